What follows belongs to an exercise in optimizing a design on an open flow for a short achievable clock period and few clock cycles; a production flow would make more cautious choices. At most, simulation tests tie the RTL to the original design; equivalence was not proved. Runs are listed by start time; runs that overlapped did not see each other's results, and the first one shown may already differ from the original design. Some runs may be left out. An edit can pass the tests and still lose a function that they never use. No functional check of the RTL was part of runs 2, 4, 5, 7 to 11 and 14. No activity file was given, so power comes from the tool's default toggle rates.

==> config.mk <==
export PLATFORM = sky130hd
export DESIGN_NAME = cache_top
export DESIGN_NICKNAME = cache_top
export VERILOG_FILES = /design/flow/design.v
export SDC_FILE = /design/flow/constraint.sdc
export NUM_CORES = 4
export LEC_CHECK = 0
export CAP_MARGIN = 20
export CORE_MARGIN = 2
export CORE_UTILIZATION = 40
export SETUP_SLACK_MARGIN = 0.15
export SLEW_MARGIN = 20
==> constraint.sdc <==
create_clock -name core_clock -period 5.8 [get_ports {clk}]
set_input_delay 1.1600 -clock core_clock [delete_from_list [all_inputs] [get_ports {clk}]]
set_output_delay 1.1600 -clock core_clock [all_outputs]
set_load 0.01 [all_outputs]
==> design.v <==
package cache_pkg;
    localparam int ADDR_W = 32;
    localparam int DATA_W = 32;
    typedef enum logic [1:0] {
        SIZE_BYTE = 2'b00,
        SIZE_HALF = 2'b01,
        SIZE_WORD = 2'b10
    } size_t;
    typedef enum logic [2:0] {
        ST_IDLE,
        ST_LOOKUP,
        ST_EVICT,
        ST_WAIT_DRAIN,
        ST_REFILL,
        ST_FINISH
    } ctrl_state_t;
    typedef struct packed {
        logic [ADDR_W-3:0] waddr;
        logic [DATA_W-1:0] data;
    } evict_t;
    function automatic logic [3:0] apply_size(size_t size, logic [1:0] off);
        case (size)
            2'b00:     apply_size = 4'b0001 << off;
            2'b01:     apply_size = off[1] ? 4'b1100 : 4'b0011;
            default:   apply_size = 4'b1111;
        endcase
    endfunction
endpackage
module cache_way #(
    parameter int INDEX_BITS = 4
) (
    input  logic                                     clk,
    input  logic                                     rst,
    input  logic [cache_pkg::ADDR_W-1:0]             addr,
    input  cache_pkg::size_t                         size,
    input  logic [cache_pkg::DATA_W-1:0]             wdata,
    input  logic                                     we,
    input  logic                                     fill,
    input  logic                                     store,
    output logic                                     hit,
    output logic                                     dirty,
    output logic [cache_pkg::ADDR_W-3-INDEX_BITS:0]  victim_tag,
    output logic [cache_pkg::DATA_W-1:0]             line_data,
    output logic [cache_pkg::DATA_W-1:0]             load_data
);
    localparam int TAG_W = cache_pkg::ADDR_W - 2 - INDEX_BITS;
    localparam int LINES = 1 << INDEX_BITS;
    logic [TAG_W-1:0]      addr_tag;
    logic [INDEX_BITS-1:0] addr_idx;
    logic [1:0]            addr_off;
    logic [LINES-1:0]  valid_bits;
    logic [LINES-1:0]  dirty_bits;
    logic [TAG_W-1:0]  tag_mem  [LINES];
    logic [cache_pkg::DATA_W-1:0] data_mem [LINES];
    logic [3:0]        lane_mask;
    logic [cache_pkg::DATA_W-1:0] aligned_wdata;
    assign addr_tag = addr[cache_pkg::ADDR_W-1 -: TAG_W];
    assign addr_idx = addr[INDEX_BITS+1:2];
    assign addr_off = addr[1:0];
    assign lane_mask     = cache_pkg::apply_size(size, addr_off);
    assign aligned_wdata = wdata << {addr_off, 3'b000};
    always_ff @(posedge clk) begin
        if (rst) begin
            valid_bits <= '0;
            dirty_bits <= '0;
        end else if (we) begin
            if (fill) begin
                valid_bits[addr_idx] <= 1'b1;
                dirty_bits[addr_idx] <= 1'b0;
            end else if (store) begin
                dirty_bits[addr_idx] <= 1'b1;
            end
        end
    end
    always_ff @(posedge clk) begin
        if (we && fill) begin
            tag_mem[addr_idx]  <= addr_tag;
            data_mem[addr_idx] <= wdata;
        end else if (we && store) begin
            for (int i = 0; i < 4; i++) begin
                if (lane_mask[i]) begin
                    data_mem[addr_idx][8*i +: 8] <= aligned_wdata[8*i +: 8];
                end
            end
        end
    end
    assign victim_tag = tag_mem[addr_idx];
    assign line_data  = data_mem[addr_idx];
    assign hit        = valid_bits[addr_idx] && (victim_tag == addr_tag);
    assign dirty      = valid_bits[addr_idx] && dirty_bits[addr_idx];
    assign load_data = line_data >> {addr_off, 3'b000};
endmodule
module cache_ctrl #(
    parameter int INDEX_BITS = 4
) (
    input  logic                                     clk,
    input  logic                                     rst,
    input  logic                                     psel,
    input  logic                                     penable,
    input  logic                                     pwrite,
    input  logic [cache_pkg::ADDR_W-1:0]             paddr,
    input  logic [cache_pkg::DATA_W-1:0]             pwdata,
    input  cache_pkg::size_t                         psize,
    output logic [cache_pkg::DATA_W-1:0]             prdata,
    output logic                                     pready,
    output logic                                     pslverr,
    input  logic                                     hit,
    input  logic                                     dirty,
    input  logic [cache_pkg::ADDR_W-3-INDEX_BITS:0]  victim_tag,
    input  logic [cache_pkg::DATA_W-1:0]             line_data,
    input  logic [cache_pkg::DATA_W-1:0]             load_data,
    output logic [cache_pkg::ADDR_W-1:0]             way_addr,
    output cache_pkg::size_t                         way_size,
    output logic [cache_pkg::DATA_W-1:0]             way_wdata,
    output logic                                     way_we,
    output logic                                     way_fill,
    output logic                                     way_store,
    input  logic                                     full,
    input  logic                                     empty,
    output logic                                     push,
    output cache_pkg::evict_t                        push_entry,
    input  logic                                     master_busy,
    output logic                                     refill_req,
    output logic [cache_pkg::ADDR_W-3:0]             refill_addr,
    input  logic                                     refill_done,
    input  logic [cache_pkg::DATA_W-1:0]             refill_data
);
    cache_pkg::ctrl_state_t state;
    cache_pkg::ctrl_state_t next_state;
    always_ff @(posedge clk) begin
        if (rst) begin
            state <= cache_pkg::ST_IDLE;
        end else begin
            state <= next_state;
        end
    end
    always_comb begin
        next_state = state;
        pready     = 1'b0;
        way_fill   = 1'b0;
        way_store  = 1'b0;
        push       = 1'b0;
        refill_req = 1'b0;
        case (state)
            cache_pkg::ST_IDLE: begin
                if (psel && !penable) begin
                    next_state = cache_pkg::ST_LOOKUP;
                end
            end
            cache_pkg::ST_LOOKUP: begin
                if (psel && penable) begin
                    if (hit) begin
                        pready     = 1'b1;
                        way_store  = pwrite;
                        next_state = cache_pkg::ST_IDLE;
                    end else if (dirty) begin
                        next_state = cache_pkg::ST_EVICT;
                    end else begin
                        next_state = cache_pkg::ST_WAIT_DRAIN;
                    end
                end
            end
            cache_pkg::ST_EVICT: begin
                if (!full) begin
                    push       = 1'b1;
                    next_state = cache_pkg::ST_WAIT_DRAIN;
                end
            end
            cache_pkg::ST_WAIT_DRAIN: begin
                if (empty && !master_busy) begin
                    next_state = cache_pkg::ST_REFILL;
                end
            end
            cache_pkg::ST_REFILL: begin
                refill_req = 1'b1;
                if (refill_done) begin
                    way_fill   = 1'b1;
                    next_state = cache_pkg::ST_FINISH;
                end
            end
            cache_pkg::ST_FINISH: begin
                pready     = 1'b1;
                way_store  = pwrite;
                next_state = cache_pkg::ST_IDLE;
            end
            default: begin
                next_state = cache_pkg::ST_IDLE;
            end
        endcase
    end
    assign way_addr  = paddr;
    assign way_size  = psize;
    assign way_wdata = (state == cache_pkg::ST_REFILL) ? refill_data : pwdata;
    assign way_we    = way_fill | way_store;
    assign push_entry.waddr = {victim_tag, paddr[INDEX_BITS+1:2]};
    assign push_entry.data  = line_data;
    assign refill_addr = paddr[cache_pkg::ADDR_W-1:2];
    assign prdata  = load_data;
    assign pslverr = 1'b0;
endmodule
module evict_buffer #(
    parameter int EVICT_DEPTH = 2
) (
    input  logic              clk,
    input  logic              rst,
    input  logic              push,
    input  cache_pkg::evict_t push_entry,
    input  logic              pop,
    output cache_pkg::evict_t head_entry,
    output logic              empty,
    output logic              full
);
    localparam int PTR_W = (EVICT_DEPTH > 1) ? $clog2(EVICT_DEPTH) : 1;
    localparam int CNT_W = $clog2(EVICT_DEPTH + 1);
    logic [cache_pkg::ADDR_W+cache_pkg::DATA_W-3:0] entries [EVICT_DEPTH];
    logic [PTR_W-1:0] wr_ptr;
    logic [PTR_W-1:0] rd_ptr;
    logic [CNT_W-1:0] count;
    logic             do_push;
    logic             do_pop;
    assign do_push = push && !full;
    assign do_pop  = pop && !empty;
    always_ff @(posedge clk) begin
        if (rst) begin
            wr_ptr <= '0;
            rd_ptr <= '0;
            count  <= '0;
        end else begin
            if (do_push) begin
                wr_ptr <= (wr_ptr == PTR_W'(EVICT_DEPTH - 1)) ? '0 : wr_ptr + 1'b1;
            end
            if (do_pop) begin
                rd_ptr <= (rd_ptr == PTR_W'(EVICT_DEPTH - 1)) ? '0 : rd_ptr + 1'b1;
            end
            if (do_push && !do_pop) begin
                count <= count + 1'b1;
            end else if (do_pop && !do_push) begin
                count <= count - 1'b1;
            end
        end
    end
    always_ff @(posedge clk) begin
        if (do_push) begin
            entries[wr_ptr] <= push_entry;
        end
    end
    assign head_entry = entries[rd_ptr];
    assign empty      = (count == '0);
    assign full       = (count == CNT_W'(EVICT_DEPTH));
endmodule
module mem_master (
    input  logic                         clk,
    input  logic                         rst,
    input  cache_pkg::evict_t            head_entry,
    input  logic                         empty,
    output logic                         pop,
    output logic                         master_busy,
    input  logic                         refill_req,
    input  logic [cache_pkg::ADDR_W-3:0] refill_addr,
    output logic                         refill_done,
    output logic [cache_pkg::DATA_W-1:0] refill_data,
    output logic                         m_psel,
    output logic                         m_penable,
    output logic                         m_pwrite,
    output logic [cache_pkg::ADDR_W-1:0] m_paddr,
    output logic [cache_pkg::DATA_W-1:0] m_pwdata,
    input  logic [cache_pkg::DATA_W-1:0] m_prdata,
    input  logic                         m_pready
);
    typedef enum logic [1:0] {
        M_IDLE,
        M_SETUP,
        M_ACCESS
    } m_state_t;
    m_state_t          state;
    logic              write_q;
    logic [cache_pkg::ADDR_W-3:0] waddr_q;
    logic [cache_pkg::DATA_W-1:0] wdata_q;
    logic              done;
    always_ff @(posedge clk) begin
        if (rst) begin
            state   <= M_IDLE;
            write_q <= 1'b0;
        end else begin
            case (state)
                M_IDLE: begin
                    if (!empty) begin
                        write_q <= 1'b1;
                        state   <= M_SETUP;
                    end else if (refill_req) begin
                        write_q <= 1'b0;
                        state   <= M_SETUP;
                    end
                end
                M_SETUP:  state <= M_ACCESS;
                M_ACCESS: begin
                    if (m_pready) begin
                        state <= M_IDLE;
                    end
                end
                default:  state <= M_IDLE;
            endcase
        end
    end
    always_ff @(posedge clk) begin
        if (state == M_IDLE) begin
            waddr_q <= !empty ? head_entry.waddr : refill_addr;
            wdata_q <= head_entry.data;
        end
    end
    assign done        = (state == M_ACCESS) && m_pready;
    assign pop         = done && write_q;
    assign refill_done = done && !write_q;
    assign refill_data = m_prdata;
    assign master_busy = (state != M_IDLE);
    assign m_psel    = (state != M_IDLE);
    assign m_penable = (state == M_ACCESS);
    assign m_pwrite  = write_q;
    assign m_paddr   = {waddr_q, 2'b00};
    assign m_pwdata  = wdata_q;
endmodule
module cache_top #(
    parameter int INDEX_BITS  = 4,
    parameter int EVICT_DEPTH = 2
) (
    input  logic                         clk,
    input  logic                         rst,
    input  logic                         psel,
    input  logic                         penable,
    input  logic                         pwrite,
    input  logic [31:0]                  paddr,
    input  logic [31:0]                  pwdata,
    input  logic [1:0]                   psize,
    output logic [31:0]                  prdata,
    output logic                         pready,
    output logic                         pslverr,
    output logic                         m_psel,
    output logic                         m_penable,
    output logic                         m_pwrite,
    output logic [31:0]                  m_paddr,
    output logic [31:0]                  m_pwdata,
    input  logic [31:0]                  m_prdata,
    input  logic                         m_pready
);
    logic                       hit;
    logic                       dirty;
    logic [cache_pkg::ADDR_W-3-INDEX_BITS:0] victim_tag;
    logic [cache_pkg::DATA_W-1:0]          line_data;
    logic [cache_pkg::DATA_W-1:0]          load_data;
    logic [cache_pkg::ADDR_W-1:0]          way_addr;
    cache_pkg::size_t                      way_size;
    logic [cache_pkg::DATA_W-1:0]          way_wdata;
    logic                       way_we;
    logic                       way_fill;
    logic                       way_store;
    logic                       push;
    cache_pkg::evict_t                     push_entry;
    logic                       pop;
    cache_pkg::evict_t                     head_entry;
    logic                       empty;
    logic                       full;
    logic                       master_busy;
    logic                       refill_req;
    logic [cache_pkg::ADDR_W-3:0]          refill_addr;
    logic                       refill_done;
    logic [cache_pkg::DATA_W-1:0]          refill_data;
    cache_ctrl #(
        .INDEX_BITS (INDEX_BITS)
    ) u_ctrl (
        .clk         (clk),
        .rst         (rst),
        .psel        (psel),
        .penable     (penable),
        .pwrite      (pwrite),
        .paddr       (paddr),
        .pwdata      (pwdata),
        .psize       (cache_pkg::size_t'(psize)),
        .prdata      (prdata),
        .pready      (pready),
        .pslverr     (pslverr),
        .hit         (hit),
        .dirty       (dirty),
        .victim_tag  (victim_tag),
        .line_data   (line_data),
        .load_data   (load_data),
        .way_addr    (way_addr),
        .way_size    (way_size),
        .way_wdata   (way_wdata),
        .way_we      (way_we),
        .way_fill    (way_fill),
        .way_store   (way_store),
        .full        (full),
        .empty       (empty),
        .push        (push),
        .push_entry  (push_entry),
        .master_busy (master_busy),
        .refill_req  (refill_req),
        .refill_addr (refill_addr),
        .refill_done (refill_done),
        .refill_data (refill_data)
    );
    cache_way #(
        .INDEX_BITS (INDEX_BITS)
    ) u_way (
        .clk        (clk),
        .rst        (rst),
        .addr       (way_addr),
        .size       (way_size),
        .wdata      (way_wdata),
        .we         (way_we),
        .fill       (way_fill),
        .store      (way_store),
        .hit        (hit),
        .dirty      (dirty),
        .victim_tag (victim_tag),
        .line_data  (line_data),
        .load_data  (load_data)
    );
    evict_buffer #(
        .EVICT_DEPTH (EVICT_DEPTH)
    ) u_buffer (
        .clk        (clk),
        .rst        (rst),
        .push       (push),
        .push_entry (push_entry),
        .pop        (pop),
        .head_entry (head_entry),
        .empty      (empty),
        .full       (full)
    );
    mem_master u_master (
        .clk         (clk),
        .rst         (rst),
        .head_entry  (head_entry),
        .empty       (empty),
        .pop         (pop),
        .master_busy (master_busy),
        .refill_req  (refill_req),
        .refill_addr (refill_addr),
        .refill_done (refill_done),
        .refill_data (refill_data),
        .m_psel      (m_psel),
        .m_penable   (m_penable),
        .m_pwrite    (m_pwrite),
        .m_paddr     (m_paddr),
        .m_pwdata    (m_pwdata),
        .m_prdata    (m_prdata),
        .m_pready    (m_pready)
    );
endmodule
==> run.sh <==
#!/bin/bash
# synth_recipe.tcl (not shown) runs the flow's synth.tcl, then flattens the netlist and writes it again
# the make line also repeats each setting of config.mk as NAME=value (left out here)
make -C /OpenROAD-flow-scripts/flow DESIGN_CONFIG=/design/flow/config.mk WORK_HOME=/design/flow/orfs CLKGATE_MAP_FILE= SYNTH_SCRIPT=/design/flow/synth_recipe.tcl finish
==> results by group, run 1 <==
Outcome
  – Status: finished clean

Critical path
  – Type of the worst setup path: primary input to output port
  – Req. time, crit path: roughly 4.6 ns
  – Endpoint class of the critical path: output port
  – Worst Path Arrival: 4.32 ns
  – Worst setup SP type: primary input
  – Worst-path fanout max: 21
  – Flop-to-flop setup slack: between 0.9 and 1 ns

Synth
  – Synth Cell Area: between 0.04 and 0.05 mm²
  – Area leader, netlist: edfxtp_1
  – Post-synth EDFFs: about 1100
  – #FFs+latches synth: around 1200
  – Synth warn: 4
  – Post-synth ARST share: 0%
  – Post-Syn Area per Cell: about 18 µm²
  – Top cells by area, synth: edfxtp_1 71%, mux4_2 11%, mux2i_1 3.6%
  – Commonest cells in the netlist: 1114 x edfxtp_1, 240 x mux4_2, 175 x nor2_1
  – Count leader, synth: edfxtp_1
  – Post-Syn Instances: between 2000 and 3000
  – Synth unique cells: 76
  – Most used DFF post-synth: edfxtp_1
  – Synth top area share: between 70 and 80%
  – Sequential cell area fraction in the yosys report: 72.7%

Die
  – IO Count: just over 200
  – Cell Rows: around 130
  – Die area: ~0.12 mm²
  – Starting Density: about two fifths
  – Die Width: roughly 350 µm
  – Die H: between 300 and 400 µm
  – Core area: approximately 0.12 mm²

Route
  – Total Wirelength: roughly 130000 µm
  – DR WL/cell: between 20 and 30 µm
  – DR DRC count: 0
  – Initial drt markers: 2987
  – DR vias: between 20000 and 30000
  – Final ANT Viol Nets: 0
  – Post-DR vias/cell: 5.75
  – Initial DRT Pass Iterations: 8

Clock network
  – Clk sinks: 1157
  – Clock Path Buffers: 3
  – H-tree depth: 3
  – Clock-pin slew on the worst setup and hold paths: 0.06 ns
  – CTS buffer count: roughly 120
  – Clock latency on the worst-skew pair: around 0.73 ns
  – Root buffer cell: clkbuf_16
  – CTS Hold Bufs: 0
  – CTS tree: done

Cells and area
  – Area Overhead vs Synth: 20.6%
  – Final Core Density: ~48%
  – Share of cells above drive strength 1: between 20 and 30%
  – Layout Cells excl Fill: approximately 4600
  – Net count, final: approximately 3100
  – Fillers: 9714

Power
  – Reported leakage power: 18.6 nW
  – Pwr Total: roughly 0.018 W
  – Max VDD drop: between 200 and 250 µV
  – PwrDens: around 320 mW/mm²

Placed design
  – HPWL after detailed placement: slightly above 80000 µm
  – # port buffers: ~200
  – Placed Cells: ~4400
  – Routability cong.: 0.868

Timing
  – Period utilization: between 90% and 100%
  – Hold Violations, Final: 0
  – Slew @ Worst Pin: 1.07 ns
  – Final setup violation count: 0
  – Setup TNS: 0 ns
  – RSZ-0062 raised after global routing: no
  – Peak Freq: 183 MHz
  – Post-Route Skew: roughly 0.039 ns
  – Crit path time final: approximately 5.5 ns
  – Rel. slew slack: roughly 29%
  – Max-slew violation count: 0

Global routing
  – Vias in the first global route: approximately 27000
  – Largest net degree at the start of global routing: 97
  – First-pass GRT wire length: 185000 µm
  – All-Layer GR Usage: approximately a fifth
  – Antenna violations before repair: 3
  – Grt total ovfl: 0

Hold path
  – Worst Hold Class: register to register

Run
  – Max Cap Viol: 0
-- layer usage --
metal  vias to the layer above  track usage, %  part of all wire [%]
met3                       233            3.31                   6.8
met1                     13959            28.5                    41
li1                      11333               -                     -
met4                         6            5.98                   2.5
met2                      1119            35.2                    50
met5                         -               0                 0.044
-- area by class of cell --
cell class / instances / area, µm² / share of cell area, %
Clock buffer: 150 / 3050 / 5.36
Tap cell: 1536 / 1920 / 3.38
Inverter: 23 / 90.1 / 0.158
Sequential cell: 1157 / 34300 / 60.3
Multi-Input combinational cell: 1228 / 12300 / 21.6
Antenna cell: 2 / 5.00 / 0.00879
Clock inverter: 70 / 801 / 1.41
Timing Repair Buffer: 470 / 4430 / 7.79
-- critical path, cell delays in order --
cell and delay (ns):
buf_8 0.09, buf_12 0.15, buf_12 0.19, buf_12 0.23, buf_16 0.24, mux4_2 0.57
mux4_2 0.55, nor2b_1 0.22, a211oi_1 0.30, a21oi_1 0.07, clkdlybuf4s50_1 0.50
-- flip-flops by register name, indices dropped and copies added, names as in the netlist, 2 cells and up, named ones only --
register and flops:
u_master.state 2, u_way.data_mem 512, u_master.waddr_q 30, u_way.tag_mem 416
u_ctrl.state 3, u_way.valid_bits 16, u_master.wdata_q 32, u_buffer.count 2
u_buffer.entries 124
-- stage by stage --
| stage | hold WS, ns | instance area, µm² | worst slack [ns] |
|---|---|---|---|
| 6_report | 0.468 | 56900 | 0.322 |
| 5_1_grt | 0.487 | 56900 | 0.199 |
| 3_5_place_dp | 0.452 | 52800 | -0.151 |
| 2_1_floorplan | 0.432 | 47200 | 0.399 |
| 3_3_place_gp | 0.441 | 52800 | -0.190 |
| 4_1_cts | 0.467 | 56700 | 0.0918 |
-- layout by cell type, fill, tap and decap left out, types with 15 or more instances in the layout --
cell / instances
a21oi_1: 64
a22oi_1: 29
a31oi_1: 33
and2_1: 17
buf_12: 21
buf_4: 242
clkbuf_1: 33
clkbuf_16: 119
clkdlybuf4s50_1: 194
clkinv_1: 19
clkinv_2: 23
dfxtp_1: 42
edfxtp_1: 1114
inv_1: 17
mux2_2: 40
mux2i_1: 163
mux4_2: 240
nand2_1: 118
nor2_1: 159
nor2_4: 16
nor2b_1: 16
nor3_1: 20
nor4_1: 15
o21ai_0: 26
o22ai_1: 19
-- what timing repair did --
item / 4_1_cts / 5_1_grt
setup buffers: 1 / 1
resized for setup: 11 / 22
gates cloned: 1 / 2
endpoints found under the setup margin: 11 / 9
pin swaps: 2 / 4
-- path summary, 6_finish.rpt --
path,cells after the start,from,end
worst max-delay path,11,paddr[2],prdata[2]
worst max register to register,13,u_way.tag_mem[10][15],u_way.data_mem[1][28]
worst min register to register,2,u_way.valid_bits[10],u_way.valid_bits[10]
worst min-delay path,2,u_way.valid_bits[10],u_way.valid_bits[10]
-- power by group --
group / leakage [nW] / switching, W / internal [W]
logic: 6.31 / 0.000740 / 0.000548
registers: 10.5 / 0.0000146 / 0.00921
clock network: 1.86 / 0.00324 / 0.00436
-- logic make-up after synthesis --
logic type | Yosys count | share of synthesized area (%)
xor+xnor | 22 | 0.408
simple gates | 432 | 4.15
other cells | 1 | 0.00794
buf+inv | 187 | 1.89
fa+ha+maj | 6 | 0.159
mux | 450 | 16.0
compound gates | 315 | 4.66
flops | 1157 | 72.7
Testbench counts, summed over its fixed seeds: cycles 34,743.
==> run 2, diff against run 1 <==
==> design.v (replaced) <==
package cache_pkg;
    localparam int ADDR_W = 32;
    localparam int DATA_W = 32;
    typedef enum logic [1:0] {
        SIZE_BYTE = 2'b00,
        SIZE_HALF = 2'b01,
        SIZE_WORD = 2'b10
    } size_t;
    typedef enum logic [2:0] {
        ST_IDLE,
        ST_LOOKUP,
        ST_EVICT,
        ST_WAIT_DRAIN,
        ST_REFILL,
        ST_FINISH
    } ctrl_state_t;
    typedef struct packed {
        logic [ADDR_W-3:0] waddr;
        logic [DATA_W-1:0] data;
    } evict_t;
    function automatic logic [3:0] apply_size(size_t size, logic [1:0] off);
        case (size)
            2'b00:     apply_size = 4'b0001 << off;
            2'b01:     apply_size = off[1] ? 4'b1100 : 4'b0011;
            default:   apply_size = 4'b1111;
        endcase
    endfunction
endpackage
module cache_top (
    input  logic        clk,
    input  logic        rst,
    input  logic        psel,
    input  logic        penable,
    input  logic        pwrite,
    input  logic [31:0] paddr,
    input  logic [31:0] pwdata,
    input  logic [1:0]  psize,
    output logic [31:0] prdata,
    output logic        pready,
    output logic        pslverr,
    output logic        m_psel,
    output logic        m_penable,
    output logic        m_pwrite,
    output logic [31:0] m_paddr,
    output logic [31:0] m_pwdata,
    input  logic [31:0] m_prdata,
    input  logic        m_pready
);
    localparam int NE = 4;    
    logic [15:0]       valid;
    logic [15:0]       dirty;
    logic [25:0]       tag_mem  [16];
    logic [31:0]       data_mem [16];
    logic [3:0]  idx;
    logic [25:0] atag;
    logic [1:0]  off;
    logic [3:0]  lanes;
    logic [31:0] wsh;
    assign idx   = paddr[5:2];
    assign atag  = paddr[31:6];
    assign off   = paddr[1:0];
    assign lanes = cache_pkg::apply_size(cache_pkg::size_t'(psize), off);
    assign wsh   = pwdata << {off, 3'b000};
    function automatic logic [31:0] merge(input logic [31:0] old, input logic [31:0] d,
                                          input logic [3:0] m);
        for (int i = 0; i < 4; i++) merge[8*i +: 8] = m[i] ? d[8*i +: 8] : old[8*i +: 8];
    endfunction
    logic [15:0] dec;
    logic [15:0] eq;
    logic        hit;
    logic        vdirty;
    logic [31:0] line;
    logic [25:0] vtag;
    always_comb begin
        for (int i = 0; i < 16; i++) begin
            dec[i] = (idx == 4'(i));
            eq[i]  = valid[i] && (tag_mem[i] == atag);
        end
    end
    assign hit    = |(dec & eq);
    assign vdirty = |(dec & valid & dirty);
    assign line   = data_mem[idx];
    assign vtag   = tag_mem[idx];
    logic c_hit;       
    logic c_miss;      
    logic c_fwd;       
    logic c_vp;        
    logic c_chk;       
    logic [31:0] rdata_q;
    logic [31:0] fwd_word;
    logic        st_pend;
    logic [3:0]  st_idx;
    logic [31:0] st_word;
    logic setup;
    assign setup = psel && !penable && !c_hit && !c_miss;
    logic [29:0] e_addr [NE];
    logic [31:0] e_data [NE];
    logic [$clog2(NE+1)-1:0] e_cnt;
    logic        pop;
    logic        push;
    logic [29:0] push_addr;
    logic [31:0] push_data;
    logic       b_busy;     
    logic       b_acc;      
    logic       b_wr;
    logic [29:0] b_addr;
    logic [31:0] b_data;
    logic       b_free;     
    logic       rd_done;
    logic       rd_req;     
    assign b_free  = !b_busy || (b_acc && m_pready);
    assign rd_done = b_acc && !b_wr && m_pready;
    assign pop     = b_acc && b_wr && m_pready;
    logic setup_miss;
    assign setup_miss = setup && !hit;
    logic room;
    assign room = (e_cnt != NE) || pop;
    logic victim_now;       
    assign victim_now = (setup_miss && vdirty && room) || (c_vp && room);
    assign push       = victim_now;
    assign push_addr  = {vtag, idx};
    assign push_data  = line;
    logic want_rd;
    logic rd_pending;
    assign rd_pending = setup_miss || rd_req;
    assign want_rd    = rd_pending && !(setup_miss && vdirty && !room) && !(c_vp && !room);
    logic [$clog2(NE+1)-1:0] cnt_after_pop;
    assign cnt_after_pop = e_cnt - pop;
    logic wb_ok;
    assign wb_ok = (cnt_after_pop != 0) &&
                   ((setup && hit) || !psel || c_vp || (cnt_after_pop == NE));
    logic start_rd, start_wb;
    assign start_rd = b_free && want_rd;
    assign start_wb = b_free && !want_rd && wb_ok;
    logic        fmatch;
    logic [31:0] fdata;
    always_comb begin
        fmatch = 1'b0;
        fdata  = e_data[0];
        for (int i = 0; i < NE; i++) begin
            if (i < e_cnt && e_addr[i] == paddr[31:2]) begin
                fmatch = 1'b1;
                fdata  = e_data[i];
            end
        end
    end
    logic [31:0] fill_base;
    logic [31:0] fill_word;
    assign fill_base = c_fwd ? fwd_word : m_prdata;
    assign fill_word = pwrite ? merge(fill_base, wsh, lanes) : fill_base;
    always_ff @(posedge clk) begin
        if (rst) begin
            valid   <= '0;
            dirty   <= '0;
            c_hit   <= 1'b0;
            c_miss  <= 1'b0;
            c_vp    <= 1'b0;
            c_chk   <= 1'b0;
            c_fwd   <= 1'b0;
            st_pend <= 1'b0;
            rd_req  <= 1'b0;
            e_cnt   <= '0;
            b_busy  <= 1'b0;
            b_acc   <= 1'b0;
            b_wr    <= 1'b0;
        end else begin
            c_hit   <= setup && hit;
            st_pend <= setup && hit && pwrite;
            c_chk   <= setup_miss;
            if (setup_miss) begin
                c_miss <= 1'b1;
                c_fwd  <= 1'b0;
                c_vp   <= vdirty && !room;
            end
            if (c_vp && room) c_vp <= 1'b0;
            if (c_chk) c_fwd <= fmatch;
            if (rd_done) begin
                c_miss           <= 1'b0;
                valid[idx]       <= 1'b1;
                dirty[idx]       <= pwrite;
            end
            if (st_pend) dirty[st_idx] <= 1'b1;
            rd_req <= rd_pending && !start_rd;
            e_cnt <= e_cnt - pop + push;
            if (b_free) begin
                b_busy <= start_rd || start_wb;
                b_acc  <= 1'b0;
                b_wr   <= start_wb;
            end else begin
                b_acc  <= 1'b1;
            end
        end
    end
    always_ff @(posedge clk) begin
        if (setup) rdata_q <= line >> {off, 3'b000};
        if (c_chk) begin
            fwd_word <= fdata;
            rdata_q  <= fdata >> {off, 3'b000};
        end
        if (setup) begin
            st_idx  <= idx;
            st_word <= merge(line, wsh, lanes);
        end
        if (st_pend) data_mem[st_idx] <= st_word;
        if (rd_done) begin
            data_mem[idx] <= fill_word;
            tag_mem[idx]  <= atag;
        end
        if (pop) begin
            for (int i = 0; i < NE - 1; i++) begin
                e_addr[i] <= e_addr[i+1];
                e_data[i] <= e_data[i+1];
            end
        end
        if (push) begin
            e_addr[cnt_after_pop] <= push_addr;
            e_data[cnt_after_pop] <= push_data;
        end
        if (b_free) begin
            if (start_rd) begin
                b_addr <= paddr[31:2];
            end else begin
                b_addr <= pop ? e_addr[1] : e_addr[0];
                b_data <= pop ? e_data[1] : e_data[0];
            end
        end
    end
    assign pready  = c_hit || (c_miss && rd_done);
    assign prdata  = (c_miss && !c_fwd) ? (m_prdata >> {off, 3'b000}) : rdata_q;
    assign pslverr = 1'b0;
    assign m_psel    = b_busy;
    assign m_penable = b_acc;
    assign m_pwrite  = b_wr;
    assign m_paddr   = {b_addr, 2'b00};
    assign m_pwdata  = b_data;
endmodule
--- a/config.mk
+++ b/config.mk
@@ -5,8 +5,9 @@
 export SDC_FILE = /design/flow/constraint.sdc
 export NUM_CORES = 4
 export LEC_CHECK = 0
+export ABC_CLOCK_PERIOD_IN_PS = 3000
 export CAP_MARGIN = 20
 export CORE_MARGIN = 2
 export CORE_UTILIZATION = 40
-export SETUP_SLACK_MARGIN = 0.15
+export SETUP_SLACK_MARGIN = 2.6
 export SLEW_MARGIN = 20
==> run 2 against run 1 <==
Compared with the run above:
- setup slack improved by 1.9 ns
- count of clock-buffer cells in the layout rose by 58
- sequential share of layout area fell by 13 points
- power rose by 29%
- routed wire length rose by 100%
- still clean on timing, DRC and antenna
- highest routed layer unchanged
==> results by group, run 2 <==
Clock network
  – Clock Path Buffers: 3 (unchanged)
  – CTS buffer count: 154 (was 116)
  – Clock latency on the worst-skew pair: 0.82 ns (was 0.73 ns)
  – CTS tree: done (unchanged)
  – H-tree depth: 4 (was 3)
  – Root buffer cell: clkbuf_16 (unchanged)
  – Clock-pin slew on the worst setup and hold paths: 0.06 ns (about the same)
  – CTS Hold Bufs: 0 (unchanged)
  – Clk sinks: 1383 (was 1157)

Synth
  – Top cells by area, synth: edfxtp_1 56%, mux4_2 9.5%, nand2_1 4.2% (was edfxtp_1 71%, mux4_2 11%, mux2i_1 3.6%)
  – Area leader, netlist: edfxtp_1 (unchanged)
  – Post-synth ARST share: 0% (unchanged)
  – Count leader, synth: edfxtp_1 (unchanged)
  – Synth unique cells: 66 (was 76)
  – Post-Syn Area per Cell: 13.0 µm² (was 18.4 µm²)
  – #FFs+latches synth: 1383 (was 1157)
  – Sequential cell area fraction in the yosys report: 59.1% (was 72.7%)
  – Synth top area share: 56.0% (was 70.9%)
  – Synth warn: 1 (was 4)
  – Commonest cells in the netlist: 1276 x edfxtp_1, 769 x nand2_1, 570 x o21ai_0 (was 1114 x edfxtp_1, 240 x mux4_2, 175 x nor2_1)
  – Synth Cell Area: 0.0685 mm² (was 0.0472 mm²)
  – Most used DFF post-synth: edfxtp_1 (unchanged)
  – Post-Syn Instances: 5258 (was 2570)
  – Post-synth EDFFs: 1276 (was 1114)

Timing
  – Post-Route Skew: 0.0555 ns (was 0.0389 ns)
  – Rel. slew slack: 27.3% (was 28.8%)
  – Hold Violations, Final: 0 (unchanged)
  – Max-slew violation count: 0 (unchanged)
  – Peak Freq: 283 MHz (was 183 MHz)
  – Period utilization: 60.9% (was 94.4%)
  – Final setup violation count: 0 (unchanged)
  – Slew @ Worst Pin: 1.09 ns (was 1.07 ns)
  – RSZ-0062 raised after global routing: yes (was no)
  – Setup TNS: 0 ns (unchanged)
  – Final Worst Setup Slack: 2.27 ns (was 0.322 ns)
  – Crit path time final: 3.53 ns (was 5.48 ns)

Route
  – DR vias: 48876 (was 26650)
  – Initial drt markers: 7326 (was 2987)
  – DR WL/cell: 32.6 µm (was 28.0 µm)
  – DR DRC count: 0 (unchanged)
  – Initial DRT Pass Iterations: 6 (was 8)
  – Total Wirelength: 261000 µm (was 130000 µm)
  – Post-DR vias/cell: 6.10 (was 5.75)
  – Final ANT Viol Nets: 0 (unchanged)

Global routing
  – Grt total ovfl: 0 (unchanged)
  – Antenna violations before repair: 7 (was 3)
  – Vias in the first global route: 45799 (was 26686)
  – All-Layer GR Usage: 28.7% (was 21.0%)
  – Largest net degree at the start of global routing: 78 (was 97)
  – First-pass GRT wire length: 355000 µm (was 185000 µm)

Cells and area
  – Area Overhead vs Synth: 24.5% (was 20.6%)
  – Max reg flops: 512 (unchanged)
  – Reg with most FFs: data_mem (was u_way.data_mem)
  – Share of cells above drive strength 1: 28.3% (was 25.7%)
  – Commonest cells after routing, fill and taps aside: 1276 x edfxtp_1, 754 x nand2_1, 540 x o21ai_0 (was 1114 x edfxtp_1, 242 x buf_4, 240 x mux4_2)
  – Top flop regs: data_mem (512), tag_mem (416), e_data (128) (was u_way.data_mem (512), u_way.tag_mem (416), u_buffer.entries (124))
  – Most common cell after layout, fill and taps aside: edfxtp_1 (unchanged)
  – Net count, final: 5776 (was 3106)
  – Layout Cells excl Fill: 8008 (was 4636)

Critical path
  – Critical Path Slowest Stage Cell: nor4_2 (was mux4_2)
  – Worst setup SP type: primary input (unchanged)
  – Flop-to-flop setup slack: 2.47 ns (was 0.95 ns)
  – Worst-path fanout max: 8 (was 21)
  – Req. time, crit path: 6.35 ns (was 4.64 ns)
  – Worst stage delay on the critical path: 0.38 ns (was 0.57 ns)
  – Worst Path Arrival: 4.09 ns (was 4.32 ns)
  – Type of the worst setup path: primary input to register (was primary input to output port)
  – Endpoint class of the critical path: register (was output port)
  – Worst-path cell chain: buf_16 > inv_12 > ha_4 > nand4b_1 > nor4_2 > nand4_1 > o22ai_2 > nor2_4 > and4_4 > buf_6 > a21o_4 > a22oi_2 > nor2_4 > buf_12 > buf_6 > buf_12 (was buf_8 > buf_12 > buf_12 > buf_12 > buf_16 > mux4_2 > mux4_2 > nor2b_1 > a211oi_1 > a21oi_1 > clkdlybuf4s50_1)

Placed design
  – HPWL after detailed placement: 156000 µm (was 82200 µm)
  – Worst slack, placed: 0.338 ns (was -0.151 ns)
  – Placed Cells: 7402 (was 4409)
  – # port buffers: 201 (unchanged)
  – Routability cong.: 0.949 (was 0.868)

Die
  – Die H: 418 µm (was 348 µm)
  – IO Count: 205 (unchanged)
  – Die Width: 418 µm (was 348 µm)
  – Core area: 0.170 mm² (was 0.118 mm²)
  – Die area: 0.174 mm² (was 0.121 mm²)
  – Starting Density: 40.4% (was 40.1%)
  – Cell Rows: 151 (was 126)

Hold path
  – Worst Hold Class: register to register (unchanged)

Power
  – PwrDens: 275 mW/mm² (was 318 mW/mm²)
  – Max VDD drop: 301 µV (was 249 µV)
  – Reported leakage power: 30.0 nW (was 18.6 nW)

Run
  – Max Cap Viol: 0 (unchanged)

Outcome
  – Status: finished clean (unchanged)
-- run 2: cell count changes after synthesis, sizes merged, moves of 50 or more --
cell | before | now
mux2 | 42 | 208
dfxtp | 43 | 107
nand4 | 8 | 93
o21ai | 29 | 579
edfxtp | 1114 | 1276
inv | 22 | 98
a21oi | 73 | 127
xnor2 | 13 | 284
mux4 | 240 | 290
xor2 | 9 | 261
clkbuf | 89 | 302
buf | 75 | 171
nor4 | 16 | 82
nand2 | 119 | 769
-- run 2: metrics by stage --
step,hold WS (ns),power (W),instance area [µm²],utilization [%]
3_3_place_gp,0.441,0.0135,73200,43.1
3_5_place_dp,0.439,0.0135,73200,43.2
6_report,0.446,0.0234,85300,50.3
5_1_grt,0.483,0.0240,85300,50.2
4_1_cts,0.446,0.0233,82800,48.8
2_1_floorplan,0.421,0.0125,68700,-
-- run 2: what timing repair did --
item / 4_1_cts / 5_1_grt
setup endpoints to repair: 1471 / 584
resized for setup: 790 / 256
setup buffers: 130 / 99
pin swaps: 93 / 93
gates cloned: 64 / 24
-- run 2: critical path: cells and delay by family --
kind / cells / cell delay, ns
simple gates: 6 / 1.16
compound gates: 3 / 0.79
fa+ha+maj: 1 / 0.18
buf+inv: 6 / 0.76
-- run 2: path summary, 6_finish.rpt --
kind / from / endpoint / cells past startpoint
setup / recovery: paddr[3] / b_data[31] / 16
setup reg to reg: tag_mem[6][8] / b_data[31] / 13
hold / removal: valid[8] / valid[8] / 2
hold reg to reg: valid[8] / valid[8] / 2
-- run 2: cell families (layout without fill, tap and decap cells) --
logic type,count (synthesis),in the layout,share of synthesized area [%]
flip-flops,1383,1383,59.1
XOR/XNOR,545,545,6.97
buffers and inverters,571,1066,3.45
AO/OA/AOI/OAI,853,857,6.88
AND/OR/NAND/NOR,1226,1242,7.95
multiplexers,664,664,15.4
other,1,18,0.00548
adder cells (fa/ha/maj),15,15,0.274
-- run 2: where the power goes --
group | switching, W | internal (W) | leakage, nW
Combinational | 0.00158 | 0.00110 | 15.2
Sequential | 0.000134 | 0.0110 | 12.5
Clock | 0.00418 | 0.00540 | 2.35
Total | 0.00590 | 0.0175 | 30.0
-- run 2: layout make-up --
| class | instances | area (µm²) |
|---|---|---|
| flip-flops and latches | 1383 | 40500 |
| inverters | 98 | 413 |
| multi-input cells | 3326 | 28400 |
| clock inverters | 66 | 616 |
| repair buffers | 694 | 8370 |
| diodes | 15 | 37.5 |
| clock buffers | 208 | 4200 |
| well taps | 2218 | 2780 |
| fillers | 14293 | 84400 |
-- run 2: layer usage --
metal	up-vias	share of wire, %	track usage (%)	wire length (µm)
li1	20364	-	-	-
met1	24549	37	37.9	95900
met2	3324	45	43.8	118000
met3	637	11	6.06	29200
met4	2	7.0	17.0	18200
met5	-	0.0027	0	7
==> run 3, diff against run 2 <==
==> design.v (replaced) <==
package cache_pkg;
    localparam int ADDR_W = 32;
    localparam int DATA_W = 32;
    typedef enum logic [1:0] {
        SIZE_BYTE = 2'b00,
        SIZE_HALF = 2'b01,
        SIZE_WORD = 2'b10
    } size_t;
    typedef enum logic [2:0] {
        ST_IDLE,
        ST_LOOKUP,
        ST_EVICT,
        ST_WAIT_DRAIN,
        ST_REFILL,
        ST_FINISH
    } ctrl_state_t;
    typedef struct packed {
        logic [ADDR_W-3:0] waddr;
        logic [DATA_W-1:0] data;
    } evict_t;
    function automatic logic [3:0] apply_size(size_t size, logic [1:0] off);
        case (size)
            2'b00:     apply_size = 4'b0001 << off;
            2'b01:     apply_size = off[1] ? 4'b1100 : 4'b0011;
            default:   apply_size = 4'b1111;
        endcase
    endfunction
endpackage
module cache_top (
    input  logic        clk,
    input  logic        rst,
    input  logic        psel,
    input  logic        penable,
    input  logic        pwrite,
    input  logic [31:0] paddr,
    input  logic [31:0] pwdata,
    input  logic [1:0]  psize,
    output logic [31:0] prdata,
    output logic        pready,
    output logic        pslverr,
    output logic        m_psel,
    output logic        m_penable,
    output logic        m_pwrite,
    output logic [31:0] m_paddr,
    output logic [31:0] m_pwdata,
    input  logic [31:0] m_prdata,
    input  logic        m_pready
);
    localparam int NE = 4;    
    logic [15:0] valid;
    logic [15:0] dirty;
    logic [25:0] tag_mem  [16];
    logic [31:0] data_mem [16];
    logic [3:0]  idx;
    logic [25:0] atag;
    logic [1:0]  off;
    logic [3:0]  lanes;
    logic [31:0] wsh;
    assign idx   = paddr[5:2];
    assign atag  = paddr[31:6];
    assign off   = paddr[1:0];
    assign lanes = cache_pkg::apply_size(cache_pkg::size_t'(psize), off);
    assign wsh   = pwdata << {off, 3'b000};
    function automatic logic [31:0] merge(input logic [31:0] old, input logic [31:0] d,
                                          input logic [3:0] m);
        for (int i = 0; i < 4; i++) merge[8*i +: 8] = m[i] ? d[8*i +: 8] : old[8*i +: 8];
    endfunction
    logic [15:0] dec;
    logic [15:0] eq;
    logic        hit;
    logic        vdirty;
    logic [31:0] line;
    logic [25:0] vtag;
    always_comb begin
        for (int i = 0; i < 16; i++) begin
            dec[i] = (idx == 4'(i));
            eq[i]  = valid[i] && (tag_mem[i] == atag);
        end
    end
    assign hit    = |(dec & eq);
    assign vdirty = |(dec & valid & dirty);
    assign line   = data_mem[idx];
    assign vtag   = tag_mem[idx];
    logic c_hit;       
    logic c_miss;      
    logic c_wait;      
    logic c_fwd;       
    logic c_chk;       
    logic pv;          
    logic [31:0] rdata_q;
    logic [31:0] fwd_word;
    logic        st_pend;   
    logic        po_pend;   
    logic [3:0]  st_idx;
    logic [25:0] st_tag;
    logic [31:0] st_word;
    logic        pf_v;
    logic        pf_req;    
    logic        pf_chk;
    logic        pf_fwd;
    logic [31:0] pf_word;
    logic [3:0]  pf_idx;
    logic [3:0]  pf_mask;
    logic [29:0] pf_addr;
    logic try;
    logic block;
    logic look;
    logic lhit;
    logic lmiss;
    logic post;
    logic rmiss;
    logic [29:0] e_addr [NE];
    logic [31:0] e_data [NE];
    logic [$clog2(NE+1)-1:0] e_cnt;
    logic        pop;
    logic        push;
    logic        b_busy;     
    logic        b_acc;      
    logic        b_wr;
    logic        b_pf;       
    logic [29:0] b_raddr;
    logic        b_free;
    logic        rd_done;
    logic        pf_done;
    logic        cpu_done;
    logic        rd_req;     
    assign b_free   = !b_busy || (b_acc && m_pready);
    assign rd_done  = b_acc && !b_wr && m_pready;
    assign pf_done  = rd_done && b_pf;
    assign cpu_done = rd_done && !b_pf;
    assign pop      = b_acc && b_wr && m_pready;
    logic [$clog2(NE+1)-1:0] cnt_after_pop;
    logic room;
    assign cnt_after_pop = e_cnt - pop;
    assign room          = (cnt_after_pop != NE);
    logic pf_free;      
    assign pf_free = !pf_v || pf_done;
    assign try   = (psel && !penable && !c_hit && !c_miss && !c_wait) || c_wait;
    assign block = pf_v && ((idx == pf_idx) || (pwrite && !hit && !pf_done));
    assign look  = try && !block;
    assign lhit  = look && hit;
    assign lmiss = look && !hit;
    assign post  = lmiss && pwrite && (!vdirty || room);
    assign rmiss = lmiss && !post;
    assign push = pv && room;
    logic rd_pending;
    logic want_rd;
    assign rd_pending = rmiss || rd_req;
    assign want_rd    = rd_pending && !(rmiss && vdirty && !room) && !(pv && !room) &&
                        !(pf_v && !pf_done);
    logic wb_ok;
    assign wb_ok = (cnt_after_pop != 0) &&
                   (lhit || !psel || pv || (cnt_after_pop == NE));
    logic pf_want;
    logic start_pf, start_rd, start_wb;
    assign pf_want  = post || pf_req;
    assign start_pf = b_free && pf_want;
    assign start_rd = b_free && !pf_want && want_rd;
    assign start_wb = b_free && !pf_want && !want_rd && wb_ok;
    logic        fmatch;
    logic [31:0] fdata;
    always_comb begin
        fmatch = 1'b0;
        fdata  = e_data[0];
        for (int i = 0; i < NE; i++) begin
            if (i < e_cnt && e_addr[i] == paddr[31:2]) begin
                fmatch = 1'b1;
                fdata  = e_data[i];
            end
        end
    end
    logic [31:0] fill_base;
    logic [31:0] fill_word;
    assign fill_base = c_fwd ? fwd_word : m_prdata;
    assign fill_word = pwrite ? merge(fill_base, wsh, lanes) : fill_base;
    logic [31:0] pf_base;
    assign pf_base = pf_fwd ? pf_word : m_prdata;
    always_ff @(posedge clk) begin
        if (rst) begin
            valid   <= '0;
            dirty   <= '0;
            c_hit   <= 1'b0;
            c_miss  <= 1'b0;
            c_wait  <= 1'b0;
            c_chk   <= 1'b0;
            c_fwd   <= 1'b0;
            pv      <= 1'b0;
            st_pend <= 1'b0;
            po_pend <= 1'b0;
            pf_v    <= 1'b0;
            pf_req  <= 1'b0;
            pf_chk  <= 1'b0;
            pf_fwd  <= 1'b0;
            rd_req  <= 1'b0;
            e_cnt   <= '0;
            b_busy  <= 1'b0;
            b_acc   <= 1'b0;
            b_wr    <= 1'b0;
            b_pf    <= 1'b0;
        end else begin
            c_wait  <= try && block;
            c_hit   <= lhit || post;
            st_pend <= lhit && pwrite;
            po_pend <= post;
            c_chk   <= rmiss;
            pf_chk  <= post;
            if (rmiss) begin
                c_miss <= 1'b1;
                c_fwd  <= 1'b0;
            end
            if (c_chk) c_fwd <= fmatch;
            if (lmiss && vdirty) pv <= 1'b1;
            else if (push)       pv <= 1'b0;
            if (cpu_done) begin
                c_miss     <= 1'b0;
                valid[idx] <= 1'b1;
                dirty[idx] <= pwrite;
            end
            if (st_pend || po_pend) begin
                valid[st_idx] <= 1'b1;
                dirty[st_idx] <= 1'b1;
            end
            if (pf_done) pf_v <= 1'b0;
            if (post) begin
                pf_v   <= 1'b1;
                pf_fwd <= 1'b0;
            end
            if (pf_chk) pf_fwd <= fmatch;
            pf_req <= pf_want && !start_pf;
            rd_req <= rd_pending && !start_rd;
            e_cnt <= cnt_after_pop + push;
            if (b_free) begin
                b_busy <= start_pf || start_rd || start_wb;
                b_acc  <= 1'b0;
                b_wr   <= start_wb;
                b_pf   <= start_pf;
            end else begin
                b_acc  <= 1'b1;
            end
        end
    end
    always_ff @(posedge clk) begin
        if (try) begin
            rdata_q <= line >> {off, 3'b000};
            st_idx  <= idx;
            st_tag  <= atag;
            st_word <= merge(line, wsh, lanes);
        end
        if (c_chk) begin
            fwd_word <= fdata;
            rdata_q  <= fdata >> {off, 3'b000};
        end
        if (pf_chk) pf_word <= fdata;
        if (try && pf_free) begin
            pf_idx  <= idx;
            pf_mask <= lanes;
            pf_addr <= paddr[31:2];
        end
        if (st_pend || po_pend) data_mem[st_idx] <= st_word;
        if (po_pend) tag_mem[st_idx] <= st_tag;
        if (cpu_done) begin
            data_mem[idx] <= fill_word;
            tag_mem[idx]  <= atag;
        end
        if (pf_done) data_mem[pf_idx] <= merge(pf_base, data_mem[pf_idx], pf_mask);
        if (pop) begin
            for (int i = 0; i < NE - 1; i++) begin
                e_addr[i] <= e_addr[i+1];
                e_data[i] <= e_data[i+1];
            end
        end
        if (push) begin
            e_addr[cnt_after_pop] <= {vtag, idx};
            e_data[cnt_after_pop] <= line;
        end
        if (b_free) b_raddr <= pf_req ? pf_addr : paddr[31:2];
    end
    logic       q_cpuacc;    
    logic [3:0] q_mem;       
    logic       q_rq;        
    logic       nx_cpuacc;
    logic       nx_fwd;
    assign nx_cpuacc = b_busy && !b_free && !b_wr && !b_pf;
    assign nx_fwd    = c_chk ? fmatch : c_fwd;
    always_ff @(posedge clk) begin
        if (rst) begin
            q_cpuacc <= 1'b0;
            q_mem    <= '0;
            q_rq     <= 1'b1;
        end else begin
            q_cpuacc <= nx_cpuacc;
            for (int k = 0; k < 4; k++) q_mem[k] <= nx_cpuacc && !nx_fwd && (off == 2'(k));
            q_rq     <= !(nx_cpuacc && !nx_fwd);
        end
    end
    always_comb begin
        prdata = {32{q_rq}} & rdata_q;
        for (int k = 0; k < 4; k++) prdata = prdata | ({32{q_mem[k]}} & (m_prdata >> (8*k)));
    end
    assign pready  = c_hit || (q_cpuacc && m_pready);
    assign pslverr = 1'b0;
    assign m_psel    = b_busy;
    assign m_penable = b_acc;
    assign m_pwrite  = b_wr;
    assign m_paddr   = {b_wr ? e_addr[0] : b_raddr, 2'b00};
    assign m_pwdata  = e_data[0];
endmodule
==> run 3 against run 2 <==
Compared with the run above:
- still clean
- via count rose by 13%
- sequential share of layout area fell by 1.1 points
- non-clock buffer count fell by 161
- clock power rose by 9%
- routed wire length rose by 23%
- hold slack improved by 0.022 ns
- critical path type is now primary input to output port
- largest power group unchanged
- highest routed layer unchanged
==> results by group, run 3 <==
Route
  – Initial drt markers: 7011 (was 7326)
  – Final ANT Viol Nets: 0 (unchanged)
  – DR WL/cell: 36.4 µm (was 32.6 µm)
  – Initial DRT Pass Iterations: 10 (was 6)
  – DR vias: 55300 (was 48876)
  – DR DRC count: 0 (unchanged)
  – Post-DR vias/cell: 6.28 (was 6.10)
  – Total Wirelength: 321000 µm (was 261000 µm)

Global routing
  – Antenna violations before repair: 33 (was 7)
  – First-pass GRT wire length: 434000 µm (was 355000 µm)
  – All-Layer GR Usage: 31.0% (was 28.7%)
  – Largest net degree at the start of global routing: 87 (was 78)
  – Vias in the first global route: 53142 (was 45799)
  – Grt total ovfl: 0 (unchanged)

Synth
  – Commonest cells in the netlist: 1398 x edfxtp_1, 1065 x mux2_2, 493 x xor2_1 (was 1276 x edfxtp_1, 769 x nand2_1, 570 x o21ai_0)
  – #FFs+latches synth: 1455 (was 1383)
  – Post-synth EDFFs: 1398 (was 1276)
  – Synth top area share: 53.2% (was 56.0%)
  – Sequential cell area fraction in the yosys report: 54.6% (was 59.1%)
  – Area leader, netlist: edfxtp_1 (unchanged)
  – Synth Cell Area: 0.0789 mm² (was 0.0685 mm²)
  – Synth unique cells: 72 (was 66)
  – Synth warn: 1 (unchanged)
  – Post-Syn Area per Cell: 13.7 µm² (was 13.0 µm²)
  – Count leader, synth: edfxtp_1 (unchanged)
  – Post-Syn Instances: 5762 (was 5258)
  – Most used DFF post-synth: edfxtp_1 (unchanged)
  – Top cells by area, synth: edfxtp_1 53%, mux2_2 15%, mux4_2 7.8% (was edfxtp_1 56%, mux4_2 9.5%, nand2_1 4.2%)
  – Post-synth ARST share: 0% (unchanged)

Timing
  – Slew @ Worst Pin: 1.27 ns (was 1.09 ns)
  – Peak Freq: 295 MHz (was 283 MHz)
  – Final setup violation count: 0 (unchanged)
  – Hold Violations, Final: 0 (unchanged)
  – Crit path time final: 3.39 ns (was 3.53 ns)
  – Rel. slew slack: 15.0% (was 27.3%)
  – RSZ-0062 raised after global routing: yes (unchanged)
  – Period utilization: 58.4% (was 60.9%)
  – Max-slew violation count: 0 (unchanged)
  – Setup TNS: 0 ns (unchanged)
  – Post-Route Skew: 0.0375 ns (was 0.0555 ns)

Critical path
  – Worst-path fanout max: 3 (was 8)
  – Worst Path Arrival: 2.23 ns (was 4.09 ns)
  – Type of the worst setup path: primary input to output port (was primary input to register)
  – Worst setup SP type: primary input (unchanged)
  – Req. time, crit path: 4.64 ns (was 6.35 ns)
  – Endpoint class of the critical path: output port (was register)

Die
  – Core area: 0.197 mm² (was 0.170 mm²)
  – Die H: 448 µm (was 418 µm)
  – Cell Rows: 163 (was 151)
  – IO Count: 205 (unchanged)
  – Die Width: 448 µm (was 418 µm)
  – Starting Density: 40.1% (was 40.4%)
  – Die area: 0.201 mm² (was 0.174 mm²)

Clock network
  – Root buffer cell: clkbuf_16 (unchanged)
  – Clock latency on the worst-skew pair: 0.85 ns (was 0.82 ns)
  – Clk sinks: 1455 (was 1383)
  – CTS Hold Bufs: 0 (unchanged)
  – Clock-pin slew on the worst setup and hold paths: 0.06 ns (about the same)
  – CTS buffer count: 164 (was 154)
  – H-tree depth: 4 (unchanged)
  – CTS tree: done (unchanged)
  – Clock Path Buffers: 3 (unchanged)

Placed design
  – # port buffers: 201 (unchanged)
  – HPWL after detailed placement: 219000 µm (was 156000 µm)
  – Routability cong.: 0.978 (was 0.949)
  – Placed Instance Area: 0.0842 mm² (was 0.0732 mm²)

Power
  – PwrDens: 271 mW/mm² (was 275 mW/mm²)
  – Sequential power share: 47.0% (was 47.6%)
  – Max VDD drop: 260 µV (was 301 µV)
  – Clock power share: 41.6% (was 40.9%)
  – Reported leakage power: 31.6 nW (was 30.0 nW)
  – Cell Int Power: 0.0186 W (was 0.0175 W)
  – Switching share of power: 26.3% (was 25.2%)
  – Switching component of the power: 0.00665 W (was 0.00590 W)
  – Comb power frac: 11.4% (about the same)
  – Pwr Total: 0.0253 W (was 0.0234 W)

Cells and area
  – Share of cells above drive strength 1: 37.5% (was 28.3%)
  – Max reg flops: 512 (unchanged)
  – Reg with most FFs: data_mem (unchanged)
  – Top flop regs: data_mem (512), tag_mem (416), e_data (128) (unchanged)
  – Commonest cells after routing, fill and taps aside: 1398 x edfxtp_1, 1033 x mux2_2, 462 x xor2_1 (was 1276 x edfxtp_1, 754 x nand2_1, 540 x o21ai_0)
  – Cell area after layout: 0.0931 mm² (was 0.0853 mm²)
  – Area Overhead vs Synth: 17.9% (was 24.5%)
  – Net count, final: 6134 (was 5776)
  – Most common cell after layout, fill and taps aside: edfxtp_1 (unchanged)

Outcome
  – Status: finished clean (unchanged)

Run
  – Max Cap Viol: 0 (unchanged)

Hold path
  – Worst Hold Class: register to register (unchanged)
[run 3: worst paths after layout]
kind | start | end | depth (start not counted) | slack, ns
min | dirty[13] | dirty[13] | 2 | 0.47
min reg2reg | dirty[13] | dirty[13] | 2 | 0.47
max | m_prdata[5] | prdata[5] | 4 | 2.41
max reg2reg | b_wr | tag_mem[12][22] | 7 | 2.59
[run 3: routing by layer]
layer	part of all wire (%)	global-route usage, %	up-vias
li1	-	-	22775
met1	38	40.2	28757
met2	46	48.7	3124
met3	9.5	6.88	634
met4	6.0	15.7	10
met5	0.022	0	-
[run 3: what timing repair did]
action / CTS / global route
setup endpoints to repair: 1898 / 902
pin swaps: 49 / 47
resized for setup: 602 / 241
setup buffers: 55 / 62
cloned: 22 / 15
[run 3: metrics by stage]
| step | cells | setup slack [ns] | hold WS [ns] | utilization [%] |
|---|---|---|---|---|
| after floorplan | 5764 | 2.05 | 0.432 | - |
| after global placement | 8329 | 0.738 | 0.445 | 42.8 |
| after detailed placement | 8334 | 0.763 | 0.453 | 42.8 |
| after CTS | 8715 | 2.40 | 0.460 | 46.4 |
| after global routing | 8799 | 2.38 | 0.481 | 47.3 |
| final | 8807 | 2.41 | 0.468 | 47.3 |
[run 3: layout make-up]
class / instances / area [µm²]
tap: 2640 / 3300
inverter: 73 / 322
clock buffer: 206 / 4320
multi-input combinational: 3790 / 35500
sequential: 1455 / 43200
clock inverter: 98 / 946
antenna: 12 / 30.0
timing repair buffer: 533 / 5580
fill: 17369 / 104000
[run 3: power by group through the flow]
stage	combinational [W]	clock (W)	sequential (W)
after floorplan	0.00151	0	0.0119
after global placement	0.00256	0	0.0121
after detailed placement	0.00258	0	0.0121
after CTS	0.00270	0.0106	0.0119
after global routing	0.00296	0.0110	0.0119
final	0.00288	0.0105	0.0119
[run 3: cell families (layout without fill, tap and decap cells)]
logic type / after synthesis / in the layout / share of synthesized area, %
adders and majority gates: 13 / 13 / 0.206
and+or+nand+nor: 1112 / 1125 / 6.84
other: 1 / 15 / 0.00475
AOI/OAI and AO/OA: 638 / 642 / 4.80
muxes: 1454 / 1454 / 24.5
DFF: 1455 / 1455 / 54.6
xor gates and xnor gates: 553 / 553 / 6.19
buffers and inverters: 536 / 910 / 2.86
[run 3: worst max-delay path, stage by stage]
cell and delay [ns]:
clkdlybuf4s50_1 0.47, a22oi_2 0.22, nand2_1 0.08, dlygate4sd2_1 0.30
Testbench counts for the RTL of run 3, summed over its fixed seeds: cycles 15,996.
==> run 4, diff against run 3 <==
--- a/design.v
+++ b/design.v
@@ -46,7 +46,7 @@
     input  logic [31:0] m_prdata,
     input  logic        m_pready
 );
-    localparam int NE = 4;    
+    localparam int NE = 8;    
     logic [15:0] valid;
     logic [15:0] dirty;
     logic [25:0] tag_mem  [16];
@@ -96,7 +96,6 @@
     logic [31:0] st_word;
     logic        pf_v;
     logic        pf_req;    
-    logic        pf_chk;
     logic        pf_fwd;
     logic [31:0] pf_word;
     logic [3:0]  pf_idx;
@@ -118,7 +117,7 @@
     logic        b_acc;      
     logic        b_wr;
     logic        b_pf;       
-    logic [29:0] b_raddr;
+    logic [29:0] b_addr;
     logic        b_free;
     logic        rd_done;
     logic        pf_done;
@@ -150,13 +149,20 @@
                         !(pf_v && !pf_done);
     logic wb_ok;
     assign wb_ok = (cnt_after_pop != 0) &&
-                   (lhit || !psel || pv || (cnt_after_pop == NE));
+                   (lhit || !psel || pv || (cnt_after_pop >= NE - 1));
     logic pf_want;
     logic start_pf, start_rd, start_wb;
     assign pf_want  = post || pf_req;
     assign start_pf = b_free && pf_want;
     assign start_rd = b_free && !pf_want && want_rd;
     assign start_wb = b_free && !pf_want && !want_rd && wb_ok;
+    logic       q_cpuacc;    
+    logic [3:0] q_mem;       
+    logic       nx_cpuacc;
+    logic       nx_fwd;
+    logic       nx_rq;
+    logic [31:0] rdata_nx;
+    logic [31:0] rz;          
     logic        fmatch;
     logic [31:0] fdata;
     always_comb begin
@@ -189,7 +195,6 @@
             po_pend <= 1'b0;
             pf_v    <= 1'b0;
             pf_req  <= 1'b0;
-            pf_chk  <= 1'b0;
             pf_fwd  <= 1'b0;
             rd_req  <= 1'b0;
             e_cnt   <= '0;
@@ -203,12 +208,10 @@
             st_pend <= lhit && pwrite;
             po_pend <= post;
             c_chk   <= rmiss;
-            pf_chk  <= post;
             if (rmiss) begin
                 c_miss <= 1'b1;
-                c_fwd  <= 1'b0;
+                c_fwd  <= fmatch;
             end
-            if (c_chk) c_fwd <= fmatch;
             if (lmiss && vdirty) pv <= 1'b1;
             else if (push)       pv <= 1'b0;
             if (cpu_done) begin
@@ -223,9 +226,8 @@
             if (pf_done) pf_v <= 1'b0;
             if (post) begin
                 pf_v   <= 1'b1;
-                pf_fwd <= 1'b0;
+                pf_fwd <= fmatch;
             end
-            if (pf_chk) pf_fwd <= fmatch;
             pf_req <= pf_want && !start_pf;
             rd_req <= rd_pending && !start_rd;
             e_cnt <= cnt_after_pop + push;
@@ -240,18 +242,16 @@
         end
     end
     always_ff @(posedge clk) begin
+        rdata_q <= rdata_nx;
+        rz      <= nx_rq ? rdata_nx : '0;
         if (try) begin
-            rdata_q <= line >> {off, 3'b000};
+            fwd_word <= fdata;
             st_idx  <= idx;
             st_tag  <= atag;
             st_word <= merge(line, wsh, lanes);
         end
-        if (c_chk) begin
-            fwd_word <= fdata;
-            rdata_q  <= fdata >> {off, 3'b000};
-        end
-        if (pf_chk) pf_word <= fdata;
         if (try && pf_free) begin
+            pf_word <= fdata;
             pf_idx  <= idx;
             pf_mask <= lanes;
             pf_addr <= paddr[31:2];
@@ -273,28 +273,31 @@
             e_addr[cnt_after_pop] <= {vtag, idx};
             e_data[cnt_after_pop] <= line;
         end
-        if (b_free) b_raddr <= pf_req ? pf_addr : paddr[31:2];
+        if (b_free) begin
+            if (start_wb)    b_addr <= pop ? e_addr[1] : e_addr[0];
+            else if (pf_req) b_addr <= pf_addr;
+            else             b_addr <= paddr[31:2];
+        end
     end
-    logic       q_cpuacc;    
-    logic [3:0] q_mem;       
-    logic       q_rq;        
-    logic       nx_cpuacc;
-    logic       nx_fwd;
     assign nx_cpuacc = b_busy && !b_free && !b_wr && !b_pf;
-    assign nx_fwd    = c_chk ? fmatch : c_fwd;
+    assign nx_fwd    = c_fwd;
+    assign nx_rq     = !(nx_cpuacc && !nx_fwd);
+    always_comb begin
+        rdata_nx = rdata_q;
+        if (try)            rdata_nx = line >> {off, 3'b000};
+        if (c_chk && c_fwd) rdata_nx = fwd_word >> {off, 3'b000};
+    end
     always_ff @(posedge clk) begin
         if (rst) begin
             q_cpuacc <= 1'b0;
             q_mem    <= '0;
-            q_rq     <= 1'b1;
         end else begin
             q_cpuacc <= nx_cpuacc;
             for (int k = 0; k < 4; k++) q_mem[k] <= nx_cpuacc && !nx_fwd && (off == 2'(k));
-            q_rq     <= !(nx_cpuacc && !nx_fwd);
         end
     end
     always_comb begin
-        prdata = {32{q_rq}} & rdata_q;
+        prdata = rz;
         for (int k = 0; k < 4; k++) prdata = prdata | ({32{q_mem[k]}} & (m_prdata >> (8*k)));
     end
     assign pready  = c_hit || (q_cpuacc && m_pready);
@@ -302,6 +305,6 @@
     assign m_psel    = b_busy;
     assign m_penable = b_acc;
     assign m_pwrite  = b_wr;
-    assign m_paddr   = {b_wr ? e_addr[0] : b_raddr, 2'b00};
+    assign m_paddr   = {b_addr, 2'b00};
     assign m_pwdata  = e_data[0];
 endmodule
==> config.mk (replaced) <==
export PLATFORM = sky130hd
export DESIGN_NAME = cache_top
export DESIGN_NICKNAME = cache_top
export VERILOG_FILES = /design/flow/design.v
export SDC_FILE = /design/flow/constraint.sdc
export NUM_CORES = 4
export LEC_CHECK = 0
export ABC_CLOCK_PERIOD_IN_PS = 2500
export CAP_MARGIN = 20
export CORE_MARGIN = 2
export CORE_UTILIZATION = 55
export SETUP_SLACK_MARGIN = 2.9
export SLEW_MARGIN = 20
==> run 4 against run 3 <==
Compared with the run above:
- synthesized cell count is 17% higher
- non-clock buffer count increased by 354
- utilization grew 22 points
- still clean on timing, DRC and antenna
- critical path type is now primary input to register
- clock skew shrank 0.0037 ns
- hold slack got worse by 0.029 ns
- power increased by 19%
- die area down 15%
- combinational power increased by 35%
- critical path depth grew 10
- sequential cell count increased by 280
==> results by group, run 4 <==
Timing
  – Setup TNS: 0 ns (unchanged)
  – Slew @ Worst Pin: 1.16 ns (was 1.27 ns)
  – Max-slew violation count: 0 (unchanged)
  – RSZ-0062 raised after global routing: yes (unchanged)
  – Crit path time final: 3.59 ns (was 3.39 ns)
  – Final setup violation count: 0 (unchanged)
  – Post-Route Skew: 0.0337 ns (was 0.0375 ns)
  – Rel. slew slack: 22.1% (was 15.0%)
  – Period utilization: 61.9% (was 58.4%)
  – Hold Violations, Final: 0 (unchanged)
  – Peak Freq: 278 MHz (was 295 MHz)

Cells and area
  – Top flop regs: data_mem (512), tag_mem (416), e_data (256) (was data_mem (512), tag_mem (416), e_data (128))
  – Net count, final: 7341 (was 6134)
  – Max reg flops: 512 (unchanged)
  – Most common cell after layout, fill and taps aside: edfxtp_1 (unchanged)
  – Share of cells above drive strength 1: 43.6% (was 37.5%)
  – Cell area after layout: 0.116 mm² (was 0.0931 mm²)
  – Area Overhead vs Synth: 25.8% (was 17.9%)
  – Reg with most FFs: data_mem (unchanged)
  – Commonest cells after routing, fill and taps aside: 1584 x edfxtp_1, 1005 x mux2_2, 439 x xor2_1 (was 1398 x edfxtp_1, 1033 x mux2_2, 462 x xor2_1)

Power
  – Switching share of power: 25.7% (was 26.3%)
  – PwrDens: 258 mW/mm² (was 271 mW/mm²)
  – Switching component of the power: 0.00772 W (was 0.00665 W)
  – Max VDD drop: 340 µV (was 260 µV)
  – Clock power share: 40.3% (was 41.6%)
  – Sequential power share: 46.7% (was 47.0%)
  – Comb power frac: 12.9% (was 11.4%)
  – Cell Int Power: 0.0224 W (was 0.0186 W)
  – Reported leakage power: 41.4 nW (was 31.6 nW)

Placed design
  – # port buffers: 201 (unchanged)
  – Placed Instance Area: 0.0985 mm² (was 0.0842 mm²)
  – Routability cong.: 0.977 (was 0.978)
  – HPWL after detailed placement: 237000 µm (was 219000 µm)

Synth
  – Simple-Gate Fraction of Synth Area: 6.40% (was 6.84%)
  – Post-Syn Instances: 6714 (was 5762)
  – Compound-cell area share of the yosys netlist: 4.39% (was 4.80%)
  – Post-synthesis adder-cell area fraction: 0.176% (was 0.206%)
  – Multiplexer share of the synthesized area: 25.1% (was 24.5%)
  – Count leader, synth: edfxtp_1 (unchanged)
  – Top cells by area, synth: edfxtp_1 51%, mux2_2 15%, mux4_2 7.1% (was edfxtp_1 53%, mux2_2 15%, mux4_2 7.8%)
  – Post-Syn Area per Cell: 13.8 µm² (was 13.7 µm²)
  – Post-synth EDFFs: 1584 (was 1398)
  – Most used DFF post-synth: edfxtp_1 (unchanged)
  – Synth top area share: 51.4% (was 53.2%)
  – #FFs+latches synth: 1735 (was 1455)
  – Sequential cell area fraction in the yosys report: 54.7% (was 54.6%)
  – Synth warn: 1 (unchanged)
  – Synth Cell Area: 0.0925 mm² (was 0.0789 mm²)
  – Largest family of logic cells by synthesized area: multiplexers (unchanged)
  – Post-synth ARST share: 0% (unchanged)
  – Commonest cells in the netlist: 1584 x edfxtp_1, 1270 x mux2_2, 496 x xor2_1 (was 1398 x edfxtp_1, 1065 x mux2_2, 493 x xor2_1)
  – Area leader, netlist: edfxtp_1 (unchanged)
  – XOR/XNOR Fraction of Synth Area: 6.38% (was 6.19%)
  – Synth unique cells: 74 (was 72)

Global routing
  – Antenna violations before repair: 11 (was 33)
  – Vias in the first global route: 64918 (was 53142)
  – Grt total ovfl: 0 (unchanged)
  – Largest net degree at the start of global routing: 65 (was 87)
  – All-Layer GR Usage: 43.9% (was 31.0%)
  – First-pass GRT wire length: 526000 µm (was 434000 µm)

Clock network
  – CTS tree: done (unchanged)
  – Clk sinks: 1735 (was 1455)
  – Clock Path Buffers: 3 (unchanged)
  – Clock-pin slew on the worst setup and hold paths: 0.06 ns (about the same)
  – Clock latency on the worst-skew pair: 0.85 ns (about the same)
  – H-tree depth: 4 (unchanged)
  – Root buffer cell: clkbuf_16 (unchanged)
  – CTS buffer count: 189 (was 164)

Die
  – Starting Density: 55.4% (was 40.1%)
  – Cell Rows: 150 (was 163)
  – Die area: 0.171 mm² (was 0.201 mm²)
  – Core area: 0.167 mm² (was 0.197 mm²)
  – Die H: 414 µm (was 448 µm)
  – IO Count: 205 (unchanged)
  – Die Width: 414 µm (was 448 µm)

Route
  – Post-DR vias/cell: 7.04 (was 6.28)
  – DR DRC count: 0 (unchanged)
  – DR vias: 67518 (was 55300)
  – DR WL/cell: 40.5 µm (was 36.4 µm)
  – Initial drt markers: 10408 (was 7011)
  – Final ANT Viol Nets: 0 (unchanged)
  – Total Wirelength: 388000 µm (was 321000 µm)
  – Initial DRT Pass Iterations: 8 (was 10)

Critical path
  – Worst stage delay on the critical path: 0.61 ns (was 0.47 ns)
  – Critical Path Slowest Stage Cell: nor4_1 (was clkdlybuf4s50_1)
  – Req. time, crit path: 6.38 ns (was 4.64 ns)
  – Type of the worst setup path: primary input to register (was primary input to output port)
  – Family with the most delay on the worst path: simple AND/OR/NAND/NOR gates (was buffers and inverters)
  – Worst setup SP type: primary input (unchanged)
  – Worst-path cell chain: buf_4 > buf_12 > xor2_1 > nor4_1 > nand4_1 > o22ai_1 > or4_4 > nor3_4 > buf_6 > a211oi_4 > o211ai_4 > buf_8 > buf_16 > mux2i_2 (was clkdlybuf4s50_1 > a22oi_2 > nand2_1 > dlygate4sd2_1)
  – Worst-path fanout max: 10 (was 3)
  – Worst Path Arrival: 4.17 ns (was 2.23 ns)
  – Endpoint class of the critical path: register (was output port)
  – CP bufs+invs: 5 (was 2)

Hold path
  – Worst Hold Class: register to register (unchanged)

Run
  – Max Cap Viol: 0 (unchanged)

Outcome
  – Status: finished clean (unchanged)
[run 4: cell types whose count changed in the layout (fill, tap and decap cells not counted), moves of 111 or more]
cell | before | now
buf_12 | 27 | 145
edfxtp_1 | 1398 | 1584
mux2_4 | 32 | 265
mux2i_1 | 109 | 220
o21ai_0 | 251 | 136
xnor2_1 | 51 | 165
[run 4: path summary, 6_finish.rpt]
kind,slack (ns),start,cells after the start,endpoint
max reg2reg,2.27,tag_mem[4][15],13,b_addr[17]
min reg2reg,0.44,rdata_q[23],2,rdata_q[23]
max,2.21,paddr[8],14,b_addr[17]
min,0.44,rdata_q[23],2,rdata_q[23]
[run 4: cell type report]
cell class | count | area [µm²]
Fill cell | 11453 | 50600
Sequential cell | 1735 | 50600
Multi-Input combinational cell | 4382 | 44800
Timing Repair Buffer | 887 | 12000
Clock buffer | 277 | 5410
Tap cell | 2204 | 2760
Clock inverter | 72 | 614
Inverter | 29 | 201
Antenna cell | 4 | 10.0
[run 4: timing repair]
action / CTS / global route
setup buffers: 293 / 98
hold buffers: 0 / 0
resized for setup: 1308 / 297
setup endpoints to repair: 2865 / 1477
pin swaps: 171 / 129
cloned: 103 / 16
[run 4: power by group through the flow]
stage | Combinational, W | Sequential [W] | Clock, W
final | 0.00389 | 0.0141 | 0.0121
after global placement | 0.00284 | 0.0143 | 0
after detailed placement | 0.00285 | 0.0143 | 0
after global routing | 0.00395 | 0.0141 | 0.0125
after floorplan | 0.00175 | 0.0142 | 0
after CTS | 0.00361 | 0.0140 | 0.0121
[run 4: logic make-up (layout without fill, tap and decap cells)]
group           Yosys count  in the layout
mux                    1795           1795
flops                  1735           1735
simple gates           1221           1235
xor+xnor                674            674
compound gates          659            662
buf+inv                 616           1265
fa+ha+maj                13             13
other cells               1              7
[run 4: worst register-to-register path, stage by stage (launching register included)]
cell      delay, ns
edfxtp_1       0.46
xor2_1         0.23
nor4_1         0.58
nand4_1        0.24
o22ai_1        0.24
buf_4          0.18
or4_4          0.19
nor3_4         0.07
buf_6          0.14
a211oi_4       0.27
o211ai_4       0.15
buf_8          0.19
buf_16         0.18
mux2i_2        0.17
[run 4: through the flow]
step	power [W]	utilization, %	hold slack (ns)	setup slack, ns	instances
finish	0.0301	69.7	0.439	2.21	9590
global route	0.0306	69.7	0.464	2.18	9588
global placement	0.0171	58.9	0.439	0.467	8726
detailed placement	0.0172	59.0	0.447	0.454	8727
floorplan	0.0159	-	0.421	1.74	6716
CTS	0.0298	68.1	0.453	2.40	9472
[run 4: per-layer routing]
layer  vias to the layer above  global-route usage, %  wire (µm)
met1                     34510                   55.2     136000
li1                      26716                      -          -
met5                         -                      0        163
met4                        10                   30.4      33400
met3                      1275                   9.75      42700
met2                      5007                   68.0     176000
==> run 5, diff against run 4 <==
--- a/design.v
+++ b/design.v
@@ -274,9 +274,8 @@
             e_data[cnt_after_pop] <= line;
         end
         if (b_free) begin
-            if (start_wb)    b_addr <= pop ? e_addr[1] : e_addr[0];
-            else if (pf_req) b_addr <= pf_addr;
-            else             b_addr <= paddr[31:2];
+            if (pf_req) b_addr <= pf_addr;
+            else        b_addr <= paddr[31:2];
         end
     end
     assign nx_cpuacc = b_busy && !b_free && !b_wr && !b_pf;
@@ -305,6 +304,6 @@
     assign m_psel    = b_busy;
     assign m_penable = b_acc;
     assign m_pwrite  = b_wr;
-    assign m_paddr   = {b_addr, 2'b00};
+    assign m_paddr   = {b_wr ? e_addr[0] : b_addr, 2'b00};
     assign m_pwdata  = e_data[0];
 endmodule
--- a/config.mk
+++ b/config.mk
@@ -11,3 +11,4 @@
 export CORE_UTILIZATION = 55
 export SETUP_SLACK_MARGIN = 2.9
 export SLEW_MARGIN = 20
+export TNS_END_PERCENT = 10
==> run 5 against run 4 <==
Compared with the run above:
- maximum frequency rose by 1.1%
- critical path depth down 11
- first-iteration DRC count decreased by 15%
- count of clock-buffer cells in the layout decreased by 21
- register-to-register slack lost 0.02 ns
==> results by group, run 5 <==
Synth
  – Synth Cell Area: 0.0925 mm² (about the same)
  – Post-synth ARST share: 0% (unchanged)
  – Synth warn: 1 (unchanged)
  – Post-synth EDFFs: 1614 (was 1584)
  – Count leader, synth: edfxtp_1 (unchanged)
  – Most used DFF post-synth: edfxtp_1 (unchanged)
  – Sequential cell area fraction in the yosys report: 55.0% (was 54.7%)
  – Synth unique cells: 73 (was 74)
  – Post-Syn Area per Cell: 14.0 µm² (was 13.8 µm²)
  – Post-Syn Instances: 6611 (was 6714)
  – #FFs+latches synth: 1735 (unchanged)
  – Synth top area share: 52.4% (was 51.4%)
  – Commonest cells in the netlist: 1614 x edfxtp_1, 1200 x mux2_2, 487 x xor2_1 (was 1584 x edfxtp_1, 1270 x mux2_2, 496 x xor2_1)
  – Area leader, netlist: edfxtp_1 (unchanged)
  – Top cells by area, synth: edfxtp_1 52%, mux2_2 15%, mux4_2 7.1% (was edfxtp_1 51%, mux2_2 15%, mux4_2 7.1%)

Clock network
  – Clk sinks: 1735 (unchanged)
  – Clock latency on the worst-skew pair: 0.86 ns (was 0.85 ns)
  – CTS Hold Bufs: 0 (unchanged)
  – Root buffer cell: clkbuf_16 (unchanged)
  – CTS buffer count: 190 (was 189)
  – Clock-pin slew on the worst setup and hold paths: 0.06 ns (about the same)
  – Clock Path Buffers: 3 (unchanged)
  – CTS tree: done (unchanged)
  – H-tree depth: 4 (unchanged)

Route
  – Initial DRT Pass Iterations: 6 (was 8)
  – Initial drt markers: 8879 (was 10408)
  – DR vias: 63932 (was 67518)
  – Final ANT Viol Nets: 0 (unchanged)
  – Total Wirelength: 352000 µm (was 388000 µm)
  – DR DRC count: 0 (unchanged)
  – Post-DR vias/cell: 6.87 (was 7.04)
  – DR WL/cell: 37.9 µm (was 40.5 µm)

Global routing
  – Grt total ovfl: 0 (unchanged)
  – Antenna violations before repair: 12 (was 11)
  – All-Layer GR Usage: 39.7% (was 43.9%)
  – First-pass GRT wire length: 480000 µm (was 526000 µm)
  – Largest net degree at the start of global routing: 78 (was 65)
  – Vias in the first global route: 61266 (was 64918)

Cells and area
  – Fillers: 12287 (was 11453)
  – Cell area after layout: 0.109 mm² (was 0.116 mm²)
  – Most common cell after layout, fill and taps aside: edfxtp_1 (unchanged)
  – Max reg flops: 512 (unchanged)
  – Commonest cells after routing, fill and taps aside: 1614 x edfxtp_1, 1149 x mux2_2, 478 x xor2_1 (was 1584 x edfxtp_1, 1005 x mux2_2, 439 x xor2_1)
  – Multi-input logic area: 0.0414 mm² (was 0.0448 mm²)
  – Net count, final: 7052 (was 7341)
  – Area Overhead vs Synth: 18.3% (was 25.8%)
  – Reg area: 0.0509 mm² (was 0.0506 mm²)
  – Share of cells above drive strength 1: 38.4% (was 43.6%)
  – Reg with most FFs: data_mem (unchanged)
  – Top flop regs: data_mem (512), tag_mem (416), e_data (256) (unchanged)

Critical path
  – Endpoint class of the critical path: register (unchanged)
  – Worst setup SP type: register (was primary input)
  – CP Capture Point: data_mem[12][2] (was b_addr[17])
  – Worst-path fanout max: 20 (was 10)
  – Worst Path Arrival: 4.14 ns (was 4.17 ns)
  – Worst R2R Path Depth: 3 (was 13)
  – Setup crit start: pf_fwd (was paddr[8])
  – Type of the worst setup path: register to register (was primary input to register)
  – Flop-to-flop setup slack: 2.25 ns (was 2.27 ns)
  – Reg2reg end: data_mem[12][2] (was b_addr[17])
  – Worst R2R Start: pf_fwd (was tag_mem[4][15])
  – Req. time, crit path: 6.39 ns (was 6.38 ns)

Placed design
  – Placed Instance Area: 0.0969 mm² (was 0.0985 mm²)
  – # port buffers: 201 (unchanged)
  – HPWL after detailed placement: 224000 µm (was 237000 µm)
  – Worst slack, placed: 0.543 ns (was 0.454 ns)
  – Routability cong.: 0.938 (was 0.977)

Timing
  – Hold Violations, Final: 0 (unchanged)
  – Hold WS: 0.447 ns (was 0.439 ns)
  – Peak Freq: 281 MHz (was 278 MHz)
  – Slew @ Worst Pin: 1.23 ns (was 1.16 ns)
  – Post-Route Skew: 0.0307 ns (was 0.0337 ns)
  – Final setup violation count: 0 (unchanged)
  – Crit path time final: 3.55 ns (was 3.59 ns)
  – RSZ-0062 raised after global routing: yes (unchanged)
  – Final Worst Setup Slack: 2.25 ns (was 2.21 ns)
  – Setup TNS: 0 ns (unchanged)
  – Period utilization: 61.3% (was 61.9%)
  – Rel. slew slack: 15.7% (was 22.1%)
  – Max-slew violation count: 0 (unchanged)

Die
  – Die H: 414 µm (about the same)
  – Die area: 0.172 mm² (was 0.171 mm²)
  – Starting Density: 55.3% (was 55.4%)
  – Die Width: 414 µm (about the same)
  – Cell Rows: 150 (unchanged)
  – IO Count: 205 (unchanged)
  – Core area: 0.167 mm² (about the same)

Power
  – Reported leakage power: 37.9 nW (was 41.4 nW)
  – Max VDD drop: 299 µV (was 340 µV)
  – PwrDens: 265 mW/mm² (was 258 mW/mm²)

Hold path
  – Hold Crit Start: rdata_q[23] (unchanged)
  – Worst Hold Class: register to register (unchanged)

Run
  – Max Cap Viol: 0 (unchanged)

Outcome
  – Status: finished clean (unchanged)
==> run 5: worst max-delay path: stages (launching register included) <==
cell and delay [ns]:
dfxtp_2 0.95, mux2i_1 1.08, o21ai_0 0.71, mux2_1 0.52
==> run 5: logic make-up (layout without fill, tap and decap cells) <==
family	count (synthesis)	count (layout)	share of synthesized area, %
flops	1735	1735	55.0
other cells	1	9	0.00405
simple gates	1073	1081	5.58
buf+inv	631	1099	3.17
compound gates	703	704	4.74
xor+xnor	673	673	6.37
fa+ha+maj	13	13	0.176
mux	1782	1782	25.0
==> run 5: timing repair <==
item                       4_1_cts  5_1_grt
setup buffers                  106      130
gates resized for setup        720      366
pin swaps                      108       82
setup endpoints to repair     3150     2437
cloned                          47       12
==> run 5: worst min-delay path by stage <==
stage / to / slack (ns) / cells past startpoint
after floorplan: rdata_q[16] / 0.42 / 2
after global placement: rdata_q[18] / 0.44 / 2
after detailed placement: rdata_q[23] / 0.44 / 2
after CTS: rdata_q[23] / 0.45 / 2
after global routing: rdata_q[22] / 0.47 / 2
final: rdata_q[23] / 0.45 / 2
==> run 5: layout make-up <==
cell class | count | area share [%]
Clock inverter | 91 | 0.518
Sequential cell | 1735 | 46.5
Clock buffer | 256 | 4.74
Multi-Input combinational cell | 4256 | 37.8
Timing Repair Buffer | 694 | 7.65
Inverter | 58 | 0.250
Tap cell | 2204 | 2.52
Antenna cell | 6 | 0.0137
==> run 5: per-layer routing <==
| layer | part of all wire [%] | track usage [%] | vias up |
|---|---|---|---|
| met5 | 0.022 | 0 | - |
| met4 | 6.6 | 22.2 | 12 |
| met2 | 46 | 62.2 | 3989 |
| met3 | 9.8 | 7.51 | 847 |
| met1 | 37 | 52.2 | 33065 |
| li1 | - | - | 26019 |
==> run 5: report_power, final <==
part | switching, W | leakage [nW] | internal, W
combinational | 0.00200 | 19.4 | 0.00128
sequential | 0.000248 | 15.6 | 0.0138
clock | 0.00518 | 2.83 | 0.00646
total | 0.00742 | 37.9 | 0.0216
==> run 5: per-stage QoR <==
step	std cells	total power [W]	util, %
after global placement	8649	0.0171	57.9
after global routing	9294	0.0296	65.5
after detailed placement	8649	0.0172	57.9
after floorplan	6613	0.0159	-
final	9300	0.0290	65.5
after CTS	9149	0.0288	63.8
==> run 6, diff against run 5 <==
==> design.v: back to that of run 3 <==
--- a/config.mk
+++ b/config.mk
@@ -11,4 +11,3 @@
 export CORE_UTILIZATION = 55
 export SETUP_SLACK_MARGIN = 2.9
 export SLEW_MARGIN = 20
-export TNS_END_PERCENT = 10
==> run 6 against run 5 <==
Compared with the run above:
- non-clock buffer count increased by 152
- sequential cell count shrank 280
- hold slack better by 0.020 ns
- clock power shrank 14%
- sequential power is 16% lower
- sequential share of layout area fell by 3.4 points
- critical path depth increased by 2
- global-route usage grew 3.7 points
- clock skew decreased by 0.00085 ns
- critical endpoint is now m_paddr[4]
- highest routed layer unchanged
==> results by group, run 6 <==
Hold path
  – Hold Crit Start: dirty[3] (was rdata_q[23])
  – Worst Hold Class: register to register (unchanged)

Timing
  – Hold WS: 0.467 ns (was 0.447 ns)
  – Slew @ Worst Pin: 1.30 ns (was 1.23 ns)
  – Hold Violations, Final: 0 (unchanged)
  – RSZ-0062 raised after global routing: yes (unchanged)
  – Post-Route Skew: 0.0299 ns (was 0.0307 ns)
  – Setup TNS: 0 ns (unchanged)
  – Rel. slew slack: 13.5% (was 15.7%)
  – Max-slew violation count: 0 (unchanged)
  – Period utilization: 55.7% (was 61.3%)
  – Crit path time final: 3.23 ns (was 3.55 ns)
  – Peak Freq: 310 MHz (was 281 MHz)
  – Final setup violation count: 0 (unchanged)

Global routing
  – First-pass GRT wire length: 439000 µm (was 480000 µm)
  – Antenna violations before repair: 30 (was 12)
  – Grt total ovfl: 0 (unchanged)
  – Largest net degree at the start of global routing: 63 (was 78)
  – All-Layer GR Usage: 43.4% (was 39.7%)
  – Vias in the first global route: 54095 (was 61266)

Synth
  – Count leader, synth: edfxtp_1 (unchanged)
  – Post-Syn Instances: 5762 (was 6611)
  – Most used DFF post-synth: edfxtp_1 (unchanged)
  – Synth unique cells: 72 (was 73)
  – Area leader, netlist: edfxtp_1 (unchanged)
  – Post-synth ARST share: 0% (unchanged)
  – Synth Cell Area: 0.0789 mm² (was 0.0925 mm²)
  – Commonest cells in the netlist: 1398 x edfxtp_1, 1065 x mux2_2, 493 x xor2_1 (was 1614 x edfxtp_1, 1200 x mux2_2, 487 x xor2_1)
  – Post-Syn Area per Cell: 13.7 µm² (was 14.0 µm²)
  – Sequential cell area fraction in the yosys report: 54.6% (was 55.0%)
  – #FFs+latches synth: 1455 (was 1735)
  – Top cells by area, synth: edfxtp_1 53%, mux2_2 15%, mux4_2 7.8% (was edfxtp_1 52%, mux2_2 15%, mux4_2 7.1%)
  – Post-synth EDFFs: 1398 (was 1614)
  – Synth top area share: 53.2% (was 52.4%)
  – Synth warn: 1 (unchanged)

Cells and area
  – Commonest cells after routing, fill and taps aside: 1398 x edfxtp_1, 1011 x mux2_2, 360 x xor2_1 (was 1614 x edfxtp_1, 1149 x mux2_2, 478 x xor2_1)
  – Final Core Density: 70.0% (was 65.5%)
  – Multi-input logic area: 0.0384 mm² (was 0.0414 mm²)
  – Cell area after layout: 0.100 mm² (was 0.109 mm²)
  – Top flop regs: data_mem (512), tag_mem (416), e_data (128) (was data_mem (512), tag_mem (416), e_data (256))
  – Reg area: 0.0432 mm² (was 0.0509 mm²)
  – Fillers: 9726 (was 12287)
  – Reg with most FFs: data_mem (unchanged)
  – Most common cell after layout, fill and taps aside: edfxtp_1 (unchanged)
  – Net count, final: 6445 (was 7052)
  – Area Overhead vs Synth: 26.9% (was 18.3%)
  – Share of cells above drive strength 1: 46.1% (was 38.4%)
  – Max reg flops: 512 (unchanged)

Die
  – Core area: 0.143 mm² (was 0.167 mm²)
  – Cell Rows: 139 (was 150)
  – Starting Density: 55.2% (was 55.3%)
  – IO Count: 205 (unchanged)
  – Die Width: 383 µm (was 414 µm)
  – Die area: 0.147 mm² (was 0.172 mm²)
  – Die H: 383 µm (was 414 µm)

Critical path
  – Worst R2R Start: e_addr[2][17] (was pf_fwd)
  – Worst-path fanout max: 4 (was 20)
  – Worst Path Arrival: 2.07 ns (was 4.14 ns)
  – Req. time, crit path: 4.64 ns (was 6.39 ns)
  – Type of the worst setup path: register to output port (was register to register)
  – Setup crit start: b_wr (was pf_fwd)
  – Endpoint class of the critical path: output port (was register)
  – Worst setup SP type: register (unchanged)

Run
  – Max Cap Viol: 0 (unchanged)

Clock network
  – Root buffer cell: clkbuf_16 (unchanged)
  – Clk sinks: 1455 (was 1735)
  – CTS Hold Bufs: 0 (unchanged)
  – Clock latency on the worst-skew pair: 0.82 ns (was 0.86 ns)
  – CTS tree: done (unchanged)
  – Clock Path Buffers: 3 (unchanged)
  – H-tree depth: 4 (unchanged)
  – Clock-pin slew on the worst setup and hold paths: 0.07 ns (was 0.06 ns)
  – CTS buffer count: 161 (was 190)

Power
  – Max VDD drop: 282 µV (was 299 µV)
  – PwrDens: 252 mW/mm² (was 265 mW/mm²)
  – Pwr Total: 0.0252 W (was 0.0290 W)
  – Reported leakage power: 35.4 nW (was 37.9 nW)

Placed design
  – Placed Instance Area: 0.0832 mm² (was 0.0969 mm²)
  – # port buffers: 201 (unchanged)
  – HPWL after detailed placement: 199000 µm (was 224000 µm)
  – Routability cong.: 0.973 (was 0.938)

Route
  – Total Wirelength: 331000 µm (was 352000 µm)
  – DR DRC count: 0 (unchanged)
  – Initial DRT Pass Iterations: 8 (was 6)
  – Final ANT Viol Nets: 0 (unchanged)
  – Initial drt markers: 10385 (was 8879)
  – DR vias: 59443 (was 63932)
  – Post-DR vias/cell: 7.11 (was 6.87)
  – DR WL/cell: 39.6 µm (was 37.9 µm)

Outcome
  – Status: finished clean (unchanged)
==> run 6: cell count changes after synthesis, sizes merged, moves of 20 or more <==
cell / before / now
nor4: 140 / 208
buf: 243 / 157
o41ai: 30 / 0
nand3: 84 / 59
edfxtp: 1614 / 1398
xnor2: 186 / 60
nor2: 137 / 157
mux2i: 181 / 115
mux2: 1311 / 1065
clkbuf: 330 / 306
dfxtp: 121 / 57
and2: 56 / 35
a211oi: 82 / 10
==> run 6: timing repair <==
item,in CTS,in global routing
hold endpoints to repair,0,0
resized for setup,1383,401
pin swaps,142,147
gates cloned,79,22
setup endpoints to repair,2667,1425
setup buffers,249,137
==> run 6: cell type report <==
cell class,instances,share of cell area (%)
clock inverters,67,0.556
clock buffers,217,4.36
flip-flops and latches,1455,43.1
inverters,73,0.339
repair buffers,846,10.9
multi-input cells,3791,38.4
diodes,4,0.0100
well taps,1903,2.38
==> run 6: worst max-delay path: stages (launching register included) <==
cell     delay (ns)
dfxtp_4        0.36
buf_12         0.15
buf_16         0.15
buf_6          0.11
mux2_4         0.33
buf_6          0.14
==> run 6: metal layers <==
metal	global-route usage [%]	wire length, µm
met5	0	326
met4	17.0	16700
met3	16.7	54200
met2	59.4	135000
met1	62.0	125000
==> run 6: per-stage QoR <==
step / setup slack (ns) / instances
after detailed placement: 0.576 / 7580
after global routing: 2.56 / 8353
final: 2.57 / 8356
after CTS: 2.56 / 8192
after global placement: 0.609 / 7577
after floorplan: 2.21 / 5764
==> run 6: kinds of logic after synthesis <==
| kind of cell | Yosys count | share of synthesized area [%] |
|---|---|---|
| AND/OR/NAND/NOR | 1112 | 6.84 |
| buffers and inverters | 536 | 2.86 |
| XOR/XNOR | 553 | 6.19 |
| AO/OA/AOI/OAI | 638 | 4.80 |
| multiplexers | 1454 | 24.5 |
| flip-flops | 1455 | 54.6 |
| adder cells (fa/ha/maj) | 13 | 0.206 |
| other | 1 | 0.00475 |
==> run 6: worst paths after layout <==
path                            depth (start not counted)    endpoint  slack (ns)
worst max-delay path                                    5  m_paddr[4]        2.57
worst min-delay path                                    2    dirty[3]        0.47
worst max register to register                         13  rdata_q[8]        2.69
worst min register to register                          2    dirty[3]        0.47
==> run 6: report_power, final <==
| part | leakage (nW) | internal, W | switching (W) | total [W] |
|---|---|---|---|---|
| Clock | 2.39 | 0.00554 | 0.00443 | 0.00997 |
| Sequential | 13.1 | 0.0116 | 0.000221 | 0.0119 |
| Combinational | 19.9 | 0.00139 | 0.00201 | 0.00339 |
| Total | 35.4 | 0.0186 | 0.00666 | 0.0252 |
Testbench counts for the RTL of run 6, summed over its fixed seeds: cycles 15,996.
==> run 7, diff against run 6 <==
==> design.v: back to that of run 5 <==
==> flow/run.sh (new file) <==
#!/bin/bash
set -euo pipefail
export BUFFER_PORTS_ARGS="-buffer_cell sky130_fd_sc_hd__buf_6"
bash standard.sh > standard_flow.log 2>&1
==> standard.sh (new file) <==
#!/bin/bash
# synth_recipe.tcl (not shown) runs the flow's synth.tcl, then flattens the netlist and writes it again
# the make line also repeats each setting of config.mk as NAME=value (left out here)
make -C /OpenROAD-flow-scripts/flow DESIGN_CONFIG=/design/flow/config.mk WORK_HOME=/design/flow/orfs CLKGATE_MAP_FILE= SYNTH_SCRIPT=/design/flow/synth_recipe.tcl "${@:-finish}"
--- a/config.mk
+++ b/config.mk
@@ -11,3 +11,4 @@
 export CORE_UTILIZATION = 55
 export SETUP_SLACK_MARGIN = 2.9
 export SLEW_MARGIN = 20
+export TNS_END_PERCENT = 10
removed: run.sh
==> run 7 against run 6 <==
Compared with the run above:
- still clean on timing, DRC and antenna
- power grew 16%
- global-route usage down 2.8 points
- via count increased by 8.6%
- combinational power shrank 1%
- design area is 9.0% higher
- hold slack worse by 0.012 ns
- routed wire length is 12% higher
- critical path depth decreased by 1
- final cell count grew 10%
- count of clock-buffer cells in the layout increased by 37
- register-to-register slack worse by 0.24 ns
- non-clock buffer count fell by 248
- highest routed layer unchanged
==> results by group, run 7 <==
Power
  – Comb power frac: 11.4% (was 13.5%)
  – Max VDD drop: 357 µV (was 282 µV)
  – Cell Int Power: 0.0219 W (was 0.0186 W)
  – Clock power share: 40.7% (was 39.5%)
  – Switching share of power: 25.5% (was 26.4%)
  – PwrDens: 269 mW/mm² (was 252 mW/mm²)
  – Switching component of the power: 0.00748 W (was 0.00666 W)
  – Sequential power share: 48.0% (was 47.0%)
  – Reported leakage power: 37.8 nW (was 35.4 nW)

Clock network
  – CTS buffer count: 188 (was 161)
  – Clock Path Buffers: 3 (unchanged)
  – CTS Hold Bufs: 0 (unchanged)
  – Clock latency on the worst-skew pair: 0.88 ns (was 0.82 ns)
  – Root buffer cell: clkbuf_16 (unchanged)
  – H-tree depth: 4 (unchanged)
  – Clock-pin slew on the worst setup and hold paths: 0.06 ns (was 0.07 ns)
  – Clk sinks: 1735 (was 1455)
  – CTS tree: done (unchanged)

Cells and area
  – Fillers: 12238 (was 9726)
  – Most common cell after layout, fill and taps aside: edfxtp_1 (unchanged)
  – Top flop regs: data_mem (512), tag_mem (416), e_data (256) (was data_mem (512), tag_mem (416), e_data (128))
  – Multi-input logic area: 0.0415 mm² (was 0.0384 mm²)
  – Share of cells above drive strength 1: 39.8% (was 46.1%)
  – Reg with most FFs: data_mem (unchanged)
  – Commonest cells after routing, fill and taps aside: 1614 x edfxtp_1, 1181 x mux2_2, 468 x xor2_1 (was 1398 x edfxtp_1, 1011 x mux2_2, 360 x xor2_1)
  – Reg area: 0.0509 mm² (was 0.0432 mm²)
  – Max reg flops: 512 (unchanged)
  – Net count, final: 6957 (was 6445)
  – Area Overhead vs Synth: 18.0% (was 26.9%)

Synth
  – Post-Syn Instances: 6611 (was 5762)
  – Count leader, synth: edfxtp_1 (unchanged)
  – #FFs+latches synth: 1735 (was 1455)
  – Area leader, netlist: edfxtp_1 (unchanged)
  – Synth unique cells: 73 (was 72)
  – Commonest cells in the netlist: 1614 x edfxtp_1, 1200 x mux2_2, 487 x xor2_1 (was 1398 x edfxtp_1, 1065 x mux2_2, 493 x xor2_1)
  – Synth top area share: 52.4% (was 53.2%)
  – Synth Cell Area: 0.0925 mm² (was 0.0789 mm²)
  – Top cells by area, synth: edfxtp_1 52%, mux2_2 15%, mux4_2 7.1% (was edfxtp_1 53%, mux2_2 15%, mux4_2 7.8%)
  – Post-synth EDFFs: 1614 (was 1398)
  – Sequential cell area fraction in the yosys report: 55.0% (was 54.6%)
  – Synth warn: 1 (unchanged)
  – Post-synth ARST share: 0% (unchanged)
  – Post-Syn Area per Cell: 14.0 µm² (was 13.7 µm²)
  – Most used DFF post-synth: edfxtp_1 (unchanged)

Timing
  – Hold Violations, Final: 0 (unchanged)
  – Final setup violation count: 0 (unchanged)
  – Slew @ Worst Pin: 1.17 ns (was 1.30 ns)
  – Peak Freq: 292 MHz (was 310 MHz)
  – Rel. slew slack: 21.7% (was 13.5%)
  – RSZ-0062 raised after global routing: yes (unchanged)
  – Hold WS: 0.455 ns (was 0.467 ns)
  – Setup TNS: 0 ns (unchanged)
  – Crit path time final: 3.43 ns (was 3.23 ns)
  – Post-Route Skew: 0.0413 ns (was 0.0299 ns)
  – Max-slew violation count: 0 (unchanged)
  – Period utilization: 59.1% (was 55.7%)

Critical path
  – CP bufs+invs: 2 (was 4)
  – Worst stage delay on the critical path: 0.53 ns (was 0.36 ns)
  – Endpoint class of the critical path: output port (unchanged)
  – Worst setup SP type: primary input (was register)
  – Worst Path Arrival: 2.27 ns (was 2.07 ns)
  – Family with the most delay on the worst path: compound AO/OA/AOI/OAI gates (was buffers and inverters)
  – Req. time, crit path: 4.64 ns (about the same)
  – Critical Path Slowest Stage Cell: a222oi_1 (was dfxtp_4)
  – Worst-path cell chain: buf_12 > a222oi_1 > nand2_1 > buf_6 (was buf_12 > buf_16 > buf_6 > mux2_4 > buf_6)
  – Type of the worst setup path: primary input to output port (was register to output port)
  – Worst-path fanout max: 2 (was 4)

Die
  – Core area: 0.167 mm² (was 0.143 mm²)
  – IO Count: 205 (unchanged)
  – Die Width: 414 µm (was 383 µm)
  – Die H: 414 µm (was 383 µm)
  – Starting Density: 55.3% (was 55.2%)
  – Die area: 0.172 mm² (was 0.147 mm²)
  – Cell Rows: 150 (was 139)

Placed design
  – HPWL after detailed placement: 228000 µm (was 199000 µm)
  – # port buffers: 201 (unchanged)
  – Routability cong.: 0.960 (was 0.973)

Hold path
  – Worst Hold Class: register to register (unchanged)

Route
  – Initial drt markers: 10181 (was 10385)
  – Total Wirelength: 371000 µm (was 331000 µm)
  – DR DRC count: 0 (unchanged)
  – Final ANT Viol Nets: 0 (unchanged)
  – DR vias: 64575 (was 59443)
  – DR WL/cell: 40.3 µm (was 39.6 µm)
  – Post-DR vias/cell: 7.01 (was 7.11)
  – Initial DRT Pass Iterations: 6 (was 8)

Outcome
  – Status: finished clean (unchanged)

Global routing
  – All-Layer GR Usage: 40.5% (was 43.4%)
  – Grt total ovfl: 0 (unchanged)
  – Antenna violations before repair: 12 (was 30)
  – Largest net degree at the start of global routing: 78 (was 63)
  – First-pass GRT wire length: 487000 µm (was 439000 µm)
  – Vias in the first global route: 60238 (was 54095)

Run
  – Max Cap Viol: 0 (unchanged)
==> run 7: cell count changes in the layout (fill, tap and decap cells not counted), moves of 60 or more <==
| cell | before | now |
|---|---|---|
| mux2_1 | 0 | 111 |
| o21ai_0 | 231 | 142 |
| o21ai_1 | 42 | 145 |
| buf_4 | 327 | 234 |
| dfxtp_1 | 44 | 112 |
| a211oi_2 | 5 | 65 |
| mux2i_1 | 104 | 165 |
| nor4_1 | 171 | 102 |
| xor2_2 | 114 | 17 |
| mux2_2 | 1011 | 1181 |
| xor2_1 | 360 | 468 |
| xnor2_1 | 38 | 167 |
| edfxtp_1 | 1398 | 1614 |
==> run 7: cell families (layout without fill, tap and decap cells) <==
group                    after synthesis  after routing  share of synthesized area, %
AO/OA/AOI/OAI                        703            703                          4.74
XOR/XNOR                             673            673                          6.37
adder cells (fa/ha/maj)               13             13                         0.176
buffers and inverters                631            998                          3.17
flip-flops                          1735           1735                          55.0
multiplexers                        1782           1784                          25.0
other                                  1             13                       0.00405
AND/OR/NAND/NOR                     1073           1083                          5.58
==> run 7: power by group through the flow <==
| stage | logic [W] | registers, W | clock network, W |
|---|---|---|---|
| 6_report | 0.00334 | 0.0141 | 0.0119 |
| 5_1_grt | 0.00341 | 0.0141 | 0.0124 |
| 4_1_cts | 0.00305 | 0.0141 | 0.0119 |
| 3_5_place_dp | 0.00282 | 0.0143 | 0 |
| 3_3_place_gp | 0.00279 | 0.0143 | 0 |
| 2_1_floorplan | 0.00170 | 0.0142 | 0 |
==> run 7: timing repair <==
action,4_1_cts,5_1_grt
endpoints found under the hold margin,0,0
setup buffers,61,122
cloned,32,38
pin swaps,22,117
setup endpoints to repair,2685,1503
gates resized for setup,274,391
==> run 7: final timing paths <==
kind | end | slack, ns | startpoint | cells past startpoint
worst max register to register | data_mem[10][0] | 2.45 | b_wr | 9
worst min register to register | rdata_q[19] | 0.46 | rdata_q[19] | 2
worst max-delay path | prdata[4] | 2.37 | m_prdata[12] | 4
worst min-delay path | rdata_q[19] | 0.46 | rdata_q[19] | 2
==> run 7: worst reg2reg max path: stages, from the launching register on <==
cell and delay (ns):
dfxtp_4 0.50, buf_4 0.19, nand4b_1 0.11, buf_4 0.17, buf_4 0.28, nor3_1 0.10
a31oi_1 0.28, and2_1 0.33, nand2_1 0.44, nand2_1 0.57
==> run 7: final cells by class <==
class / count / share of cell area, %
sequential: 1735 / 46.6
clock inverter: 88 / 0.633
clock buffer: 254 / 4.78
multi-input combinational: 4259 / 38.0
inverter: 58 / 0.248
timing repair buffer: 598 / 7.14
tap: 2204 / 2.53
antenna: 10 / 0.0229
==> run 7: metrics by stage <==
| step | worst slack [ns] | total power, W | util [%] | std cells | area, µm² |
|---|---|---|---|---|---|
| floorplan | 2.21 | 0.0159 | - | 6613 | 93200 |
| global placement | 0.968 | 0.0171 | 57.8 | 8598 | 96700 |
| detailed placement | 1.19 | 0.0171 | 57.9 | 8600 | 96800 |
| CTS | 2.42 | 0.0290 | 62.9 | 9035 | 105000 |
| global route | 2.42 | 0.0299 | 65.3 | 9196 | 109000 |
| finish | 2.37 | 0.0294 | 65.3 | 9206 | 109000 |
==> run 7: layer usage <==
layer  GRT usage, %  wire length [µm]  vias up
met3           7.00             38500     1018
met5              0                53        -
met1           53.2            134000    33156
met2           63.3            169000     4542
li1               -                 -    25853
met4           24.9             29600        6
==> run 8, diff against run 7 <==
--- a/design.v
+++ b/design.v
@@ -26,6 +26,30 @@
         endcase
     endfunction
 endpackage
+module cell_aoi22 (
+    input  logic a,
+    input  logic b,
+    input  logic c,
+    input  logic d,
+    output logic y
+);
+    assign y = ~((a & b) | (c & d));
+endmodule
+module cell_nand3 (
+    input  logic a,
+    input  logic b,
+    input  logic c,
+    output logic y
+);
+    assign y = ~(a & b & c);
+endmodule
+module cell_nand2 (
+    input  logic a,
+    input  logic b,
+    output logic y
+);
+    assign y = ~(a & b);
+endmodule
 module cache_top (
     input  logic        clk,
     input  logic        rst,
@@ -162,7 +186,7 @@
     logic       nx_fwd;
     logic       nx_rq;
     logic [31:0] rdata_nx;
-    logic [31:0] rz;          
+    logic [31:0] rzn;         
     logic        fmatch;
     logic [31:0] fdata;
     always_comb begin
@@ -243,7 +267,7 @@
     end
     always_ff @(posedge clk) begin
         rdata_q <= rdata_nx;
-        rz      <= nx_rq ? rdata_nx : '0;
+        rzn     <= nx_rq ? ~rdata_nx : '1;
         if (try) begin
             fwd_word <= fdata;
             st_idx  <= idx;
@@ -295,9 +319,25 @@
             for (int k = 0; k < 4; k++) q_mem[k] <= nx_cpuacc && !nx_fwd && (off == 2'(k));
         end
     end
-    always_comb begin
-        prdata = rz;
-        for (int k = 0; k < 4; k++) prdata = prdata | ({32{q_mem[k]}} & (m_prdata >> (8*k)));
+    logic [31:0] pr_n1;
+    logic [15:0] pr_n2;
+    for (genvar j = 0; j < 32; j++) begin : g_pr
+        if (j < 24) begin : g_lo
+            cell_aoi22 u_n1 (.a(q_mem[0]), .b(m_prdata[j]), .c(q_mem[1]), .d(m_prdata[j+8]),
+                             .y(pr_n1[j]));
+        end else begin : g_hi
+            cell_nand2 u_n1 (.a(q_mem[0]), .b(m_prdata[j]), .y(pr_n1[j]));
+        end
+        if (j < 8) begin : g_b0
+            cell_aoi22 u_n2 (.a(q_mem[2]), .b(m_prdata[j+16]), .c(q_mem[3]), .d(m_prdata[j+24]),
+                             .y(pr_n2[j]));
+            cell_nand3 u_o (.a(pr_n1[j]), .b(pr_n2[j]), .c(rzn[j]), .y(prdata[j]));
+        end else if (j < 16) begin : g_b1
+            cell_nand2 u_n2 (.a(q_mem[2]), .b(m_prdata[j+16]), .y(pr_n2[j]));
+            cell_nand3 u_o (.a(pr_n1[j]), .b(pr_n2[j]), .c(rzn[j]), .y(prdata[j]));
+        end else begin : g_b23
+            cell_nand2 u_o (.a(pr_n1[j]), .b(rzn[j]), .y(prdata[j]));
+        end
     end
     assign pready  = c_hit || (q_cpuacc && m_pready);
     assign pslverr = 1'b0;
==> run.sh (new file) <==
#!/bin/bash
# synth_recipe.tcl (not shown) runs the flow's synth.tcl, then flattens the netlist and writes it again
# the make line also repeats each setting of config.mk as NAME=value (left out here)
make -C /OpenROAD-flow-scripts/flow DESIGN_CONFIG=/design/flow/config.mk WORK_HOME=/design/flow/orfs CLKGATE_MAP_FILE= SYNTH_SCRIPT=/design/flow/synth_recipe.tcl finish
--- a/config.mk
+++ b/config.mk
@@ -11,4 +11,6 @@
 export CORE_UTILIZATION = 55
 export SETUP_SLACK_MARGIN = 2.9
 export SLEW_MARGIN = 20
+export SYNTH_HIERARCHICAL = 1
+export SYNTH_MINIMUM_KEEP_SIZE = 0
 export TNS_END_PERCENT = 10
removed: flow/run.sh
removed: standard.sh
==> run 8 against run 7 <==
Compared with the run above:
- first-iteration DRC count is 12% lower
- area after synthesis up 0.20%
- register-to-register slack better by 0.07 ns
- die area rose by 0.20%
- via count decreased by 1.1%
- global-route usage fell by 1.1 points
- non-clock buffer count is 113 higher
- power fell by 0.40%
- combinational power fell by 3%
- largest power group unchanged
==> results by group, run 8 <==
Critical path
  – Family with the most delay on the worst path: buffers and inverters (was compound AO/OA/AOI/OAI gates)
  – Worst Path Arrival: 2.15 ns (was 2.27 ns)
  – Worst stage delay on the critical path: 0.38 ns (was 0.53 ns)
  – Worst R2R Start: b_wr (unchanged)
  – Flop-to-flop setup slack: 2.52 ns (was 2.45 ns)
  – Type of the worst setup path: register to output port (was primary input to output port)
  – Critical Path Slowest Stage Cell: dfxtp_4 (was a222oi_1)
  – Worst-path cell chain: buf_12 > buf_16 > buf_6 > mux2_4 > buf_6 (was buf_12 > a222oi_1 > nand2_1 > buf_6)
  – CP Capture Point: m_paddr[28] (was prdata[4])
  – Reg2reg end: e_data[0][16] (was data_mem[10][0])
  – Worst setup SP type: register (was primary input)
  – Worst R2R Path Depth: 12 (was 9)
  – CP bufs+invs: 4 (was 2)
  – Setup crit start: b_wr (was m_prdata[12])
  – Endpoint class of the critical path: output port (unchanged)
  – Req. time, crit path: 4.64 ns (about the same)
  – Crit path depth: 5 (was 4)
  – Top cell by count, worst path: buf_6
  – Worst-path fanout max: 5 (was 2)

Die
  – Die H: 415 µm (was 414 µm)
  – Starting Density: 55.4% (was 55.3%)
  – Core area: 0.167 mm² (unchanged)
  – IO Count: 205 (unchanged)
  – Cell Rows: 150 (unchanged)
  – Die area: 0.172 mm² (about the same)
  – Die Width: 415 µm (was 414 µm)

Timing
  – Setup TNS: 0 ns (unchanged)
  – Final setup violation count: 0 (unchanged)
  – Post-Route Skew: 0.0365 ns (was 0.0413 ns)
  – Rel. slew slack: 24.4% (was 21.7%)
  – Period utilization: 57.1% (was 59.1%)
  – Peak Freq: 302 MHz (was 292 MHz)
  – RSZ-0062 raised after global routing: yes (unchanged)
  – Slew @ Worst Pin: 1.13 ns (was 1.17 ns)
  – Max-slew violation count: 0 (unchanged)
  – Crit path time final: 3.31 ns (was 3.43 ns)
  – Hold WS: 0.458 ns (was 0.455 ns)
  – Hold Violations, Final: 0 (unchanged)

Placed design
  – Placed Cells: 8625 (was 8600)
  – HPWL after detailed placement: 229000 µm (was 228000 µm)
  – # port buffers: 201 (unchanged)
  – Routability cong.: 0.996 (was 0.960)

Cells and area
  – Share of cells above drive strength 1: 42.3% (was 39.8%)
  – Top flop regs: data_mem (512), tag_mem (416), e_data (256) (unchanged)
  – Area Overhead vs Synth: 19.7% (was 18.0%)
  – Reg with most FFs: data_mem (unchanged)
  – Fillers: 12096 (was 12238)
  – Most common cell after layout, fill and taps aside: edfxtp_1 (unchanged)
  – Max reg flops: 512 (unchanged)
  – Net count, final: 7042 (was 6957)
  – Commonest cells after routing, fill and taps aside: 1614 x edfxtp_1, 1323 x mux2_2, 435 x xor2_1 (was 1614 x edfxtp_1, 1181 x mux2_2, 468 x xor2_1)
  – Layout Cells excl Fill: 9290 (was 9206)

Synth
  – Synth warn: 7 (was 1)
  – Synth Cell Area: 0.0927 mm² (was 0.0925 mm²)
  – Post-Syn Area per Cell: 14.1 µm² (was 14.0 µm²)
  – Sequential cell area fraction in the yosys report: 54.9% (was 55.0%)
  – Post-Syn Instances: 6562 (was 6611)
  – Synth unique cells: 75 (was 73)
  – Count leader, synth: edfxtp_1 (unchanged)
  – Commonest cells in the netlist: 1614 x edfxtp_1, 1364 x mux2_2, 479 x nand2_1 (was 1614 x edfxtp_1, 1200 x mux2_2, 487 x xor2_1)
  – Top cells by area, synth: edfxtp_1 52%, mux2_2 17%, mux4_2 7.0% (was edfxtp_1 52%, mux2_2 15%, mux4_2 7.1%)
  – Post-synth ARST share: 0% (unchanged)
  – Post-synth EDFFs: 1614 (unchanged)
  – #FFs+latches synth: 1735 (unchanged)
  – Synth top area share: 52.3% (was 52.4%)
  – Most used DFF post-synth: edfxtp_1 (unchanged)
  – Area leader, netlist: edfxtp_1 (unchanged)

Route
  – Post-DR vias/cell: 6.87 (was 7.01)
  – DR DRC count: 0 (unchanged)
  – Initial DRT Pass Iterations: 8 (was 6)
  – Total Wirelength: 353000 µm (was 371000 µm)
  – DR vias: 63859 (was 64575)
  – Final ANT Viol Nets: 0 (unchanged)
  – DR WL/cell: 38.0 µm (was 40.3 µm)
  – Initial drt markers: 8978 (was 10181)

Global routing
  – Antenna violations before repair: 12 (unchanged)
  – All-Layer GR Usage: 39.4% (was 40.5%)
  – Grt total ovfl: 0 (unchanged)
  – Largest net degree at the start of global routing: 69 (was 78)
  – First-pass GRT wire length: 477000 µm (was 487000 µm)
  – Vias in the first global route: 60935 (was 60238)

Clock network
  – Clock latency on the worst-skew pair: 0.85 ns (was 0.88 ns)
  – Clock Path Buffers: 3 (unchanged)
  – CTS buffer count: 190 (was 188)
  – Clk sinks: 1735 (unchanged)
  – CTS Hold Bufs: 0 (unchanged)
  – Root buffer cell: clkbuf_16 (unchanged)
  – Clock-pin slew on the worst setup and hold paths: 0.06 ns (about the same)
  – H-tree depth: 4 (unchanged)
  – CTS tree: done (unchanged)

Hold path
  – Worst Hold Class: register to register (unchanged)

Power
  – Max VDD drop: 321 µV (was 357 µV)
  – PwrDens: 263 mW/mm² (was 269 mW/mm²)
  – Reported leakage power: 38.5 nW (was 37.8 nW)

Outcome
  – Status: finished clean (unchanged)

Run
  – Max Cap Viol: 0 (unchanged)
[run 8: cell count changes in the layout (fill, tap and decap cells not counted), sizes merged, moves of 20 or more]
cell / change
nand4: +26
a22oi: +22
mux2: +53
xor2: -25
o21ai: -27
inv: -32
xnor2: +26
o41ai: -29
and2: -21
clkdlybuf4s50: +72
bufbuf: +20
[run 8: kinds of logic after synthesis]
kind of cell    share of synthesized area (%)
compound gates                           4.43
flops                                    54.9
xor+xnor                                 6.37
buf+inv                                  2.89
other cells                           0.00404
fa+ha+maj                               0.175
mux                                      25.6
simple gates                             5.62
[run 8: worst min path at each step]
| stage | cells after the start | slack (ns) | to | start |
|---|---|---|---|---|
| after CTS | 2 | 0.46 | dirty[11] | dirty[11] |
| after floorplan | 2 | 0.43 | dirty[11] | dirty[11] |
| final | 2 | 0.46 | dirty[11] | dirty[11] |
| after global placement | 2 | 0.44 | dirty[11] | dirty[11] |
| after detailed placement | 2 | 0.45 | dirty[11] | dirty[11] |
| after global routing | 2 | 0.48 | dirty[11] | dirty[11] |
[run 8: timing repair]
action | 4_1_cts | 5_1_grt
setup buffers | 116 | 110
pin swaps | 59 | 97
endpoints found under the setup margin | 3151 | 2653
cloned | 49 | 36
hold endpoints to repair | 0 | 0
resized for setup | 610 | 562
[run 8: stage by stage]
step	worst slack (ns)	utilization, %	cell area [µm²]	total power (W)
2_1_floorplan	2.28	-	93500	0.0158
3_3_place_gp	0.767	58.1	97200	0.0170
3_5_place_dp	0.760	58.1	97200	0.0171
4_1_cts	2.38	64.5	108000	0.0291
5_1_grt	2.48	66.4	111000	0.0298
6_report	2.49	66.4	111000	0.0292
[run 8: tightest hold or removal path, delay by kind of cell, from the launching register on]
kind | cells | cell delay (ns)
AND/OR/NAND/NOR | 1 | 0.05
flip-flops | 1 | 0.31
AO/OA/AOI/OAI | 1 | 0.05
[run 8: report_power, final]
group	switching (W)	leakage [nW]	internal (W)	total (W)
clock	0.00518	2.91	0.00673	0.0119
sequential	0.000240	15.6	0.0138	0.0141
combinational	0.00197	19.9	0.00126	0.00324
[run 8: final cells by class]
class	instances	area, µm²	share of cell area [%]
Sequential cell	1735	50900	45.9
Multi-Input combinational cell	4262	42600	38.3
Timing Repair Buffer	711	8640	7.78
Clock buffer	240	5070	4.57
Tap cell	2204	2760	2.48
Clock inverter	108	873	0.787
Inverter	25	146	0.132
Antenna cell	5	12.5	0.0113
[run 8: routing by layer]
layer	up-vias	global-route usage, %	routed length [µm]
met5	-	0	27
met4	4	21.6	24500
met3	887	7.79	34800
met2	3979	60.3	159000
met1	32955	53.1	134000
li1	26034	-	-
[run 8: Yosys stat by module (local to each module, per instance)]
| module | copies in the design | cells inside | cell area (µm²) | flops+latches |
|---|---|---|---|---|
| cell_nand2 | 32 | 1 | 3.75 | 0 |
| cell_aoi22 | 32 | 1 | 12.5 | 0 |
| cache_top | 1 | 6482 | 92100 | 1735 |
| cell_nand3 | 16 | 1 | 5.00 | 0 |
==> run 9, diff against run 8 <==
==> flow/run.sh (new file) <==
#!/bin/bash
set -euo pipefail
export BUFFER_PORTS_ARGS="-buffer_cell sky130_fd_sc_hd__buf_6"
bash standard.sh > standard_flow.log 2>&1
==> standard.sh (new file) <==
#!/bin/bash
# synth_recipe.tcl (not shown) runs the flow's synth.tcl, then flattens the netlist and writes it again
# the make line also repeats each setting of config.mk as NAME=value (left out here)
make -C /OpenROAD-flow-scripts/flow DESIGN_CONFIG=/design/flow/config.mk WORK_HOME=/design/flow/orfs CLKGATE_MAP_FILE= SYNTH_SCRIPT=/design/flow/synth_recipe.tcl "${@:-finish}"
removed: run.sh
==> run 9 against run 8 <==
Compared with the run above:
- sequential cell count is the same
- combinational power shrank 8.0%
- setup slack better by 0.051 ns
- final cell count fell by 2.7%
- count of clock-buffer cells in the layout decreased by 18
- synthesized cell count did not move
- maximum frequency up 1.6%
- sequential share of layout area up 1.8 points
- non-clock buffer count is 234 lower
- critical endpoint is now m_paddr[2]
- largest cell class unchanged
==> results by group, run 9 <==
Timing
  – Post-Route Skew: 0.0266 ns (was 0.0365 ns)
  – Hold Violations, Final: 0 (unchanged)
  – RSZ-0062 raised after global routing: yes (unchanged)
  – Peak Freq: 307 MHz (was 302 MHz)
  – Rel. slew slack: 22.4% (was 24.4%)
  – Slew @ Worst Pin: 1.15 ns (was 1.13 ns)
  – Final setup violation count: 0 (unchanged)
  – Setup TNS: 0 ns (unchanged)
  – Final Worst Setup Slack: 2.54 ns (was 2.49 ns)
  – Crit path time final: 3.26 ns (was 3.31 ns)
  – Period utilization: 56.2% (was 57.1%)
  – Max-slew violation count: 0 (unchanged)

Critical path
  – Setup crit start: b_wr (unchanged)
  – Type of the worst setup path: register to output port (unchanged)
  – Family with the most delay on the worst path: flip-flops (was buffers and inverters)
  – Worst R2R Start: st_idx[2] (was b_wr)
  – Worst-path cell chain: buf_12 > mux2_2 > buf_6 (was buf_12 > buf_16 > buf_6 > mux2_4 > buf_6)
  – Req. time, crit path: 4.64 ns (about the same)
  – Worst R2R Path Depth: 7 (was 12)
  – Critical Path Slowest Stage Cell: dfxtp_4 (unchanged)
  – Reg2reg end: data_mem[15][2] (was e_data[0][16])
  – Worst stage delay on the critical path: 0.47 ns (was 0.38 ns)
  – Flop-to-flop setup slack: 2.56 ns (was 2.52 ns)
  – Endpoint class of the critical path: output port (unchanged)
  – Worst setup SP type: register (unchanged)
  – CP bufs+invs: 2 (was 4)
  – Worst Path Arrival: 2.10 ns (was 2.15 ns)
  – Worst-path fanout max: 9 (was 5)

Cells and area
  – Commonest cells after routing, fill and taps aside: 1614 x edfxtp_1, 1362 x mux2_2, 443 x xor2_1 (was 1614 x edfxtp_1, 1323 x mux2_2, 435 x xor2_1)
  – Net count, final: 6794 (was 7042)
  – Cell area after layout: 0.107 mm² (was 0.111 mm²)
  – Most common cell after layout, fill and taps aside: edfxtp_1 (unchanged)
  – Top flop regs: data_mem (512), tag_mem (416), e_data (256) (unchanged)
  – Final Core Density: 63.9% (was 66.4%)
  – Area Overhead vs Synth: 15.2% (was 19.7%)
  – Reg with most FFs: data_mem (unchanged)
  – Share of cells above drive strength 1: 40.8% (was 42.3%)
  – Max reg flops: 512 (unchanged)

Die
  – Die Width: 415 µm (unchanged)
  – Core area: 0.167 mm² (unchanged)
  – IO Count: 205 (unchanged)
  – Die area: 0.172 mm² (unchanged)
  – Die H: 415 µm (unchanged)
  – Starting Density: 55.4% (unchanged)
  – Cell Rows: 150 (unchanged)

Synth
  – Post-Syn Area per Cell: 14.1 µm² (unchanged)
  – Synth Cell Area: 0.0927 mm² (unchanged)
  – Synth warn: 7 (unchanged)
  – Area leader, netlist: edfxtp_1 (unchanged)
  – Post-synth EDFFs: 1614 (unchanged)
  – Commonest cells in the netlist: 1614 x edfxtp_1, 1364 x mux2_2, 479 x nand2_1 (unchanged)
  – Post-Syn Instances: 6562 (unchanged)
  – Top cells by area, synth: edfxtp_1 52%, mux2_2 17%, mux4_2 7.0% (unchanged)
  – Synth unique cells: 75 (unchanged)
  – Sequential cell area fraction in the yosys report: 54.9% (unchanged)
  – #FFs+latches synth: 1735 (unchanged)
  – Post-synth ARST share: 0% (unchanged)
  – Synth top area share: 52.3% (unchanged)
  – Count leader, synth: edfxtp_1 (unchanged)
  – Most used DFF post-synth: edfxtp_1 (unchanged)

Hold path
  – Worst Hold End: rdata_q[27] (was dirty[11])
  – Hold Crit Start: rdata_q[27] (was dirty[11])
  – Worst Hold Class: register to register (unchanged)
  – Hold Crit Depth: 2 (unchanged)

Route
  – Final ANT Viol Nets: 0 (unchanged)
  – Initial drt markers: 8424 (was 8978)
  – DR DRC count: 0 (unchanged)
  – DR WL/cell: 37.7 µm (was 38.0 µm)
  – Initial DRT Pass Iterations: 6 (was 8)
  – Total Wirelength: 341000 µm (was 353000 µm)
  – DR vias: 61869 (was 63859)
  – Post-DR vias/cell: 6.84 (was 6.87)

Global routing
  – Vias in the first global route: 59914 (was 60935)
  – Antenna violations before repair: 14 (was 12)
  – Grt total ovfl: 0 (unchanged)
  – All-Layer GR Usage: 38.6% (was 39.4%)
  – First-pass GRT wire length: 469000 µm (was 477000 µm)
  – Largest net degree at the start of global routing: 87 (was 69)

Clock network
  – Clock-pin slew on the worst setup and hold paths: 0.06 ns (about the same)
  – Clk sinks: 1735 (unchanged)
  – H-tree depth: 4 (unchanged)
  – CTS tree: done (unchanged)
  – CTS buffer count: 186 (was 190)
  – Root buffer cell: clkbuf_16 (unchanged)
  – Clock latency on the worst-skew pair: 0.85 ns (about the same)
  – Clock Path Buffers: 3 (unchanged)

Placed design
  – Worst slack, placed: 0.908 ns (was 0.760 ns)
  – Routability cong.: 1.00 (was 0.996)
  – Placed Instance Area: 0.0972 mm² (about the same)
  – HPWL after detailed placement: 227000 µm (was 229000 µm)
  – # port buffers: 201 (unchanged)

Outcome
  – Status: finished clean (unchanged)

Run
  – Max Cap Viol: 0 (unchanged)

Power
  – Reported leakage power: 36.4 nW (was 38.5 nW)
  – Pwr Total: 0.0290 W (was 0.0292 W)
  – PwrDens: 271 mW/mm² (was 263 mW/mm²)
  – Max VDD drop: 348 µV (was 321 µV)
run 9: cell counts after synthesis:
No cell type changed its count.
run 9: per-module statistics from Yosys (local to each module, per instance):
| module | cells | area [µm²] | times used | flip-flops and latches |
|---|---|---|---|---|
| cell_aoi22 | 1 | 12.5 | 32 | 0 |
| cell_nand2 | 1 | 3.75 | 32 | 0 |
| cache_top | 6482 | 92100 | 1 | 1735 |
| cell_nand3 | 1 | 5.00 | 16 | 0 |
run 9: layer usage:
layer	wire (µm)	vias to the layer above	GRT usage [%]
met2	156000	3651	59.7
met3	33200	769	8.35
li1	-	25480	-
met1	129000	31959	51.1
met5	333	-	0.889
met4	21800	10	20.6
run 9: layout make-up:
| type | instances | area, µm² |
|---|---|---|
| sequential | 1735 | 50900 |
| fill | 12462 | 60400 |
| tap | 2204 | 2760 |
| multi-input combinational | 4252 | 41200 |
| clock buffer | 222 | 4930 |
| antenna | 9 | 22.5 |
| timing repair buffer | 477 | 5810 |
| clock inverter | 117 | 1030 |
| inverter | 25 | 135 |
run 9: metrics by stage:
| stage | hold slack [ns] | instances |
|---|---|---|
| after floorplan | 0.432 | 6564 |
| after global placement | 0.443 | 8582 |
| after detailed placement | 0.453 | 8585 |
| after CTS | 0.461 | 8994 |
| after global routing | 0.487 | 9032 |
| final | 0.458 | 9041 |
run 9: worst reg2reg max path, stage by stage, from the launching register on:
cell	delay, ns
edfxtp_1	0.73
xor2_1	0.20
nor3_1	0.08
a31oi_1	0.37
and2_1	0.31
nand2_1	0.48
nand2_1	0.53
buf_4	0.26
run 9: worst max-delay path by stage:
stage / end / slack (ns) / cells after the start
after detailed placement: b_wr / 0.91 / 11
after floorplan: e_addr[0][0] / 2.28 / 8
after CTS: m_paddr[14] / 2.49 / 3
after global placement: b_wr / 0.51 / 10
final: m_paddr[2] / 2.54 / 3
after global routing: m_paddr[14] / 2.53 / 3
run 9: report_power, final:
group | leakage [nW] | total [W] | internal [W] | switching (W)
logic | 17.8 | 0.00298 | 0.00115 | 0.00183
registers | 15.6 | 0.0141 | 0.0138 | 0.000241
clock network | 2.94 | 0.0119 | 0.00669 | 0.00524
total | 36.4 | 0.0290 | 0.0217 | 0.00731
run 9: what timing repair did:
action	in CTS	in global routing
pin swaps	39	52
gates resized for setup	277	189
endpoints found under the setup margin	2791	2022
setup buffers	48	24
hold buffers	0	0
cloned	22	11
run 9: cells by family after synthesis:
| logic type | count (synthesis) | share of synthesized area (%) |
|---|---|---|
| adders and majority gates | 13 | 0.175 |
| other | 1 | 0.00404 |
| AOI/OAI and AO/OA | 652 | 4.43 |
| muxes | 1841 | 25.6 |
| DFF | 1735 | 54.9 |
| and+or+nand+nor | 1059 | 5.62 |
| xor gates and xnor gates | 674 | 6.37 |
| buffers and inverters | 587 | 2.89 |
==> run 10, diff against run 9 <==
--- a/design.v
+++ b/design.v
@@ -50,6 +50,24 @@
 );
     assign y = ~(a & b);
 endmodule
+module cell_mux2 (
+    input  logic s,
+    input  logic a1,
+    input  logic a0,
+    output logic y
+);
+    assign y = s ? a1 : a0;
+endmodule
+module cache_rd_mux (
+    input  logic [511:0] words,
+    input  logic [3:0]   idx,
+    input  logic [1:0]   off,
+    output logic [31:0]  y
+);
+    logic [31:0] w;
+    assign w = words[32*idx +: 32];
+    assign y = w >> {off, 3'b000};
+endmodule
 module cache_top (
     input  logic        clk,
     input  logic        rst,
@@ -104,6 +122,12 @@
     assign hit    = |(dec & eq);
     assign vdirty = |(dec & valid & dirty);
     assign line   = data_mem[idx];
+    logic [511:0] words;
+    logic [31:0]  hit_rdata;
+    for (genvar i = 0; i < 16; i++) begin : g_words
+        assign words[32*i +: 32] = data_mem[i];
+    end
+    cache_rd_mux u_rd (.words(words), .idx(idx), .off(off), .y(hit_rdata));
     assign vtag   = tag_mem[idx];
     logic c_hit;       
     logic c_miss;      
@@ -115,7 +139,8 @@
     logic [31:0] fwd_word;
     logic        st_pend;   
     logic        po_pend;   
-    logic [3:0]  st_idx;
+    logic [15:0] ln_q;      
+    logic [15:0] pf_dec;    
     logic [25:0] st_tag;
     logic [31:0] st_word;
     logic        pf_v;
@@ -126,12 +151,6 @@
     logic [3:0]  pf_mask;
     logic [29:0] pf_addr;
     logic try;
-    logic block;
-    logic look;
-    logic lhit;
-    logic lmiss;
-    logic post;
-    logic rmiss;
     logic [29:0] e_addr [NE];
     logic [31:0] e_data [NE];
     logic [$clog2(NE+1)-1:0] e_cnt;
@@ -141,17 +160,26 @@
     logic        b_acc;      
     logic        b_wr;
     logic        b_pf;       
-    logic [29:0] b_addr;
+    logic [29:0] b_raddr;    
+    logic [29:0] b_waddr;    
+    logic        s_wb;       
+    logic        s_rd;       
     logic        b_free;
-    logic        rd_done;
+    logic        q_cpuacc;   
+    logic        q_pfacc;    
+    logic        q_wracc;    
+    logic        nx_cpuacc;
+    logic        nx_pfacc;
+    logic        nx_wracc;
     logic        pf_done;
     logic        cpu_done;
     logic        rd_req;     
     assign b_free   = !b_busy || (b_acc && m_pready);
-    assign rd_done  = b_acc && !b_wr && m_pready;
-    assign pf_done  = rd_done && b_pf;
-    assign cpu_done = rd_done && !b_pf;
-    assign pop      = b_acc && b_wr && m_pready;
+    assign pf_done  = q_pfacc && m_pready;
+    assign cpu_done = q_cpuacc && m_pready;
+    assign pop      = q_wracc && m_pready;
+    assign nx_pfacc = b_busy && !b_free && !b_wr && b_pf;
+    assign nx_wracc = b_busy && !b_free && b_wr;
     logic [$clog2(NE+1)-1:0] cnt_after_pop;
     logic room;
     assign cnt_after_pop = e_cnt - pop;
@@ -159,36 +187,58 @@
     logic pf_free;      
     assign pf_free = !pf_v || pf_done;
     assign try   = (psel && !penable && !c_hit && !c_miss && !c_wait) || c_wait;
-    assign block = pf_v && ((idx == pf_idx) || (pwrite && !hit && !pf_done));
-    assign look  = try && !block;
-    assign lhit  = look && hit;
-    assign lmiss = look && !hit;
-    assign post  = lmiss && pwrite && (!vdirty || room);
-    assign rmiss = lmiss && !post;
+    logic        fmatch;
+    logic [31:0] fdata;
     assign push = pv && room;
-    logic rd_pending;
-    logic want_rd;
-    assign rd_pending = rmiss || rd_req;
-    assign want_rd    = rd_pending && !(rmiss && vdirty && !room) && !(pv && !room) &&
-                        !(pf_v && !pf_done);
-    logic wb_ok;
-    assign wb_ok = (cnt_after_pop != 0) &&
-                   (lhit || !psel || pv || (cnt_after_pop >= NE - 1));
-    logic pf_want;
-    logic start_pf, start_rd, start_wb;
-    assign pf_want  = post || pf_req;
-    assign start_pf = b_free && pf_want;
-    assign start_rd = b_free && !pf_want && want_rd;
-    assign start_wb = b_free && !pf_want && !want_rd && wb_ok;
-    logic       q_cpuacc;    
+    localparam int NC = 15;
+    logic [NC-1:0] nc [2];
+    logic [NC-1:0] nc_sel;
+    for (genvar H = 0; H < 2; H++) begin : g_dec
+        logic h;
+        logic blk, lk, lh, lm, po, rm, rdp, wrd, wok, pfw, spf, srd, swb;
+        assign h   = 1'(H);
+        assign blk = pf_v && ((idx == pf_idx) || (pwrite && !h && !pf_done));
+        assign lk  = try && !blk;
+        assign lh  = lk && h;
+        assign lm  = lk && !h;
+        assign po  = lm && pwrite && (!vdirty || room);
+        assign rm  = lm && !po;
+        assign rdp = rm || rd_req;
+        assign wrd = rdp && !(rm && vdirty && !room) && !(pv && !room) && !(pf_v && !pf_done);
+        assign wok = (cnt_after_pop != 0) && (lh || !psel || pv || (cnt_after_pop >= NE - 1));
+        assign pfw = po || pf_req;
+        assign spf = b_free && pfw;
+        assign srd = b_free && !pfw && wrd;
+        assign swb = b_free && !pfw && !wrd && wok;
+        assign nc[H] = {
+            try && blk,                                    
+            lh || po,                                      
+            lh && pwrite,                                  
+            po,                                            
+            rm,                                            
+            rm ? 1'b1 : (cpu_done ? 1'b0 : c_miss),        
+            rm ? fmatch : c_fwd,                           
+            (lm && vdirty) ? 1'b1 : (push ? 1'b0 : pv),    
+            po ? 1'b1 : (pf_done ? 1'b0 : pf_v),           
+            po ? fmatch : pf_fwd,                          
+            pfw && !spf,                                   
+            rdp && !srd,                                   
+            b_free ? (spf || srd || swb) : b_busy,         
+            b_free ? swb : b_wr,                           
+            b_free ? spf : b_pf                            
+        };
+    end
+    for (genvar i = 0; i < NC; i++) begin : g_nc
+        cell_mux2 u_m (.s(hit), .a1(nc[1][i]), .a0(nc[0][i]), .y(nc_sel[i]));
+    end
+    cell_mux2 u_swb (.s(hit), .a1(g_dec[1].swb), .a0(g_dec[0].swb), .y(s_wb));
+    cell_mux2 u_srd (.s(hit), .a1(g_dec[1].spf || g_dec[1].srd), .a0(g_dec[0].spf || g_dec[0].srd),
+                     .y(s_rd));
     logic [3:0] q_mem;       
-    logic       nx_cpuacc;
     logic       nx_fwd;
     logic       nx_rq;
     logic [31:0] rdata_nx;
     logic [31:0] rzn;         
-    logic        fmatch;
-    logic [31:0] fdata;
     always_comb begin
         fmatch = 1'b0;
         fdata  = e_data[0];
@@ -227,66 +277,42 @@
             b_wr    <= 1'b0;
             b_pf    <= 1'b0;
         end else begin
-            c_wait  <= try && block;
-            c_hit   <= lhit || post;
-            st_pend <= lhit && pwrite;
-            po_pend <= post;
-            c_chk   <= rmiss;
-            if (rmiss) begin
-                c_miss <= 1'b1;
-                c_fwd  <= fmatch;
-            end
-            if (lmiss && vdirty) pv <= 1'b1;
-            else if (push)       pv <= 1'b0;
-            if (cpu_done) begin
-                c_miss     <= 1'b0;
-                valid[idx] <= 1'b1;
-                dirty[idx] <= pwrite;
-            end
-            if (st_pend || po_pend) begin
-                valid[st_idx] <= 1'b1;
-                dirty[st_idx] <= 1'b1;
+            {c_wait, c_hit, st_pend, po_pend, c_chk, c_miss, c_fwd, pv, pf_v, pf_fwd,
+             pf_req, rd_req, b_busy, b_wr, b_pf} <= nc_sel;
+            for (int i = 0; i < 16; i++) begin
+                if (ln_q[i] && (st_pend || po_pend)) begin
+                    valid[i] <= 1'b1;
+                    dirty[i] <= 1'b1;
+                end else if (ln_q[i] && cpu_done) begin
+                    valid[i] <= 1'b1;
+                    dirty[i] <= pwrite;
+                end
             end
-            if (pf_done) pf_v <= 1'b0;
-            if (post) begin
-                pf_v   <= 1'b1;
-                pf_fwd <= fmatch;
-            end
-            pf_req <= pf_want && !start_pf;
-            rd_req <= rd_pending && !start_rd;
             e_cnt <= cnt_after_pop + push;
-            if (b_free) begin
-                b_busy <= start_pf || start_rd || start_wb;
-                b_acc  <= 1'b0;
-                b_wr   <= start_wb;
-                b_pf   <= start_pf;
-            end else begin
-                b_acc  <= 1'b1;
-            end
+            b_acc <= !b_free;
         end
     end
     always_ff @(posedge clk) begin
         rdata_q <= rdata_nx;
         rzn     <= nx_rq ? ~rdata_nx : '1;
-        if (try) begin
-            fwd_word <= fdata;
-            st_idx  <= idx;
-            st_tag  <= atag;
-            st_word <= merge(line, wsh, lanes);
-        end
+        for (int i = 0; i < 16; i++) ln_q[i] <= (idx == 4'(i));
+        st_tag  <= atag;
+        st_word <= merge(line, wsh, lanes);
+        if (try) fwd_word <= fdata;
         if (try && pf_free) begin
             pf_word <= fdata;
+            for (int i = 0; i < 16; i++) pf_dec[i] <= (idx == 4'(i));
             pf_idx  <= idx;
             pf_mask <= lanes;
             pf_addr <= paddr[31:2];
         end
-        if (st_pend || po_pend) data_mem[st_idx] <= st_word;
-        if (po_pend) tag_mem[st_idx] <= st_tag;
-        if (cpu_done) begin
-            data_mem[idx] <= fill_word;
-            tag_mem[idx]  <= atag;
+        for (int i = 0; i < 16; i++) begin
+            if (ln_q[i] && (st_pend || po_pend)) data_mem[i] <= st_word;
+            else if (ln_q[i] && cpu_done)        data_mem[i] <= fill_word;
+            else if (pf_dec[i] && pf_done)       data_mem[i] <= merge(pf_base, data_mem[i], pf_mask);
+            if (ln_q[i] && po_pend)       tag_mem[i] <= st_tag;
+            else if (ln_q[i] && cpu_done) tag_mem[i] <= atag;
         end
-        if (pf_done) data_mem[pf_idx] <= merge(pf_base, data_mem[pf_idx], pf_mask);
         if (pop) begin
             for (int i = 0; i < NE - 1; i++) begin
                 e_addr[i] <= e_addr[i+1];
@@ -298,8 +324,8 @@
             e_data[cnt_after_pop] <= line;
         end
         if (b_free) begin
-            if (pf_req) b_addr <= pf_addr;
-            else        b_addr <= paddr[31:2];
+            b_raddr <= s_rd ? (pf_req ? pf_addr : paddr[31:2]) : '0;
+            b_waddr <= s_wb ? (pop ? e_addr[1] : e_addr[0]) : '0;
         end
     end
     assign nx_cpuacc = b_busy && !b_free && !b_wr && !b_pf;
@@ -307,15 +333,19 @@
     assign nx_rq     = !(nx_cpuacc && !nx_fwd);
     always_comb begin
         rdata_nx = rdata_q;
-        if (try)            rdata_nx = line >> {off, 3'b000};
+        if (try)            rdata_nx = hit_rdata;
         if (c_chk && c_fwd) rdata_nx = fwd_word >> {off, 3'b000};
     end
     always_ff @(posedge clk) begin
         if (rst) begin
             q_cpuacc <= 1'b0;
+            q_pfacc  <= 1'b0;
+            q_wracc  <= 1'b0;
             q_mem    <= '0;
         end else begin
             q_cpuacc <= nx_cpuacc;
+            q_pfacc  <= nx_pfacc;
+            q_wracc  <= nx_wracc;
             for (int k = 0; k < 4; k++) q_mem[k] <= nx_cpuacc && !nx_fwd && (off == 2'(k));
         end
     end
@@ -344,6 +374,6 @@
     assign m_psel    = b_busy;
     assign m_penable = b_acc;
     assign m_pwrite  = b_wr;
-    assign m_paddr   = {b_wr ? e_addr[0] : b_addr, 2'b00};
+    assign m_paddr   = {b_raddr | b_waddr, 2'b00};
     assign m_pwdata  = e_data[0];
 endmodule
--- a/config.mk
+++ b/config.mk
@@ -9,7 +9,7 @@
 export CAP_MARGIN = 20
 export CORE_MARGIN = 2
 export CORE_UTILIZATION = 55
-export SETUP_SLACK_MARGIN = 2.9
+export SETUP_SLACK_MARGIN = 3.1
 export SLEW_MARGIN = 20
 export SYNTH_HIERARCHICAL = 1
 export SYNTH_MINIMUM_KEEP_SIZE = 0
==> run 10 against run 9 <==
Compared with the run above:
- utilization rose by 1.8 points
- register-to-register slack hardly changed
- non-clock buffer count rose by 277
- maximum frequency rose by 0.71%
- first-iteration DRC count rose by 97%
- largest cell class unchanged
- hold slack improved by 0.040 ns
- critical path type is now primary input to register
- area after synthesis rose by 2.2%
==> results by group, run 10 <==
Clock network
  – Clock-pin slew on the worst setup and hold paths: 0.07 ns (was 0.06 ns)
  – CTS buffer count: 194 (was 186)
  – CTS tree: done (unchanged)
  – Clk sinks: 1795 (was 1735)
  – Clock Path Buffers: 3 (unchanged)
  – Clock latency on the worst-skew pair: 0.90 ns (was 0.85 ns)
  – Root buffer cell: clkbuf_16 (unchanged)
  – CTS Hold Bufs: 0 (unchanged)
  – H-tree depth: 4 (unchanged)

Critical path
  – Family with the most delay on the worst path: simple AND/OR/NAND/NOR gates (was flip-flops)
  – Worst R2R Start: tag_mem[0][14] (was st_idx[2])
  – Worst R2R Path Depth: 10 (was 7)
  – Flop-to-flop setup slack: 2.57 ns (was 2.56 ns)
  – Type of the worst setup path: primary input to register (was register to output port)
  – CP bufs+invs: 4 (was 2)
  – Top cell by count, worst path: buf_12
  – Reg2reg end: b_waddr[16] (was data_mem[15][2])
  – Worst setup SP type: primary input (was register)
  – Worst-path cell chain: buf_12 > xor2_2 > nor4_1 > buf_4 > nand3_1 > nor3_1 > nand3_1 > nand4_1 > or4_4 > buf_12 > mux2_4 > buf_12 > nor2b_1 (was buf_12 > mux2_2 > buf_6)
  – Worst Path Arrival: 3.86 ns (was 2.10 ns)
  – Worst stage delay on the critical path: 0.43 ns (was 0.47 ns)
  – Critical Path Slowest Stage Cell: nor4_1 (was dfxtp_4)
  – Endpoint class of the critical path: register (was output port)
  – Crit path depth: 13 (was 3)
  – Worst-path fanout max: 43 (was 9)
  – Req. time, crit path: 6.43 ns (was 4.64 ns)

Synth
  – Synth top area share: 49.7% (was 52.3%)
  – Most used DFF post-synth: edfxtp_1 (unchanged)
  – Synth warn: 13 (was 7)
  – Top cells by area, synth: edfxtp_1 50%, mux2_2 7.2%, a22oi_1 6.4% (was edfxtp_1 52%, mux2_2 17%, mux4_2 7.0%)
  – #FFs+latches synth: 1795 (was 1735)
  – Sequential cell area fraction in the yosys report: 54.5% (was 54.9%)
  – Post-synth EDFFs: 1568 (was 1614)
  – Post-synthesis adder-cell area fraction: 0.0396% (was 0.175%)
  – Compound-cell area share of the yosys netlist: 13.0% (was 4.43%)
  – Largest family of logic cells by synthesized area: compound AO/OA/AOI/OAI gates (was multiplexers)
  – Commonest cells in the netlist: 1568 x edfxtp_1, 1191 x nand2_1, 813 x a22oi_1 (was 1614 x edfxtp_1, 1364 x mux2_2, 479 x nand2_1)
  – Multiplexer share of the synthesized area: 12.1% (was 25.6%)
  – Synth unique cells: 83 (was 75)
  – XOR/XNOR Fraction of Synth Area: 6.09% (was 6.37%)
  – Simple-Gate Fraction of Synth Area: 10.1% (was 5.62%)
  – Area leader, netlist: edfxtp_1 (unchanged)
  – Synth Cell Area: 0.0948 mm² (was 0.0927 mm²)
  – Post-synth ARST share: 0% (unchanged)
  – Post-Syn Area per Cell: 11.8 µm² (was 14.1 µm²)
  – Count leader, synth: edfxtp_1 (unchanged)
  – Post-Syn Instances: 8022 (was 6562)

Timing
  – Period utilization: 55.8% (was 56.2%)
  – Crit path time final: 3.24 ns (was 3.26 ns)
  – Final setup violation count: 0 (unchanged)
  – Hold WS: 0.498 ns (was 0.458 ns)
  – RSZ-0062 raised after global routing: yes (unchanged)
  – Final Worst Setup Slack: 2.56 ns (was 2.54 ns)
  – Post-Route Skew: 0.0272 ns (was 0.0266 ns)
  – Setup TNS: 0 ns (unchanged)
  – Rel. slew slack: 15.1% (was 22.4%)
  – Slew @ Worst Pin: 1.27 ns (was 1.15 ns)
  – Max-slew violation count: 0 (unchanged)
  – Hold Violations, Final: 0 (unchanged)
  – Peak Freq: 309 MHz (was 307 MHz)

Route
  – Final ANT Viol Nets: 0 (unchanged)
  – Initial DRT Pass Iterations: 9 (was 6)
  – Initial drt markers: 16586 (was 8424)
  – Total Wirelength: 455000 µm (was 341000 µm)
  – DR DRC count: 0 (unchanged)
  – Post-DR vias/cell: 7.50 (was 6.84)
  – DR vias: 79879 (was 61869)
  – DR WL/cell: 42.7 µm (was 37.7 µm)

Placed design
  – Worst slack, placed: 0.657 ns (was 0.908 ns)
  – Routability cong.: 1.04 (was 1.00)
  – # port buffers: 201 (unchanged)
  – HPWL after detailed placement: 265000 µm (was 227000 µm)
  – Placed Instance Area: 0.0994 mm² (was 0.0972 mm²)

Cells and area
  – Commonest cells after routing, fill and taps aside: 1568 x edfxtp_1, 1154 x nand2_1, 813 x a22oi_1 (was 1614 x edfxtp_1, 1362 x mux2_2, 443 x xor2_1)
  – Area Overhead vs Synth: 18.8% (was 15.2%)
  – Share of cells above drive strength 1: 27.4% (was 40.8%)
  – Top flop regs: data_mem (512), tag_mem (416), e_data (256) (unchanged)
  – Max reg flops: 512 (unchanged)
  – Reg with most FFs: data_mem (unchanged)
  – Most common cell after layout, fill and taps aside: edfxtp_1 (unchanged)
  – Cell area after layout: 0.113 mm² (was 0.107 mm²)
  – Net count, final: 8269 (was 6794)

Die
  – Die Width: 419 µm (was 415 µm)
  – Starting Density: 55.3% (was 55.4%)
  – Core area: 0.171 mm² (was 0.167 mm²)
  – Die H: 419 µm (was 415 µm)
  – IO Count: 205 (unchanged)
  – Die area: 0.176 mm² (was 0.172 mm²)
  – Cell Rows: 152 (was 150)

Power
  – Cell Int Power: 0.0228 W (was 0.0217 W)
  – Max VDD drop: 304 µV (was 348 µV)
  – Clock power share: 40.1% (was 41.2%)
  – Sequential power share: 46.5% (was 48.6%)
  – Reported leakage power: 41.2 nW (was 36.4 nW)
  – Switching component of the power: 0.00854 W (was 0.00731 W)
  – Comb power frac: 13.4% (was 10.3%)
  – PwrDens: 278 mW/mm² (was 271 mW/mm²)
  – Switching share of power: 27.2% (was 25.2%)

Run
  – Max Cap Viol: 0 (unchanged)

Global routing
  – First-pass GRT wire length: 604000 µm (was 469000 µm)
  – All-Layer GR Usage: 49.9% (was 38.6%)
  – Largest net degree at the start of global routing: 79 (was 87)
  – Vias in the first global route: 73881 (was 59914)
  – Antenna violations before repair: 18 (was 14)
  – Grt total ovfl: 0 (unchanged)

Hold path
  – Worst Hold End: q_cpuacc (was rdata_q[27])
  – Hold Crit Depth: 1 (was 2)
  – Hold Crit Start: b_pf (was rdata_q[27])
  – Worst Hold Class: register to register (unchanged)

Outcome
  – Status: finished clean (unchanged)
-- run 10: layer usage --
layer | part of all wire, % | track usage (%) | wire length (µm) | vias to the layer above
met1 | 35 | 65.0 | 157000 | 39259
met3 | 18 | 23.4 | 82800 | 1883
met4 | 7.6 | 29.4 | 34400 | 16
met2 | 40 | 67.5 | 180000 | 8129
met5 | 0.12 | 0 | 564 | -
li1 | - | - | - | 30592
-- run 10: layout make-up --
class                           instances  area, µm²
Fill cell                           12961      58700
Sequential cell                      1795      51700
Multi-Input combinational cell       5360      42500
Timing Repair Buffer                  754       9130
Clock buffer                          252       5190
Tap cell                             2310       2890
Clock inverter                        104       1020
Inverter                               57        220
Antenna cell                           14       35.0
-- run 10: per-module statistics from Yosys (local to each module, per instance) --
module,times used,cells,cell area [µm²],flops+latches
cache_rd_mux,1,482,4900,0
cache_top,1,7443,89000,1795
cell_aoi22,32,1,12.5,0
cell_nand2,32,1,3.75,0
cell_mux2,17,1,15.0,0
cell_nand3,16,1,5.00,0
-- run 10: metrics by stage --
stage | total power (W) | util, % | instances
detailed placement | 0.0182 | 58.0 | 10016
CTS | 0.0308 | 64.6 | 10542
floorplan | 0.0166 | - | 8027
global placement | 0.0182 | 58.0 | 10015
finish | 0.0314 | 65.7 | 10646
global route | 0.0317 | 65.7 | 10634
-- run 10: worst max-delay path by stage --
| stage | from | to | slack, ns |
|---|---|---|---|
| floorplan | paddr[5] | b_waddr[10] | 2.04 |
| finish | paddr[22] | b_waddr[16] | 2.56 |
| global route | paddr[31] | b_waddr[11] | 2.58 |
| CTS | q_mem[1] | prdata[0] | 2.68 |
| global placement | paddr[25] | b_raddr[15] | 0.79 |
| detailed placement | paddr[25] | b_raddr[15] | 0.66 |
-- run 10: logic make-up after synthesis --
family	Yosys count
AO/OA/AOI/OAI	1642
XOR/XNOR	659
adder cells (fa/ha/maj)	3
buffers and inverters	888
flip-flops	1795
multiplexers	965
other	1
AND/OR/NAND/NOR	2069
-- run 10: repair_timing --
action | 4_1_cts | 5_1_grt
cloned | 56 | 16
pin swaps | 138 | 75
hold endpoints to repair | 0 | 0
gates resized for setup | 479 | 178
setup buffers | 114 | 73
setup endpoints to repair | 2302 | 1690
-- run 10: power by group through the flow --
stage | sequential [W] | combinational [W] | clock, W
finish | 0.0146 | 0.00419 | 0.0126
global route | 0.0146 | 0.00419 | 0.0130
CTS | 0.0146 | 0.00375 | 0.0125
detailed placement | 0.0148 | 0.00339 | 0
global placement | 0.0148 | 0.00336 | 0
floorplan | 0.0147 | 0.00189 | 0
==> run 11, diff against run 10 <==
--- a/design.v
+++ b/design.v
@@ -162,8 +162,6 @@
     logic        b_pf;       
     logic [29:0] b_raddr;    
     logic [29:0] b_waddr;    
-    logic        s_wb;       
-    logic        s_rd;       
     logic        b_free;
     logic        q_cpuacc;   
     logic        q_pfacc;    
@@ -231,9 +229,23 @@
     for (genvar i = 0; i < NC; i++) begin : g_nc
         cell_mux2 u_m (.s(hit), .a1(nc[1][i]), .a0(nc[0][i]), .y(nc_sel[i]));
     end
-    cell_mux2 u_swb (.s(hit), .a1(g_dec[1].swb), .a0(g_dec[0].swb), .y(s_wb));
-    cell_mux2 u_srd (.s(hit), .a1(g_dec[1].spf || g_dec[1].srd), .a0(g_dec[0].spf || g_dec[0].srd),
-                     .y(s_rd));
+    logic [29:0] rcand;
+    logic [29:0] wcand;
+    logic [29:0] nx_raddr [2];
+    logic [29:0] nx_waddr [2];
+    logic [29:0] raddr_sel;
+    logic [29:0] waddr_sel;
+    assign rcand = pf_req ? pf_addr : paddr[31:2];
+    assign wcand = pop ? e_addr[1] : e_addr[0];
+    for (genvar H = 0; H < 2; H++) begin : g_nxa
+        assign nx_raddr[H] = !b_free ? b_raddr :
+                             (g_dec[H].spf || g_dec[H].srd) ? rcand : '0;
+        assign nx_waddr[H] = !b_free ? b_waddr : g_dec[H].swb ? wcand : '0;
+    end
+    for (genvar i = 0; i < 30; i++) begin : g_na
+        cell_mux2 u_r (.s(hit), .a1(nx_raddr[1][i]), .a0(nx_raddr[0][i]), .y(raddr_sel[i]));
+        cell_mux2 u_w (.s(hit), .a1(nx_waddr[1][i]), .a0(nx_waddr[0][i]), .y(waddr_sel[i]));
+    end
     logic [3:0] q_mem;       
     logic       nx_fwd;
     logic       nx_rq;
@@ -323,10 +335,8 @@
             e_addr[cnt_after_pop] <= {vtag, idx};
             e_data[cnt_after_pop] <= line;
         end
-        if (b_free) begin
-            b_raddr <= s_rd ? (pf_req ? pf_addr : paddr[31:2]) : '0;
-            b_waddr <= s_wb ? (pop ? e_addr[1] : e_addr[0]) : '0;
-        end
+        b_raddr <= raddr_sel;
+        b_waddr <= waddr_sel;
     end
     assign nx_cpuacc = b_busy && !b_free && !b_wr && !b_pf;
     assign nx_fwd    = c_fwd;
==> run 11 against run 10 <==
Compared with the run above:
- clock power about the same
- largest power group unchanged
- utilization decreased by 0.12 points
- global-route usage increased by 0.48 points
==> results by group, run 11 <==
Outcome
  – Status: finished clean (unchanged)

Clock network
  – CTS Hold Bufs: 0 (unchanged)
  – CTS buffer count: 195 (was 194)
  – Clk sinks: 1795 (unchanged)
  – Clock Path Buffers: 3 (unchanged)
  – Clock latency on the worst-skew pair: 0.90 ns (about the same)
  – H-tree depth: 4 (unchanged)
  – CTS tree: done (unchanged)
  – Root buffer cell: clkbuf_16 (unchanged)
  – Clock-pin slew on the worst setup and hold paths: 0.06 ns (was 0.07 ns)

Die
  – Die H: 421 µm (was 419 µm)
  – IO Count: 205 (unchanged)
  – Die Width: 421 µm (was 419 µm)
  – Starting Density: 55.5% (was 55.3%)
  – Die area: 0.177 mm² (was 0.176 mm²)
  – Cell Rows: 152 (unchanged)
  – Core area: 0.172 mm² (was 0.171 mm²)

Critical path
  – Worst Path Arrival: 4.02 ns (was 3.86 ns)
  – Type of the worst setup path: primary input to register (unchanged)
  – Worst-path fanout max: 31 (was 43)
  – Req. time, crit path: 6.54 ns (was 6.43 ns)
  – Endpoint class of the critical path: register (unchanged)
  – Worst setup SP type: primary input (unchanged)
  – Flop-to-flop setup slack: 2.66 ns (was 2.57 ns)
  – Worst R2R Start: e_addr[5][18] (was tag_mem[0][14])
  – Reg2reg end: pf_word[4] (was b_waddr[16])
  – Worst R2R Path Depth: 8 (was 10)

Route
  – DR WL/cell: 42.0 µm (was 42.7 µm)
  – DR DRC count: 0 (unchanged)
  – Final ANT Viol Nets: 0 (unchanged)
  – Post-DR vias/cell: 7.56 (was 7.50)
  – Total Wirelength: 458000 µm (was 455000 µm)
  – DR vias: 82320 (was 79879)
  – Initial drt markers: 16079 (was 16586)
  – Initial DRT Pass Iterations: 8 (was 9)

Placed design
  – # port buffers: 201 (unchanged)
  – HPWL after detailed placement: 269000 µm (was 265000 µm)
  – Routability cong.: 1.10 (was 1.04)
  – Worst slack, placed: 0.972 ns (was 0.657 ns)

Power
  – Reported leakage power: 42.0 nW (was 41.2 nW)
  – PwrDens: 279 mW/mm² (was 278 mW/mm²)
  – Max VDD drop: 281 µV (was 304 µV)

Timing
  – Final setup violation count: 0 (unchanged)
  – Slew @ Worst Pin: 1.27 ns (about the same)
  – Hold Violations, Final: 0 (unchanged)
  – Rel. slew slack: 15.3% (was 15.1%)
  – Crit path time final: 3.27 ns (was 3.24 ns)
  – Period utilization: 56.5% (was 55.8%)
  – Max-slew violation count: 0 (unchanged)
  – Hold WS: 0.494 ns (was 0.498 ns)
  – Post-Route Skew: 0.0400 ns (was 0.0272 ns)
  – Peak Freq: 305 MHz (was 309 MHz)
  – Final Worst Setup Slack: 2.53 ns (was 2.56 ns)
  – RSZ-0062 raised after global routing: yes (unchanged)
  – Setup TNS: 0 ns (unchanged)

Synth
  – Post-synth ARST share: 0% (unchanged)
  – Synth Cell Area: 0.0954 mm² (was 0.0948 mm²)
  – Synth unique cells: 86 (was 83)
  – Top cells by area, synth: edfxtp_1 47%, mux2_2 6.8%, a22oi_1 6.5% (was edfxtp_1 50%, mux2_2 7.2%, a22oi_1 6.4%)
  – Post-Syn Instances: 8294 (was 8022)
  – Count leader, synth: edfxtp_1 (unchanged)
  – Most used DFF post-synth: edfxtp_1 (unchanged)
  – Post-synth EDFFs: 1508 (was 1568)
  – Post-Syn Area per Cell: 11.5 µm² (was 11.8 µm²)
  – Synth top area share: 47.5% (was 49.7%)
  – Commonest cells in the netlist: 1508 x edfxtp_1, 1385 x nand2_1, 825 x a22oi_1 (was 1568 x edfxtp_1, 1191 x nand2_1, 813 x a22oi_1)
  – Sequential cell area fraction in the yosys report: 53.5% (was 54.5%)
  – Area leader, netlist: edfxtp_1 (unchanged)
  – Synth warn: 17 (was 13)
  – #FFs+latches synth: 1795 (unchanged)

Cells and area
  – Commonest cells after routing, fill and taps aside: 1508 x edfxtp_1, 1353 x nand2_1, 825 x a22oi_1 (was 1568 x edfxtp_1, 1154 x nand2_1, 813 x a22oi_1)
  – Net count, final: 8515 (was 8269)
  – Share of cells above drive strength 1: 25.4% (was 27.4%)
  – Fillers: 13138 (was 12961)
  – Most common cell after layout, fill and taps aside: edfxtp_1 (unchanged)
  – Top flop regs: data_mem (512), tag_mem (416), e_data (256) (unchanged)
  – Reg area: 0.0511 mm² (was 0.0517 mm²)
  – Reg with most FFs: data_mem (unchanged)
  – Area Overhead vs Synth: 18.2% (was 18.8%)
  – Multi-input logic area: 0.0433 mm² (was 0.0425 mm²)
  – Max reg flops: 512 (unchanged)

Run
  – Max Cap Viol: 0 (unchanged)

Hold path
  – Hold Crit Depth: 2 (was 1)
  – Hold Crit Start: rdata_q[11] (was b_pf)
  – Worst Hold Class: register to register (unchanged)
  – Worst Hold End: rdata_q[11] (was q_cpuacc)

Global routing
  – Largest net degree at the start of global routing: 66 (was 79)
  – Antenna violations before repair: 18 (unchanged)
  – All-Layer GR Usage: 50.4% (was 49.9%)
  – Vias in the first global route: 76802 (was 73881)
  – Grt total ovfl: 0 (unchanged)
  – First-pass GRT wire length: 617000 µm (was 604000 µm)
run 11: cell count changes after synthesis, sizes merged, moves of 35 or more:
cell,delta
nand2,+194
clkbuf,+161
buf,-159
nor2b,-64
a21o,+60
dfxtp,+60
edfxtp,-60
a211oi,+50
o211ai,-41
inv,-37
a21oi,+35
run 11: critical path: stages:
cell,delay (ns)
buf_16,0.13
buf_4,0.15
nor4bb_4,0.31
buf_4,0.72
a22oi_1,0.20
nand3_1,0.19
o22a_1,0.78
mux2_2,0.32
run 11: final cells by class:
type,count,area share [%]
diodes,10,0.0222
clock buffers,263,4.77
inverters,24,0.0987
clock inverters,99,0.872
flip-flops and latches,1795,45.3
repair buffers,736,8.03
well taps,2310,2.56
multi-input cells,5656,38.4
run 11: cell families (layout without fill, tap and decap cells):
family,after synthesis,after routing,synth area share [%]
buffers and inverters,857,1122,3.75
AOI/OAI and AO/OA,1788,1788,13.7
muxes,989,989,12.5
other,1,16,0.00393
and+or+nand+nor,2196,2205,10.4
xor gates and xnor gates,665,665,6.12
DFF,1795,1795,53.5
adders and majority gates,3,3,0.0393
run 11: modules after synthesis (local to each module, per instance):
module / cells / copies in the design
cache_top: 7657 / 1
cell_nand3: 1 / 16
cell_mux2: 1 / 75
cache_rd_mux: 482 / 1
cell_aoi22: 1 / 32
cell_nand2: 1 / 32
run 11: per-layer routing:
metal / routed length (µm) / GRT usage, % / part of all wire [%]
met5: 132 / 0 / 0.029
met4: 33500 / 28.4 / 7.3
met3: 84300 / 24.1 / 18
met2: 181000 / 68.0 / 40
met1: 159000 / 65.9 / 35
run 11: timing repair:
action,4_1_cts,5_1_grt
setup buffers,129,4
endpoints found under the hold margin,0,0
pin swaps,93,8
cloned,65,4
resized for setup,499,44
setup endpoints to repair,2228,1821
run 11: per-stage QoR:
| stage | cells | cell area (µm²) | utilization [%] | power, W |
|---|---|---|---|---|
| 6_report | 10893 | 113000 | 65.6 | 0.0314 |
| 4_1_cts | 10874 | 112000 | 65.4 | 0.0310 |
| 3_3_place_gp | 10316 | 100000 | 58.4 | 0.0182 |
| 3_5_place_dp | 10318 | 101000 | 58.5 | 0.0182 |
| 5_1_grt | 10883 | 113000 | 65.6 | 0.0319 |
| 2_1_floorplan | 8299 | 96000 | - | 0.0166 |
run 11: power by group:
group          switching (W)  internal [W]
clock network        0.00560       0.00715
logic                0.00273       0.00148
registers           0.000248        0.0142
run 11: worst max path at each step:
stage | start | end | slack (ns) | depth (start not counted)
2_1_floorplan | paddr[4] | b_busy | 1.69 | 13
3_3_place_gp | m_pready | e_data[3][20] | 1.03 | 8
3_5_place_dp | m_pready | e_data[3][16] | 0.97 | 8
4_1_cts | q_mem[0] | prdata[11] | 2.66 | 4
5_1_grt | paddr[2] | e_addr[3][20] | 2.63 | 8
6_report | paddr[2] | e_addr[3][20] | 2.53 | 8
==> run 12, diff against run 11 <==
--- a/design.v
+++ b/design.v
@@ -58,6 +58,17 @@
 );
     assign y = s ? a1 : a0;
 endmodule
+module cell_dff (
+    input  logic clk,
+    input  logic rst,
+    input  logic d,
+    output logic q
+);
+    always_ff @(posedge clk) begin
+        if (rst) q <= 1'b0;
+        else     q <= d;
+    end
+endmodule
 module cache_rd_mux (
     input  logic [511:0] words,
     input  logic [3:0]   idx,
@@ -142,6 +153,10 @@
     logic [15:0] ln_q;      
     logic [15:0] pf_dec;    
     logic [25:0] st_tag;
+    logic [29:0] pa_q;      
+    logic [29:0] vic_addr;  
+    logic [31:0] vic_data;
+    logic        pf_chk;    
     logic [31:0] st_word;
     logic        pf_v;
     logic        pf_req;    
@@ -164,6 +179,7 @@
     logic [29:0] b_waddr;    
     logic        b_free;
     logic        q_cpuacc;   
+    logic        q_prdy;     
     logic        q_pfacc;    
     logic        q_wracc;    
     logic        nx_cpuacc;
@@ -208,17 +224,17 @@
         assign spf = b_free && pfw;
         assign srd = b_free && !pfw && wrd;
         assign swb = b_free && !pfw && !wrd && wok;
-        assign nc[H] = {
+        assign nc[H] = rst ? '0 : {
             try && blk,                                    
-            lh || po,                                      
+            lh || po || (c_fwd && cpu_done && !q_prdy),    
             lh && pwrite,                                  
             po,                                            
             rm,                                            
             rm ? 1'b1 : (cpu_done ? 1'b0 : c_miss),        
-            rm ? fmatch : c_fwd,                           
+            rm ? 1'b0 : (c_chk ? fmatch : c_fwd),          
             (lm && vdirty) ? 1'b1 : (push ? 1'b0 : pv),    
             po ? 1'b1 : (pf_done ? 1'b0 : pf_v),           
-            po ? fmatch : pf_fwd,                          
+            po ? 1'b0 : (pf_chk ? fmatch : pf_fwd),        
             pfw && !spf,                                   
             rdp && !srd,                                   
             b_free ? (spf || srd || swb) : b_busy,         
@@ -229,22 +245,9 @@
     for (genvar i = 0; i < NC; i++) begin : g_nc
         cell_mux2 u_m (.s(hit), .a1(nc[1][i]), .a0(nc[0][i]), .y(nc_sel[i]));
     end
-    logic [29:0] rcand;
-    logic [29:0] wcand;
-    logic [29:0] nx_raddr [2];
-    logic [29:0] nx_waddr [2];
-    logic [29:0] raddr_sel;
-    logic [29:0] waddr_sel;
-    assign rcand = pf_req ? pf_addr : paddr[31:2];
-    assign wcand = pop ? e_addr[1] : e_addr[0];
-    for (genvar H = 0; H < 2; H++) begin : g_nxa
-        assign nx_raddr[H] = !b_free ? b_raddr :
-                             (g_dec[H].spf || g_dec[H].srd) ? rcand : '0;
-        assign nx_waddr[H] = !b_free ? b_waddr : g_dec[H].swb ? wcand : '0;
-    end
-    for (genvar i = 0; i < 30; i++) begin : g_na
-        cell_mux2 u_r (.s(hit), .a1(nx_raddr[1][i]), .a0(nx_raddr[0][i]), .y(raddr_sel[i]));
-        cell_mux2 u_w (.s(hit), .a1(nx_waddr[1][i]), .a0(nx_waddr[0][i]), .y(waddr_sel[i]));
+    logic [3:0] wsel;
+    for (genvar k = 0; k < 4; k++) begin : g_wsel
+        cell_dff u_q (.clk(clk), .rst(rst), .d(nc_sel[1]), .q(wsel[k]));
     end
     logic [3:0] q_mem;       
     logic       nx_fwd;
@@ -255,7 +258,7 @@
         fmatch = 1'b0;
         fdata  = e_data[0];
         for (int i = 0; i < NE; i++) begin
-            if (i < e_cnt && e_addr[i] == paddr[31:2]) begin
+            if (i < e_cnt && e_addr[i] == pa_q) begin
                 fmatch = 1'b1;
                 fdata  = e_data[i];
             end
@@ -271,26 +274,10 @@
         if (rst) begin
             valid   <= '0;
             dirty   <= '0;
-            c_hit   <= 1'b0;
-            c_miss  <= 1'b0;
-            c_wait  <= 1'b0;
-            c_chk   <= 1'b0;
-            c_fwd   <= 1'b0;
-            pv      <= 1'b0;
-            st_pend <= 1'b0;
-            po_pend <= 1'b0;
-            pf_v    <= 1'b0;
-            pf_req  <= 1'b0;
-            pf_fwd  <= 1'b0;
-            rd_req  <= 1'b0;
+            pf_chk  <= 1'b0;
             e_cnt   <= '0;
-            b_busy  <= 1'b0;
             b_acc   <= 1'b0;
-            b_wr    <= 1'b0;
-            b_pf    <= 1'b0;
         end else begin
-            {c_wait, c_hit, st_pend, po_pend, c_chk, c_miss, c_fwd, pv, pf_v, pf_fwd,
-             pf_req, rd_req, b_busy, b_wr, b_pf} <= nc_sel;
             for (int i = 0; i < 16; i++) begin
                 if (ln_q[i] && (st_pend || po_pend)) begin
                     valid[i] <= 1'b1;
@@ -300,19 +287,27 @@
                     dirty[i] <= pwrite;
                 end
             end
+            pf_chk <= nc_sel[11];    
             e_cnt <= cnt_after_pop + push;
             b_acc <= !b_free;
         end
     end
     always_ff @(posedge clk) begin
+        {c_wait, c_hit, st_pend, po_pend, c_chk, c_miss, c_fwd, pv, pf_v, pf_fwd,
+         pf_req, rd_req, b_busy, b_wr, b_pf} <= nc_sel;
+    end
+    always_ff @(posedge clk) begin
         rdata_q <= rdata_nx;
         rzn     <= nx_rq ? ~rdata_nx : '1;
         for (int i = 0; i < 16; i++) ln_q[i] <= (idx == 4'(i));
         st_tag  <= atag;
         st_word <= merge(line, wsh, lanes);
-        if (try) fwd_word <= fdata;
+        pa_q    <= paddr[31:2];
+        vic_addr <= {vtag, idx};
+        vic_data <= line;
+        if (c_chk) fwd_word <= fdata;
+        if (pf_chk) pf_word <= fdata;
         if (try && pf_free) begin
-            pf_word <= fdata;
             for (int i = 0; i < 16; i++) pf_dec[i] <= (idx == 4'(i));
             pf_idx  <= idx;
             pf_mask <= lanes;
@@ -323,7 +318,7 @@
             else if (ln_q[i] && cpu_done)        data_mem[i] <= fill_word;
             else if (pf_dec[i] && pf_done)       data_mem[i] <= merge(pf_base, data_mem[i], pf_mask);
             if (ln_q[i] && po_pend)       tag_mem[i] <= st_tag;
-            else if (ln_q[i] && cpu_done) tag_mem[i] <= atag;
+            else if (ln_q[i] && cpu_done) tag_mem[i] <= st_tag;
         end
         if (pop) begin
             for (int i = 0; i < NE - 1; i++) begin
@@ -332,28 +327,32 @@
             end
         end
         if (push) begin
-            e_addr[cnt_after_pop] <= {vtag, idx};
-            e_data[cnt_after_pop] <= line;
+            e_addr[cnt_after_pop] <= vic_addr;
+            e_data[cnt_after_pop] <= vic_data;
+        end
+        if (b_free) begin
+            b_raddr <= pf_req ? pf_addr : paddr[31:2];
+            b_waddr <= pop ? e_addr[1] : e_addr[0];
         end
-        b_raddr <= raddr_sel;
-        b_waddr <= waddr_sel;
     end
     assign nx_cpuacc = b_busy && !b_free && !b_wr && !b_pf;
-    assign nx_fwd    = c_fwd;
+    assign nx_fwd    = c_chk ? fmatch : c_fwd;
     assign nx_rq     = !(nx_cpuacc && !nx_fwd);
     always_comb begin
         rdata_nx = rdata_q;
-        if (try)            rdata_nx = hit_rdata;
-        if (c_chk && c_fwd) rdata_nx = fwd_word >> {off, 3'b000};
+        if (c_fwd) rdata_nx = fwd_word >> {off, 3'b000};
+        if (try)   rdata_nx = hit_rdata;
     end
     always_ff @(posedge clk) begin
         if (rst) begin
             q_cpuacc <= 1'b0;
+            q_prdy   <= 1'b0;
             q_pfacc  <= 1'b0;
             q_wracc  <= 1'b0;
             q_mem    <= '0;
         end else begin
             q_cpuacc <= nx_cpuacc;
+            q_prdy   <= nx_cpuacc && !(c_chk && fmatch);
             q_pfacc  <= nx_pfacc;
             q_wracc  <= nx_wracc;
             for (int k = 0; k < 4; k++) q_mem[k] <= nx_cpuacc && !nx_fwd && (off == 2'(k));
@@ -379,11 +378,14 @@
             cell_nand2 u_o (.a(pr_n1[j]), .b(rzn[j]), .y(prdata[j]));
         end
     end
-    assign pready  = c_hit || (q_cpuacc && m_pready);
+    assign pready  = c_hit || (q_prdy && m_pready);
     assign pslverr = 1'b0;
     assign m_psel    = b_busy;
     assign m_penable = b_acc;
     assign m_pwrite  = b_wr;
-    assign m_paddr   = {b_raddr | b_waddr, 2'b00};
+    for (genvar i = 0; i < 30; i++) begin : g_ma
+        assign m_paddr[i+2] = wsel[i/8] ? b_waddr[i] : b_raddr[i];
+    end
+    assign m_paddr[1:0] = 2'b00;
     assign m_pwdata  = e_data[0];
 endmodule
--- a/config.mk
+++ b/config.mk
@@ -9,8 +9,8 @@
 export CAP_MARGIN = 20
 export CORE_MARGIN = 2
 export CORE_UTILIZATION = 55
-export SETUP_SLACK_MARGIN = 3.1
+export SETUP_SLACK_MARGIN = 2.85
 export SLEW_MARGIN = 20
 export SYNTH_HIERARCHICAL = 1
 export SYNTH_MINIMUM_KEEP_SIZE = 0
-export TNS_END_PERCENT = 10
+export TNS_END_PERCENT = 100
==> run 12 against run 11 <==
Compared with the run above:
- design area decreased by 6.7%
- critical path type is now register to output port
- routed wire length decreased by 15%
- clock power hardly changed
- first-iteration DRC count is 23% lower
- die area shrank 5.2%
- area after synthesis down 5.3%
- global-route usage fell by 5.0 points
- synthesized cell count decreased by 17%
- via count shrank 15%
==> results by group, run 12 <==
Outcome
  – Status: finished clean (unchanged)

Timing
  – Rel. slew slack: 16.6% (was 15.3%)
  – Setup TNS: 0 ns (unchanged)
  – Final Worst Setup Slack: 2.65 ns (was 2.53 ns)
  – Hold Violations, Final: 0 (unchanged)
  – Peak Freq: 317 MHz (was 305 MHz)
  – Final setup violation count: 0 (unchanged)
  – Crit path time final: 3.15 ns (was 3.27 ns)
  – Period utilization: 54.3% (was 56.5%)
  – Max-slew violation count: 0 (unchanged)
  – Post-Route Skew: 0.0413 ns (was 0.0400 ns)
  – Hold WS: 0.496 ns (was 0.494 ns)
  – RSZ-0062 raised after global routing: yes (unchanged)
  – Slew @ Worst Pin: 1.24 ns (was 1.27 ns)

Critical path
  – Setup crit start: q_mem[0] (was paddr[2])
  – Endpoint class of the critical path: output port (was register)
  – Worst Path Arrival: 1.99 ns (was 4.02 ns)
  – Worst R2R Start: pa_q[27] (was e_addr[5][18])
  – Type of the worst setup path: register to output port (was primary input to register)
  – Flop-to-flop setup slack: 2.65 ns (was 2.66 ns)
  – Worst setup SP type: register (was primary input)
  – Req. time, crit path: 4.64 ns (was 6.54 ns)
  – Worst-path fanout max: 7 (was 31)

Clock network
  – H-tree depth: 4 (unchanged)
  – Root buffer cell: clkbuf_16 (unchanged)
  – CTS Hold Bufs: 0 (unchanged)
  – Clk sinks: 1863 (was 1795)
  – CTS buffer count: 198 (was 195)
  – Clock Path Buffers: 3 (unchanged)
  – Clock latency on the worst-skew pair: 0.88 ns (was 0.90 ns)
  – CTS tree: done (unchanged)
  – Clock-pin slew on the worst setup and hold paths: 0.06 ns (about the same)

Synth
  – Post-synth ARST share: 0% (unchanged)
  – Sequential cell area fraction in the yosys report: 58.6% (was 53.5%)
  – Synth top area share: 52.1% (was 47.5%)
  – Area leader, netlist: edfxtp_1 (unchanged)
  – Most used DFF post-synth: edfxtp_1 (unchanged)
  – Post-synth EDFFs: 1568 (was 1508)
  – Top cells by area, synth: edfxtp_1 52%, mux2_2 7.3%, a22oi_1 7.0% (was edfxtp_1 47%, mux2_2 6.8%, a22oi_1 6.5%)
  – Post-Syn Area per Cell: 13.2 µm² (was 11.5 µm²)
  – Count leader, synth: edfxtp_1 (unchanged)
  – #FFs+latches synth: 1863 (was 1795)
  – Synth unique cells: 80 (was 86)
  – Synth warn: 14 (was 17)
  – Post-Syn Instances: 6861 (was 8294)
  – Synth Cell Area: 0.0904 mm² (was 0.0954 mm²)
  – Commonest cells in the netlist: 1568 x edfxtp_1, 846 x a22oi_1, 582 x mux2_2 (was 1508 x edfxtp_1, 1385 x nand2_1, 825 x a22oi_1)

Global routing
  – Antenna violations before repair: 12 (was 18)
  – First-pass GRT wire length: 532000 µm (was 617000 µm)
  – Vias in the first global route: 66838 (was 76802)
  – All-Layer GR Usage: 45.4% (was 50.4%)
  – Grt total ovfl: 0 (unchanged)
  – Largest net degree at the start of global routing: 65 (was 66)

Route
  – DR vias: 70024 (was 82320)
  – Initial DRT Pass Iterations: 12 (was 8)
  – DR WL/cell: 41.7 µm (was 42.0 µm)
  – DR DRC count: 0 (unchanged)
  – Post-DR vias/cell: 7.49 (was 7.56)
  – Final ANT Viol Nets: 0 (unchanged)
  – Total Wirelength: 390000 µm (was 458000 µm)
  – Initial drt markers: 12419 (was 16079)

Die
  – Cell Rows: 148 (was 152)
  – Die Width: 409 µm (was 421 µm)
  – Die H: 409 µm (was 421 µm)
  – IO Count: 205 (unchanged)
  – Die area: 0.168 mm² (was 0.177 mm²)
  – Starting Density: 55.5% (about the same)
  – Core area: 0.163 mm² (was 0.172 mm²)

Cells and area
  – Reg with most FFs: data_mem (unchanged)
  – Area Overhead vs Synth: 16.4% (was 18.2%)
  – Share of cells above drive strength 1: 26.6% (was 25.4%)
  – Max reg flops: 512 (unchanged)
  – Commonest cells after routing, fill and taps aside: 1568 x edfxtp_1, 845 x a22oi_1, 552 x mux2_2 (was 1508 x edfxtp_1, 1353 x nand2_1, 825 x a22oi_1)
  – Fillers: 12379 (was 13138)
  – Layout Cells excl Fill: 9352 (was 10893)
  – Net count, final: 7110 (was 8515)
  – Most common cell after layout, fill and taps aside: edfxtp_1 (unchanged)
  – Top flop regs: data_mem (512), tag_mem (416), e_data (256) (unchanged)

Placed design
  – # port buffers: 201 (unchanged)
  – Routability cong.: 1.01 (was 1.10)
  – HPWL after detailed placement: 244000 µm (was 269000 µm)
  – Worst slack, placed: 1.25 ns (was 0.972 ns)
  – Placed Cells: 8878 (was 10318)

Run
  – Max Cap Viol: 0 (unchanged)

Power
  – PwrDens: 296 mW/mm² (was 279 mW/mm²)
  – Reported leakage power: 36.3 nW (was 42.0 nW)
  – Max VDD drop: 346 µV (was 281 µV)
  – Pwr Total: 0.0312 W (was 0.0314 W)

Hold path
  – Worst Hold Class: register to register (unchanged)
  – Hold Crit Start: b_pf (was rdata_q[11])
run 12: changes by cell type in the layout (fill, tap and decap cells not counted), sizes merged, moves of 54 or more:
cell	before	now
nand2	1390	308
and2	10	71
a21oi	234	175
mux2	655	601
a21o	61	7
a211oi	89	35
buf	706	541
mux2i	260	190
edfxtp	1508	1568
run 12: Yosys stat by module (local to each module, per instance):
module        cell area [µm²]  cells  flops+latches  times used
cell_nand2               3.75      1              0          32
cell_aoi22               12.5      1              0          32
cell_dff                 33.8      2              1           4
cache_top               84500   6276           1859           1
cell_mux2                15.0      1              0          15
cache_rd_mux             4900    482              0           1
cell_nand3               5.00      1              0          16
run 12: layer usage:
layer  part of all wire (%)  up-vias  GRT usage, %  wire length [µm]
met5                  0.022        -             0                87
met4                    8.1       14          28.9             31600
met3                     14     1532          13.8             54700
met2                     42     6280          65.8            165000
met1                     36    35014          59.5            139000
li1                       -    27184             -                 -
run 12: metrics by stage:
step	area, µm²	utilization, %
after floorplan	90500	-
after global placement	95300	58.5
after detailed placement	95300	58.5
after CTS	104000	64.0
after global routing	105000	64.6
final	105000	64.6
run 12: worst paths after layout:
check	endpoint	depth (start not counted)
max	prdata[14]	5
min	q_pfacc	2
max reg2reg	fwd_word[20]	11
min reg2reg	q_pfacc	2
run 12: layout make-up:
type	count	area [µm²]	share of cell area, %
diodes	7	17.5	0.0166
clock buffers	280	5580	5.31
clock inverters	87	639	0.608
inverters	27	113	0.107
multi-input cells	4362	37000	35.2
flip-flops and latches	1863	53100	50.5
well taps	2175	2720	2.59
repair buffers	551	5960	5.67
run 12: report_power, final:
part           switching (W)  internal (W)
logic                0.00218       0.00116
registers           0.000436        0.0149
clock network        0.00548       0.00699
total                0.00810        0.0231
run 12: cell families (layout without fill, tap and decap cells):
group / Yosys count / count (layout) / synth area share [%]
AOI/OAI and AO/OA: 1651 / 1652 / 13.6
xor gates and xnor gates: 666 / 666 / 6.45
adders and majority gates: 3 / 3 / 0.0415
buffers and inverters: 655 / 945 / 3.10
DFF: 1863 / 1863 / 58.6
muxes: 865 / 865 / 11.5
other: 1 / 13 / 0.00415
and+or+nand+nor: 1157 / 1170 / 6.70
run 12: repair_timing:
item                        CTS  global route
gates cloned                 21             7
setup endpoints to repair  1703           662
setup buffers                46            26
pin swaps                   113            61
resized for setup           406           125
run 12: worst max-delay path: stages, from the launching register on:
cell	delay, ns
dfxtp_4	0.36
buf_12	0.13
buf_12	0.15
a22oi_2	0.17
nand3_2	0.16
buf_6	0.16
Testbench counts for the RTL of run 12, summed over its fixed seeds: cycles 15,856.
==> run 13, diff against run 12 <==
--- a/config.mk
+++ b/config.mk
@@ -9,8 +9,8 @@
 export CAP_MARGIN = 20
 export CORE_MARGIN = 2
 export CORE_UTILIZATION = 55
-export SETUP_SLACK_MARGIN = 2.85
+export SETUP_SLACK_MARGIN = 3.1
 export SLEW_MARGIN = 20
 export SYNTH_HIERARCHICAL = 1
 export SYNTH_MINIMUM_KEEP_SIZE = 0
-export TNS_END_PERCENT = 100
+export TNS_END_PERCENT = 10
==> run 13 against run 12 <==
Compared with the run above:
- global-route usage rose by 0.18 points
- largest power group unchanged
- largest cell class unchanged
- area after synthesis did not move
- power rose by 0.19%
- combinational power rose by 2%
- via count barely moved
- utilization rose by 0.34 points
==> results by group, run 13 <==
Synth
  – XOR/XNOR Fraction of Synth Area: 6.45% (unchanged)
  – Top cells by area, synth: edfxtp_1 52%, mux2_2 7.3%, a22oi_1 7.0% (unchanged)
  – Commonest cells in the netlist: 1568 x edfxtp_1, 846 x a22oi_1, 582 x mux2_2 (unchanged)
  – Multiplexer share of the synthesized area: 11.5% (unchanged)
  – Sequential cell area fraction in the yosys report: 58.6% (unchanged)
  – Area leader, netlist: edfxtp_1 (unchanged)
  – Post-synth EDFFs: 1568 (unchanged)
  – Simple-Gate Fraction of Synth Area: 6.70% (unchanged)
  – Post-Syn Area per Cell: 13.2 µm² (unchanged)
  – Synth Cell Area: 0.0904 mm² (unchanged)
  – Synth top area share: 52.1% (unchanged)
  – Post-Syn Instances: 6861 (unchanged)
  – Most used DFF post-synth: edfxtp_1 (unchanged)
  – Largest family of logic cells by synthesized area: compound AO/OA/AOI/OAI gates (unchanged)
  – Synth unique cells: 80 (unchanged)
  – Synth warn: 14 (unchanged)
  – Compound-cell area share of the yosys netlist: 13.6% (unchanged)
  – Count leader, synth: edfxtp_1 (unchanged)
  – Post-synth ARST share: 0% (unchanged)
  – #FFs+latches synth: 1863 (unchanged)
  – Post-synthesis adder-cell area fraction: 0.0415% (unchanged)

Cells and area
  – Layout Cells excl Fill: 9372 (was 9352)
  – Area Overhead vs Synth: 17.0% (was 16.4%)
  – Share of cells above drive strength 1: 27.3% (was 26.6%)
  – Top flop regs: data_mem (512), tag_mem (416), e_data (256) (unchanged)
  – Reg with most FFs: data_mem (unchanged)
  – Net count, final: 7125 (was 7110)
  – Most common cell after layout, fill and taps aside: edfxtp_1 (unchanged)
  – Max reg flops: 512 (unchanged)
  – Commonest cells after routing, fill and taps aside: 1568 x edfxtp_1, 845 x a22oi_1, 579 x mux2_2 (was 1568 x edfxtp_1, 845 x a22oi_1, 552 x mux2_2)

Timing
  – RSZ-0062 raised after global routing: yes (unchanged)
  – Max-slew violation count: 0 (unchanged)
  – Final Worst Setup Slack: 2.63 ns (was 2.65 ns)
  – Post-Route Skew: 0.0407 ns (was 0.0413 ns)
  – Setup TNS: 0 ns (unchanged)
  – Period utilization: 54.6% (was 54.3%)
  – Final setup violation count: 0 (unchanged)
  – Rel. slew slack: 22.7% (was 16.6%)
  – Peak Freq: 316 MHz (was 317 MHz)
  – Slew @ Worst Pin: 1.16 ns (was 1.24 ns)
  – Crit path time final: 3.17 ns (was 3.15 ns)
  – Hold Violations, Final: 0 (unchanged)

Power
  – Clock power share: 40.0% (about the same)
  – Switching component of the power: 0.00813 W (was 0.00810 W)
  – Comb power frac: 10.9% (was 10.7%)
  – Max VDD drop: 342 µV (was 346 µV)
  – Reported leakage power: 36.4 nW (was 36.3 nW)
  – Cell Int Power: 0.0231 W (about the same)
  – PwrDens: 295 mW/mm² (was 296 mW/mm²)
  – Switching share of power: 26.0% (about the same)
  – Sequential power share: 49.1% (was 49.3%)
  – Pwr Total: 0.0312 W (about the same)

Critical path
  – Worst Path Arrival: 2.01 ns (was 1.99 ns)
  – Req. time, crit path: 4.64 ns (about the same)
  – Top cell by count, worst path: buf_12 (unchanged)
  – Critical Path Slowest Stage Cell: dfxtp_4 (unchanged)
  – Worst stage delay on the critical path: 0.35 ns (was 0.36 ns)
  – Worst-path cell chain: buf_12 > buf_12 > a22oi_2 > nand3_2 > buf_6 (unchanged)
  – Worst setup SP type: register (unchanged)
  – Type of the worst setup path: register to output port (unchanged)
  – Endpoint class of the critical path: output port (unchanged)
  – Worst-path fanout max: 7 (unchanged)

Clock network
  – H-tree depth: 4 (unchanged)
  – CTS tree: done (unchanged)
  – Clock-pin slew on the worst setup and hold paths: 0.06 ns (about the same)
  – Clock latency on the worst-skew pair: 0.88 ns (about the same)
  – CTS buffer count: 198 (unchanged)
  – Clk sinks: 1863 (unchanged)
  – CTS Hold Bufs: 0 (unchanged)
  – Clock Path Buffers: 3 (unchanged)
  – Root buffer cell: clkbuf_16 (unchanged)

Route
  – Initial DRT Pass Iterations: 8 (was 12)
  – Post-DR vias/cell: 7.47 (was 7.49)
  – DR WL/cell: 41.8 µm (was 41.7 µm)
  – Total Wirelength: 392000 µm (was 390000 µm)
  – Final ANT Viol Nets: 0 (unchanged)
  – DR DRC count: 0 (unchanged)
  – DR vias: 69971 (was 70024)
  – Initial drt markers: 12619 (was 12419)

Placed design
  – HPWL after detailed placement: 244000 µm (unchanged)
  – # port buffers: 201 (unchanged)
  – Worst slack, placed: 1.25 ns (unchanged)
  – Routability cong.: 1.01 (unchanged)
  – Placed Cells: 8878 (unchanged)

Hold path
  – Worst Hold Class: register to register (unchanged)

Die
  – Core area: 0.163 mm² (unchanged)
  – IO Count: 205 (unchanged)
  – Die H: 409 µm (unchanged)
  – Die area: 0.168 mm² (unchanged)
  – Cell Rows: 148 (unchanged)
  – Die Width: 409 µm (unchanged)
  – Starting Density: 55.5% (unchanged)

Global routing
  – Vias in the first global route: 67189 (was 66838)
  – First-pass GRT wire length: 534000 µm (was 532000 µm)
  – Antenna violations before repair: 12 (unchanged)
  – Largest net degree at the start of global routing: 65 (unchanged)
  – Grt total ovfl: 0 (unchanged)
  – All-Layer GR Usage: 45.6% (was 45.4%)

Outcome
  – Status: finished clean (unchanged)

Run
  – Max Cap Viol: 0 (unchanged)
[run 13: what timing repair did]
action	4_1_cts	5_1_grt
cloned	27	4
pin swaps	137	17
setup buffers	69	15
resized for setup	504	92
endpoints found under the setup margin	2202	1587
[run 13: per-module statistics from Yosys, one instance, submodules excluded, a selection]
module	copies in the design	cells	cell area, µm²	flip-flops and latches
cache_top	1	6276	84500	1859
cache_rd_mux	1	482	4900	0
cell_dff	4	2	33.8	1
cell_mux2	15	1	15.0	0
cell_aoi22	32	1	12.5	0
cell_nand2	32	1	3.75	0
[run 13: final timing paths]
| kind | start | endpoint | slack [ns] | cells past startpoint |
|---|---|---|---|---|
| worst max-delay path | q_mem[0] | prdata[3] | 2.63 | 5 |
| worst max register to register | pa_q[10] | pf_word[20] | 2.65 | 10 |
| worst min-delay path | b_pf | q_pfacc | 0.49 | 2 |
| worst min register to register | b_pf | q_pfacc | 0.49 | 2 |
[run 13: stage by stage]
| stage | hold WS, ns | util, % | cell area (µm²) |
|---|---|---|---|
| after floorplan | 0.403 | - | 90500 |
| after global placement | 0.470 | 58.5 | 95300 |
| after detailed placement | 0.479 | 58.5 | 95300 |
| after CTS | 0.486 | 64.5 | 105000 |
| after global routing | 0.500 | 64.9 | 106000 |
| final | 0.495 | 64.9 | 106000 |
[run 13: power groups by stage]
stage / Sequential, W / Clock (W) / Combinational [W]
3_5_place_dp: 0.0156 / 0 / 0.00301
3_3_place_gp: 0.0156 / 0 / 0.00298
4_1_cts: 0.0153 / 0.0125 / 0.00321
5_1_grt: 0.0154 / 0.0129 / 0.00344
6_report: 0.0153 / 0.0125 / 0.00340
2_1_floorplan: 0.0154 / 0 / 0.00163
[run 13: layer usage]
layer | GRT usage, % | routed length, µm
met4 | 29.4 | 31800
met1 | 59.7 | 139000
met2 | 66.1 | 166000
met5 | 0.0287 | 56
met3 | 13.4 | 55100
[run 13: worst max-delay path: cells and delay by family (launching register included)]
family	cells	cell delay [ns]
compound gates	1	0.17
simple gates	1	0.16
flops	1	0.35
buf+inv	3	0.46
[run 13: cells by family after synthesis]
family                   Yosys count
buffers and inverters            655
multiplexers                     865
flip-flops                      1863
AND/OR/NAND/NOR                 1157
other                              1
adder cells (fa/ha/maj)            3
AO/OA/AOI/OAI                   1651
XOR/XNOR                         666
[run 13: layout make-up]
| class | instances | area [µm²] |
|---|---|---|
| timing repair buffer | 568 | 6320 |
| inverter | 27 | 115 |
| clock inverter | 87 | 639 |
| sequential | 1863 | 53100 |
| tap | 2175 | 2720 |
| clock buffer | 280 | 5580 |
| fill | 12310 | 57200 |
| antenna | 12 | 30.0 |
| multi-input combinational | 4360 | 37200 |
==> run 14, diff against run 13 <==
--- a/design.v
+++ b/design.v
@@ -99,7 +99,7 @@
     input  logic [31:0] m_prdata,
     input  logic        m_pready
 );
-    localparam int NE = 8;    
+    localparam int NE = 4;    
     logic [15:0] valid;
     logic [15:0] dirty;
     logic [25:0] tag_mem  [16];
@@ -249,7 +249,6 @@
     for (genvar k = 0; k < 4; k++) begin : g_wsel
         cell_dff u_q (.clk(clk), .rst(rst), .d(nc_sel[1]), .q(wsel[k]));
     end
-    logic [3:0] q_mem;       
     logic       nx_fwd;
     logic       nx_rq;
     logic [31:0] rdata_nx;
@@ -349,30 +348,39 @@
             q_prdy   <= 1'b0;
             q_pfacc  <= 1'b0;
             q_wracc  <= 1'b0;
-            q_mem    <= '0;
         end else begin
             q_cpuacc <= nx_cpuacc;
             q_prdy   <= nx_cpuacc && !(c_chk && fmatch);
             q_pfacc  <= nx_pfacc;
             q_wracc  <= nx_wracc;
-            for (int k = 0; k < 4; k++) q_mem[k] <= nx_cpuacc && !nx_fwd && (off == 2'(k));
+        end
+    end
+    logic [3:0] qm [4];
+    for (genvar b = 0; b < 4; b++) begin : g_qlane
+        for (genvar k = 0; k < 4; k++) begin : g_qk
+            if (k <= 3 - b) begin : g_q
+                cell_dff u_q (.clk(clk), .rst(rst), .d(nx_cpuacc && !nx_fwd && (off == 2'(k))),
+                              .q(qm[b][k]));
+            end else begin : g_z
+                assign qm[b][k] = 1'b0;
+            end
         end
     end
     logic [31:0] pr_n1;
     logic [15:0] pr_n2;
     for (genvar j = 0; j < 32; j++) begin : g_pr
         if (j < 24) begin : g_lo
-            cell_aoi22 u_n1 (.a(q_mem[0]), .b(m_prdata[j]), .c(q_mem[1]), .d(m_prdata[j+8]),
+            cell_aoi22 u_n1 (.a(qm[j/8][0]), .b(m_prdata[j]), .c(qm[j/8][1]), .d(m_prdata[j+8]),
                              .y(pr_n1[j]));
         end else begin : g_hi
-            cell_nand2 u_n1 (.a(q_mem[0]), .b(m_prdata[j]), .y(pr_n1[j]));
+            cell_nand2 u_n1 (.a(qm[j/8][0]), .b(m_prdata[j]), .y(pr_n1[j]));
         end
         if (j < 8) begin : g_b0
-            cell_aoi22 u_n2 (.a(q_mem[2]), .b(m_prdata[j+16]), .c(q_mem[3]), .d(m_prdata[j+24]),
+            cell_aoi22 u_n2 (.a(qm[j/8][2]), .b(m_prdata[j+16]), .c(qm[j/8][3]), .d(m_prdata[j+24]),
                              .y(pr_n2[j]));
             cell_nand3 u_o (.a(pr_n1[j]), .b(pr_n2[j]), .c(rzn[j]), .y(prdata[j]));
         end else if (j < 16) begin : g_b1
-            cell_nand2 u_n2 (.a(q_mem[2]), .b(m_prdata[j+16]), .y(pr_n2[j]));
+            cell_nand2 u_n2 (.a(qm[j/8][2]), .b(m_prdata[j+16]), .y(pr_n2[j]));
             cell_nand3 u_o (.a(pr_n1[j]), .b(pr_n2[j]), .c(rzn[j]), .y(prdata[j]));
         end else begin : g_b23
             cell_nand2 u_o (.a(pr_n1[j]), .b(rzn[j]), .y(prdata[j]));
--- a/config.mk
+++ b/config.mk
@@ -9,8 +9,8 @@
 export CAP_MARGIN = 20
 export CORE_MARGIN = 2
 export CORE_UTILIZATION = 55
-export SETUP_SLACK_MARGIN = 3.1
+export SETUP_SLACK_MARGIN = 2.85
 export SLEW_MARGIN = 20
 export SYNTH_HIERARCHICAL = 1
 export SYNTH_MINIMUM_KEEP_SIZE = 0
-export TNS_END_PERCENT = 10
+export TNS_END_PERCENT = 100
==> run 14 against run 13 <==
Compared with the run above:
- sequential cell count is 243 lower
- critical path type is now primary input to register
- clock power shrank 7%
- final cell count fell by 8.8%
==> results by group, run 14 <==
Outcome
  – Status: finished clean (unchanged)

Placed design
  – Routability cong.: 1.07 (was 1.01)
  – Worst slack, placed: 1.35 ns (was 1.25 ns)
  – HPWL after detailed placement: 243000 µm (was 244000 µm)
  – Placed Instance Area: 0.0852 mm² (was 0.0953 mm²)
  – Placed Cells: 8118 (was 8878)
  – # port buffers: 201 (unchanged)

Run
  – Max Cap Viol: 0 (unchanged)

Synth
  – #FFs+latches synth: 1620 (was 1863)
  – Commonest cells in the netlist: 1320 x edfxtp_1, 559 x nor2_1, 431 x clkbuf_1 (was 1568 x edfxtp_1, 846 x a22oi_1, 582 x mux2_2)
  – Synth warn: 16 (was 14)
  – Synth top area share: 49.1% (was 52.1%)
  – Synth unique cells: 89 (was 80)
  – Post-Syn Area per Cell: 12.5 µm² (was 13.2 µm²)
  – Post-Syn Instances: 6447 (was 6861)
  – Area leader, netlist: edfxtp_1 (unchanged)
  – Post-synth ARST share: 0% (unchanged)
  – Sequential cell area fraction in the yosys report: 56.5% (was 58.6%)
  – Post-synth EDFFs: 1320 (was 1568)
  – Most used DFF post-synth: edfxtp_1 (unchanged)
  – Count leader, synth: edfxtp_1 (unchanged)
  – Synth Cell Area: 0.0808 mm² (was 0.0904 mm²)
  – Top cells by area, synth: edfxtp_1 49%, dfxtp_1 7.4%, a221o_1 4.8% (was edfxtp_1 52%, mux2_2 7.3%, a22oi_1 7.0%)

Power
  – Max VDD drop: 282 µV (was 342 µV)
  – Sequential power share: 47.5% (was 49.1%)
  – Clock power share: 40.8% (was 40.0%)
  – Comb power frac: 11.7% (was 10.9%)
  – PwrDens: 305 mW/mm² (was 295 mW/mm²)
  – Switching component of the power: 0.00768 W (was 0.00813 W)
  – Switching share of power: 27.0% (was 26.0%)
  – Cell Int Power: 0.0208 W (was 0.0231 W)
  – Reported leakage power: 32.8 nW (was 36.4 nW)

Timing
  – Post-Route Skew: 0.0336 ns (was 0.0407 ns)
  – Setup TNS: 0 ns (unchanged)
  – Max-slew violation count: 0 (unchanged)
  – Peak Freq: 312 MHz (was 316 MHz)
  – Final setup violation count: 0 (unchanged)
  – Period utilization: 55.3% (was 54.6%)
  – Hold Violations, Final: 0 (unchanged)
  – Crit path time final: 3.21 ns (was 3.17 ns)
  – RSZ-0062 raised after global routing: yes (unchanged)
  – Slew @ Worst Pin: 1.36 ns (was 1.16 ns)
  – Rel. slew slack: 9.54% (was 22.7%)
  – Final Worst Setup Slack: 2.59 ns (was 2.63 ns)

Die
  – Die Width: 387 µm (was 409 µm)
  – Die area: 0.150 mm² (was 0.168 mm²)
  – Core area: 0.146 mm² (was 0.163 mm²)
  – Cell Rows: 140 (was 148)
  – Die H: 387 µm (was 409 µm)
  – IO Count: 205 (unchanged)
  – Starting Density: 55.4% (was 55.5%)

Cells and area
  – Max reg flops: 512 (unchanged)
  – Top flop regs: data_mem (512), tag_mem (416), e_data (128) (was data_mem (512), tag_mem (416), e_data (256))
  – Layout Cells excl Fill: 8551 (was 9372)
  – Net count, final: 6572 (was 7125)
  – Reg with most FFs: data_mem (unchanged)
  – Fillers: 11168 (was 12310)
  – Cell area after layout: 0.0934 mm² (was 0.106 mm²)
  – Commonest cells after routing, fill and taps aside: 1320 x edfxtp_1, 544 x nor2_1, 384 x a221o_1 (was 1568 x edfxtp_1, 845 x a22oi_1, 579 x mux2_2)
  – Area Overhead vs Synth: 15.7% (was 17.0%)
  – Most common cell after layout, fill and taps aside: edfxtp_1 (unchanged)
  – Share of cells above drive strength 1: 23.1% (was 27.3%)

Route
  – Total Wirelength: 394000 µm (was 392000 µm)
  – Initial drt markers: 13129 (was 12619)
  – Initial DRT Pass Iterations: 12 (was 8)
  – Final ANT Viol Nets: 0 (unchanged)
  – DR DRC count: 0 (unchanged)
  – DR vias: 67102 (was 69971)
  – Post-DR vias/cell: 7.85 (was 7.47)
  – DR WL/cell: 46.1 µm (was 41.8 µm)

Clock network
  – CTS Hold Bufs: 0 (unchanged)
  – Clock Path Buffers: 3 (unchanged)
  – Clk sinks: 1620 (was 1863)
  – CTS buffer count: 172 (was 198)
  – Root buffer cell: clkbuf_16 (unchanged)
  – Clock latency on the worst-skew pair: 0.84 ns (was 0.88 ns)
  – CTS tree: done (unchanged)
  – Clock-pin slew on the worst setup and hold paths: 0.06 ns (about the same)
  – H-tree depth: 4 (unchanged)

Critical path
  – Endpoint class of the critical path: register (was output port)
  – Reg2reg end: g_wsel[1].u_q.q (was pf_word[20])
  – CP Capture Point: g_wsel[1].u_q.q (was prdata[3])
  – Setup crit start: paddr[8] (was q_mem[0])
  – Flop-to-flop setup slack: 2.65 ns (about the same)
  – Worst Path Arrival: 3.89 ns (was 2.01 ns)
  – Worst R2R Path Depth: 8 (was 10)
  – Req. time, crit path: 6.48 ns (was 4.64 ns)
  – Type of the worst setup path: primary input to register (was register to output port)
  – Worst setup SP type: primary input (was register)
  – Worst R2R Start: tag_mem[13][2] (was pa_q[10])
  – Worst-path fanout max: 19 (was 7)

Global routing
  – Vias in the first global route: 62487 (was 67189)
  – Largest net degree at the start of global routing: 78 (was 65)
  – First-pass GRT wire length: 521000 µm (was 534000 µm)
  – All-Layer GR Usage: 50.8% (was 45.6%)
  – Antenna violations before repair: 22 (was 12)
  – Grt total ovfl: 0 (unchanged)

Hold path
  – Worst Hold Class: register to register (unchanged)
run 14: cell count changes in the layout (fill, tap and decap cells not counted), moves of 80 or more:
cell,delta
a22oi_1,-518
xor2_1,-80
mux2_4,+86
a221o_1,+384
o221ai_1,+120
nor2_1,+417
edfxtp_1,-248
o21ai_0,-80
mux2_2,-330
run 14: kinds of logic (layout without fill, tap and decap cells):
logic type / Yosys count / in the layout / share of synthesized area (%)
fa+ha+maj: 4 / 4 / 0.0620
simple gates: 1405 / 1416 / 8.38
compound gates: 1480 / 1480 / 15.3
mux: 661 / 661 / 9.99
xor+xnor: 542 / 542 / 5.88
other cells: 1 / 27 / 0.00464
flops: 1620 / 1620 / 56.5
buf+inv: 734 / 884 / 3.90
run 14: modules after synthesis (local to each module, per instance):
module | flip-flops and latches | cells inside
cache_top | 1606 | 5842
cell_dff | 1 | 2
cell_nand2 | 0 | 1
cache_rd_mux | 0 | 482
cell_nand3 | 0 | 1
cell_aoi22 | 0 | 1
cell_mux2 | 0 | 1
run 14: worst min path at each step:
stage | startpoint | endpoint | slack (ns) | cells past startpoint
after floorplan | vic_addr[0] | e_addr[3][0] | 0.40 | 0
final | vic_data[8] | e_data[3][8] | 0.50 | 0
after global routing | vic_addr[10] | e_addr[3][10] | 0.51 | 0
after CTS | dirty[0] | dirty[0] | 0.49 | 2
after global placement | dirty[0] | dirty[0] | 0.47 | 2
after detailed placement | dirty[0] | dirty[0] | 0.48 | 2
run 14: area by class of cell:
| cell class | count | area [µm²] | share of cell area, % |
|---|---|---|---|
| clock inverter | 84 | 968 | 1.04 |
| sequential | 1620 | 45800 | 49.0 |
| inverter | 81 | 309 | 0.331 |
| multi-input combinational | 4109 | 34000 | 36.4 |
| antenna | 21 | 52.6 | 0.0563 |
| tap | 1917 | 2400 | 2.57 |
| timing repair buffer | 480 | 5030 | 5.39 |
| clock buffer | 239 | 4870 | 5.22 |
run 14: power groups by stage:
stage,sequential [W],combinational [W],clock [W]
finish,0.0135,0.00333,0.0116
global route,0.0135,0.00335,0.0120
CTS,0.0135,0.00309,0.0115
detailed placement,0.0138,0.00297,0
global placement,0.0137,0.00295,0
floorplan,0.0134,0.00179,0
run 14: routing by layer:
| metal | up-vias | share of wire [%] | wire length (µm) | track usage, % |
|---|---|---|---|---|
| met5 | - | 0.046 | 183 | 0.510 |
| met4 | 20 | 11 | 45100 | 44.2 |
| met3 | 2097 | 15 | 60900 | 20.9 |
| met2 | 7197 | 41 | 162000 | 71.8 |
| met1 | 32580 | 32 | 126000 | 59.5 |
| li1 | 25208 | - | - | - |
run 14: per-stage QoR:
stage | power (W) | hold slack [ns] | util [%]
after floorplan | 0.0152 | 0.403 | -
after global placement | 0.0167 | 0.465 | 58.4
after detailed placement | 0.0167 | 0.481 | 58.5
after CTS | 0.0281 | 0.494 | 63.6
after global routing | 0.0289 | 0.511 | 64.1
final | 0.0285 | 0.496 | 64.1
run 14: what timing repair did:
item | 4_1_cts | 5_1_grt
pin swaps | 51 | 21
gates resized for setup | 212 | 94
setup buffers | 48 | 23
cloned | 15 | 3
endpoints found under the setup margin | 1388 | 750
run 14: critical path, stage by stage:
cell and delay, ns:
buf_8 0.16, xnor2_1 0.60, nand4_1 0.27, nor3_4 0.47, nand4_1 0.27, nand4_1 0.17, or4_4 0.27, mux2_4 0.36
nor2b_4 0.13
==> run 15, diff against run 14 <==
--- a/design.v
+++ b/design.v
@@ -99,7 +99,7 @@
     input  logic [31:0] m_prdata,
     input  logic        m_pready
 );
-    localparam int NE = 4;    
+    localparam int NE = 8;    
     logic [15:0] valid;
     logic [15:0] dirty;
     logic [25:0] tag_mem  [16];
==> run 15 against run 14 <==
Compared with the run above:
- power grew 12%
- combinational power is essentially flat
- non-clock buffer count increased by 101
- critical path type is now register to output port
- clock skew decreased by 0.0026 ns
- hold slack gained 0.00050 ns
- first-iteration DRC count up 14%
==> results by group, run 15 <==
Outcome
  – Status: finished clean (unchanged)

Placed design
  – Routability cong.: 1.04 (was 1.07)
  – HPWL after detailed placement: 277000 µm (was 243000 µm)
  – # port buffers: 201 (unchanged)

Cells and area
  – Multi-input logic area: 0.0403 mm² (was 0.0340 mm²)
  – Max reg flops: 512 (unchanged)
  – Share of cells above drive strength 1: 25.8% (was 23.1%)
  – Reg with most FFs: data_mem (unchanged)
  – Reg area: 0.0532 mm² (was 0.0458 mm²)
  – Most common cell after layout, fill and taps aside: edfxtp_1 (unchanged)
  – Final Core Density: 63.7% (was 64.1%)
  – Fillers: 13116 (was 11168)
  – Net count, final: 7621 (was 6572)
  – Commonest cells after routing, fill and taps aside: 1568 x edfxtp_1, 574 x mux2_2, 434 x nand2_1 (was 1320 x edfxtp_1, 544 x nor2_1, 384 x a221o_1)
  – Area Overhead vs Synth: 15.3% (was 15.7%)
  – Top flop regs: data_mem (512), tag_mem (416), e_data (256) (was data_mem (512), tag_mem (416), e_data (128))

Global routing
  – Antenna violations before repair: 10 (was 22)
  – Vias in the first global route: 72034 (was 62487)
  – First-pass GRT wire length: 581000 µm (was 521000 µm)
  – Grt total ovfl: 0 (unchanged)
  – Largest net degree at the start of global routing: 70 (was 78)
  – All-Layer GR Usage: 47.9% (was 50.8%)

Power
  – Cell Int Power: 0.0235 W (was 0.0208 W)
  – Max VDD drop: 342 µV (was 282 µV)
  – Switching component of the power: 0.00846 W (was 0.00768 W)
  – Switching share of power: 26.5% (was 27.0%)
  – Clock power share: 40.9% (was 40.8%)
  – Reported leakage power: 37.2 nW (was 32.8 nW)
  – Sequential power share: 48.7% (was 47.5%)
  – PwrDens: 292 mW/mm² (was 305 mW/mm²)
  – Comb power frac: 10.4% (was 11.7%)

Critical path
  – Worst-path fanout max: 8 (was 19)
  – Worst-path cell chain: mux2_4 > buf_6 (was buf_8 > xnor2_1 > nand4_1 > nor3_4 > nand4_1 > nand4_1 > or4_4 > mux2_4 > nor2b_4)
  – Critical Path Slowest Stage Cell: dfxtp_4 (was xnor2_1)
  – Worst setup SP type: register (was primary input)
  – Worst Path Arrival: 1.91 ns (was 3.89 ns)
  – Worst stage delay on the critical path: 0.51 ns (was 0.60 ns)
  – Crit path depth: 2 (was 9)
  – CP bufs+invs: 1 (unchanged)
  – Req. time, crit path: 4.64 ns (was 6.48 ns)
  – Endpoint class of the critical path: output port (was register)
  – Worst R2R Path Depth: 8 (unchanged)
  – Type of the worst setup path: register to output port (was primary input to register)
  – Family with the most delay on the worst path: flip-flops (was simple AND/OR/NAND/NOR gates)

Hold path
  – Hold Crit Depth: 2 (was 0)
  – Worst Hold Class: register to register (unchanged)

Clock network
  – CTS tree: done (unchanged)
  – H-tree depth: 4 (unchanged)
  – Clock latency on the worst-skew pair: 0.89 ns (was 0.84 ns)
  – Root buffer cell: clkbuf_16 (unchanged)
  – Clock-pin slew on the worst setup and hold paths: 0.06 ns (about the same)
  – CTS Hold Bufs: 0 (unchanged)
  – Clock Path Buffers: 3 (unchanged)
  – Clk sinks: 1869 (was 1620)
  – CTS buffer count: 198 (was 172)

Route
  – DR vias: 77020 (was 67102)
  – Total Wirelength: 436000 µm (was 394000 µm)
  – Initial drt markers: 14973 (was 13129)
  – Initial DRT Pass Iterations: 14 (was 12)
  – DR DRC count: 0 (unchanged)
  – DR WL/cell: 43.5 µm (was 46.1 µm)
  – Final ANT Viol Nets: 0 (unchanged)
  – Post-DR vias/cell: 7.69 (was 7.85)

Die
  – IO Count: 205 (unchanged)
  – Starting Density: 55.3% (was 55.4%)
  – Die Width: 419 µm (was 387 µm)
  – Core area: 0.171 mm² (was 0.146 mm²)
  – Die area: 0.176 mm² (was 0.150 mm²)
  – Die H: 419 µm (was 387 µm)
  – Cell Rows: 152 (was 140)

Synth
  – Area leader, netlist: edfxtp_1 (unchanged)
  – Synth warn: 16 (unchanged)
  – Post-Syn Instances: 7457 (was 6447)
  – Most used DFF post-synth: edfxtp_1 (unchanged)
  – Post-synth EDFFs: 1568 (was 1320)
  – Top cells by area, synth: edfxtp_1 50%, mux2_2 7.2%, dfxtp_1 6.4% (was edfxtp_1 49%, dfxtp_1 7.4%, a221o_1 4.8%)
  – Sequential cell area fraction in the yosys report: 56.0% (was 56.5%)
  – #FFs+latches synth: 1869 (was 1620)
  – Synth unique cells: 95 (was 89)
  – Synth top area share: 49.7% (was 49.1%)
  – Post-Syn Area per Cell: 12.7 µm² (was 12.5 µm²)
  – Synth Cell Area: 0.0948 mm² (was 0.0808 mm²)
  – Commonest cells in the netlist: 1568 x edfxtp_1, 604 x mux2_2, 455 x xor2_1 (was 1320 x edfxtp_1, 559 x nor2_1, 431 x clkbuf_1)
  – Count leader, synth: edfxtp_1 (unchanged)
  – Post-synth ARST share: 0% (unchanged)

Timing
  – Final setup violation count: 0 (unchanged)
  – Hold Violations, Final: 0 (unchanged)
  – Max-slew violation count: 0 (unchanged)
  – Slew @ Worst Pin: 1.37 ns (was 1.36 ns)
  – Hold WS: 0.497 ns (was 0.496 ns)
  – Crit path time final: 3.07 ns (was 3.21 ns)
  – Period utilization: 52.9% (was 55.3%)
  – Setup TNS: 0 ns (unchanged)
  – Post-Route Skew: 0.0311 ns (was 0.0336 ns)
  – Rel. slew slack: 8.33% (was 9.54%)
  – RSZ-0062 raised after global routing: yes (unchanged)
  – Peak Freq: 326 MHz (was 312 MHz)

Run
  – Max Cap Viol: 0 (unchanged)
## run 15: cell type report
| class | instances | share of cell area, % |
|---|---|---|
| flip-flops and latches | 1869 | 48.7 |
| multi-input cells | 4836 | 36.9 |
| repair buffers | 581 | 5.61 |
| clock buffers | 270 | 5.03 |
| well taps | 2310 | 2.65 |
| clock inverters | 100 | 0.909 |
| inverters | 28 | 0.107 |
| diodes | 18 | 0.0412 |
## run 15: per-stage QoR
step                      instance area [µm²]  power (W)  setup WS, ns  instances
after floorplan                         95100     0.0171          2.06       7462
after global placement                  99400     0.0187          1.40       9502
after detailed placement                99500     0.0188          1.40       9504
after CTS                              108000     0.0316          2.60       9936
after global routing                   109000     0.0324          2.73       9996
final                                  109000     0.0319          2.73      10012
## run 15: layer usage
layer	routed length [µm]	track usage, %
met5	120	0.111
met4	44200	37.4
met3	64700	16.1
met2	179000	68.0
met1	148000	60.0
## run 15: per-module statistics from Yosys (local to each module, per instance)
module        cells  times used  area [µm²]  flip-flops and latches
cell_nand3        1          16        5.00                       0
cell_nand2        1          32        3.75                       0
cache_rd_mux    482           1        4900                       0
cell_dff          2          14        33.8                       1
cell_mux2         1          15        15.0                       0
cell_aoi22        1          32        12.5                       0
cache_top      6852           1       88600                    1855
## run 15: kinds of logic (layout without fill, tap and decap cells)
logic type | count (synthesis) | after routing | synth area share, %
AND/OR/NAND/NOR | 1624 | 1636 | 8.67
flip-flops | 1869 | 1869 | 56.0
buffers and inverters | 770 | 979 | 3.67
multiplexers | 897 | 897 | 11.4
AO/OA/AOI/OAI | 1625 | 1626 | 14.0
other | 1 | 24 | 0.00396
adder cells (fa/ha/maj) | 3 | 3 | 0.0396
XOR/XNOR | 668 | 668 | 6.17
## run 15: worst paths after layout
path	start	to	slack (ns)
max reg2reg	q_wracc	e_data[3][16]	2.78
max	g_wsel[0].u_q.q	m_paddr[7]	2.73
min reg2reg	dirty[2]	dirty[2]	0.50
min	dirty[2]	dirty[2]	0.50
## run 15: power groups by stage
stage | sequential [W] | combinational (W) | clock [W]
finish | 0.0155 | 0.00333 | 0.0131
CTS | 0.0155 | 0.00308 | 0.0130
global route | 0.0155 | 0.00335 | 0.0135
floorplan | 0.0153 | 0.00178 | 0
detailed placement | 0.0158 | 0.00298 | 0
global placement | 0.0158 | 0.00295 | 0
## run 15: what timing repair did
| item | CTS | global route |
|---|---|---|
| endpoints found under the hold margin | 0 | 0 |
| pin swaps | 28 | 61 |
| resized for setup | 239 | 193 |
| gates cloned | 13 | 14 |
| setup buffers | 49 | 40 |
| setup endpoints to repair | 1565 | 1190 |
## run 15: tightest hold or removal path: cells and delay by family (launching register included)
family,cells,cell delay [ns]
compound gates,1,0.06
flops,1,0.33
simple gates,1,0.07
Testbench counts for the RTL of run 15, summed over its fixed seeds: cycles 15,856.

==> port drivers added, routing unchanged <==
No port has a modelled driver above. Below, the same layouts with a new extraction and two added sets of constraints. Step 1, drivers: a clkbuf_16 drives clk and a buf_2 each remaining input, both assumed. Step 2 also shifts input and output timing later by t, the mid clock arrival at the registers, as if the neighbouring blocks saw the same clock. a / b / c = no drivers / after step 1 / after step 2; a / b = the first two.
| run | t, ns | setup WS [ns] | worst setup path at the end | worst register clock-pin slew, ns | worst slew at a driven data input, ns |
|---|---|---|---|---|---|
| run 1 | 0.784 | 0.322 / 0.272 / -0.053 | input to register | 0.08 / 0.08 | 0.12 |
| run 2 | 0.875 | 2.267 / 2.029 / 1.351 | input to register | 0.07 / 0.07 | 0.31 |
| run 3 | 0.915 | 2.412 / 2.317 / 1.402 | input to register | 0.07 / 0.07 | 0.37 |
| run 4 | 0.925 | 2.207 / 2.034 / 1.109 | input to register | 0.07 / 0.07 | 0.32 |
| run 5 | 0.939 | 2.246 / 2.246 / 1.388 | input to register | 0.07 / 0.07 | 0.22 |
| run 6 | 0.895 | 2.569 / 2.384 / 1.489 | input to register | 0.07 / 0.07 | 0.42 |
| run 7 | 0.943 | 2.373 / 2.319 / 1.570 | input to register | 0.07 / 0.07 | 0.36 |
| run 8 | 0.923 | 2.490 / 2.368 / 1.445 | input to register | 0.06 / 0.06 | 0.32 |
| run 9 | 0.923 | 2.541 / 2.365 / 1.442 | input to register | 0.07 / 0.07 | 0.35 |
| run 10 | 0.970 | 2.564 / 2.174 / 1.203 | input to register | 0.07 / 0.07 | 0.60 |
| run 11 | 0.964 | 2.526 / 2.292 / 1.327 | input to register | 0.07 / 0.07 | 0.47 |
| run 12 | 0.956 | 2.650 / 2.556 / 1.703 | input to register | 0.07 / 0.07 | 0.21 |
| run 13 | 0.944 | 2.634 / 2.549 / 1.630 | input to register | 0.07 / 0.07 | 0.35 |
| run 14 | 0.915 | 2.590 / 2.479 / 1.564 | input to register | 0.07 / 0.07 | 0.28 |
| run 15 | 0.967 | 2.734 / 2.454 / 1.487 | input to register | 0.07 / 0.07 | 0.49 |
With both steps, setup timing fails in run 1, where it was met with ideal ports. For run 10, which loses most, drivers alone change the setup slack by -0.390 ns; drivers and shift together by -1.361 ns.
